This design comes from an exercise in tuning for small area, a short achievable clock period and few clock cycles per item on the open sky130 flow, not from production work. The RTL was checked by simulation tests, not by an equivalence proof against the original design. Runs are listed by start time; runs that overlapped did not see each other's results, and the first one shown may already differ from the original design. Not every run is shown, and edits may drop behaviour that the tests do not exercise. Power and IR drop assume default switching activity.

## design.v

```verilog
module cas_cell #(
   parameter int WIDTH = 32
) (
   input  logic [WIDTH-1:0] a,
   input  logic [WIDTH-1:0] b,
   input  logic             dir,
   output logic             p
);
   assign p = dir ? ($signed(a) >= $signed(b)) : ($signed(a) <= $signed(b));
endmodule
module pipelined_sorter #(
   parameter int WIDTH  = 32,
   parameter int N      = 8,
   parameter int SIGNED = 1,
   parameter int TW     = (N < 2) ? 1 : $clog2(N)
) (
   input  logic                   clk,
   input  logic                   rst_n,
   input  logic                   in_valid,
   output logic                   in_ready,
   input  logic [N*WIDTH-1:0]     in_data,
   input  logic                   in_descend,
   output logic                   out_valid,
   input  logic                   out_ready,
   output logic [N*TW-1:0]        out_tag,
   output logic [N*WIDTH-1:0]     out_data
);
   localparam int VW = N * WIDTH;
   localparam int TV = N * TW;
   logic [N*N-1:0]  prec;
   logic [TV-1:0]   rank_in;
   logic [VW-1:0]   key_q;
   logic [TV-1:0]   rank_q;
   logic            vld_q;
   logic            adv;
   assign out_valid = vld_q;
   assign adv       = !vld_q || out_ready;
   assign in_ready  = adv;
   genvar i, j;
   generate
      for (i = 0; i < N; i = i + 1) begin : g_row
         for (j = 0; j < N; j = j + 1) begin : g_col
            if (i < j) begin : g_cmp
               cas_cell #(.WIDTH(WIDTH)) u_cmp (
                  .a   (in_data[i*WIDTH +: WIDTH]),
                  .b   (in_data[j*WIDTH +: WIDTH]),
                  .dir (in_descend),
                  .p   (prec[i*N+j])
               );
            end else begin : g_none
               assign prec[i*N+j] = 1'b0;
            end
         end
      end
   endgenerate
   always_comb begin
      for (int a = 0; a < N; a++) begin
         logic [TW-1:0] r;
         r = '0;
         for (int b = 0; b < N; b++) begin
            if (b < a)      r = r + TW'(prec[b*N+a]);
            else if (b > a) r = r + TW'(!prec[a*N+b]);
         end
         rank_in[a*TW +: TW] = r;
      end
   end
   always_ff @(posedge clk or negedge rst_n) begin
      if (!rst_n) vld_q <= 1'b0;
      else if (adv) vld_q <= in_valid;
   end
   always_ff @(posedge clk) begin
      if (adv) begin
         key_q  <= in_data;
         rank_q <= rank_in;
      end
   end
   always_comb begin
      out_data = '0;
      out_tag  = '0;
      for (int p = 0; p < N; p++) begin
         for (int a = 0; a < N; a++) begin
            if (rank_q[a*TW +: TW] == TW'(p)) begin
               out_data[p*WIDTH +: WIDTH] = out_data[p*WIDTH +: WIDTH] | key_q[a*WIDTH +: WIDTH];
               out_tag[p*TW +: TW]        = out_tag[p*TW +: TW] | TW'(a);
            end
         end
      end
   end
endmodule
```

## run.sh

```bash
#!/bin/bash
# synth_recipe.tcl (not shown) runs the flow's synth.tcl, then flattens the netlist and writes it again
# the make line also repeats each setting of config.mk as NAME=value (left out here)
make -C /OpenROAD-flow-scripts/flow DESIGN_CONFIG=/design/flow/config.mk WORK_HOME=/design/flow/orfs CLKGATE_MAP_FILE= SYNTH_SCRIPT=/design/flow/synth_recipe.tcl finish
```

## config.mk

```make
export PLATFORM = sky130hd
export DESIGN_NAME = pipelined_sorter
export DESIGN_NICKNAME = pipelined_sorter
export VERILOG_FILES = /design/flow/design.v
export SDC_FILE = /design/flow/constraint.sdc
export NUM_CORES = 4
export LEC_CHECK = 0
export CAP_MARGIN = 20
export CORE_MARGIN = 2
export CORE_UTILIZATION = 40
export PLACE_DENSITY = 0.6
export SLEW_MARGIN = 20
```

## constraint.sdc

```tcl
create_clock -name core_clock -period 5.0 [get_ports {clk}]
set_input_delay 1.0000 -clock core_clock [delete_from_list [all_inputs] [get_ports {clk}]]
set_output_delay 1.0000 -clock core_clock [all_outputs]
set_load 0.01 [all_outputs]
```

==> summary.txt, run 1 <==
----------------------------------------------------
[Run status]
  Status ... failed layout checks
  Layout check fault list ... setup timing

[Floorplan]
  Horiz. Die Dim ... 328.0 um
  Site row count ... roughly 120
  Area of the core ... between 100,000 and 150,000 um2
  Total die area ... between 100,000 and 150,000 um2
  Overall die height ... around 330 um
  Starting density of the core ... roughly 40%
  Number of I/O pins ... roughly 540

[Place]
  Post-DP HPWL ... between 150,000 and 200,000 um
  Gpl congestion ... approximately 1.1
  Quantity of I/O buffers inserted on ports ... roughly 540
  Placed Instance Area ... ~55,000 um2

[Yosys]
  Cells after synthesis ... 4,837
  Count of distinct cell types in the synthesized netlist ... 76
  Seq/Total Area, Yosys ... approximately 20%
  Main synth FF type ... sky130_fd_sc_hd__edfxtp_1
  Biggest area contributors in the synthesized netlist ... sky130_fd_sc_hd__ha_1, sky130_fd_sc_hd__edfxtp_1, sky130_fd_sc_hd__a22oi_1
  Area of the mapped netlist ... around 42,000 um2
  Cell type with the highest aggregate area in the netlist ... sky130_fd_sc_hd__ha_1
  Ranking of synthesized cells by instance count ... sky130_fd_sc_hd__a22oi_1, sky130_fd_sc_hd__ha_1, sky130_fd_sc_hd__nand4_1
  Number of synthesized flops with an enable pin ... between 200 and 300
  Share of flip-flops with an asynchronous set or reset ... less than 1%
  Top cell type's share of synthesized area ... approximately a quarter
  Average footprint of a synthesized cell ... 8.679 um2
  Count of synthesis-stage warnings from yosys ... 1
  Net count after synthesis ... ~6,000
  Most frequent cell after synthesis ... sky130_fd_sc_hd__a22oi_1
  Number of storage elements in the synthesis netlist ... 281

[Route]
  Aggregate routed wire length ... between 200,000 and 300,000 um
  Number of optimization iterations in the first detailed-route pass ... 23
  Number of DRC markers after the initial detailed-route iteration ... ~10,000
  Routed via count ... 52,580
  Average wire per standard cell ... around 35 um
  Average vias per placed instance ... slightly above 7
  Post-DRT Antenna Nets ... 0
  # DRC ... 0

[Pwr]
  Switching power as a share of total power ... a little over half
  Pwr Density ... about 470 nW/um2
  Share of power burned in combinational logic ... between 70 and 80%
  Relative contribution of the clock network to total power ... under 10%
  Internal ... around 13 mW
  Seq pwr share ... between 10 and 15%
  Highest ir drop seen on vdd ... between 0.5 and 0.6 mV
  Power spent charging and discharging nets ... 14.12 mW
  Leak pwr ... 25.58 nW

[Clock tree]
  H-tree depth ... 1
  Clock slew at the register clock pins of the worst setup and hold paths ... approximately 0.07 ns
  TritonCTS clock tree ... done
  Number of buffers inserted for hold repair after clock tree synthesis ... 0
  Clock root buffer master ... sky130_fd_sc_hd__clkbuf_16
  Number of buffers on the longest clock path ... 3
  Clock latency on the worst-skew pair ... about 0.63 ns
  Clock buffer count from CTS ... 30
  Clock tree sinks ... roughly 280

[Setup path]
  Start-to-end type of the worst setup path ... primary input to flip-flop
  Critical path data arrival time ... between 5 and 6 ns
  CP endpoint kind ... flip-flop
  Startpoint type of the worst setup path ... primary input
  CP Max Fanout ... 3
  Stage delay of the slowest cell on the critical path ... approximately 0.64 ns
  Standard cell with the maximum stage delay on the critical path ... sky130_fd_sc_hd__o41ai_1
  Critical path data required time ... between 5 and 6 ns
  Worst path cell trace ... clkdlybuf4s50_1, inv_2, ha_1, a21oi_1, a21oi_1, o41ai_1, a21boi_0, or2_1, fa_1, inv_2, fa_1, fa_2, inv_2, fa_1

[Global routing]
  GRT Util Overall ... a little under half
  Remaining global-route overflow ... 0
  First-pass GRT wire length ... 357,000 um
  Pin count of the biggest net entering global routing ... 116
  Vias in the first global route ... 49,550
  Number of antenna violations at the first check in global routing ... 12

[STA]
  Hold_ws ... slightly above 0.5 ns
  Relative slew margins ... a little over 10%
  Fin worst setup slack ... -0.02222 ns
  Final number of max-transition violations ... 0
  Pin slew with the least headroom to its limit ... ~1.3 ns
  Fmax achieved ... between 150 and 200 MHz
  Number of endpoints with negative hold slack in the final report ... 0
  Period Utilization, post-route ... 100.4%
  Min cycle time layout ... around 5 ns
  Final setup violating endpoints ... 1
  Clock skew after layout ... ~0.024 ns
  RSZ-0062 raised after global routing ... true

[Layout]
  Post-route cell area ... roughly 58,000 um2
  Final layout net count ... slightly above 7,000
  Final standard cell utilization of the core ... 56.14%
  Share of layout cells above drive strength 1 ... roughly 23%
  Area delta synth->final ... 38.79%

[Flow run]
  Max capacitance violation total ... 0

[Worst hold path]
  Type of the worst min-delay path ... primary input to async pin

----------------------------------------------------
-- state kept, by name, indices dropped and copies added (netlist names) --
signal	count
rank_q	24
vld_q	1
key_q	256
-- routing by layer --
layer,vias to the layer above,GRT usage (%),wire (um)
met4,26,31.30,25040
met3,1616,21.05,41610
met5,-,2.085,670
met1,24410,56.01,92730
li1,21620,-,-
met2,4905,63.89,99810
-- final cells by class --
cell class	count	area (um2)
tap	1380	1727
inverter	259	1008
antenna	10	25.02
clock buffer	36	794.5
sequential	281	8433
clock inverter	19	309.0
fill	9265	45530
timing repair buffer	1559	13740
multi-input combinational	3809	32230
-- power by group through the flow --
stage | Sequential (mW) | Clock (mW) | Combinational, mW
finish | 3.73 | 2.61 | 20.8
global route | 3.75 | 2.66 | 20.9
CTS | 3.67 | 2.58 | 19.3
detailed placement | 3.71 | 0 | 19.2
global placement | 3.71 | 0 | 19.0
floorplan | 3.09 | 0 | 8.62
-- worst max-delay path, delay by kind of cell --
kind	cells	cell delay (ns)
buffers and inverters	4	0.68
AOI/OAI and AO/OA	4	1.29
and+or+nand+nor	1	0.28
adders and majority gates	5	2.13
-- cell families (layout without fill, tap and decap cells) --
kind of cell               Yosys count  in the layout  share of synthesized area [%]
buffers and inverters              747           1873                          6.745
muxes                               11             11                         0.2712
and+or+nand+nor                   1054           1054                          14.24
xor gates and xnor gates            30             30                         0.6259
AOI/OAI and AO/OA                 1786           1786                          29.80
other                                0             10                              0
adders and majority gates          928            928                          28.23
DFF                                281            281                          20.09
-- per-stage QoR --
step / setup TNS (ns) / cells / total power [mW] / setup slack [ns]
3_5_place_dp: -20.65 / 7249 / 22.89 / -1.098
4_1_cts: -0.01578 / 7322 / 25.50 / -0.01578
3_3_place_gp: -19.28 / 7248 / 22.67 / -1.035
2_1_floorplan: -0.04911 / 4837 / 11.70 / -0.04911
6_report: -0.02222 / 7353 / 27.10 / -0.02222
5_1_grt: -0.1022 / 7343 / 27.27 / -0.03597
-- what timing repair did --
action                                  in CTS  in global routing
endpoints found under the setup margin      23                 15
gates resized for setup                    164                263
hold endpoints to repair                     0                  0
setup buffers                               18                 23
gates cloned                                 0                  0
pin swaps                                   51                 92
-- cells in the final DEF, fill, tap and decap left out, types with 32 or more instances in the layout --
cell and instances:
sky130_fd_sc_hd__buf_4 939, sky130_fd_sc_hd__a22oi_1 935, sky130_fd_sc_hd__ha_1 856, sky130_fd_sc_hd__clkdlybuf4s50_1 425, sky130_fd_sc_hd__nand4_1 385, sky130_fd_sc_hd__a21oi_1 321
sky130_fd_sc_hd__edfxtp_1 280, sky130_fd_sc_hd__inv_1 202, sky130_fd_sc_hd__nand2_1 167, sky130_fd_sc_hd__nand3_1 118, sky130_fd_sc_hd__o21ai_0 96, sky130_fd_sc_hd__a21o_1 94
sky130_fd_sc_hd__dlymetal6s2s_1 61, sky130_fd_sc_hd__a221oi_1 60, sky130_fd_sc_hd__nor2_1 53, sky130_fd_sc_hd__inv_2 50, sky130_fd_sc_hd__a22o_1 46, sky130_fd_sc_hd__dlygate4sd2_1 43
sky130_fd_sc_hd__buf_6 41, sky130_fd_sc_hd__ha_4 40, sky130_fd_sc_hd__buf_12 36, sky130_fd_sc_hd__o21a_1 35, sky130_fd_sc_hd__nor3_1 33, sky130_fd_sc_hd__nor2b_1 32
sky130_fd_sc_hd__and3_1 32
-- final timing paths --
check | startpoint | endpoint | slack (ns) | cells after the start
worst min-delay path | rst_n | vld_q | 0.50 | 1
worst max-delay path | in_data[203] | rank_q[7] | -0.02 | 14
max in group asynchronous | rst_n | vld_q | 4.40 | 1
min in group core_clock | in_data[250] | key_q[250] | 0.62 | 1
worst min register to register | vld_q | key_q[43] | 0.96 | 2
worst max register to register | vld_q | key_q[216] | 2.78 | 3
Testbench counts, summed over its fixed seeds: cycles 16,008, items 16,000.
==> run 2: changes to the inputs <==
==> design.v (replaced) <==
module cas_cell #(
   parameter int WIDTH = 32
) (
   input  logic [WIDTH-1:0] a,
   input  logic [WIDTH-1:0] b,
   input  logic             dir,
   output logic             p
);
   assign p = dir ? ($signed(a) >= $signed(b)) : ($signed(a) <= $signed(b));
endmodule
module cnt7_onehot (
   input  logic [6:0] v,
   output logic [7:0] c
);
   logic [3:0] ca;    
   logic [4:0] cb;    
   always_comb begin
      ca = 4'b0001;
      for (int k = 0; k < 3; k++)
         ca = v[k] ? {ca[2:0], 1'b0} : ca;
      cb = 5'b00001;
      for (int k = 3; k < 7; k++)
         cb = v[k] ? {cb[3:0], 1'b0} : cb;
      c = '0;
      for (int a = 0; a < 4; a++)
         for (int b = 0; b < 5; b++)
            c[a+b] = c[a+b] | (ca[a] & cb[b]);
   end
endmodule
module pipelined_sorter #(
   parameter int WIDTH  = 32,
   parameter int N      = 8,
   parameter int SIGNED = 1,
   parameter int TW     = (N < 2) ? 1 : $clog2(N)
) (
   input  logic                   clk,
   input  logic                   rst_n,
   input  logic                   in_valid,
   output logic                   in_ready,
   input  logic [N*WIDTH-1:0]     in_data,
   input  logic                   in_descend,
   output logic                   out_valid,
   input  logic                   out_ready,
   output logic [N*TW-1:0]        out_tag,
   output logic [N*WIDTH-1:0]     out_data
);
   localparam int VW = N * WIDTH;
   logic [N*N-1:0]  bef;
   logic [N*N-1:0]  sel;      
   logic [N*N-1:0]  sel_q;
   logic [VW-1:0]   key_q;
   logic            vld_q;
   logic            adv;
   assign out_valid = vld_q;
   assign adv       = !vld_q || out_ready;
   assign in_ready  = adv;
   genvar i, j;
   generate
      for (i = 0; i < N; i = i + 1) begin : g_row
         for (j = i + 1; j < N; j = j + 1) begin : g_col
            logic p;
            cas_cell #(.WIDTH(WIDTH)) u_cmp (
               .a   (in_data[i*WIDTH +: WIDTH]),
               .b   (in_data[j*WIDTH +: WIDTH]),
               .dir (in_descend),
               .p   (p)
            );
            assign bef[j*N+i] = p;
            assign bef[i*N+j] = !p;
         end
         assign bef[i*N+i] = 1'b0;
      end
      for (i = 0; i < N; i = i + 1) begin : g_rank
         logic [N-2:0] v;
         for (j = 0; j < N; j = j + 1) begin : g_v
            if (j < i)      begin : g_lo assign v[j]   = bef[i*N+j]; end
            else if (j > i) begin : g_hi assign v[j-1] = bef[i*N+j]; end
         end
         cnt7_onehot u_cnt (.v(v), .c(sel[i*N +: N]));
      end
   endgenerate
   always_ff @(posedge clk or negedge rst_n) begin
      if (!rst_n) vld_q <= 1'b0;
      else if (adv) vld_q <= in_valid;
   end
   always_ff @(posedge clk) begin
      if (adv) begin
         key_q <= in_data;
         sel_q <= sel;
      end
   end
   always_comb begin
      out_data = '0;
      out_tag  = '0;
      for (int p = 0; p < N; p++) begin
         for (int a = 0; a < N; a++) begin
            out_data[p*WIDTH +: WIDTH] = out_data[p*WIDTH +: WIDTH]
                                         | ({WIDTH{sel_q[a*N+p]}} & key_q[a*WIDTH +: WIDTH]);
            out_tag[p*TW +: TW]        = out_tag[p*TW +: TW] | ({TW{sel_q[a*N+p]}} & TW'(a));
         end
      end
   end
endmodule
==> flow/run.sh (new file) <==
#!/bin/bash
# Own layout flow: the standard ORFS flow (standard.sh), with the ports buffered by plain
# buffers (buf_2) instead of the default delay-buffer pick, and the resizer free to change a
# cell's footprint (so port buffers and other cells can be resized to any equivalent cell).
set -euo pipefail
bash standard.sh \
   MATCH_CELL_FOOTPRINT=0 \
   "BUFFER_PORTS_ARGS=-buffer_cell sky130_fd_sc_hd__buf_2" \
   finish > standard.log 2>&1
==> standard.sh (new file) <==
#!/bin/bash
# synth_recipe.tcl (not shown) runs the flow's synth.tcl, then flattens the netlist and writes it again
# the make line also repeats each setting of config.mk as NAME=value (left out here)
make -C /OpenROAD-flow-scripts/flow DESIGN_CONFIG=/design/flow/config.mk WORK_HOME=/design/flow/orfs CLKGATE_MAP_FILE= SYNTH_SCRIPT=/design/flow/synth_recipe.tcl "${@:-finish}"
--- a/config.mk
+++ b/config.mk
@@ -7,6 +7,6 @@
 export LEC_CHECK = 0
 export CAP_MARGIN = 20
 export CORE_MARGIN = 2
-export CORE_UTILIZATION = 40
-export PLACE_DENSITY = 0.6
+export CORE_UTILIZATION = 35
+export PLACE_DENSITY = 0.45
 export SLEW_MARGIN = 20
removed: run.sh
==> run 2 against run 1 <==
Highest routed layer unchanged; final area down 9.3%; cell count about the same; via count down 1.4%; hold slack worse by 0.34 ns; register-to-register slack better by 0.26 ns; critical endpoint is now sel_q[11]; the run now finishes clean; maximum frequency up 7.2%; largest power group unchanged; sequential power up about 20%; utilization down 15 points.
==> summary.txt, run 2 <==
----------------------------------------------------
[Setup path]
  Launch instance of the worst register-to-register path ... vld_q
  Start point of the critical path ... in_data[188]
  R2R setup slack ... 3.04 ns
  CP endpoint kind ... flip-flop
  Critical path data required time ... ~5.3 ns
  CP Max Fanout ... 5
  Critical path data arrival time ... between 5 and 6 ns
  Start-to-end type of the worst setup path ... primary input to flip-flop
  FF-to-FF End ... key_q[126]
  Startpoint type of the worst setup path ... primary input
  Depth of the worst register-to-register path ... 2

[Route]
  Average wire per standard cell ... around 39 um
  Average vias per placed instance ... 7.052
  # DRC ... 0
  Routed via count ... roughly 52,000
  Post-DRT Antenna Nets ... 0
  Number of optimization iterations in the first detailed-route pass ... 15
  Number of DRC markers after the initial detailed-route iteration ... 9,269
  Aggregate routed wire length ... roughly 280,000 um

[Place]
  Post-DP HPWL ... around 220,000 um
  Placed Instance Area ... just over 50,000 um2
  Quantity of I/O buffers inserted on ports ... about 540
  Gpl congestion ... 0.9931
  Placed cell count ... roughly 7,300

[Layout]
  Leading registers by flop count ... key_q (256), sel_q (64), vld_q (1)
  Area delta synth->final ... 18.25%
  Biggest register ... key_q
  Most common cell after layout, fill and taps aside ... sky130_fd_sc_hd__a22oi_1
  Share of layout cells above drive strength 1 ... 20.29%
  Non-Filler Instances ... ~7,400
  Leading cell types in the layout, fill and taps excluded ... sky130_fd_sc_hd__a22oi_1, sky130_fd_sc_hd__ha_1, sky130_fd_sc_hd__buf_2
  Final layout net count ... 6,825
  Max FFs per register ... 256
  Post-route cell area ... 52,870 um2

[Clock tree]
  Number of buffers on the longest clock path ... 3
  Cts repair resizes ... 0
  H-tree depth ... 2
  Clock tree sinks ... approximately 320
  TritonCTS clock tree ... done
  Clock latency on the worst-skew pair ... 0.59 ns
  Clock buffer count from CTS ... 38
  Clock root buffer master ... sky130_fd_sc_hd__clkbuf_16
  Number of buffers inserted for hold repair after clock tree synthesis ... 0
  # Post-CTS Setup Buffers ... 0
  Clock slew at the register clock pins of the worst setup and hold paths ... 0.07 ns

[Yosys]
  Net count after synthesis ... ~6,300
  Number of storage elements in the synthesis netlist ... 321
  Number of synthesized flops with an enable pin ... 320
  Count of distinct cell types in the synthesized netlist ... 85
  Seq/Total Area, Yosys ... between 20% and 30%
  Top cell type's share of synthesized area ... approximately a quarter
  Biggest area contributors in the synthesized netlist ... sky130_fd_sc_hd__ha_1, sky130_fd_sc_hd__edfxtp_1, sky130_fd_sc_hd__a22oi_1
  Cells after synthesis ... 5,086
  Area of the mapped netlist ... 44,710 um2
  Share of flip-flops with an asynchronous set or reset ... less than 1%
  Ranking of synthesized cells by instance count ... sky130_fd_sc_hd__a22oi_1, sky130_fd_sc_hd__ha_1, sky130_fd_sc_hd__nand4_1
  Count of synthesis-stage warnings from yosys ... 2
  Most frequent cell after synthesis ... sky130_fd_sc_hd__a22oi_1
  Main synth FF type ... sky130_fd_sc_hd__edfxtp_1
  Cell type with the highest aggregate area in the netlist ... sky130_fd_sc_hd__ha_1
  Average footprint of a synthesized cell ... ~8.8 um2

[Floorplan]
  Horiz. Die Dim ... roughly 360 um
  Total die area ... 130,600 um2
  Site row count ... approximately 130
  Overall die height ... around 360 um
  Area of the core ... approximately 130,000 um2
  Starting density of the core ... 35.15%
  Number of I/O pins ... between 500 and 600

[Pwr]
  Total power draw ... ~18 mW
  Pwr Density ... around 340 nW/um2
  Leak pwr ... 24.15 nW
  Highest ir drop seen on vdd ... around 0.28 mV

[Global routing]
  Vias in the first global route ... roughly 48,000
  First-pass GRT wire length ... around 380,000 um
  Pin count of the biggest net entering global routing ... 118
  Remaining global-route overflow ... 0
  Number of antenna violations at the first check in global routing ... 26
  GRT Util Overall ... between 40% and 50%

[Run status]
  Status ... timing/DRC/antenna clean

[STA]
  Final number of max-transition violations ... 0
  Min cycle time layout ... approximately 4.7 ns
  Fmax achieved ... approximately 210 MHz
  Number of endpoints with negative hold slack in the final report ... 0
  Hold_ws ... 0.1685 ns
  Period Utilization, post-route ... 93.68%
  Relative slew margins ... approximately 14%
  Clock skew after layout ... 0.02580 ns
  RSZ-0062 raised after global routing ... false
  Pin slew with the least headroom to its limit ... ~1.3 ns
  Final setup violating endpoints ... 0

[Worst hold path]
  Type of the worst min-delay path ... primary input to async pin

[Flow run]
  Max capacitance violation total ... 0

----------------------------------------------------
## run 2: cells by family (layout without fill, tap and decap cells)
family,Yosys count,in the layout,share of synthesized area (%)
multiplexers,45,45,1.184
AO/OA/AOI/OAI,1930,1930,30.86
buffers and inverters,804,1391,6.800
adder cells (fa/ha/maj),917,917,25.66
AND/OR/NAND/NOR,1028,1028,13.13
other,0,17,0
XOR/XNOR,41,41,0.8199
flip-flops,321,321,21.55
## run 2: layout make-up
type	count	area, um2
fill	12770	74320
clock buffer	46	1002
clock inverter	20	275.3
sequential	321	9634
inverter	285	1070
antenna	17	42.54
multi-input combinational	3961	32040
tap	1662	2079
timing repair buffer	1040	6724
## run 2: how the worst max path moves through the flow
| stage | end | slack, ns | cells past startpoint |
|---|---|---|---|
| 2_1_floorplan | sel_q[20] | 0.49 | 17 |
| 3_3_place_gp | sel_q[27] | -0.06 | 15 |
| 3_5_place_dp | sel_q[11] | -0.21 | 17 |
| 4_1_cts | sel_q[11] | 0.40 | 17 |
| 5_1_grt | sel_q[11] | 0.09 | 18 |
| 6_report | sel_q[11] | 0.32 | 17 |
## run 2: metal layers
layer / wire [um] / vias up / part of all wire, % / track usage, %
met5: 41 / - / 0.014 / 0.03700
met4: 20230 / 6 / 7.1 / 22.37
met3: 34870 / 1074 / 12 / 13.07
met2: 113100 / 4223 / 40 / 59.06
met1: 115500 / 25040 / 41 / 55.01
li1: - / 21510 / - / -
## run 2: stage by stage
| stage | setup WS, ns | util, % | setup TNS [ns] |
|---|---|---|---|
| finish | 0.3160 | 41.57 | 0 |
| global placement | -0.05897 | 40.48 | -0.1253 |
| detailed placement | -0.2084 | 40.50 | -1.023 |
| floorplan | 0.4858 | - | 0 |
| CTS | 0.3997 | 41.50 | 0 |
| global route | 0.08904 | 41.54 | 0 |
## run 2: power by group
group	total [mW]	internal, mW	leakage, nW	switching, mW
logic	10.7	3.71	20.3	6.97
clock network	3.02	1.75	0.600	1.28
registers	4.48	3.35	3.27	1.13
total	18.2	8.80	24.1	9.38
## run 2: worst max-delay path, cell delays in order
cell,delay (ns)
sky130_fd_sc_hd__buf_2,0.19
sky130_fd_sc_hd__inv_1,0.10
sky130_fd_sc_hd__ha_1,0.30
sky130_fd_sc_hd__nand4_1,0.16
sky130_fd_sc_hd__nor3_1,0.55
sky130_fd_sc_hd__nand2_1,0.18
sky130_fd_sc_hd__nor3_1,0.33
sky130_fd_sc_hd__a221oi_1,0.12
sky130_fd_sc_hd__o221ai_1,0.18
sky130_fd_sc_hd__a31oi_1,0.11
sky130_fd_sc_hd__a31oi_1,0.29
sky130_fd_sc_hd__mux2i_1,0.37
sky130_fd_sc_hd__ha_1,0.35
sky130_fd_sc_hd__a22oi_1,0.27
sky130_fd_sc_hd__mux2i_1,0.14
sky130_fd_sc_hd__o21ai_0,0.24
sky130_fd_sc_hd__mux2i_1,0.12
Testbench counts for the RTL of run 2, summed over its fixed seeds: cycles 16,008, items 16,000.
==> run 3: changes to the inputs <==
==> design.v (replaced) <==
module cas_cell #(
   parameter int WIDTH = 32
) (
   input  logic [WIDTH-1:0] a,
   input  logic [WIDTH-1:0] b,
   input  logic             dir,
   output logic             p
);
   logic [WIDTH-1:0] x, y, g, e, g2, e2;
   always_comb begin
      x = {b[WIDTH-1], a[WIDTH-2:0]};
      y = {a[WIDTH-1], b[WIDTH-2:0]};
      g = x & ~y;
      e = ~(x ^ y);
      for (int s = 1; s < WIDTH; s = s * 2) begin
         g2 = g;
         e2 = e;
         for (int k = 0; k < WIDTH; k++)
            if ((k % (2 * s)) == (2 * s - 1)) begin
               g2[k] = g[k] | (e[k] & g[k-s]);
               e2[k] = e[k] & e[k-s];
            end
         g = g2;
         e = e2;
      end
   end
   assign p = dir ? (g[WIDTH-1] | e[WIDTH-1]) : !g[WIDTH-1];
endmodule
module cnt7_onehot (
   input  logic [6:0] v,
   output logic [7:0] c
);
   logic [7:0] s0, s1, s2, s3, s4, s5, t;
   always_comb begin
      s0 = {1'b0, v};
      s1 = s0;
      for (int k = 0; k < 8; k += 2) begin
         s1[k] = s0[k] | s0[k+1]; s1[k+1] = s0[k] & s0[k+1];
      end
      s2 = s1;
      for (int k = 0; k < 8; k += 4) begin
         s2[k]   = s1[k]   | s1[k+2]; s2[k+2] = s1[k]   & s1[k+2];
         s2[k+1] = s1[k+1] | s1[k+3]; s2[k+3] = s1[k+1] & s1[k+3];
      end
      s3 = s2;
      for (int k = 0; k < 8; k += 4) begin
         s3[k+1] = s2[k+1] | s2[k+2]; s3[k+2] = s2[k+1] & s2[k+2];
      end
      s4 = s3;
      for (int k = 0; k < 4; k++) begin
         s4[k] = s3[k] | s3[k+4]; s4[k+4] = s3[k] & s3[k+4];
      end
      s5 = s4;
      s5[2] = s4[2] | s4[4]; s5[4] = s4[2] & s4[4];
      s5[3] = s4[3] | s4[5]; s5[5] = s4[3] & s4[5];
      t = s5;
      t[1] = s5[1] | s5[2]; t[2] = s5[1] & s5[2];
      t[3] = s5[3] | s5[4]; t[4] = s5[3] & s5[4];
      t[5] = s5[5] | s5[6]; t[6] = s5[5] & s5[6];
      c[0] = !t[0];
      for (int r = 1; r < 8; r++) c[r] = t[r-1] & !t[r];
   end
endmodule
module pipelined_sorter #(
   parameter int WIDTH  = 32,
   parameter int N      = 8,
   parameter int SIGNED = 1,
   parameter int TW     = (N < 2) ? 1 : $clog2(N)
) (
   input  logic                   clk,
   input  logic                   rst_n,
   input  logic                   in_valid,
   output logic                   in_ready,
   input  logic [N*WIDTH-1:0]     in_data,
   input  logic                   in_descend,
   output logic                   out_valid,
   input  logic                   out_ready,
   output logic [N*TW-1:0]        out_tag,
   output logic [N*WIDTH-1:0]     out_data
);
   localparam int VW = N * WIDTH;
   localparam int TV = N * TW;
   localparam int NP = N * (N - 1) / 2;
   logic [NP-1:0]   prec;      
   logic [NP-1:0]   prec_q;
   logic [VW-1:0]   key_q;
   logic            vld_q;
   logic [N*N-1:0]  bef;
   logic [N*N-1:0]  sel;       
   logic [VW-1:0]   dat_d;
   logic [TV-1:0]   tag_d;
   logic [VW-1:0]   dat_q;
   logic [TV-1:0]   tag_q;
   logic            ovld_q;
   logic            adv;
   assign out_valid = ovld_q;
   assign out_data  = dat_q;
   assign out_tag   = tag_q;
   assign adv       = !ovld_q || out_ready;
   assign in_ready  = adv;
   genvar i, j;
   generate
      for (i = 0; i < N; i = i + 1) begin : g_row
         for (j = i + 1; j < N; j = j + 1) begin : g_col
            localparam int K = i * N - i * (i + 1) / 2 + (j - i - 1);
            cas_cell #(.WIDTH(WIDTH)) u_cmp (
               .a   (in_data[i*WIDTH +: WIDTH]),
               .b   (in_data[j*WIDTH +: WIDTH]),
               .dir (in_descend),
               .p   (prec[K])
            );
            assign bef[j*N+i] = prec_q[K];
            assign bef[i*N+j] = !prec_q[K];
         end
         assign bef[i*N+i] = 1'b0;
      end
      for (i = 0; i < N; i = i + 1) begin : g_rank
         logic [N-2:0] v;
         for (j = 0; j < N; j = j + 1) begin : g_v
            if (j < i)      begin : g_lo assign v[j]   = bef[i*N+j]; end
            else if (j > i) begin : g_hi assign v[j-1] = bef[i*N+j]; end
         end
         cnt7_onehot u_cnt (.v(v), .c(sel[i*N +: N]));
      end
   endgenerate
   always_comb begin
      dat_d = '0;
      tag_d = '0;
      for (int p = 0; p < N; p++) begin
         for (int a = 0; a < N; a++) begin
            dat_d[p*WIDTH +: WIDTH] = dat_d[p*WIDTH +: WIDTH]
                                      | ({WIDTH{sel[a*N+p]}} & key_q[a*WIDTH +: WIDTH]);
            tag_d[p*TW +: TW]       = tag_d[p*TW +: TW] | ({TW{sel[a*N+p]}} & TW'(a));
         end
      end
   end
   always_ff @(posedge clk or negedge rst_n) begin
      if (!rst_n) begin
         vld_q  <= 1'b0;
         ovld_q <= 1'b0;
      end else if (adv) begin
         vld_q  <= in_valid;
         ovld_q <= vld_q;
      end
   end
   always_ff @(posedge clk) begin
      if (adv) begin
         key_q  <= in_data;
         prec_q <= prec;
         dat_q  <= dat_d;
         tag_q  <= tag_d;
      end
   end
endmodule
--- a/config.mk
+++ b/config.mk
@@ -9,4 +9,5 @@
 export CORE_MARGIN = 2
 export CORE_UTILIZATION = 35
 export PLACE_DENSITY = 0.45
+export SETUP_SLACK_MARGIN = 2.0
 export SLEW_MARGIN = 20
==> run 3 against run 2 <==
Via count up 0.25%; maximum frequency up 53%; clock skew up 0.0058 ns; critical endpoint is now dat_q[200]; cell count up 3.6%; critical path depth down 9; clock-buffer cell count up 35; highest routed layer unchanged; clock power up 77%; area after synthesis up 14%; routed wire length about the same; synthesized cell count up 5.1%; sequential power up 72%.
==> summary.txt, run 3 <==
----------------------------------------------------
[Pwr]
  Pwr Density ... 394.3 nW/um2
  Internal ... 13.16 mW
  Leak pwr ... around 25 nW
  Switching power as a share of total power ... between 40% and 50%
  Relative contribution of the clock network to total power ... a little under a quarter
  Highest ir drop seen on vdd ... around 0.26 mV
  Seq pwr share ... between 30% and 40%
  Power spent charging and discharging nets ... ~10 mW
  Share of power burned in combinational logic ... 44.2%

[Worst hold path]
  Type of the worst min-delay path ... primary input to async pin

[Clock tree]
  TritonCTS clock tree ... done
  Clock slew at the register clock pins of the worst setup and hold paths ... approximately 0.06 ns
  Clock root buffer master ... sky130_fd_sc_hd__clkbuf_16
  H-tree depth ... 3
  Clock buffer count from CTS ... 70
  Clock latency on the worst-skew pair ... about 0.69 ns
  Number of buffers inserted for hold repair after clock tree synthesis ... 0
  Clock tree sinks ... roughly 570
  Number of buffers on the longest clock path ... 3

[STA]
  Clock skew after layout ... about 0.032 ns
  Final number of max-transition violations ... 0
  Final setup violating endpoints ... 0
  Period Utilization, post-route ... ~60%
  Fin worst setup slack ... between 1.5 and 2 ns
  Number of endpoints with negative hold slack in the final report ... 0
  Fmax achieved ... between 300 and 400 MHz
  Min cycle time layout ... about 3 ns
  Pin slew with the least headroom to its limit ... 1.107 ns
  Hold_ws ... about 0.11 ns
  RSZ-0062 raised after global routing ... true
  Relative slew margins ... 26.22%

[Setup path]
  Depth of the worst register-to-register path ... 8
  Standard cell with the maximum stage delay on the critical path ... sky130_fd_sc_hd__ha_4
  Stage delay of the slowest cell on the critical path ... ~0.50 ns
  R2R setup slack ... ~1.9 ns
  Setup crit end ... dat_q[200]
  Start-to-end type of the worst setup path ... flip-flop to flip-flop
  Total buffers and inverters traversed by the critical path ... 2
  Worst path cell trace ... buf_4, nor2_1, nor2_2, or3_1, ha_4, buf_4, a22oi_1, nand4_1
  Startpoint type of the worst setup path ... flip-flop
  CP endpoint kind ... flip-flop
  Levels on crit path ... 8
  FF-to-FF End ... dat_q[200]
  Critical path data required time ... about 5.5 ns
  Start point of the critical path ... prec_q[12]
  CP Max Fanout ... 21
  Most frequent cell on the critical path ... sky130_fd_sc_hd__buf_4
  Cell family with the largest share of critical-path delay ... simple AND/OR/NAND/NOR gates
  Critical path data arrival time ... roughly 3.5 ns
  Launch instance of the worst register-to-register path ... prec_q[12]

[Global routing]
  Number of antenna violations at the first check in global routing ... 32
  Remaining global-route overflow ... 0
  Met3 global-route usage ... between 10% and 20%
  M2 GR Usage ... between 50% and 60%
  Layer with the highest usage ... met2
  GRT Util Overall ... a little over a third
  Vias in the first global route ... between 40,000 and 50,000
  Met1 demand-to-capacity share in global routing ... between 40% and 50%
  Pin count of the biggest net entering global routing ... 159
  First-pass GRT wire length ... around 380,000 um

[Yosys]
  Main synth FF type ... sky130_fd_sc_hd__edfxtp_1
  Number of synthesized flops with an enable pin ... 564
  Share of flip-flops with an asynchronous set or reset ... less than 1%
  Average footprint of a synthesized cell ... around 9.5 um2
  Number of storage elements in the synthesis netlist ... 566
  Seq/Total Area, Yosys ... between 30% and 40%
  Area of the mapped netlist ... around 50,000 um2
  Net count after synthesis ... 6,548
  Count of distinct cell types in the synthesized netlist ... 53
  Top cell type's share of synthesized area ... around a third
  Count of synthesis-stage warnings from yosys ... 3
  Cell type with the highest aggregate area in the netlist ... sky130_fd_sc_hd__edfxtp_1
  Cells after synthesis ... approximately 5,300
  Biggest area contributors in the synthesized netlist ... sky130_fd_sc_hd__edfxtp_1, sky130_fd_sc_hd__ha_1, sky130_fd_sc_hd__a22oi_1
  Most frequent cell after synthesis ... sky130_fd_sc_hd__ha_1
  Ranking of synthesized cells by instance count ... sky130_fd_sc_hd__ha_1, sky130_fd_sc_hd__a22oi_1, sky130_fd_sc_hd__edfxtp_1

[Layout]
  Share of layout cells above drive strength 1 ... 17.55%
  Most common cell after layout, fill and taps aside ... sky130_fd_sc_hd__ha_1
  Fillcell total ... about 14,000
  Final layout net count ... roughly 6,900
  Leading cell types in the layout, fill and taps excluded ... sky130_fd_sc_hd__ha_1, sky130_fd_sc_hd__a22oi_1, sky130_fd_sc_hd__edfxtp_1
  Leading registers by flop count ... dat_q (256), key_q (256), prec_q (28)
  Area delta synth->final ... 16.50%

[Floorplan]
  Area of the core ... about 140,000 um2
  Total die area ... ~150,000 um2
  Site row count ... roughly 140
  Number of I/O pins ... 543
  Horiz. Die Dim ... around 390 um
  Starting density of the core ... approximately a third
  Overall die height ... ~390 um

[Route]
  Average vias per placed instance ... about 6.8
  Routed via count ... 51,980
  Number of DRC markers after the initial detailed-route iteration ... 8,308
  # DRC ... 0
  Average wire per standard cell ... 37.28 um
  Aggregate routed wire length ... 283,900 um
  Number of optimization iterations in the first detailed-route pass ... 13
  Post-DRT Antenna Nets ... 0

[Flow run]
  Max capacitance violation total ... 0

[Place]
  Dpl ws ... 0.9697 ns
  Post-DP HPWL ... roughly 200,000 um
  Gpl congestion ... approximately 0.96
  Quantity of I/O buffers inserted on ports ... 542

[Run status]
  Status ... timing/DRC/antenna clean

----------------------------------------------------
## run 3: cell types whose count changed after synthesis, moves of 34 or more
cell                       before  now
sky130_fd_sc_hd__clkbuf_1     309  343
sky130_fd_sc_hd__edfxtp_1     320  564
sky130_fd_sc_hd__a22oi_1     1034  900
sky130_fd_sc_hd__a21oi_1      246  377
sky130_fd_sc_hd__a22o_1        11   67
sky130_fd_sc_hd__a221oi_1       6   87
sky130_fd_sc_hd__a21o_1       272   40
sky130_fd_sc_hd__nand2_1      131  310
sky130_fd_sc_hd__nand4_1      449  390
sky130_fd_sc_hd__nor2b_1       52   13
sky130_fd_sc_hd__buf_1        201  145
sky130_fd_sc_hd__nor2_1       108  147
sky130_fd_sc_hd__nand3_1       47  159
## run 3: cell families after synthesis
family	after synthesis	share of synthesized area, %
adder cells (fa/ha/maj)	947	23.27
AO/OA/AOI/OAI	1830	25.05
AND/OR/NAND/NOR	1207	12.29
multiplexers	1	0.02213
buffers and inverters	792	5.976
flip-flops	566	33.39
## run 3: layout make-up
type / count / area [um2] / area share [%]
Multi-Input combinational cell: 3998 / 31630 / 53.37
Timing Repair Buffer: 747 / 4901 / 8.269
Tap cell: 1903 / 2381 / 4.017
Inverter: 265 / 994.7 / 1.678
Antenna cell: 8 / 20.02 / 0.03378
Sequential cell: 566 / 16990 / 28.66
Clock inverter: 47 / 500.5 / 0.8444
Clock buffer: 81 / 1857 / 3.133
## run 3: worst reg2reg max path, delay by kind of cell (launching register included)
kind,cells,cell delay [ns]
AND/OR/NAND/NOR,4,1.13
buffers and inverters,2,0.64
adder cells (fa/ha/maj),1,0.50
flip-flops,1,0.41
AO/OA/AOI/OAI,1,0.18
## run 3: what timing repair did
item | 4_1_cts | 5_1_grt
cloned | 8 | 8
setup buffers | 69 | 52
resized for setup | 89 | 113
pin swaps | 12 | 49
endpoints found under the setup margin | 244 | 195
## run 3: per-stage QoR
step / instance area, um2 / setup TNS [ns] / instances / utilization (%) / total power, mW
floorplan: 50890 / -243.88 / 5343 / - / 12.02
detailed placement: 54740 / 0 / 7342 / 38.01 / 16.47
global placement: 54720 / 0 / 7341 / 38.00 / 16.38
CTS: 58180 / 0 / 7547 / 40.40 / 22.31
global route: 59250 / 0 / 7608 / 41.15 / 23.94
finish: 59270 / 0 / 7615 / 41.16 / 23.37
## run 3: worst min-delay path by stage
stage	to	slack [ns]
global placement	ovld_q	0.44
finish	ovld_q	0.11
floorplan	ovld_q	0.43
global route	vld_q	0.1
CTS	ovld_q	0.07
detailed placement	ovld_q	0.47
## run 3: power groups by stage
| stage | registers (mW) | clock network, mW | logic [mW] |
|---|---|---|---|
| finish | 7.69 | 5.36 | 10.3 |
| floorplan | 7.34 | 0 | 4.68 |
| detailed placement | 7.78 | 0 | 8.69 |
| CTS | 7.63 | 5.41 | 9.27 |
| global route | 7.72 | 5.59 | 10.6 |
| global placement | 7.80 | 0 | 8.58 |
## run 3: routing by layer
| layer | vias to the layer above | wire (um) | part of all wire, % |
|---|---|---|---|
| met5 | - | 273 | 0.096 |
| met4 | 30 | 18020 | 6.3 |
| met3 | 995 | 34810 | 12 |
| met2 | 3961 | 114900 | 40 |
| met1 | 25130 | 116000 | 41 |
| li1 | 21870 | - | - |
Testbench counts for the RTL of run 3, summed over its fixed seeds: cycles 16,016, items 16,000.
==> run 4: changes to the inputs <==
==> flow/run.sh (replaced) <==
#!/bin/bash
# Own layout flow: the standard ORFS flow (standard.sh), with the ports buffered by plain
# buffers (buf_1) instead of the default delay-buffer pick, and the resizer free to change a
# cell's footprint (so port buffers and other cells can be resized to any equivalent cell).
set -euo pipefail
bash standard.sh \
   MATCH_CELL_FOOTPRINT=0 \
   "BUFFER_PORTS_ARGS=-buffer_cell sky130_fd_sc_hd__buf_1" \
   finish > standard.log 2>&1
--- a/config.mk
+++ b/config.mk
@@ -7,7 +7,7 @@
 export LEC_CHECK = 0
 export CAP_MARGIN = 20
 export CORE_MARGIN = 2
-export CORE_UTILIZATION = 35
-export PLACE_DENSITY = 0.45
+export CORE_UTILIZATION = 45
+export PLACE_DENSITY = 0.55
 export SETUP_SLACK_MARGIN = 2.0
 export SLEW_MARGIN = 20
==> run 4 against run 3 <==
Critical path depth is 4 higher; sequential power is 2% lower; via count is 1.5% higher; routed wire length is 7.7% lower; utilization is 11 points higher; largest power group unchanged.
==> summary.txt, run 4 <==
----------------------------------------------------
[Run status]
  Status ... timing/DRC/antenna clean

[Yosys]
  Cell type with the highest aggregate area in the netlist ... sky130_fd_sc_hd__edfxtp_1
  Share of flip-flops with an asynchronous set or reset ... less than 1%
  Cells after synthesis ... 5,343
  Most frequent cell after synthesis ... sky130_fd_sc_hd__ha_1
  Biggest area contributors in the synthesized netlist ... sky130_fd_sc_hd__edfxtp_1, sky130_fd_sc_hd__ha_1, sky130_fd_sc_hd__a22oi_1
  Number of synthesized flops with an enable pin ... approximately 560
  Net count after synthesis ... around 6,500
  Count of synthesis-stage warnings from yosys ... 3
  Main synth FF type ... sky130_fd_sc_hd__edfxtp_1
  Seq/Total Area, Yosys ... between 30% and 40%
  Area of the mapped netlist ... ~50,000 um2
  Ranking of synthesized cells by instance count ... sky130_fd_sc_hd__ha_1, sky130_fd_sc_hd__a22oi_1, sky130_fd_sc_hd__edfxtp_1
  Count of distinct cell types in the synthesized netlist ... 53
  Average footprint of a synthesized cell ... 9.522 um2
  Number of storage elements in the synthesis netlist ... ~570
  Top cell type's share of synthesized area ... around 33%

[STA]
  Relative slew margins ... between 20% and 30%
  Number of endpoints with negative hold slack in the final report ... 0
  Min cycle time layout ... approximately 3.2 ns
  Period Utilization, post-route ... between 60% and 70%
  Fin worst setup slack ... around 1.8 ns
  Clock skew after layout ... ~0.034 ns
  Final setup violating endpoints ... 0
  Fmax achieved ... 317.0 MHz
  Final number of max-transition violations ... 0
  Pin slew with the least headroom to its limit ... between 1 and 1.5 ns
  RSZ-0062 raised after global routing ... true

[Global routing]
  First-pass GRT wire length ... ~360,000 um
  GRT Util Overall ... 42.69%
  Remaining global-route overflow ... 0
  Vias in the first global route ... ~49,000
  Number of antenna violations at the first check in global routing ... 25
  Pin count of the biggest net entering global routing ... between 150 and 200

[Setup path]
  Worst path cell trace ... buf_6, nor2_4, a21o_1, a22oi_2, nor2b_2, o22ai_2, and2_1, ha_1, and2_4, buf_12, a22oi_2, nand4_1
  Start-to-end type of the worst setup path ... flip-flop to flip-flop
  CP endpoint kind ... flip-flop
  Levels on crit path ... 12
  Startpoint type of the worst setup path ... flip-flop
  Most frequent cell on the critical path ... sky130_fd_sc_hd__a22oi_2
  CP Max Fanout ... 15
  Total buffers and inverters traversed by the critical path ... 2
  Standard cell with the maximum stage delay on the critical path ... sky130_fd_sc_hd__edfxtp_1
  Depth of the worst register-to-register path ... 12
  Critical path data arrival time ... 3.41 ns
  Cell family with the largest share of critical-path delay ... simple AND/OR/NAND/NOR gates
  Critical path data required time ... approximately 5.3 ns
  Stage delay of the slowest cell on the critical path ... ~0.51 ns

[Pwr]
  Total power draw ... between 20 and 25 mW
  Highest ir drop seen on vdd ... 0.3382 mV
  Pwr Density ... between 300 and 400 nW/um2
  Leak pwr ... roughly 23 nW

[Layout]
  Final layout net count ... between 6,000 and 7,000
  Leading registers by flop count ... dat_q (256), key_q (256), prec_q (28)
  Area delta synth->final ... 14.40%
  Fillcell total ... just over 10,000
  Leading cell types in the layout, fill and taps excluded ... sky130_fd_sc_hd__ha_1, sky130_fd_sc_hd__a22oi_1, sky130_fd_sc_hd__edfxtp_1
  Post-route cell area ... 58,200 um2
  Non-Filler Instances ... ~7,200
  Most common cell after layout, fill and taps aside ... sky130_fd_sc_hd__ha_1
  Share of layout cells above drive strength 1 ... approximately 9.6%
  Final standard cell utilization of the core ... approximately half

[Route]
  Number of DRC markers after the initial detailed-route iteration ... 9,421
  Number of optimization iterations in the first detailed-route pass ... 17
  Average wire per standard cell ... 36.27 um
  Routed via count ... about 53,000
  Post-DRT Antenna Nets ... 0
  Average vias per placed instance ... 7.305
  Aggregate routed wire length ... about 260,000 um
  # DRC ... 0

[Floorplan]
  Total die area ... 115,800 um2
  Site row count ... about 120
  Starting density of the core ... a little under half
  Overall die height ... 340.2 um
  Area of the core ... around 110,000 um2
  Number of I/O pins ... 543
  Horiz. Die Dim ... ~340 um

[Place]
  Gpl congestion ... 1.016
  Placed Instance Area ... roughly 54,000 um2
  Post-DP HPWL ... 186,400 um
  Quantity of I/O buffers inserted on ports ... 542
  Dpl ws ... about 0.87 ns
  Placed cell count ... 6,948

[Clock tree]
  Number of buffers inserted for hold repair after clock tree synthesis ... 0
  Clock buffer count from CTS ... between 60 and 70
  TritonCTS clock tree ... done
  Clock tree sinks ... 566
  Clock slew at the register clock pins of the worst setup and hold paths ... about 0.060 ns
  Clock latency on the worst-skew pair ... 0.69 ns
  H-tree depth ... 2
  Clock root buffer master ... sky130_fd_sc_hd__clkbuf_16
  Number of buffers on the longest clock path ... 3

[Flow run]
  Max capacitance violation total ... 0

[Worst hold path]
  Type of the worst min-delay path ... primary input to async pin

----------------------------------------------------
run 4: cell count changes in the layout (fill, tap and decap cells not counted), sizes merged:
cell,before,now
clkbuf,85,122
buf,743,733
inv,277,270
and2,70,65
bufinv,8,4
nor2b,14,16
clkinv,22,21
diode,8,9
nand2b,8,7
run 4: metal layers:
metal	part of all wire, %	wire length (um)	vias to the layer above	GRT usage (%)
li1	-	-	21890	-
met1	38	99660	24990	55.76
met2	40	103900	4559	60.84
met3	15	38680	1309	17.06
met4	7.4	19410	30	20.96
met5	0.15	390	-	1.552
run 4: layout make-up:
type | instances | area, um2 | area share, %
timing repair buffer | 779 | 4589 | 7.885
clock inverter | 35 | 305.3 | 0.5245
multi-input combinational | 3994 | 31800 | 54.64
sequential | 566 | 16990 | 29.18
tap | 1500 | 1877 | 3.225
inverter | 265 | 994.7 | 1.709
clock buffer | 76 | 1625 | 2.792
antenna | 9 | 22.52 | 0.03869
run 4: repair_timing:
item	4_1_cts	5_1_grt
setup buffers	87	58
gates cloned	5	6
pin swaps	15	79
resized for setup	98	207
setup endpoints to repair	252	209
run 4: logic make-up after synthesis:
| family | share of synthesized area (%) |
|---|---|
| buffers and inverters | 5.976 |
| AOI/OAI and AO/OA | 25.05 |
| adders and majority gates | 23.27 |
| and+or+nand+nor | 12.29 |
| muxes | 0.02213 |
| DFF | 33.39 |
run 4: stage by stage:
| stage | TNS [ns] | hold slack (ns) |
|---|---|---|
| after floorplan | -243.88 | 0.4305 |
| after CTS | 0 | 0.06622 |
| after detailed placement | 0 | 0.4698 |
| final | 0 | 0.08379 |
| after global placement | 0 | 0.4604 |
| after global routing | 0 | 0.08782 |
run 4: path summary, 6_finish.rpt:
kind,from,slack [ns],to
min in group core_clock,vld_q,0.48,ovld_q
setup / recovery,prec_q[13],1.85,dat_q[186]
max in group asynchronous,rst_n,4.78,ovld_q
hold / removal,rst_n,0.08,vld_q
setup reg to reg,prec_q[13],1.85,dat_q[186]
hold reg to reg,vld_q,0.48,ovld_q
run 4: power breakdown:
group,switching [mW],internal (mW)
combinational,6.79,3.30
sequential,0.996,6.56
clock,2.02,2.51
==> run 5: changes to the inputs <==
==> design.v (replaced) <==
module cas_cell #(
   parameter int WIDTH = 32
) (
   input  logic [WIDTH-1:0] a,
   input  logic [WIDTH-1:0] b,
   input  logic             dir,
   output logic             p
);
   logic [31:0] x, y, g0, e0;
   logic [7:0]  g1, e1;
   logic [1:0]  g2, e2;
   logic        gt, eq;
   always_comb begin
      x  = {b[31], a[30:0]};
      y  = {a[31], b[30:0]};
      g0 = x & ~y;
      e0 = ~(x ^ y);
      for (int k = 0; k < 8; k++) begin
         g1[k] = g0[4*k+3] | (e0[4*k+3] & g0[4*k+2]) | (e0[4*k+3] & e0[4*k+2] & g0[4*k+1])
               | (e0[4*k+3] & e0[4*k+2] & e0[4*k+1] & g0[4*k]);
         e1[k] = &e0[4*k +: 4];
      end
      for (int k = 0; k < 2; k++) begin
         g2[k] = g1[4*k+3] | (e1[4*k+3] & g1[4*k+2]) | (e1[4*k+3] & e1[4*k+2] & g1[4*k+1])
               | (e1[4*k+3] & e1[4*k+2] & e1[4*k+1] & g1[4*k]);
         e2[k] = &e1[4*k +: 4];
      end
      gt = g2[1] | (e2[1] & g2[0]);
      eq = e2[1] & e2[0];
   end
   assign p = dir ? (gt | eq) : !gt;
endmodule
module cnt7_thr (
   input  logic [6:0] v,
   output logic [2:0] ta,
   output logic [3:0] tb
);
   assign ta[0] = v[0] | v[1] | v[2];
   assign ta[1] = (v[0] & v[1]) | (v[0] & v[2]) | (v[1] & v[2]);
   assign ta[2] = v[0] & v[1] & v[2];
   assign tb[0] = v[3] | v[4] | v[5] | v[6];
   assign tb[1] = (v[3] & v[4]) | (v[3] & v[5]) | (v[3] & v[6]) | (v[4] & v[5]) | (v[4] & v[6])
                | (v[5] & v[6]);
   assign tb[2] = (v[3] & v[4] & v[5]) | (v[3] & v[4] & v[6]) | (v[3] & v[5] & v[6])
                | (v[4] & v[5] & v[6]);
   assign tb[3] = v[3] & v[4] & v[5] & v[6];
endmodule
module cnt7_sel (
   input  logic [2:0] ta,
   input  logic [3:0] tb,
   output logic [7:0] c
);
   logic [3:0] a;    
   logic [4:0] b;    
   logic [8:0] t;    
   always_comb begin
      a = {ta, 1'b1};
      b = {tb, 1'b1};
      t = '0;
      for (int i = 0; i < 4; i++)
         for (int j = 0; j < 5; j++)
            t[i+j] = t[i+j] | (a[i] & b[j]);
      for (int r = 0; r < 8; r++) c[r] = t[r] & !t[r+1];
   end
endmodule
module pipelined_sorter #(
   parameter int WIDTH  = 32,
   parameter int N      = 8,
   parameter int SIGNED = 1,
   parameter int TW     = (N < 2) ? 1 : $clog2(N)
) (
   input  logic                   clk,
   input  logic                   rst_n,
   input  logic                   in_valid,
   output logic                   in_ready,
   input  logic [N*WIDTH-1:0]     in_data,
   input  logic                   in_descend,
   output logic                   out_valid,
   input  logic                   out_ready,
   output logic [N*TW-1:0]        out_tag,
   output logic [N*WIDTH-1:0]     out_data
);
   localparam int VW = N * WIDTH;
   localparam int TV = N * TW;
   logic [N*N-1:0]  bef;
   logic [N*7-1:0]  thr;       
   logic [N*7-1:0]  thr_q;
   logic [VW-1:0]   key_q;
   logic            vld_q;
   logic [N*N-1:0]  sel;       
   logic [VW-1:0]   dat_d;
   logic [TV-1:0]   tag_d;
   logic [VW-1:0]   dat_q;
   logic [TV-1:0]   tag_q;
   logic            ovld_q;
   logic            adv;
   assign out_valid = ovld_q;
   assign out_data  = dat_q;
   assign out_tag   = tag_q;
   assign adv       = !ovld_q || out_ready;
   assign in_ready  = adv;
   genvar i, j;
   generate
      for (i = 0; i < N; i = i + 1) begin : g_row
         for (j = i + 1; j < N; j = j + 1) begin : g_col
            logic p;
            cas_cell #(.WIDTH(WIDTH)) u_cmp (
               .a   (in_data[i*WIDTH +: WIDTH]),
               .b   (in_data[j*WIDTH +: WIDTH]),
               .dir (in_descend),
               .p   (p)
            );
            assign bef[j*N+i] = p;
            assign bef[i*N+j] = !p;
         end
         assign bef[i*N+i] = 1'b0;
      end
      for (i = 0; i < N; i = i + 1) begin : g_rank
         logic [N-2:0] v;
         for (j = 0; j < N; j = j + 1) begin : g_v
            if (j < i)      begin : g_lo assign v[j]   = bef[i*N+j]; end
            else if (j > i) begin : g_hi assign v[j-1] = bef[i*N+j]; end
         end
         cnt7_thr u_thr (.v(v), .ta(thr[i*7 +: 3]), .tb(thr[i*7+3 +: 4]));
         cnt7_sel u_sel (.ta(thr_q[i*7 +: 3]), .tb(thr_q[i*7+3 +: 4]), .c(sel[i*N +: N]));
      end
   endgenerate
   always_comb begin
      dat_d = '0;
      tag_d = '0;
      for (int p = 0; p < N; p++) begin
         for (int a = 0; a < N; a++) begin
            dat_d[p*WIDTH +: WIDTH] = dat_d[p*WIDTH +: WIDTH]
                                      | ({WIDTH{sel[a*N+p]}} & key_q[a*WIDTH +: WIDTH]);
            tag_d[p*TW +: TW]       = tag_d[p*TW +: TW] | ({TW{sel[a*N+p]}} & TW'(a));
         end
      end
   end
   always_ff @(posedge clk or negedge rst_n) begin
      if (!rst_n) begin
         vld_q  <= 1'b0;
         ovld_q <= 1'b0;
      end else if (adv) begin
         vld_q  <= in_valid;
         ovld_q <= vld_q;
      end
   end
   always_ff @(posedge clk) begin
      if (adv) begin
         key_q <= in_data;
         thr_q <= thr;
         dat_q <= dat_d;
         tag_q <= tag_d;
      end
   end
endmodule
==> flow/run.sh (replaced) <==
#!/bin/bash
# Own layout flow: the standard ORFS flow (standard.sh), with the ports buffered by plain
# buffers (buf_2) instead of the default delay-buffer pick, and the resizer free to change a
# cell's footprint (so port buffers and other cells can be resized to any equivalent cell).
set -euo pipefail
bash standard.sh \
   MATCH_CELL_FOOTPRINT=0 \
   "BUFFER_PORTS_ARGS=-buffer_cell sky130_fd_sc_hd__buf_2" \
   finish > standard.log 2>&1
--- a/config.mk
+++ b/config.mk
@@ -5,9 +5,10 @@
 export SDC_FILE = /design/flow/constraint.sdc
 export NUM_CORES = 4
 export LEC_CHECK = 0
+export ABC_AREA = 1
 export CAP_MARGIN = 20
 export CORE_MARGIN = 2
-export CORE_UTILIZATION = 45
-export PLACE_DENSITY = 0.55
-export SETUP_SLACK_MARGIN = 2.0
+export CORE_UTILIZATION = 35
+export PLACE_DENSITY = 0.45
+export SETUP_SLACK_MARGIN = 2.4
 export SLEW_MARGIN = 20
==> run 5 against run 4 <==
Sequential share of layout area fell by 1.9 points; via count rose by 11%; combinational power barely moved; worst setup slack improved by 0.35 ns; register-to-register slack improved by 0.35 ns; sequential cell count rose by 28; clock skew fell by 0.00061 ns; routed wire length rose by 21%; clock-buffer cell count rose by 12; power rose by 4.4%; final area rose by 12%; maximum frequency rose by 12%; critical endpoint is now dat_q[81]; largest cell class unchanged.
==> summary.txt, run 5 <==
----------------------------------------------------
[Yosys]
  Cells after synthesis ... approximately 6,300
  Count of synthesis-stage warnings from yosys ... 3
  Number of synthesized flops with an enable pin ... slightly below 600
  Average footprint of a synthesized cell ... about 8.4 um2
  Most frequent cell after synthesis ... sky130_fd_sc_hd__nand2_1
  Area of the mapped netlist ... between 50,000 and 60,000 um2
  Number of storage elements in the synthesis netlist ... approximately 590
  Net count after synthesis ... 7,475
  Top cell type's share of synthesized area ... 33.54%
  Ranking of synthesized cells by instance count ... sky130_fd_sc_hd__nand2_1, sky130_fd_sc_hd__ha_1, sky130_fd_sc_hd__inv_1
  Main synth FF type ... sky130_fd_sc_hd__edfxtp_1
  Seq/Total Area, Yosys ... roughly 34%
  Share of flip-flops with an asynchronous set or reset ... less than 1%
  Biggest area contributors in the synthesized netlist ... sky130_fd_sc_hd__edfxtp_1, sky130_fd_sc_hd__ha_1, sky130_fd_sc_hd__nand2_1
  Cell type with the highest aggregate area in the netlist ... sky130_fd_sc_hd__edfxtp_1
  Count of distinct cell types in the synthesized netlist ... 49

[Layout]
  Leading registers by flop count ... dat_q (256), key_q (256), thr_q (56)
  Non-Filler Instances ... approximately 9,100
  Final standard cell utilization of the core ... between 40% and 50%
  Share of layout cells above drive strength 1 ... 21.22%
  Leading cell types in the layout, fill and taps excluded ... sky130_fd_sc_hd__nand2_1, sky130_fd_sc_hd__ha_1, sky130_fd_sc_hd__inv_1
  Post-route cell area ... 65,360 um2
  Most common cell after layout, fill and taps aside ... sky130_fd_sc_hd__nand2_1
  Final layout net count ... a little over 8,000
  Area delta synth->final ... 23.33%
  Fillcell total ... ~15,000

[Clock tree]
  Clock root buffer master ... sky130_fd_sc_hd__clkbuf_16
  TritonCTS clock tree ... done
  Clock latency on the worst-skew pair ... around 0.70 ns
  Clock tree sinks ... roughly 590
  Number of buffers on the longest clock path ... 3
  Clock slew at the register clock pins of the worst setup and hold paths ... around 0.06 ns
  H-tree depth ... 3
  Clock buffer count from CTS ... 70

[Floorplan]
  Total die area ... about 150,000 um2
  Starting density of the core ... a little over a third
  Number of I/O pins ... ~540
  Horiz. Die Dim ... 393.1 um
  Site row count ... approximately 140
  Area of the core ... about 150,000 um2
  Overall die height ... just under 400 um

[STA]
  Final number of max-transition violations ... 0
  Fmax achieved ... roughly 360 MHz
  Period Utilization, post-route ... between 50% and 60%
  Pin slew with the least headroom to its limit ... 1.035 ns
  Accumulated negative setup slack ... 0 ns
  Min cycle time layout ... roughly 2.8 ns
  Relative slew margins ... a little over 30%
  Clock skew after layout ... approximately 0.033 ns
  Number of endpoints with negative hold slack in the final report ... 0
  RSZ-0062 raised after global routing ... true
  Fin worst setup slack ... between 2 and 2.5 ns
  Final setup violating endpoints ... 0

[Route]
  Aggregate routed wire length ... roughly 320,000 um
  Average wire per standard cell ... between 30 and 40 um
  Average vias per placed instance ... about 6.5
  Number of optimization iterations in the first detailed-route pass ... 8
  Number of DRC markers after the initial detailed-route iteration ... just under 9,000
  Routed via count ... 58,550
  Post-DRT Antenna Nets ... 0
  # DRC ... 0

[Place]
  Post-DP HPWL ... roughly 230,000 um
  Dpl ws ... about 1.1 ns
  Quantity of I/O buffers inserted on ports ... between 500 and 600
  Placed cell count ... a little under 9,000
  Gpl congestion ... around 1.0
  Placed Instance Area ... 58,150 um2

[Setup path]
  R2R setup slack ... approximately 2.2 ns
  Total buffers and inverters traversed by the critical path ... 2
  FF-to-FF End ... dat_q[81]
  CP Max Fanout ... 31
  Worst path cell trace ... a21oi_1, nand3_1, nor2_2, buf_4, inv_1, o22ai_1, a221oi_1, nand3_1
  Launch instance of the worst register-to-register path ... thr_q[22]
  Most frequent cell on the critical path ... sky130_fd_sc_hd__nand3_1
  Cell family with the largest share of critical-path delay ... buffers and inverters
  Startpoint type of the worst setup path ... flip-flop
  Start-to-end type of the worst setup path ... flip-flop to flip-flop
  Stage delay of the slowest cell on the critical path ... between 0.6 and 0.7 ns
  Depth of the worst register-to-register path ... 8
  Critical path data required time ... approximately 5.5 ns
  Critical path data arrival time ... around 3.3 ns
  Standard cell with the maximum stage delay on the critical path ... sky130_fd_sc_hd__buf_4
  CP endpoint kind ... flip-flop

[Global routing]
  First-pass GRT wire length ... 423,800 um
  Remaining global-route overflow ... 0
  Pin count of the biggest net entering global routing ... between 150 and 200
  Vias in the first global route ... approximately 53,000
  Number of antenna violations at the first check in global routing ... 29
  GRT Util Overall ... roughly two fifths

[Pwr]
  Highest ir drop seen on vdd ... 0.3112 mV
  Leak pwr ... slightly below 30 nW
  Pwr Density ... 354.1 nW/um2

[Run status]
  Status ... timing/DRC/antenna clean

[Worst hold path]
  Type of the worst min-delay path ... primary input to async pin

[Flow run]
  Max capacitance violation total ... 0

----------------------------------------------------
run 5: cell types whose count changed in the layout (fill, tap and decap cells not counted), sizes merged, moves of 67 or more:
| cell | previous run | this run |
|---|---|---|
| a221oi | 92 | 164 |
| nor2 | 147 | 394 |
| nand2 | 310 | 1055 |
| nand4 | 390 | 156 |
| a22oi | 900 | 0 |
| a21oi | 377 | 509 |
| inv | 270 | 783 |
| o221ai | 0 | 96 |
| o22ai | 7 | 474 |
| nand3 | 159 | 574 |
| a22o | 67 | 0 |
run 5: through the flow:
step	power, mW	hold WS, ns
6_report	23.15	0.07458
5_1_grt	23.73	0.07354
4_1_cts	22.15	0.06293
3_5_place_dp	16.54	0.4317
3_3_place_gp	16.51	0.4329
2_1_floorplan	11.94	0.4198
run 5: worst max-delay path by stage:
| stage | end | slack (ns) | cells past startpoint | from |
|---|---|---|---|---|
| CTS | thr_q[15] | 2.29 | 16 | in_data[31] |
| global placement | thr_q[22] | 1.14 | 15 | in_data[31] |
| floorplan | in_ready | 0.66 | 2 | out_ready |
| finish | dat_q[81] | 2.19 | 8 | thr_q[22] |
| detailed placement | thr_q[22] | 1.12 | 15 | in_data[31] |
| global route | thr_q[4] | 2.18 | 18 | in_data[167] |
run 5: cell families after synthesis:
group | after synthesis | share of synthesized area, %
buffers and inverters | 1023 | 7.578
flip-flops | 594 | 33.64
adder cells (fa/ha/maj) | 896 | 21.15
AO/OA/AOI/OAI | 1516 | 18.35
AND/OR/NAND/NOR | 2289 | 19.28
run 5: layout make-up:
class                   instances  area, um2  share of cell area, %
diodes                         17      42.54                0.06509
clock buffers                  88       1841                  2.816
clock inverters                37      395.4                 0.6049
inverters                     823       3337                  5.105
multi-input cells            4704      33780                  51.68
flip-flops and latches        594      17830                  27.28
well taps                    2016       2522                  3.859
repair buffers                794       5615                  8.591
run 5: layer usage:
| layer | up-vias | global-route usage (%) | wire length [um] |
|---|---|---|---|
| met1 | 27940 | 51.71 | 126900 |
| met3 | 1368 | 13.23 | 38910 |
| li1 | 24790 | - | - |
| met2 | 4444 | 56.86 | 127900 |
| met5 | - | 0.4785 | 175 |
| met4 | 14 | 21.64 | 23360 |
run 5: repair_timing:
action,4_1_cts,5_1_grt
hold buffers,0,0
cloned,3,3
pin swaps,126,91
gates resized for setup,536,366
setup endpoints to repair,279,199
setup buffers,95,63
run 5: power by group:
| group | internal, mW | switching, mW |
|---|---|---|
| registers | 6.79 | 0.814 |
| clock network | 2.94 | 2.23 |
| logic | 3.07 | 7.30 |
Testbench counts for the RTL of run 5, summed over its fixed seeds: cycles 16,016, items 16,000.
==> run 6: changes to the inputs <==
--- a/design.v
+++ b/design.v
@@ -88,6 +88,7 @@
    logic [VW-1:0]   key_q;
    logic            vld_q;
    logic [N*N-1:0]  sel;       
+   logic [N*N-1:0]  sel_en;    
    logic [VW-1:0]   dat_d;
    logic [TV-1:0]   tag_d;
    logic [VW-1:0]   dat_q;
@@ -125,14 +126,15 @@
          cnt7_sel u_sel (.ta(thr_q[i*7 +: 3]), .tb(thr_q[i*7+3 +: 4]), .c(sel[i*N +: N]));
       end
    endgenerate
+   assign sel_en = sel & {(N*N){adv}};
    always_comb begin
-      dat_d = '0;
-      tag_d = '0;
+      dat_d = dat_q & {VW{!adv}};
+      tag_d = tag_q & {TV{!adv}};
       for (int p = 0; p < N; p++) begin
          for (int a = 0; a < N; a++) begin
             dat_d[p*WIDTH +: WIDTH] = dat_d[p*WIDTH +: WIDTH]
-                                      | ({WIDTH{sel[a*N+p]}} & key_q[a*WIDTH +: WIDTH]);
-            tag_d[p*TW +: TW]       = tag_d[p*TW +: TW] | ({TW{sel[a*N+p]}} & TW'(a));
+                                      | ({WIDTH{sel_en[a*N+p]}} & key_q[a*WIDTH +: WIDTH]);
+            tag_d[p*TW +: TW]       = tag_d[p*TW +: TW] | ({TW{sel_en[a*N+p]}} & TW'(a));
          end
       end
    end
@@ -149,8 +151,10 @@
       if (adv) begin
          key_q <= in_data;
          thr_q <= thr;
-         dat_q <= dat_d;
-         tag_q <= tag_d;
       end
    end
+   always_ff @(posedge clk) begin
+      dat_q <= dat_d;
+      tag_q <= tag_d;
+   end
 endmodule
--- a/config.mk
+++ b/config.mk
@@ -10,5 +10,5 @@
 export CORE_MARGIN = 2
 export CORE_UTILIZATION = 35
 export PLACE_DENSITY = 0.45
-export SETUP_SLACK_MARGIN = 2.4
+export SETUP_SLACK_MARGIN = 2.3
 export SLEW_MARGIN = 20
==> run 6 against run 5 <==
Clock skew up 0.0024 ns; power down 4.7%; largest cell class unchanged; maximum frequency up 3.1%; critical endpoint is now thr_q[10]; combinational power down 15%; via count down 1.6%; critical path type is now primary input to flip-flop.
==> summary.txt, run 6 <==
----------------------------------------------------
[Setup path]
  Startpoint type of the worst setup path ... primary input
  Start-to-end type of the worst setup path ... primary input to flip-flop
  CP endpoint kind ... flip-flop
  Critical path data arrival time ... 3.08 ns
  Critical path data required time ... about 5.4 ns
  CP Max Fanout ... 5

[Floorplan]
  Starting density of the core ... about a third
  Area of the core ... 148,000 um2
  Site row count ... roughly 140
  Number of I/O pins ... roughly 540
  Total die area ... between 150,000 and 200,000 um2
  Horiz. Die Dim ... a little under 400 um
  Overall die height ... approximately 400 um

[Yosys]
  Cells after synthesis ... 6,727
  Number of storage elements in the synthesis netlist ... roughly 590
  Share of flip-flops with an asynchronous set or reset ... less than 1%
  Area of the mapped netlist ... between 50,000 and 60,000 um2
  Top cell type's share of synthesized area ... between 20% and 30%
  Biggest area contributors in the synthesized netlist ... sky130_fd_sc_hd__ha_1, sky130_fd_sc_hd__edfxtp_1, sky130_fd_sc_hd__dfxtp_1
  Average footprint of a synthesized cell ... a little under 8 um2
  Cell type with the highest aggregate area in the netlist ... sky130_fd_sc_hd__ha_1
  Number of synthesized flops with an enable pin ... roughly 310
  Ranking of synthesized cells by instance count ... sky130_fd_sc_hd__nand2_1, sky130_fd_sc_hd__ha_1, sky130_fd_sc_hd__inv_1
  Most frequent cell after synthesis ... sky130_fd_sc_hd__nand2_1
  Net count after synthesis ... 7,884
  Seq/Total Area, Yosys ... between 20 and 30%
  Main synth FF type ... sky130_fd_sc_hd__edfxtp_1
  Count of distinct cell types in the synthesized netlist ... 53
  Count of synthesis-stage warnings from yosys ... 3

[Route]
  # DRC ... 0
  Routed via count ... just under 60,000
  Aggregate routed wire length ... around 290,000 um
  Number of optimization iterations in the first detailed-route pass ... 8
  Number of DRC markers after the initial detailed-route iteration ... roughly 7,600
  Post-DRT Antenna Nets ... 0
  Average vias per placed instance ... around 6.2
  Average wire per standard cell ... 31.10 um

[Layout]
  Final layout net count ... 8,438
  Leading cell types in the layout, fill and taps excluded ... sky130_fd_sc_hd__nand2_1, sky130_fd_sc_hd__ha_1, sky130_fd_sc_hd__nand3_1
  Fillcell total ... 15,130
  Most common cell after layout, fill and taps aside ... sky130_fd_sc_hd__nand2_1
  Leading registers by flop count ... dat_q (256), key_q (256), thr_q (56)
  Area delta synth->final ... 21.17%
  Post-route cell area ... between 60,000 and 70,000 um2
  Share of layout cells above drive strength 1 ... 19.63%
  Final standard cell utilization of the core ... ~43%

[Pwr]
  Pwr Density ... between 300 and 400 nW/um2
  Leak pwr ... between 20 and 30 nW
  Highest ir drop seen on vdd ... 0.2148 mV

[STA]
  Fin worst setup slack ... approximately 2.3 ns
  Period Utilization, post-route ... 54.41%
  Accumulated negative setup slack ... 0 ns
  Final number of max-transition violations ... 0
  Clock skew after layout ... 0.03569 ns
  Min cycle time layout ... approximately 2.7 ns
  Final setup violating endpoints ... 0
  Fmax achieved ... ~370 MHz
  Relative slew margins ... 23.71%
  Number of endpoints with negative hold slack in the final report ... 0
  RSZ-0062 raised after global routing ... true
  Pin slew with the least headroom to its limit ... approximately 1.1 ns

[Place]
  Gpl congestion ... slightly below 1
  Placed Instance Area ... about 57,000 um2
  Post-DP HPWL ... around 220,000 um
  Dpl ws ... between 1 and 1.5 ns
  Quantity of I/O buffers inserted on ports ... approximately 540

[Clock tree]
  Clock tree sinks ... 594
  Number of buffers inserted for hold repair after clock tree synthesis ... 0
  Clock latency on the worst-skew pair ... about 0.7 ns
  Clock buffer count from CTS ... 73
  Number of buffers on the longest clock path ... 3
  Clock root buffer master ... sky130_fd_sc_hd__clkbuf_16
  Clock slew at the register clock pins of the worst setup and hold paths ... 0.06 ns
  TritonCTS clock tree ... done
  H-tree depth ... 3

[Worst hold path]
  Type of the worst min-delay path ... primary input to async pin

[Global routing]
  Remaining global-route overflow ... 0
  Number of antenna violations at the first check in global routing ... 22
  Vias in the first global route ... 52,630
  First-pass GRT wire length ... roughly 400,000 um
  Pin count of the biggest net entering global routing ... 78
  GRT Util Overall ... 36.17%

[Run status]
  Status ... timing/DRC/antenna clean

[Flow run]
  Max capacitance violation total ... 0

----------------------------------------------------
==> run 6: cell count changes after synthesis, sizes merged, moves of 74 or more <==
| cell | delta |
|---|---|
| a221oi | +74 |
| nand3 | +163 |
| a21oi | +142 |
| nand2 | -107 |
| nor2 | +232 |
| o221ai | -91 |
| edfxtp | -280 |
| dfxtp | +280 |
==> run 6: cell type report <==
cell class              instances  area (um2)  share of cell area, %
multi-input cells            5089       35700                  56.41
repair buffers                732        4713                  7.448
repair inverters                3       25.02                0.03954
flip-flops and latches        594       15020                  23.74
inverters                     788        3105                  4.907
diodes                          9       22.52                0.03559
clock buffers                 105        2057                  3.250
well taps                    1930        2415                  3.816
clock inverters                23       221.5                 0.3500
==> run 6: routing by layer <==
| metal | wire, um | vias to the layer above | global-route usage [%] |
|---|---|---|---|
| met4 | 11570 | 4 | 13.55 |
| met5 | 26 | - | 0 |
| met3 | 29240 | 549 | 6.693 |
| met2 | 121600 | 3595 | 53.75 |
| li1 | - | 25750 | - |
| met1 | 126000 | 27740 | 51.64 |
==> run 6: cell families (layout without fill, tap and decap cells) <==
logic type / after synthesis / after routing / synth area share, %
AND/OR/NAND/NOR: 2579 / 2579 / 22.00
AO/OA/AOI/OAI: 1614 / 1614 / 19.74
buffers and inverters: 1044 / 1651 / 8.026
adder cells (fa/ha/maj): 896 / 896 / 21.47
flip-flops: 594 / 594 / 28.77
other: 0 / 9 / 0
==> run 6: where the power goes <==
part | total [mW] | switching (mW) | internal [mW] | leakage (nW)
combinational | 8.88 | 5.88 | 3.00 | 22.0
clock | 5.30 | 2.33 | 2.97 | 1.11
sequential | 7.87 | 1.49 | 6.38 | 5.48
==> run 6: repair_timing <==
action	in CTS	in global routing
setup buffers	54	58
pin swaps	56	158
cloned	4	1
resized for setup	261	532
setup endpoints to repair	279	187
==> run 6: worst paths after layout <==
path | start | end | slack [ns] | cells past startpoint
setup reg to reg | thr_q[35] | dat_q[158] | 2.33 | 7
hold / removal | rst_n | vld_q | 0.10 | 1
max in group asynchronous | rst_n | ovld_q | 4.80 | 1
hold reg to reg | vld_q | ovld_q | 0.45 | 2
min in group core_clock | vld_q | ovld_q | 0.45 | 2
setup / recovery | in_data[219] | thr_q[10] | 2.28 | 14
==> run 6: per-stage QoR <==
step	cells	hold slack (ns)	total power [mW]
after floorplan	6727	0.4198	11.85
final	9273	0.1009	22.05
after global placement	9018	0.4366	15.93
after global routing	9270	0.08538	22.91
after detailed placement	9018	0.4387	15.99
after CTS	9204	0.05618	21.42
==> run 6: worst max-delay path, cell delays in order <==
cell	delay, ns
sky130_fd_sc_hd__buf_8	0.09
sky130_fd_sc_hd__clkinvlp_4	0.16
sky130_fd_sc_hd__buf_6	0.17
sky130_fd_sc_hd__ha_4	0.26
sky130_fd_sc_hd__nand2_2	0.05
sky130_fd_sc_hd__nor2_2	0.13
sky130_fd_sc_hd__nand2_2	0.10
sky130_fd_sc_hd__nor3_4	0.26
sky130_fd_sc_hd__nand3_2	0.17
sky130_fd_sc_hd__o21bai_4	0.21
sky130_fd_sc_hd__nand3_1	0.08
sky130_fd_sc_hd__nand2_2	0.11
sky130_fd_sc_hd__inv_2	0.09
sky130_fd_sc_hd__nand4_1	0.17
Testbench counts for the RTL of run 6, summed over its fixed seeds: cycles 16,016, items 16,000.
==> run 7: changes to the inputs <==
==> design.v (replaced) <==
module cas_cell #(
   parameter int WIDTH = 32
) (
   input  logic [WIDTH-1:0] a,
   input  logic [WIDTH-1:0] b,
   input  logic             dir,
   output logic             p
);
   logic [WIDTH-1:0] x, y, g, e, g2, e2;
   always_comb begin
      x = {b[WIDTH-1], a[WIDTH-2:0]};
      y = {a[WIDTH-1], b[WIDTH-2:0]};
      g = x & ~y;
      e = ~(x ^ y);
      for (int s = 1; s < WIDTH; s = s * 2) begin
         g2 = g;
         e2 = e;
         for (int k = 0; k < WIDTH; k++)
            if ((k % (2 * s)) == (2 * s - 1)) begin
               g2[k] = g[k] | (e[k] & g[k-s]);
               e2[k] = e[k] & e[k-s];
            end
         g = g2;
         e = e2;
      end
   end
   assign p = dir ? (g[WIDTH-1] | e[WIDTH-1]) : !g[WIDTH-1];
endmodule
module cnt7_onehot (
   input  logic [6:0] v,
   output logic [7:0] c
);
   logic [7:0] s0, s1, s2, s3, s4, s5, t;
   always_comb begin
      s0 = {1'b0, v};
      s1 = s0;
      for (int k = 0; k < 8; k += 2) begin
         s1[k] = s0[k] | s0[k+1]; s1[k+1] = s0[k] & s0[k+1];
      end
      s2 = s1;
      for (int k = 0; k < 8; k += 4) begin
         s2[k]   = s1[k]   | s1[k+2]; s2[k+2] = s1[k]   & s1[k+2];
         s2[k+1] = s1[k+1] | s1[k+3]; s2[k+3] = s1[k+1] & s1[k+3];
      end
      s3 = s2;
      for (int k = 0; k < 8; k += 4) begin
         s3[k+1] = s2[k+1] | s2[k+2]; s3[k+2] = s2[k+1] & s2[k+2];
      end
      s4 = s3;
      for (int k = 0; k < 4; k++) begin
         s4[k] = s3[k] | s3[k+4]; s4[k+4] = s3[k] & s3[k+4];
      end
      s5 = s4;
      s5[2] = s4[2] | s4[4]; s5[4] = s4[2] & s4[4];
      s5[3] = s4[3] | s4[5]; s5[5] = s4[3] & s4[5];
      t = s5;
      t[1] = s5[1] | s5[2]; t[2] = s5[1] & s5[2];
      t[3] = s5[3] | s5[4]; t[4] = s5[3] & s5[4];
      t[5] = s5[5] | s5[6]; t[6] = s5[5] & s5[6];
      c[0] = !t[0];
      for (int r = 1; r < 8; r++) c[r] = t[r-1] & !t[r];
   end
endmodule
module pipelined_sorter #(
   parameter int WIDTH  = 32,
   parameter int N      = 8,
   parameter int SIGNED = 1,
   parameter int TW     = (N < 2) ? 1 : $clog2(N)
) (
   input  logic                   clk,
   input  logic                   rst_n,
   input  logic                   in_valid,
   output logic                   in_ready,
   input  logic [N*WIDTH-1:0]     in_data,
   input  logic                   in_descend,
   output logic                   out_valid,
   input  logic                   out_ready,
   output logic [N*TW-1:0]        out_tag,
   output logic [N*WIDTH-1:0]     out_data
);
   localparam int VW = N * WIDTH;
   localparam int TV = N * TW;
   localparam int NP = N * (N - 1) / 2;
   logic [NP-1:0]   prec;      
   logic [NP-1:0]   prec_q;
   logic [VW-1:0]   key_q;
   logic            vld_q;
   logic [N*N-1:0]  bef;
   logic [N*N-1:0]  sel;       
   logic [N*N-1:0]  sel_en;    
   logic [VW-1:0]   dat_d;
   logic [TV-1:0]   tag_d;
   logic [VW-1:0]   dat_q;
   logic [TV-1:0]   tag_q;
   logic            ovld_q;
   logic            adv;
   assign out_valid = ovld_q;
   assign out_data  = dat_q;
   assign out_tag   = tag_q;
   assign adv       = !ovld_q || out_ready;
   assign in_ready  = adv;
   genvar i, j;
   generate
      for (i = 0; i < N; i = i + 1) begin : g_row
         for (j = i + 1; j < N; j = j + 1) begin : g_col
            localparam int K = i * N - i * (i + 1) / 2 + (j - i - 1);
            cas_cell #(.WIDTH(WIDTH)) u_cmp (
               .a   (in_data[i*WIDTH +: WIDTH]),
               .b   (in_data[j*WIDTH +: WIDTH]),
               .dir (in_descend),
               .p   (prec[K])
            );
            assign bef[j*N+i] = prec_q[K];
            assign bef[i*N+j] = !prec_q[K];
         end
         assign bef[i*N+i] = 1'b0;
      end
      for (i = 0; i < N; i = i + 1) begin : g_rank
         logic [N-2:0] v;
         for (j = 0; j < N; j = j + 1) begin : g_v
            if (j < i)      begin : g_lo assign v[j]   = bef[i*N+j]; end
            else if (j > i) begin : g_hi assign v[j-1] = bef[i*N+j]; end
         end
         cnt7_onehot u_cnt (.v(v), .c(sel[i*N +: N]));
      end
   endgenerate
   assign sel_en = sel & {(N*N){adv}};
   always_comb begin
      dat_d = dat_q & {VW{!adv}};
      tag_d = tag_q & {TV{!adv}};
      for (int p = 0; p < N; p++) begin
         for (int a = 0; a < N; a++) begin
            dat_d[p*WIDTH +: WIDTH] = dat_d[p*WIDTH +: WIDTH]
                                      | ({WIDTH{sel_en[a*N+p]}} & key_q[a*WIDTH +: WIDTH]);
            tag_d[p*TW +: TW]       = tag_d[p*TW +: TW] | ({TW{sel_en[a*N+p]}} & TW'(a));
         end
      end
   end
   always_ff @(posedge clk or negedge rst_n) begin
      if (!rst_n) begin
         vld_q  <= 1'b0;
         ovld_q <= 1'b0;
      end else if (adv) begin
         vld_q  <= in_valid;
         ovld_q <= vld_q;
      end
   end
   always_ff @(posedge clk) begin
      if (adv) begin
         key_q  <= in_data;
         prec_q <= prec;
      end
   end
   always_ff @(posedge clk) begin
      dat_q <= dat_d;
      tag_q <= tag_d;
   end
endmodule
--- a/config.mk
+++ b/config.mk
@@ -5,10 +5,10 @@
 export SDC_FILE = /design/flow/constraint.sdc
 export NUM_CORES = 4
 export LEC_CHECK = 0
-export ABC_AREA = 1
 export CAP_MARGIN = 20
 export CORE_MARGIN = 2
 export CORE_UTILIZATION = 35
+export CTS_BUF_LIST = sky130_fd_sc_hd__clkbuf_4 sky130_fd_sc_hd__clkbuf_8
 export PLACE_DENSITY = 0.45
-export SETUP_SLACK_MARGIN = 2.3
+export SETUP_SLACK_MARGIN = 2.0
 export SLEW_MARGIN = 20
==> run 7 against run 6 <==
Area after synthesis down 3.6%; clock power down 6.4%; critical path depth down 6; via count down 4.4%; global-route usage up 2.5 points; non-clock buffer count up 15; largest power group unchanged.
==> summary.txt, run 7 <==
----------------------------------------------------
[Run status]
  Status ... timing/DRC/antenna clean

[Place]
  Gpl congestion ... 0.9700
  Post-DP HPWL ... about 210,000 um
  Quantity of I/O buffers inserted on ports ... between 500 and 600

[STA]
  Clock skew after layout ... approximately 0.066 ns
  RSZ-0062 raised after global routing ... true
  Fmax achieved ... 321.3 MHz
  Period Utilization, post-route ... roughly 62%
  Min cycle time layout ... 3.112 ns
  Pin slew with the least headroom to its limit ... 1.048 ns
  Accumulated negative setup slack ... 0 ns
  Final setup violating endpoints ... 0
  Final number of max-transition violations ... 0
  Number of endpoints with negative hold slack in the final report ... 0
  Relative slew margins ... 29.46%
  Hold_ws ... about 0.36 ns

[Worst hold path]
  Type of the worst min-delay path ... primary input to flip-flop
  Hold path start ... in_data[247]
  Number of stages on the worst hold path ... 1
  Endpoint of the worst hold-timing path ... key_q[247]

[Yosys]
  Count of distinct cell types in the synthesized netlist ... slightly below 60
  Main synth FF type ... sky130_fd_sc_hd__edfxtp_1
  Top cell type's share of synthesized area ... 23.47%
  Ranking of synthesized cells by instance count ... sky130_fd_sc_hd__ha_1, sky130_fd_sc_hd__a22oi_1, sky130_fd_sc_hd__a21oi_1
  Net count after synthesis ... ~7,000
  Seq/Total Area, Yosys ... 28.19%
  Biggest area contributors in the synthesized netlist ... sky130_fd_sc_hd__ha_1, sky130_fd_sc_hd__edfxtp_1, sky130_fd_sc_hd__dfxtp_1
  Cells after synthesis ... 5,731
  Share of flip-flops with an asynchronous set or reset ... 0.3534%
  Count of synthesis-stage warnings from yosys ... 3
  Most frequent cell after synthesis ... sky130_fd_sc_hd__ha_1
  Cell type with the highest aggregate area in the netlist ... sky130_fd_sc_hd__ha_1
  Number of storage elements in the synthesis netlist ... 566
  Number of synthesized flops with an enable pin ... ~280
  Area of the mapped netlist ... between 50,000 and 60,000 um2
  Average footprint of a synthesized cell ... around 8.8 um2

[Route]
  Number of optimization iterations in the first detailed-route pass ... 12
  Routed via count ... approximately 55,000
  Post-DRT Antenna Nets ... 0
  Average wire per standard cell ... ~37 um
  # DRC ... 0
  Aggregate routed wire length ... around 300,000 um
  Average vias per placed instance ... 6.864
  Number of DRC markers after the initial detailed-route iteration ... 9,419

[Clock tree]
  Clock latency on the worst-skew pair ... around 0.86 ns
  Clock slew at the register clock pins of the worst setup and hold paths ... about 0.070 ns
  H-tree depth ... 3
  Number of buffers on the longest clock path ... 3
  Clock tree sinks ... ~570
  TritonCTS clock tree ... done
  Clock buffer count from CTS ... between 100 and 150
  Clock root buffer master ... sky130_fd_sc_hd__clkbuf_8

[Setup path]
  CP Max Fanout ... 5
  R2R setup slack ... around 2.0 ns
  FF-to-FF End ... dat_q[118]
  Critical path data arrival time ... ~3.8 ns
  Launch instance of the worst register-to-register path ... prec_q[3]
  Start-to-end type of the worst setup path ... primary input to flip-flop
  Start point of the critical path ... in_data[175]
  Depth of the worst register-to-register path ... 12
  Startpoint type of the worst setup path ... primary input
  CP endpoint kind ... flip-flop
  Critical path data required time ... about 5.6 ns

[Layout]
  Share of layout cells above drive strength 1 ... 18.07%
  Most common cell after layout, fill and taps aside ... sky130_fd_sc_hd__ha_1
  Final layout net count ... about 7,200
  Leading registers by flop count ... dat_q (256), key_q (256), prec_q (28)
  Leading cell types in the layout, fill and taps excluded ... sky130_fd_sc_hd__ha_1, sky130_fd_sc_hd__buf_2, sky130_fd_sc_hd__a22oi_1
  Final standard cell utilization of the core ... 40.70%
  Area delta synth->final ... 15.76%

[Floorplan]
  Total die area ... between 100,000 and 150,000 um2
  Site row count ... roughly 140
  Area of the core ... roughly 140,000 um2
  Starting density of the core ... about a third
  Horiz. Die Dim ... 383.2 um
  Overall die height ... between 300 and 400 um
  Number of I/O pins ... 543

[Pwr]
  Leak pwr ... 25.26 nW
  Pwr Density ... between 300 and 400 nW/um2
  Highest ir drop seen on vdd ... roughly 0.24 mV
  Total power draw ... about 22 mW

[Global routing]
  Number of antenna violations at the first check in global routing ... 30
  GRT Util Overall ... 38.69%
  First-pass GRT wire length ... 403,600 um
  Remaining global-route overflow ... 0
  Vias in the first global route ... 50,970
  Pin count of the biggest net entering global routing ... around 150

[Flow run]
  Max capacitance violation total ... 0

----------------------------------------------------
## run 7: cell types whose count changed in the layout (fill, tap and decap cells not counted), sizes merged, moves of 131 or more
| cell | delta |
|---|---|
| a21oi | -202 |
| a222oi | +209 |
| a22o | +131 |
| a22oi | +466 |
| inv | -442 |
| nand2 | -542 |
| nand3 | -447 |
| nor2 | -496 |
| o21ai | +276 |
| o22ai | -529 |
## run 7: layout make-up
| type | instances | area (um2) |
|---|---|---|
| inverters | 314 | 1205 |
| flip-flops and latches | 566 | 14180 |
| multi-input cells | 4282 | 33400 |
| repair inverters | 1 | 11.26 |
| diodes | 10 | 25.02 |
| clock inverters | 50 | 314.1 |
| clock buffers | 154 | 1919 |
| well taps | 1903 | 2381 |
| fillers | 14400 | 84880 |
| repair buffers | 747 | 4812 |
## run 7: what timing repair did
item,4_1_cts,5_1_grt
pin swaps,10,15
hold buffers,1,0
gates cloned,7,5
setup endpoints to repair,245,226
gates resized for setup,91,119
setup buffers,62,43
endpoints found under the hold margin,2,0
## run 7: worst max-delay path by stage
stage,end,slack [ns],cells past startpoint
after global placement,prec_q[23],1.20,8
after CTS,dat_q[73],1.99,9
final,prec_q[22],1.89,8
after floorplan,in_ready,1.56,6
after global routing,dat_q[116],1.91,10
after detailed placement,prec_q[23],1.22,8
## run 7: per-stage QoR
| step | setup slack [ns] | cells | area (um2) |
|---|---|---|---|
| after floorplan | 1.555 | 5731 | 50360 |
| after global placement | 1.203 | 7692 | 53970 |
| after detailed placement | 1.217 | 7694 | 54030 |
| after CTS | 1.985 | 7968 | 57220 |
| after global routing | 1.910 | 8025 | 58250 |
| final | 1.888 | 8027 | 58250 |
## run 7: power by group
part,internal (mW),switching [mW],leakage [nW]
clock network,2.58,2.37,1.19
registers,6.01,1.82,5.22
logic,3.47,5.92,18.9
total,12.1,10.1,25.3
## run 7: logic make-up after synthesis
kind of cell             after synthesis  share of synthesized area (%)
flip-flops                           566                          28.19
buffers and inverters                891                          6.895
AO/OA/AOI/OAI                       1976                          27.78
AND/OR/NAND/NOR                     1348                          13.54
adder cells (fa/ha/maj)              950                          23.59
## run 7: worst max-delay path: stages
cell	delay, ns
sky130_fd_sc_hd__buf_2	0.20
sky130_fd_sc_hd__inv_1	0.18
sky130_fd_sc_hd__ha_1	0.36
sky130_fd_sc_hd__nand4_1	0.21
sky130_fd_sc_hd__nor4_1	0.95
sky130_fd_sc_hd__a21oi_1	0.27
sky130_fd_sc_hd__a31o_2	0.30
sky130_fd_sc_hd__a211oi_1	0.29
## run 7: routing by layer
layer | vias up | global-route usage [%] | wire length [um]
li1 | 23310 | - | -
met4 | 14 | 21.01 | 19510
met1 | 26650 | 50.83 | 119600
met2 | 4153 | 57.46 | 124500
met5 | - | 0.3968 | 368
met3 | 976 | 10.18 | 33260
Testbench counts for the RTL of run 7, summed over its fixed seeds: cycles 16,016, items 16,000.
==> run 8: changes to the inputs <==
==> design.v: back to that of run 6 <==
--- a/config.mk
+++ b/config.mk
@@ -5,10 +5,11 @@
 export SDC_FILE = /design/flow/constraint.sdc
 export NUM_CORES = 4
 export LEC_CHECK = 0
+export ABC_AREA = 1
 export CAP_MARGIN = 20
 export CORE_MARGIN = 2
 export CORE_UTILIZATION = 35
 export CTS_BUF_LIST = sky130_fd_sc_hd__clkbuf_4 sky130_fd_sc_hd__clkbuf_8
 export PLACE_DENSITY = 0.45
-export SETUP_SLACK_MARGIN = 2.0
+export SETUP_SLACK_MARGIN = 2.35
 export SLEW_MARGIN = 20
==> run 8 against run 7 <==
Synthesized cell count is 17% higher; still clean on timing, DRC and antenna; utilization is 1.1 points higher; via count is 5.6% higher; area after synthesis is 3.8% higher; clock-buffer cell count is 27 higher.
==> summary.txt, run 8 <==
----------------------------------------------------
[STA]
  Relative slew margins ... about 28%
  Clock skew after layout ... 0.07090 ns
  Accumulated negative setup slack ... 0 ns
  Fmax achieved ... roughly 370 MHz
  Final setup violating endpoints ... 0
  Min cycle time layout ... approximately 2.7 ns
  Period Utilization, post-route ... ~54%
  RSZ-0062 raised after global routing ... true
  Pin slew with the least headroom to its limit ... ~1.1 ns
  Final number of max-transition violations ... 0
  Number of endpoints with negative hold slack in the final report ... 0

[Route]
  Metal-1 WL ... 129,100 um
  Aggregate routed wire length ... a little under 300,000 um
  Routed via count ... 58,170
  Number of DRC markers after the initial detailed-route iteration ... around 8,000
  Post-DRT Antenna Nets ... 0
  Routed wire length on met2 ... 120,300 um
  Average vias per placed instance ... around 6.2
  Number of optimization iterations in the first detailed-route pass ... 6
  Average wire per standard cell ... roughly 32 um
  # DRC ... 0
  DR top layer ... met5
  Met3 WL ... 30,470 um

[Floorplan]
  Total die area ... between 150,000 and 200,000 um2
  Number of I/O pins ... around 540
  Overall die height ... slightly below 400 um
  Site row count ... around 140
  Horiz. Die Dim ... 390.3 um
  Area of the core ... 148,000 um2
  Starting density of the core ... 35.28%

[Global routing]
  First-pass GRT wire length ... between 400,000 and 500,000 um
  Pin count of the biggest net entering global routing ... around 120
  GRT Util Overall ... 36.95%
  Number of antenna violations at the first check in global routing ... 24
  Vias in the first global route ... roughly 53,000
  Remaining global-route overflow ... 0

[Place]
  Gpl congestion ... a little under 1
  Post-DP HPWL ... ~220,000 um
  Quantity of I/O buffers inserted on ports ... about 540

[Layout]
  Final layout net count ... approximately 8,400
  Share of layout cells above drive strength 1 ... around 18%
  Most common cell after layout, fill and taps aside ... sky130_fd_sc_hd__nand2_1
  Leading cell types in the layout, fill and taps excluded ... sky130_fd_sc_hd__nand2_1, sky130_fd_sc_hd__ha_1, sky130_fd_sc_hd__inv_1
  Final standard cell utilization of the core ... about two fifths
  Leading registers by flop count ... dat_q (256), key_q (256), thr_q (56)
  Area delta synth->final ... 18.54%

[Clock tree]
  Clock buffer count from CTS ... 113
  Clock tree sinks ... between 500 and 600
  Number of buffers on the longest clock path ... 3
  Clock slew at the register clock pins of the worst setup and hold paths ... 0.06 ns
  H-tree depth ... 3
  Clock latency on the worst-skew pair ... 0.86 ns
  TritonCTS clock tree ... done
  Clock root buffer master ... sky130_fd_sc_hd__clkbuf_8

[Pwr]
  Seq pwr share ... between 30 and 40%
  Leak pwr ... 28.61 nW
  Share of power burned in combinational logic ... 39.8%
  Switching power as a share of total power ... between 40% and 50%
  Pwr Density ... 356.9 nW/um2
  Internal ... around 12 mW
  Highest ir drop seen on vdd ... between 0.2 and 0.25 mV
  Power spent charging and discharging nets ... between 9 and 10 mW
  Relative contribution of the clock network to total power ... roughly 25%

[Yosys]
  Share of flip-flops with an asynchronous set or reset ... less than 1%
  Count of distinct cell types in the synthesized netlist ... 53
  Number of storage elements in the synthesis netlist ... 594
  Count of synthesis-stage warnings from yosys ... 3
  Average footprint of a synthesized cell ... around 7.8 um2
  Main synth FF type ... sky130_fd_sc_hd__edfxtp_1
  Net count after synthesis ... 7,884
  Number of synthesized flops with an enable pin ... approximately 310
  Biggest area contributors in the synthesized netlist ... sky130_fd_sc_hd__ha_1, sky130_fd_sc_hd__edfxtp_1, sky130_fd_sc_hd__dfxtp_1
  Cells after synthesis ... 6,727
  Most frequent cell after synthesis ... sky130_fd_sc_hd__nand2_1
  Ranking of synthesized cells by instance count ... sky130_fd_sc_hd__nand2_1, sky130_fd_sc_hd__ha_1, sky130_fd_sc_hd__inv_1
  Top cell type's share of synthesized area ... roughly 21%
  Cell type with the highest aggregate area in the netlist ... sky130_fd_sc_hd__ha_1
  Seq/Total Area, Yosys ... 28.77%
  Area of the mapped netlist ... approximately 52,000 um2

[Worst hold path]
  Hold path start ... in_data[234]
  Endpoint of the worst hold-timing path ... key_q[234]
  Type of the worst min-delay path ... primary input to flip-flop
  Number of stages on the worst hold path ... 1

[Setup path]
  Critical path data required time ... approximately 4 ns
  Cell family with the largest share of critical-path delay ... buffers and inverters
  Worst path cell trace ... inv_1, nor2_4, buf_12, clkinv_16, buf_6
  R2R setup slack ... roughly 2.4 ns
  Stage delay of the slowest cell on the critical path ... 0.34 ns
  Total buffers and inverters traversed by the critical path ... 4
  Start-to-end type of the worst setup path ... flip-flop to primary output
  CP endpoint kind ... primary output
  FF-to-FF End ... dat_q[4]
  CP Max Fanout ... 3
  Standard cell with the maximum stage delay on the critical path ... sky130_fd_sc_hd__dfrtp_1
  Startpoint type of the worst setup path ... flip-flop
  Launch instance of the worst register-to-register path ... ovld_q
  Critical path data arrival time ... between 1.5 and 2 ns
  Depth of the worst register-to-register path ... 10

[Run status]
  Status ... timing/DRC/antenna clean

[Flow run]
  Max capacitance violation total ... 0

----------------------------------------------------
[run 8: cell types whose count changed in the layout (fill, tap and decap cells not counted), sizes merged, moves of 448 or more]
| cell | previous run | this run |
|---|---|---|
| a22oi | 466 | 0 |
| nand3 | 290 | 738 |
| nand2 | 404 | 946 |
| o22ai | 7 | 536 |
| nor2 | 130 | 626 |
| inv | 316 | 770 |
[run 8: final cells by class]
type                    count  area (um2)
multi-input cells        5090       34620
flip-flops and latches    594       15020
well taps                1930        2415
clock inverters            30       261.5
clock buffers             181        2222
repair buffers            699        4242
fillers                 15310       86110
inverters                 788        3077
repair inverters            2       22.52
diodes                     11       27.53
[run 8: what timing repair did]
action / 4_1_cts / 5_1_grt
gates cloned: 3 / 2
setup endpoints to repair: 422 / 358
pin swaps: 6 / 64
hold buffers: 1 / 0
endpoints found under the hold margin: 2 / 0
setup buffers: 25 / 51
resized for setup: 79 / 321
[run 8: worst max path at each step]
stage | start | to | slack [ns] | cells after the start
after floorplan | out_ready | in_ready | 1.79 | 5
after global placement | in_data[31] | thr_q[15] | 1.04 | 14
after detailed placement | in_data[31] | thr_q[4] | 1.10 | 16
after CTS | ovld_q | in_ready | 2.20 | 5
after global routing | ovld_q | in_ready | 2.22 | 5
final | ovld_q | in_ready | 2.28 | 5
[run 8: kinds of logic (layout without fill, tap and decap cells)]
group | count (synthesis) | after routing | synth area share [%]
compound gates | 1614 | 1614 | 19.74
fa+ha+maj | 896 | 896 | 21.47
buf+inv | 1044 | 1700 | 8.026
flops | 594 | 594 | 28.77
other cells | 0 | 11 | 0
simple gates | 2579 | 2580 | 22.00
[run 8: per-stage QoR]
step / area (um2) / hold slack, ns / std cells / power (mW) / setup WS [ns]
2_1_floorplan: 52560 / 0.4198 / 6727 / 11.87 / 1.785
3_3_place_gp: 57110 / 0.4362 / 9020 / 16.02 / 1.035
3_5_place_dp: 57130 / 0.4397 / 9021 / 16.09 / 1.097
4_1_cts: 60230 / 0.2916 / 9261 / 21.56 / 2.198
5_1_grt: 61900 / 0.3265 / 9322 / 22.93 / 2.217
6_report: 61910 / 0.3645 / 9325 / 22.10 / 2.280
[run 8: metal layers]
layer | global-route usage [%] | vias to the layer above
met5 | 0.4785 | -
met4 | 15.86 | 6
met3 | 7.041 | 667
met2 | 53.34 | 3742
met1 | 53.12 | 27960
li1 | - | 25800
[run 8: power by group through the flow]
stage | Combinational (mW) | Clock, mW | Sequential [mW]
after floorplan | 4.42 | 0 | 7.45
after global placement | 8.13 | 0 | 7.89
after detailed placement | 8.21 | 0 | 7.88
after CTS | 8.32 | 5.46 | 7.78
after global routing | 9.37 | 5.67 | 7.90
final | 8.79 | 5.42 | 7.88
Testbench counts for the RTL of run 8, summed over its fixed seeds: cycles 16,016, items 16,000.
==> run 9: changes to the inputs <==
==> flow/run.sh (replaced) <==
#!/bin/bash
# Own layout flow: the standard ORFS flow (standard.sh), with the ports buffered by plain
# buffers (buf_1) instead of the default delay-buffer pick, and the resizer free to change a
# cell's footprint (so port buffers and other cells can be resized to any equivalent cell).
set -euo pipefail
bash standard.sh \
   MATCH_CELL_FOOTPRINT=0 \
   "BUFFER_PORTS_ARGS=-buffer_cell sky130_fd_sc_hd__buf_1" \
   finish > standard.log 2>&1
--- a/config.mk
+++ b/config.mk
@@ -8,8 +8,8 @@
 export ABC_AREA = 1
 export CAP_MARGIN = 20
 export CORE_MARGIN = 2
-export CORE_UTILIZATION = 35
+export CORE_UTILIZATION = 45
 export CTS_BUF_LIST = sky130_fd_sc_hd__clkbuf_4 sky130_fd_sc_hd__clkbuf_8
-export PLACE_DENSITY = 0.45
+export PLACE_DENSITY = 0.55
 export SETUP_SLACK_MARGIN = 2.35
 export SLEW_MARGIN = 20
==> run 9 against run 8 <==
Cell count fell by 4.5%; synthesized cell count stayed put; first-iteration DRC count grew 3.5%; via count up 0.43%; area after synthesis is the same; die area down 22%; critical path depth grew 1; critical path type unchanged.
==> summary.txt, run 9 <==
----------------------------------------------------
[Run status]
  Status ... timing/DRC/antenna clean

[Floorplan]
  Overall die height ... 344.7 um
  Site row count ... between 100 and 150
  Starting density of the core ... between 40 and 50%
  Area of the core ... between 100,000 and 150,000 um2
  Total die area ... 118,800 um2
  Horiz. Die Dim ... ~340 um
  Number of I/O pins ... 543

[STA]
  Final setup violating endpoints ... 0
  RSZ-0062 raised after global routing ... true
  Min cycle time layout ... 2.816 ns
  Relative slew margins ... between 20% and 30%
  Fmax achieved ... about 360 MHz
  Number of endpoints with negative hold slack in the final report ... 0
  Clock skew after layout ... between 0.04 and 0.05 ns
  Accumulated negative setup slack ... 0 ns
  Period Utilization, post-route ... between 50% and 60%
  Final number of max-transition violations ... 0
  Pin slew with the least headroom to its limit ... ~1.2 ns

[Yosys]
  Count of synthesis-stage warnings from yosys ... 3
  Cells after synthesis ... just under 7,000
  Top cell type's share of synthesized area ... between 20 and 25%
  Seq/Total Area, Yosys ... between 20% and 30%
  Average footprint of a synthesized cell ... around 7.8 um2
  Number of storage elements in the synthesis netlist ... about 590
  Share of flip-flops with an asynchronous set or reset ... less than 1%
  Main synth FF type ... sky130_fd_sc_hd__edfxtp_1
  Cell type with the highest aggregate area in the netlist ... sky130_fd_sc_hd__ha_1
  Most frequent cell after synthesis ... sky130_fd_sc_hd__nand2_1
  Count of distinct cell types in the synthesized netlist ... between 50 and 60
  Biggest area contributors in the synthesized netlist ... sky130_fd_sc_hd__ha_1, sky130_fd_sc_hd__edfxtp_1, sky130_fd_sc_hd__dfxtp_1
  Number of synthesized flops with an enable pin ... 312
  Net count after synthesis ... slightly below 8,000
  Area of the mapped netlist ... around 52,000 um2
  Ranking of synthesized cells by instance count ... sky130_fd_sc_hd__nand2_1, sky130_fd_sc_hd__ha_1, sky130_fd_sc_hd__inv_1

[Clock tree]
  Clock tree sinks ... just under 600
  Clock slew at the register clock pins of the worst setup and hold paths ... roughly 0.06 ns
  H-tree depth ... 3
  Number of buffers on the longest clock path ... 3
  Clock latency on the worst-skew pair ... ~0.80 ns
  Clock buffer count from CTS ... 108
  TritonCTS clock tree ... done
  Clock root buffer master ... sky130_fd_sc_hd__clkbuf_8

[Setup path]
  Stage delay of the slowest cell on the critical path ... approximately 0.36 ns
  Levels on crit path ... 6
  Cell family with the largest share of critical-path delay ... buffers and inverters
  Depth of the worst register-to-register path ... 12
  CP endpoint kind ... primary output
  Critical path data required time ... 4.00 ns
  Startpoint type of the worst setup path ... flip-flop
  CP Max Fanout ... 3
  Launch instance of the worst register-to-register path ... ovld_q
  Worst path cell trace ... inv_2, nor2_4, buf_12, clkinv_8, buf_16, buf_6
  Total buffers and inverters traversed by the critical path ... 5
  Standard cell with the maximum stage delay on the critical path ... sky130_fd_sc_hd__dfrtp_1
  FF-to-FF End ... dat_q[82]
  Critical path data arrival time ... about 1.8 ns
  R2R setup slack ... roughly 2.3 ns
  Start-to-end type of the worst setup path ... flip-flop to primary output

[Worst hold path]
  Hold path start ... in_valid
  Number of stages on the worst hold path ... 3
  Endpoint of the worst hold-timing path ... vld_q
  Type of the worst min-delay path ... primary input to flip-flop

[Route]
  Post-DRT Antenna Nets ... 0
  Routed via count ... a little under 60,000
  Average vias per placed instance ... ~6.6
  # DRC ... 0
  Aggregate routed wire length ... roughly 270,000 um
  Average wire per standard cell ... approximately 30 um
  Number of DRC markers after the initial detailed-route iteration ... ~8,300
  Number of optimization iterations in the first detailed-route pass ... 7

[Layout]
  Multi-input gate area in the final layout ... ~35,000 um2
  Leading cell types in the layout, fill and taps excluded ... sky130_fd_sc_hd__nand2_1, sky130_fd_sc_hd__ha_1, sky130_fd_sc_hd__nand3_1
  Post-route cell area ... 60,760 um2
  Leading registers by flop count ... dat_q (256), key_q (256), thr_q (56)
  Flip-flop and latch area ... 15,020 um2
  Fillcell total ... around 11,000
  Final standard cell utilization of the core ... between 50% and 60%
  Final layout net count ... between 8,000 and 9,000
  Share of layout cells above drive strength 1 ... 13.45%
  Most common cell after layout, fill and taps aside ... sky130_fd_sc_hd__nand2_1
  Area delta synth->final ... 16.34%

[Pwr]
  Highest ir drop seen on vdd ... approximately 0.24 mV
  Relative contribution of the clock network to total power ... between 20% and 30%
  Internal ... roughly 12 mW
  Share of power burned in combinational logic ... approximately two fifths
  Power spent charging and discharging nets ... about 9.5 mW
  Switching power as a share of total power ... between 40% and 50%
  Seq pwr share ... 36.7%
  Pwr Density ... 352.4 nW/um2
  Leak pwr ... 27.55 nW

[Place]
  Quantity of I/O buffers inserted on ports ... between 500 and 600
  Placed Instance Area ... ~56,000 um2
  Post-DP HPWL ... approximately 200,000 um
  Gpl congestion ... just over 1

[Global routing]
  Pin count of the biggest net entering global routing ... approximately 190
  Vias in the first global route ... approximately 52,000
  Remaining global-route overflow ... 0
  Number of antenna violations at the first check in global routing ... 20
  First-pass GRT wire length ... approximately 370,000 um
  GRT Util Overall ... 43.05%

[Flow run]
  Max capacitance violation total ... 0

----------------------------------------------------
[run 9: power groups by stage]
stage               registers, mW  clock network, mW  logic, mW
finish                       7.85               5.18       8.38
global route                 7.83               5.40       8.92
CTS                          7.69               5.19       7.85
detailed placement           7.79                  0       7.71
global placement             7.78                  0       7.63
floorplan                    7.45                  0       4.42
[run 9: logic make-up after synthesis]
family	synth area share (%)
compound gates	19.74
fa+ha+maj	21.47
buf+inv	8.026
flops	28.77
simple gates	22.00
[run 9: worst max path at each step]
| stage | from | endpoint | slack (ns) |
|---|---|---|---|
| 5_1_grt | ovld_q | in_ready | 2.18 |
| 6_report | ovld_q | in_ready | 2.18 |
| 4_1_cts | ovld_q | in_ready | 2.12 |
| 3_5_place_dp | in_data[143] | thr_q[4] | 1.0 |
| 2_1_floorplan | out_ready | in_ready | 1.79 |
| 3_3_place_gp | in_data[143] | thr_q[4] | 0.96 |
[run 9: worst register-to-register path, cell delays in order, from the launching register on]
cell,delay (ns)
sky130_fd_sc_hd__dfrtp_1,0.39
sky130_fd_sc_hd__inv_2,0.07
sky130_fd_sc_hd__nor2_4,0.04
sky130_fd_sc_hd__buf_12,0.13
sky130_fd_sc_hd__clkinv_8,0.07
sky130_fd_sc_hd__buf_4,0.37
sky130_fd_sc_hd__nand3_2,0.48
sky130_fd_sc_hd__buf_4,0.39
sky130_fd_sc_hd__inv_2,0.28
sky130_fd_sc_hd__nand2_1,0.11
sky130_fd_sc_hd__o21ai_0,0.10
sky130_fd_sc_hd__nor2_1,0.08
sky130_fd_sc_hd__nand4_1,0.09
[run 9: through the flow]
step                setup WS [ns]  hold slack (ns)  cells  power (mW)
floorplan                   1.785           0.4198   6727       11.87
global placement           0.9598           0.4315   8618       15.41
detailed placement         0.9951           0.4377   8618       15.50
CTS                         2.122           0.3859   8842       20.72
global route                2.182           0.4120   8902       22.15
finish                      2.184           0.4072   8904       21.41
[run 9: layout make-up]
class | count | area share [%]
Tap cell | 1512 | 3.114
Clock buffer | 168 | 3.383
Clock inverter | 34 | 0.5025
Antenna cell | 17 | 0.07001
Timing Repair inverter | 2 | 0.02883
Multi-Input combinational cell | 5090 | 56.88
Sequential cell | 594 | 24.73
Inverter | 788 | 5.012
Timing Repair Buffer | 699 | 6.279
[run 9: metal layers]
metal  up-vias  global-route usage [%]  share of wire, %
li1      25750                       -                 -
met1     27410                   60.06                41
met2      4468                   60.76                40
met3       799                   12.11                14
met4         0                   20.56               5.7
met5         -                       0                 0
[run 9: timing repair]
item,4_1_cts,5_1_grt
hold buffers,1,0
hold endpoints to repair,2,0
pin swaps,8,87
gates resized for setup,232,438
endpoints found under the setup margin,239,223
setup buffers,15,43
cloned,6,1
==> run 10: changes to the inputs <==
==> flow/run.sh (replaced) <==
#!/bin/bash
# Own layout flow: the standard ORFS flow (standard.sh), with the ports buffered by plain
# buffers (buf_2) instead of the default delay-buffer pick, and the resizer free to change a
# cell's footprint (so port buffers and other cells can be resized to any equivalent cell).
set -euo pipefail
bash standard.sh \
   MATCH_CELL_FOOTPRINT=0 \
   "BUFFER_PORTS_ARGS=-buffer_cell sky130_fd_sc_hd__buf_2" \
   finish > standard.log 2>&1
--- a/config.mk
+++ b/config.mk
@@ -6,10 +6,10 @@
 export NUM_CORES = 4
 export LEC_CHECK = 0
 export ABC_AREA = 1
-export CAP_MARGIN = 20
+export CAP_MARGIN = 5
 export CORE_MARGIN = 2
-export CORE_UTILIZATION = 45
+export CORE_UTILIZATION = 35
 export CTS_BUF_LIST = sky130_fd_sc_hd__clkbuf_4 sky130_fd_sc_hd__clkbuf_8
-export PLACE_DENSITY = 0.55
+export PLACE_DENSITY = 0.45
 export SETUP_SLACK_MARGIN = 2.35
-export SLEW_MARGIN = 20
+export SLEW_MARGIN = 5
==> run 10 against run 9 <==
Clock skew grew 0.0026 ns; first-iteration DRC count shrank 3.3%; area after synthesis is the same; worst setup slack gained 0.098 ns; routed wire length grew 10%; largest cell class unchanged.
==> summary.txt, run 10 <==
----------------------------------------------------
[Run status]
  Status ... timing/DRC/antenna clean

[Setup path]
  Critical path data arrival time ... ~1.7 ns
  Launch instance of the worst register-to-register path ... thr_q[35]
  Startpoint type of the worst setup path ... flip-flop
  Start point of the critical path ... ovld_q
  Cell family with the largest share of critical-path delay ... buffers and inverters
  CP Max Fanout ... 3
  Start-to-end type of the worst setup path ... flip-flop to primary output
  CP endpoint kind ... primary output
  Standard cell with the maximum stage delay on the critical path ... sky130_fd_sc_hd__dfrtp_1
  Worst path cell trace ... inv_2, nor2_4, buf_12, clkinv_16, buf_6
  Total buffers and inverters traversed by the critical path ... 4
  Critical path data required time ... about 4 ns
  Stage delay of the slowest cell on the critical path ... 0.36 ns

[Layout]
  Multi-input gate area in the final layout ... 34,900 um2
  Fillcell total ... about 15,000
  Area delta synth->final ... 19.04%
  Leading registers by flop count ... dat_q (256), key_q (256), thr_q (56)
  Final layout net count ... around 8,400
  Most common cell after layout, fill and taps aside ... sky130_fd_sc_hd__nand2_1
  Non-Filler Instances ... about 9,300
  Flip-flop and latch area ... 15,020 um2
  Post-route cell area ... 62,170 um2
  Leading cell types in the layout, fill and taps excluded ... sky130_fd_sc_hd__nand2_1, sky130_fd_sc_hd__ha_1, sky130_fd_sc_hd__inv_1
  Share of layout cells above drive strength 1 ... between 15 and 20%

[Route]
  Number of DRC markers after the initial detailed-route iteration ... between 8,000 and 9,000
  Average wire per standard cell ... approximately 32 um
  Average vias per placed instance ... 6.251
  # DRC ... 0
  Number of optimization iterations in the first detailed-route pass ... 6
  Post-DRT Antenna Nets ... 0
  Aggregate routed wire length ... approximately 300,000 um
  Routed via count ... slightly below 60,000

[STA]
  Pin slew with the least headroom to its limit ... about 1.1 ns
  Min cycle time layout ... ~2.7 ns
  Clock skew after layout ... roughly 0.051 ns
  Fmax achieved ... about 370 MHz
  Final setup violating endpoints ... 0
  Fin worst setup slack ... roughly 2.3 ns
  Number of endpoints with negative hold slack in the final report ... 0
  Final number of max-transition violations ... 0
  Relative slew margins ... between 20 and 25%
  Period Utilization, post-route ... roughly 54%
  RSZ-0062 raised after global routing ... true
  Accumulated negative setup slack ... 0 ns

[Yosys]
  Biggest area contributors in the synthesized netlist ... sky130_fd_sc_hd__ha_1, sky130_fd_sc_hd__edfxtp_1, sky130_fd_sc_hd__dfxtp_1
  Net count after synthesis ... 7,884
  Most frequent cell after synthesis ... sky130_fd_sc_hd__nand2_1
  Cell type with the highest aggregate area in the netlist ... sky130_fd_sc_hd__ha_1
  Average footprint of a synthesized cell ... 7.764 um2
  Count of distinct cell types in the synthesized netlist ... 53
  Ranking of synthesized cells by instance count ... sky130_fd_sc_hd__nand2_1, sky130_fd_sc_hd__ha_1, sky130_fd_sc_hd__inv_1
  Cells after synthesis ... around 6,700
  Share of flip-flops with an asynchronous set or reset ... less than 1%
  Seq/Total Area, Yosys ... approximately 29%
  Number of synthesized flops with an enable pin ... around 310
  Top cell type's share of synthesized area ... 21.47%
  Main synth FF type ... sky130_fd_sc_hd__edfxtp_1
  Number of storage elements in the synthesis netlist ... around 590
  Count of synthesis-stage warnings from yosys ... 3
  Area of the mapped netlist ... 52,230 um2

[Global routing]
  Remaining global-route overflow ... 0
  Pin count of the biggest net entering global routing ... 115
  GRT Util Overall ... between 30% and 40%
  First-pass GRT wire length ... about 400,000 um
  Number of antenna violations at the first check in global routing ... 26
  Vias in the first global route ... approximately 53,000

[Clock tree]
  Clock root buffer master ... sky130_fd_sc_hd__clkbuf_8
  Clock slew at the register clock pins of the worst setup and hold paths ... 0.07 ns
  TritonCTS clock tree ... done
  Clock buffer count from CTS ... around 110
  Clock tree sinks ... between 500 and 600
  Number of buffers on the longest clock path ... 3
  H-tree depth ... 3
  Clock latency on the worst-skew pair ... roughly 0.85 ns

[Place]
  Gpl congestion ... around 0.98
  Dpl ws ... 1.081 ns
  Quantity of I/O buffers inserted on ports ... about 540
  Placed Instance Area ... 57,110 um2
  Placed cell count ... roughly 9,000
  Post-DP HPWL ... approximately 220,000 um

[Worst hold path]
  Type of the worst min-delay path ... primary input to flip-flop
  Hold path start ... in_data[63]

[Floorplan]
  Site row count ... ~140
  Horiz. Die Dim ... between 300 and 400 um
  Number of I/O pins ... 543
  Overall die height ... approximately 390 um
  Area of the core ... around 150,000 um2
  Total die area ... roughly 150,000 um2
  Starting density of the core ... a little over a third

[Pwr]
  Pwr Density ... approximately 350 nW/um2
  Total power draw ... between 20 and 25 mW
  Highest ir drop seen on vdd ... between 0.2 and 0.25 mV
  Leak pwr ... ~29 nW

[Flow run]
  Max capacitance violation total ... 0

----------------------------------------------------
-- run 10: layer usage --
metal / GRT usage (%) / wire, um / part of all wire (%) / vias up
met1: 53.24 / 129100 / 44 / 27970
li1: - / - / - / 25800
met3: 6.528 / 30190 / 10 / 665
met2: 53.29 / 121100 / 41 / 3782
met4: 16.38 / 14420 / 4.9 / 10
met5: 0.5104 / 161 / 0.055 / -
-- run 10: what timing repair did --
item / 4_1_cts / 5_1_grt
setup buffers: 22 / 56
hold buffers: 1 / 0
pin swaps: 8 / 82
setup endpoints to repair: 426 / 434
hold endpoints to repair: 2 / 0
gates resized for setup: 76 / 378
gates cloned: 3 / 2
-- run 10: cells by family (layout without fill, tap and decap cells) --
group | count (synthesis) | in the layout | synth area share [%]
AOI/OAI and AO/OA | 1614 | 1614 | 19.74
adders and majority gates | 896 | 896 | 21.47
DFF | 594 | 594 | 28.77
buffers and inverters | 1044 | 1687 | 8.026
other | 0 | 14 | 0
and+or+nand+nor | 2579 | 2579 | 22.00
-- run 10: worst paths after layout --
check | slack [ns] | to | cells past startpoint
max reg2reg | 2.37 | dat_q[155] | 7
min in group asynchronous | 0.50 | ovld_q | 2
max in group asynchronous | 4.40 | vld_q | 2
min | 0.37 | key_q[63] | 1
min reg2reg | 0.45 | ovld_q | 2
max | 2.28 | in_ready | 5
-- run 10: stage by stage --
step                util (%)  hold WS [ns]
global placement       38.58        0.4362
detailed placement     38.58        0.4341
global route           42.00        0.3501
CTS                    40.56        0.3015
finish                 42.00        0.3666
floorplan                  -        0.4198
-- run 10: cell type report --
type	instances	area share, %
diodes	14	0.05635
clock inverters	30	0.5092
clock buffers	166	3.313
inverters	788	4.971
well taps	1930	3.884
repair buffers	700	6.915
multi-input cells	5089	56.14
repair inverters	3	0.04830
flip-flops and latches	594	24.17
-- run 10: where the power goes --
group | leakage, nW | switching [mW] | internal (mW)
sequential | 5.48 | 1.53 | 6.38
clock | 1.25 | 2.43 | 2.89
combinational | 21.8 | 5.86 | 2.92
==> run 11: changes to the inputs <==
--- a/config.mk
+++ b/config.mk
@@ -6,10 +6,10 @@
 export NUM_CORES = 4
 export LEC_CHECK = 0
 export ABC_AREA = 1
-export CAP_MARGIN = 5
+export CAP_MARGIN = 20
 export CORE_MARGIN = 2
 export CORE_UTILIZATION = 35
 export CTS_BUF_LIST = sky130_fd_sc_hd__clkbuf_4 sky130_fd_sc_hd__clkbuf_8
 export PLACE_DENSITY = 0.45
-export SETUP_SLACK_MARGIN = 2.35
-export SLEW_MARGIN = 5
+export SETUP_SLACK_MARGIN = 2.5
+export SLEW_MARGIN = 20
==> run 11 against run 10 <==
Worst setup slack better by 0.032 ns; sequential cell count unchanged; routed wire length decreased by 1.4%; synthesized cell count did not move; critical path type unchanged; critical endpoint unchanged; largest cell class unchanged.
==> summary.txt, run 11 <==
----------------------------------------------------
[Yosys]
  Count of synthesis-stage warnings from yosys ... 3
  Number of synthesized flops with an enable pin ... 312
  Main synth FF type ... sky130_fd_sc_hd__edfxtp_1
  Cell type with the highest aggregate area in the netlist ... sky130_fd_sc_hd__ha_1
  Seq/Total Area, Yosys ... approximately 29%
  Share of flip-flops with an asynchronous set or reset ... less than 1%
  Complex-gate fraction of the synthesized area ... 19.74%
  Number of storage elements in the synthesis netlist ... 594
  Cells after synthesis ... just under 7,000
  Area of the mapped netlist ... 52,230 um2
  Xor-xnor portion of the synthesized cell area ... 0%
  Top cell type's share of synthesized area ... 21.47%
  Most frequent cell after synthesis ... sky130_fd_sc_hd__nand2_1
  Combinational family with the most area after synthesis ... simple AND/OR/NAND/NOR gates
  Post-synthesis mux area share ... 0%
  Ranking of synthesized cells by instance count ... sky130_fd_sc_hd__nand2_1, sky130_fd_sc_hd__ha_1, sky130_fd_sc_hd__inv_1
  Average footprint of a synthesized cell ... ~7.8 um2
  Adder-Cell Fraction of Synth Area ... roughly 21%
  Net count after synthesis ... between 7,000 and 8,000
  Biggest area contributors in the synthesized netlist ... sky130_fd_sc_hd__ha_1, sky130_fd_sc_hd__edfxtp_1, sky130_fd_sc_hd__dfxtp_1
  Count of distinct cell types in the synthesized netlist ... 53
  Area share of and/or/nand/nor cells after synthesis ... roughly 22%

[Setup path]
  Worst path cell trace ... inv_2, nor2_4, buf_12, clkinv_16, buf_6
  Cell family with the largest share of critical-path delay ... buffers and inverters
  Stage delay of the slowest cell on the critical path ... around 0.35 ns
  Standard cell with the maximum stage delay on the critical path ... sky130_fd_sc_hd__dfrtp_1
  Critical path data arrival time ... about 1.7 ns
  Critical path data required time ... around 4 ns
  Startpoint type of the worst setup path ... flip-flop
  CP Max Fanout ... 3
  Start-to-end type of the worst setup path ... flip-flop to primary output
  Depth of the worst register-to-register path ... 10
  Total buffers and inverters traversed by the critical path ... 4
  Levels on crit path ... 5
  CP endpoint kind ... primary output

[Layout]
  Leading registers by flop count ... dat_q (256), key_q (256), thr_q (56)
  Final layout net count ... 8,529
  Area delta synth->final ... 25.13%
  Final standard cell utilization of the core ... between 40% and 50%
  Fillcell total ... roughly 15,000
  Share of layout cells above drive strength 1 ... 23.31%
  Non-Filler Instances ... about 9,400
  Most common cell after layout, fill and taps aside ... sky130_fd_sc_hd__nand2_1
  Leading cell types in the layout, fill and taps excluded ... sky130_fd_sc_hd__nand2_1, sky130_fd_sc_hd__ha_1, sky130_fd_sc_hd__inv_1

[Route]
  Average vias per placed instance ... around 6.2
  # DRC ... 0
  Average wire per standard cell ... slightly above 30 um
  Number of optimization iterations in the first detailed-route pass ... 6
  Number of DRC markers after the initial detailed-route iteration ... ~7,000
  Aggregate routed wire length ... 290,900 um
  Post-DRT Antenna Nets ... 0
  Routed via count ... about 58,000

[Floorplan]
  Overall die height ... about 400 um
  Total die area ... between 150,000 and 200,000 um2
  Number of I/O pins ... 543
  Horiz. Die Dim ... around 390 um
  Starting density of the core ... 35.28%
  Area of the core ... around 150,000 um2
  Site row count ... 141

[Global routing]
  Remaining global-route overflow ... 0
  Number of antenna violations at the first check in global routing ... 21
  Pin count of the biggest net entering global routing ... 135
  Vias in the first global route ... 52,600
  GRT Util Overall ... 36.22%
  First-pass GRT wire length ... ~400,000 um

[Flow run]
  Max capacitance violation total ... 0

[STA]
  Pin slew with the least headroom to its limit ... 0.9595 ns
  Period Utilization, post-route ... about 54%
  Number of endpoints with negative hold slack in the final report ... 0
  Clock skew after layout ... about 0.04 ns
  RSZ-0062 raised after global routing ... true
  Relative slew margins ... ~36%
  Fmax achieved ... about 370 MHz
  Final setup violating endpoints ... 0
  Fin worst setup slack ... 2.313 ns
  Min cycle time layout ... between 2 and 3 ns
  Accumulated negative setup slack ... 0 ns
  Final number of max-transition violations ... 0

[Pwr]
  Highest ir drop seen on vdd ... 0.2080 mV
  Leak pwr ... slightly below 30 nW
  Total power draw ... around 22 mW
  Pwr Density ... 342.5 nW/um2

[Clock tree]
  Number of buffers on the longest clock path ... 3
  Clock root buffer master ... sky130_fd_sc_hd__clkbuf_8
  Clock slew at the register clock pins of the worst setup and hold paths ... 0.06 ns
  Clock tree sinks ... approximately 590
  Clock buffer count from CTS ... around 110
  TritonCTS clock tree ... done
  Clock latency on the worst-skew pair ... ~0.83 ns
  H-tree depth ... 3

[Place]
  Gpl congestion ... between 0.9 and 1
  Quantity of I/O buffers inserted on ports ... between 500 and 600
  Dpl ws ... between 1 and 1.5 ns
  Post-DP HPWL ... ~220,000 um
  Placed cell count ... 9,016

[Worst hold path]
  Number of stages on the worst hold path ... 1
  Type of the worst min-delay path ... primary input to flip-flop

[Run status]
  Status ... timing/DRC/antenna clean

----------------------------------------------------
[run 11: cell counts after synthesis]
Identical to the previous run, type by type.
[run 11: kinds of logic after synthesis]
| logic type | count (synthesis) |
|---|---|
| flops | 594 |
| compound gates | 1614 |
| fa+ha+maj | 896 |
| buf+inv | 1044 |
| simple gates | 2579 |
[run 11: per-layer routing]
metal,up-vias,wire [um],track usage [%]
li1,25950,-,-
met1,28260,126600,51.47
met2,3622,121400,53.36
met3,643,28910,6.668
met4,4,13950,15.29
met5,-,22,0
[run 11: what timing repair did]
item,in CTS,in global routing
hold endpoints to repair,2,0
cloned,4,2
pin swaps,33,208
setup buffers,45,120
hold buffers,1,0
gates resized for setup,320,762
setup endpoints to repair,332,286
[run 11: path summary, 6_finish.rpt]
check / from / end / slack, ns
setup / recovery: ovld_q / in_ready / 2.31
hold reg to reg: vld_q / ovld_q / 0.45
hold / removal: in_data[250] / key_q[250] / 0.36
setup reg to reg: ovld_q / dat_q[220] / 2.49
max in group asynchronous: rst_n / ovld_q / 4.41
min in group asynchronous: rst_n / vld_q / 0.49
[run 11: area by class of cell]
class,count,area (um2),share of cell area (%)
clock inverters,37,415.4,0.6357
diodes,10,25.02,0.03829
flip-flops and latches,594,15050,23.03
repair buffers,783,5639,8.629
well taps,1930,2415,3.695
multi-input cells,5089,36520,55.89
inverters,788,3227,4.938
repair inverters,4,41.29,0.06318
clock buffers,164,2013,3.081
[run 11: power breakdown]
| part | internal [mW] | leakage, nW | switching, mW | total, mW |
|---|---|---|---|---|
| combinational | 3.15 | 22.6 | 5.96 | 9.11 |
| clock | 2.99 | 1.26 | 2.39 | 5.38 |
| sequential | 6.39 | 5.49 | 1.50 | 7.89 |
[run 11: worst register-to-register path, cell delays in order, from the launching register on]
cell	delay, ns
sky130_fd_sc_hd__dfrtp_1	0.38
sky130_fd_sc_hd__inv_2	0.07
sky130_fd_sc_hd__nor2_4	0.04
sky130_fd_sc_hd__buf_12	0.13
sky130_fd_sc_hd__clkinv_16	0.08
sky130_fd_sc_hd__buf_4	0.27
sky130_fd_sc_hd__nand3_2	0.68
sky130_fd_sc_hd__buf_12	0.45
sky130_fd_sc_hd__o22ai_1	0.16
sky130_fd_sc_hd__a21oi_1	0.06
sky130_fd_sc_hd__nand3_1	0.11
[run 11: through the flow]
step / hold WS (ns) / cell area (um2)
2_1_floorplan: 0.4198 / 52690
3_3_place_gp: 0.4301 / 57250
3_5_place_dp: 0.4420 / 57280
4_1_cts: 0.3197 / 61350
5_1_grt: 0.3231 / 65350
6_report: 0.3609 / 65350
==> run 12: changes to the inputs <==
--- a/config.mk
+++ b/config.mk
@@ -10,6 +10,6 @@
 export CORE_MARGIN = 2
 export CORE_UTILIZATION = 35
 export CTS_BUF_LIST = sky130_fd_sc_hd__clkbuf_4 sky130_fd_sc_hd__clkbuf_8
-export PLACE_DENSITY = 0.45
-export SETUP_SLACK_MARGIN = 2.5
+export PLACE_DENSITY = 0.6
+export SETUP_SLACK_MARGIN = 2.35
 export SLEW_MARGIN = 20
==> run 12 against run 11 <==
Still clean on timing, DRC and antenna; synthesized cell count unchanged; clock skew up 0.037 ns; worst setup slack worse by 0.048 ns; first-iteration DRC count up 27%; sequential power up 0.6%; largest cell class unchanged; largest power group unchanged; highest routed layer unchanged.
==> summary.txt, run 12 <==
----------------------------------------------------
[Setup path]
  R2R setup slack ... 2.33 ns
  Standard cell with the maximum stage delay on the critical path ... sky130_fd_sc_hd__ha_1
  Critical path data arrival time ... around 3.3 ns
  Start-to-end type of the worst setup path ... primary input to flip-flop
  Worst path cell trace ... buf_2, clkinvlp_4, ha_1, nand2_1, nor2_1, and3_2, nand3_1, nor2_1, nand2_1, nand2_1, nand2_1, nand2_2, nand2_1, or2_1
  Depth of the worst register-to-register path ... 8
  Total buffers and inverters traversed by the critical path ... 2
  Cell family with the largest share of critical-path delay ... simple AND/OR/NAND/NOR gates
  Most frequent cell on the critical path ... sky130_fd_sc_hd__nand2_1
  Critical path data required time ... about 5.5 ns
  Stage delay of the slowest cell on the critical path ... 0.38 ns
  FF-to-FF End ... dat_q[133]
  Levels on crit path ... 14
  Startpoint type of the worst setup path ... primary input
  Start point of the critical path ... in_data[127]
  Launch instance of the worst register-to-register path ... thr_q[55]
  CP endpoint kind ... flip-flop
  CP Max Fanout ... 6

[Clock tree]
  Clock slew at the register clock pins of the worst setup and hold paths ... 0.06 ns
  Clock buffer count from CTS ... 105
  Clock tree sinks ... roughly 590
  Clock latency on the worst-skew pair ... 0.83 ns
  Number of buffers on the longest clock path ... 3
  TritonCTS clock tree ... done
  H-tree depth ... 3
  Clock root buffer master ... sky130_fd_sc_hd__clkbuf_8

[Yosys]
  Main synth FF type ... sky130_fd_sc_hd__edfxtp_1
  Seq/Total Area, Yosys ... between 20 and 30%
  Count of distinct cell types in the synthesized netlist ... 53
  Biggest area contributors in the synthesized netlist ... sky130_fd_sc_hd__ha_1, sky130_fd_sc_hd__edfxtp_1, sky130_fd_sc_hd__dfxtp_1
  Count of synthesis-stage warnings from yosys ... 3
  Most frequent cell after synthesis ... sky130_fd_sc_hd__nand2_1
  Share of flip-flops with an asynchronous set or reset ... less than 1%
  Number of storage elements in the synthesis netlist ... 594
  Area of the mapped netlist ... 52,230 um2
  Net count after synthesis ... 7,884
  Cells after synthesis ... between 6,000 and 7,000
  Cell type with the highest aggregate area in the netlist ... sky130_fd_sc_hd__ha_1
  Ranking of synthesized cells by instance count ... sky130_fd_sc_hd__nand2_1, sky130_fd_sc_hd__ha_1, sky130_fd_sc_hd__inv_1
  Top cell type's share of synthesized area ... approximately 21%
  Number of synthesized flops with an enable pin ... 312
  Average footprint of a synthesized cell ... a little under 8 um2

[Route]
  Post-DRT Antenna Nets ... 0
  Aggregate routed wire length ... 285,700 um
  Average wire per standard cell ... 30.78 um
  Average vias per placed instance ... 6.388
  Number of optimization iterations in the first detailed-route pass ... 7
  Number of DRC markers after the initial detailed-route iteration ... just over 9,000
  Routed via count ... approximately 59,000
  # DRC ... 0

[STA]
  Clock skew after layout ... ~0.078 ns
  Final number of max-transition violations ... 0
  Min cycle time layout ... between 2 and 3 ns
  Pin slew with the least headroom to its limit ... 1.182 ns
  Period Utilization, post-route ... between 50% and 60%
  Number of endpoints with negative hold slack in the final report ... 0
  Accumulated negative setup slack ... 0 ns
  RSZ-0062 raised after global routing ... true
  Final setup violating endpoints ... 0
  Relative slew margins ... 21.11%
  Fmax achieved ... 365.6 MHz

[Pwr]
  Highest ir drop seen on vdd ... 0.2267 mV
  Total power draw ... approximately 22 mW
  Leak pwr ... 28.22 nW
  Pwr Density ... around 350 nW/um2

[Floorplan]
  Total die area ... 152,300 um2
  Number of I/O pins ... approximately 540
  Area of the core ... roughly 150,000 um2
  Site row count ... 141
  Overall die height ... around 390 um
  Starting density of the core ... a little over a third
  Horiz. Die Dim ... about 390 um

[Global routing]
  Pin count of the biggest net entering global routing ... around 120
  GRT Util Overall ... between 30 and 40%
  Remaining global-route overflow ... 0
  Number of antenna violations at the first check in global routing ... 32
  Vias in the first global route ... approximately 54,000
  First-pass GRT wire length ... 392,200 um

[Layout]
  Leading cell types in the layout, fill and taps excluded ... sky130_fd_sc_hd__nand2_1, sky130_fd_sc_hd__ha_1, sky130_fd_sc_hd__inv_1
  Most common cell after layout, fill and taps aside ... sky130_fd_sc_hd__nand2_1
  Share of layout cells above drive strength 1 ... between 10% and 20%
  Final layout net count ... about 8,400
  Area delta synth->final ... 16.94%
  Leading registers by flop count ... dat_q (256), key_q (256), thr_q (56)

[Place]
  Quantity of I/O buffers inserted on ports ... 542
  Gpl congestion ... between 1 and 1.5
  Post-DP HPWL ... 215,200 um

[Flow run]
  Max capacitance violation total ... 0

[Worst hold path]
  Number of stages on the worst hold path ... 1
  Endpoint of the worst hold-timing path ... key_q[254]
  Hold path start ... in_data[254]
  Type of the worst min-delay path ... primary input to flip-flop

[Run status]
  Status ... timing/DRC/antenna clean

----------------------------------------------------
run 12: cell counts after synthesis:
Identical to the previous run, type by type.
run 12: where the power goes:
group	internal (mW)	switching [mW]	total (mW)
Sequential	6.38	1.56	7.94
Clock	2.67	2.28	4.96
Combinational	2.86	5.86	8.72
run 12: cell families (layout without fill, tap and decap cells):
logic type	count (synthesis)	in the layout	share of synthesized area, %
AO/OA/AOI/OAI	1614	1614	19.74
adder cells (fa/ha/maj)	896	896	21.47
buffers and inverters	1044	1646	8.026
flip-flops	594	594	28.77
other	0	25	0
AND/OR/NAND/NOR	2579	2579	22.00
run 12: final cells by class:
| class | instances | area [um2] |
|---|---|---|
| timing repair inverter | 2 | 22.52 |
| sequential | 594 | 15030 |
| inverter | 788 | 3064 |
| antenna | 25 | 62.56 |
| clock buffer | 150 | 1833 |
| clock inverter | 42 | 377.9 |
| fill | 15090 | 86940 |
| tap | 1930 | 2415 |
| timing repair buffer | 664 | 3946 |
| multi-input combinational | 5089 | 34320 |
run 12: worst max-delay path by stage:
stage | to | slack, ns
floorplan | in_ready | 1.79
global placement | thr_q[22] | 1.13
detailed placement | thr_q[22] | 1.06
CTS | in_ready | 2.18
global route | thr_q[4] | 2.21
finish | thr_q[31] | 2.26
run 12: metal layers:
metal  vias up  wire, um  GRT usage [%]
met5         -        80              0
met4        14     21310          21.88
met3      1045     36990          9.385
met2      4597    115400          51.50
met1     27990    111900          47.23
li1      25660         -              -
run 12: stage by stage:
| step | hold WS, ns | instance area (um2) | cells | setup WS [ns] | utilization [%] |
|---|---|---|---|---|---|
| 2_1_floorplan | 0.4198 | 52560 | 6727 | 1.785 | - |
| 3_3_place_gp | 0.4324 | 57140 | 9018 | 1.129 | 38.61 |
| 3_5_place_dp | 0.4387 | 57140 | 9018 | 1.065 | 38.61 |
| 4_1_cts | 0.3181 | 59820 | 9229 | 2.180 | 40.42 |
| 5_1_grt | 0.3585 | 61060 | 9280 | 2.210 | 41.25 |
| 6_report | 0.3906 | 61070 | 9284 | 2.265 | 41.26 |
run 12: what timing repair did:
item | 4_1_cts | 5_1_grt
setup buffers | 17 | 29
hold buffers | 1 | 0
hold endpoints to repair | 2 | 0
pin swaps | 10 | 38
endpoints found under the setup margin | 287 | 139
gates resized for setup | 79 | 253
cloned | 1 | 1
==> run 13: changes to the inputs <==
==> flow/run.sh (replaced) <==
#!/bin/bash
# Own layout flow: the standard ORFS flow (standard.sh), with the ports buffered by plain
# buffers (buf_1) instead of the default delay-buffer pick, and the resizer free to change a
# cell's footprint (so port buffers and other cells can be resized to any equivalent cell).
set -euo pipefail
bash standard.sh \
   MATCH_CELL_FOOTPRINT=0 \
   "BUFFER_PORTS_ARGS=-buffer_cell sky130_fd_sc_hd__buf_1" \
   finish > standard.log 2>&1
--- a/config.mk
+++ b/config.mk
@@ -8,7 +8,7 @@
 export ABC_AREA = 1
 export CAP_MARGIN = 20
 export CORE_MARGIN = 2
-export CORE_UTILIZATION = 35
+export CORE_UTILIZATION = 40
 export CTS_BUF_LIST = sky130_fd_sc_hd__clkbuf_4 sky130_fd_sc_hd__clkbuf_8
 export PLACE_DENSITY = 0.6
 export SETUP_SLACK_MARGIN = 2.35
==> run 13 against run 12 <==
Largest cell class unchanged; sequential power is 0.6% lower; first-iteration DRC count grew 5.7%; maximum frequency increased by 0.59%; critical path depth shrank 3; cell count shrank 1.7%; still clean; worst setup slack improved by 0.016 ns.
==> summary.txt, run 13 <==
----------------------------------------------------
[Yosys]
  Area share of and/or/nand/nor cells after synthesis ... between 20% and 30%
  Net count after synthesis ... around 8,000
  Top cell type's share of synthesized area ... a little over a fifth
  Area of the mapped netlist ... around 52,000 um2
  Share of flip-flops with an asynchronous set or reset ... 0.3367%
  Complex-gate fraction of the synthesized area ... between 15 and 20%
  Biggest area contributors in the synthesized netlist ... sky130_fd_sc_hd__ha_1, sky130_fd_sc_hd__edfxtp_1, sky130_fd_sc_hd__dfxtp_1
  Seq/Total Area, Yosys ... around 29%
  Combinational family with the most area after synthesis ... simple AND/OR/NAND/NOR gates
  Most frequent cell after synthesis ... sky130_fd_sc_hd__nand2_1
  Post-synthesis mux area share ... 0%
  Count of synthesis-stage warnings from yosys ... 3
  Count of distinct cell types in the synthesized netlist ... 53
  Main synth FF type ... sky130_fd_sc_hd__edfxtp_1
  Adder-Cell Fraction of Synth Area ... roughly 21%
  Ranking of synthesized cells by instance count ... sky130_fd_sc_hd__nand2_1, sky130_fd_sc_hd__ha_1, sky130_fd_sc_hd__inv_1
  Cell type with the highest aggregate area in the netlist ... sky130_fd_sc_hd__ha_1
  Number of synthesized flops with an enable pin ... around 310
  Average footprint of a synthesized cell ... 7.764 um2
  Number of storage elements in the synthesis netlist ... just under 600
  Cells after synthesis ... around 6,700
  Xor-xnor portion of the synthesized cell area ... 0%

[Run status]
  Status ... timing/DRC/antenna clean

[STA]
  Period Utilization, post-route ... 54.38%
  Pin slew with the least headroom to its limit ... approximately 1.2 ns
  Clock skew after layout ... around 0.061 ns
  Number of endpoints with negative hold slack in the final report ... 0
  Accumulated negative setup slack ... 0 ns
  Fmax achieved ... 367.8 MHz
  Relative slew margins ... 17.26%
  RSZ-0062 raised after global routing ... true
  Min cycle time layout ... 2.719 ns
  Final setup violating endpoints ... 0
  Final number of max-transition violations ... 0

[Floorplan]
  Total die area ... between 100,000 and 150,000 um2
  Horiz. Die Dim ... between 300 and 400 um
  Number of I/O pins ... 543
  Area of the core ... roughly 130,000 um2
  Starting density of the core ... 40.33%
  Overall die height ... between 300 and 400 um
  Site row count ... approximately 130

[Setup path]
  Critical path data arrival time ... between 3 and 4 ns
  Start-to-end type of the worst setup path ... flip-flop to flip-flop
  Critical path data required time ... 5.66 ns
  Startpoint type of the worst setup path ... flip-flop
  CP Max Fanout ... 41
  CP endpoint kind ... flip-flop

[Layout]
  Share of layout cells above drive strength 1 ... 12.58%
  Leading registers by flop count ... dat_q (256), key_q (256), thr_q (56)
  Non-Filler Instances ... 9,126
  Final layout net count ... approximately 8,400
  Post-route cell area ... 60,630 um2
  Area delta synth->final ... 16.09%
  Most common cell after layout, fill and taps aside ... sky130_fd_sc_hd__nand2_1
  Final standard cell utilization of the core ... 46.82%
  Leading cell types in the layout, fill and taps excluded ... sky130_fd_sc_hd__nand2_1, sky130_fd_sc_hd__ha_1, sky130_fd_sc_hd__inv_1

[Pwr]
  Highest ir drop seen on vdd ... ~0.25 mV
  Total power draw ... between 20 and 25 mW
  Leak pwr ... about 27 nW
  Pwr Density ... ~350 nW/um2

[Global routing]
  Remaining global-route overflow ... 0
  Pin count of the biggest net entering global routing ... between 150 and 200
  Number of antenna violations at the first check in global routing ... 37
  Vias in the first global route ... approximately 53,000
  First-pass GRT wire length ... between 300,000 and 400,000 um
  GRT Util Overall ... between 30% and 40%

[Clock tree]
  Clock tree sinks ... a little under 600
  TritonCTS clock tree ... done
  Clock slew at the register clock pins of the worst setup and hold paths ... 0.06 ns
  Clock latency on the worst-skew pair ... roughly 0.83 ns
  Clock root buffer master ... sky130_fd_sc_hd__clkbuf_8
  H-tree depth ... 3
  Number of buffers on the longest clock path ... 3
  Clock buffer count from CTS ... between 100 and 150

[Route]
  Number of optimization iterations in the first detailed-route pass ... 12
  Number of DRC markers after the initial detailed-route iteration ... between 9,000 and 10,000
  Aggregate routed wire length ... roughly 280,000 um
  Post-DRT Antenna Nets ... 0
  Routed via count ... around 59,000
  # DRC ... 0
  Average vias per placed instance ... roughly 6.5
  Average wire per standard cell ... around 30 um

[Place]
  Gpl congestion ... approximately 1.0
  Post-DP HPWL ... 208,100 um
  Placed cell count ... between 8,000 and 9,000
  Quantity of I/O buffers inserted on ports ... approximately 540
  Placed Instance Area ... roughly 57,000 um2

[Flow run]
  Max capacitance violation total ... 0

[Worst hold path]
  Type of the worst min-delay path ... primary input to flip-flop

----------------------------------------------------
==> run 13: cell counts after synthesis <==
No cell type changed its count.
==> run 13: logic make-up (layout without fill, tap and decap cells) <==
kind of cell / count (synthesis) / after routing
AND/OR/NAND/NOR: 2579 / 2580
AO/OA/AOI/OAI: 1614 / 1614
buffers and inverters: 1044 / 1674
adder cells (fa/ha/maj): 896 / 896
flip-flops: 594 / 594
other: 0 / 26
==> run 13: final cells by class <==
type / instances / area (um2)
multi-input cells: 5090 / 34370
repair buffers: 700 / 3760
inverters: 788 / 3043
flip-flops and latches: 594 / 15020
diodes: 26 / 65.06
well taps: 1742 / 2180
fillers: 13100 / 68860
clock buffers: 144 / 1826
clock inverters: 39 / 330.3
repair inverters: 3 / 33.78
==> run 13: timing repair <==
item,in CTS,in global routing
endpoints found under the hold margin,2,0
hold buffers,1,0
gates resized for setup,230,361
endpoints found under the setup margin,255,214
gates cloned,4,2
setup buffers,13,26
pin swaps,13,62
==> run 13: report_power, final <==
part           switching [mW]  leakage [nW]  internal, mW
registers                1.51          5.48          6.38
logic                    5.81          20.7          2.64
clock network            2.25          1.14          2.61
==> run 13: path summary, 6_finish.rpt <==
check | end | slack, ns | cells past startpoint | from
max | dat_q[57] | 2.28 | 11 | ovld_q
min | key_q[219] | 0.42 | 1 | in_data[219]
max reg2reg | dat_q[57] | 2.28 | 11 | ovld_q
min reg2reg | ovld_q | 0.46 | 2 | vld_q
max in group asynchronous | ovld_q | 4.35 | 2 | rst_n
min in group asynchronous | vld_q | 0.53 | 2 | rst_n
==> run 13: critical path, stage by stage (launching register included) <==
cell	delay, ns
sky130_fd_sc_hd__dfrtp_1	0.35
sky130_fd_sc_hd__inv_2	0.05
sky130_fd_sc_hd__nor2_4	0.13
sky130_fd_sc_hd__buf_12	0.14
sky130_fd_sc_hd__buf_4	0.29
sky130_fd_sc_hd__clkbuf_8	0.44
sky130_fd_sc_hd__nor3_2	0.16
sky130_fd_sc_hd__inv_1	0.14
sky130_fd_sc_hd__buf_4	0.39
sky130_fd_sc_hd__o22ai_1	0.14
sky130_fd_sc_hd__a21oi_1	0.17
sky130_fd_sc_hd__o2111ai_1	0.13
==> run 13: through the flow <==
step                      hold slack [ns]  setup slack, ns
after floorplan                    0.4198            1.785
after global placement             0.4329            1.070
after detailed placement           0.4414            1.011
after CTS                          0.3578            2.208
after global routing               0.4023            2.218
final                              0.4191            2.281
==> run 13: metal layers <==
layer / part of all wire [%] / track usage, % / vias to the layer above
met2: 41 / 57.15 / 4611
met4: 6.6 / 20.87 / 8
met5: 0.042 / 0 / -
met1: 39 / 52.94 / 27800
met3: 13 / 10.61 / 916
li1: - / - / 25760

what the ideal ports hide:
No port has a modelled driver above. Below, the same layouts with a new extraction and two added sets of constraints. Step 1 sets driving cells, clkbuf_16 on the clock port and buf_2 on the other inputs (assumed; they add their load-dependent delay and slew). Step 2, shift: input delay + t, output delay - t, t = (earliest + latest rising clock arrival at the registers) / 2. This alone moves slack from input paths to output paths. a / b / c = ideal ports / drivers / drivers and shift; a / b = the first two.
| run | t (ns) | slack for setup (ns) | worst hold slack (ns) | worst slew at a driven data input, ns |
|---|---|---|---|---|
| run 1 | 0.689 | -0.022 / 0.020 / -0.668 | 0.505 / 0.459 / 0.960 | 0.08 |
| run 2 | 0.653 | 0.316 / 0.364 / -0.288 | 0.168 / 0.112 / 0.764 | 0.13 |
| run 3 | 0.754 | 1.934 / 1.934 / 1.287 | 0.106 / 0.045 / 0.477 | 0.11 |
| run 4 | 0.756 | 1.845 / 1.845 / 1.243 | 0.084 / 0.036 / 0.479 | 0.12 |
| run 5 | 0.760 | 2.194 / 2.194 / 1.542 | 0.075 / 0.018 / 0.465 | 0.12 |
| run 6 | 0.743 | 2.279 / 2.296 / 1.553 | 0.101 / 0.060 / 0.450 | 0.14 |
| run 7 | 0.905 | 1.888 / 1.945 / 1.040 | 0.365 / 0.313 / 0.457 | 0.15 |
| run 8 | 0.899 | 2.280 / 2.209 / 1.480 | 0.365 / 0.320 / 0.452 | 0.14 |
| run 9 | 0.845 | 2.184 / 2.117 / 1.501 | 0.407 / 0.369 / 0.452 | 0.14 |
| run 10 | 0.897 | 2.282 / 2.213 / 1.494 | 0.367 / 0.328 / 0.452 | 0.14 |
| run 11 | 0.879 | 2.313 / 2.248 / 1.593 | 0.361 / 0.345 / 0.452 | 0.14 |
| run 12 | 0.867 | 2.265 / 2.297 / 1.453 | 0.391 / 0.341 / 0.450 | 0.14 |
| run 13 | 0.870 | 2.281 / 2.281 / 1.456 | 0.419 / 0.381 / 0.459 | 0.14 |
With both steps, setup timing fails in run 2, where it was met with ideal ports. For run 7, which loses most, drivers alone change the setup slack by +0.057 ns; drivers and shift together by -0.848 ns.
